Context: an optimization exercise on an open-source flow, tuned for small area. The choices shown serve that exercise and are no tape-out recipe. At most, simulation tests tie the RTL to the original design; equivalence was not proved. Runs are listed by start time; runs that overlapped did not see each other's results, and the first one shown may already differ from the original design. The series may have gaps, and a smaller design here may also do less where the tests do not look. Only the layout flow was run in runs 7, 10 and 15 to 17; the RTL was not checked for function there. Power and IR drop assume default switching activity.

===== flow/design.v =====
package hspd_pkg;
    localparam int FRAME_W     = 40;
    localparam int COUNT_W     = 6;
    localparam int CFG_INDEX_W = 2;
    localparam int HUM_W       = 12;
    localparam int TC_W        = 13;
    localparam int TF_W        = 14;
    localparam logic [CFG_INDEX_W-1:0] CFG_BIT_THRESHOLD = 2'd0;
    localparam logic [CFG_INDEX_W-1:0] CFG_TIMEOUT_LIMIT = 2'd1;
    localparam logic [CFG_INDEX_W-1:0] CFG_MAX_EDGES     = 2'd2;
    localparam logic [7:0] BIT_THRESHOLD_RST = 8'd16;
    localparam logic [7:0] TIMEOUT_LIMIT_RST = 8'd255;
    localparam logic [7:0] MAX_EDGES_RST     = 8'd200;
    localparam logic REQ_SAMPLE = 1'b0;
    localparam logic REQ_START  = 1'b1;
    localparam logic [COUNT_W-1:0] FULL_BITS       = 6'd40;
    localparam logic [7:0]         FIRST_DATA_EDGE = 8'd4;
    localparam logic [15:0] HUM_LIMIT  = 16'd1000;
    localparam logic [14:0] TEMP_LIMIT = 15'd1250;
    localparam logic signed [16:0] F_BIAS   = 17'sd26602;
    localparam logic [15:0]        RECIP5   = 16'd52429;
    localparam int                 RECIP_SH = 18;
    localparam logic [TF_W-1:0]    F_OFFSET = 14'd5000;
    typedef struct packed {
        logic [FRAME_W-1:0] frame;
        logic [COUNT_W-1:0] count;
        logic               tmo;
    } hspd_snap_t;
    typedef struct packed {
        logic [FRAME_W-1:0]    frame;
        logic [COUNT_W-1:0]    count;
        logic                  ok;
        logic                  valid;
        logic                  tmo;
        logic [HUM_W-1:0]      hum;
        logic signed [TC_W-1:0] tc;
    } hspd_dec_t;
endpackage
module hspd_result (
    input  logic                 clk,
    input  logic                 rst_n,
    input  logic                 snap_valid,
    output logic                 snap_ready,
    input  hspd_pkg::hspd_snap_t snap,
    output logic                                result_valid,
    input  logic                                result_ready,
    output logic [hspd_pkg::FRAME_W-1:0]        result_raw_frame,
    output logic [hspd_pkg::COUNT_W-1:0]        result_bits_received,
    output logic                                result_checksum_ok,
    output logic                                result_frame_valid,
    output logic                                result_timed_out,
    output logic [hspd_pkg::HUM_W-1:0]          result_humidity_tenths,
    output logic signed [hspd_pkg::TC_W-1:0]    result_temp_c_tenths,
    output logic signed [hspd_pkg::TF_W-1:0]    result_temp_f_tenths
);
    logic                 b_valid_reg;
    hspd_pkg::hspd_snap_t b_snap_reg;
    logic                 c_valid_reg;
    hspd_pkg::hspd_dec_t  c_dec_reg;
    logic                 d_valid_reg;
    logic b_free;
    logic c_free;
    logic d_free;
    logic [7:0]                      d0, d1, d2, d3, d4;
    logic [9:0]                      byte_sum;
    logic [15:0]                     hum_raw;
    logic [14:0]                     mag_raw;
    logic [hspd_pkg::HUM_W-1:0]      hum_alt;
    logic [hspd_pkg::HUM_W-1:0]      mag_alt;
    logic [hspd_pkg::HUM_W-1:0]      mag;
    hspd_pkg::hspd_dec_t             dec_next;
    logic signed [16:0]              tc_ext;
    logic signed [16:0]              f_scaled;
    logic [31:0]                     f_prod;
    logic [hspd_pkg::TF_W-1:0]       tf_next;
    assign d_free     = !d_valid_reg || result_ready;
    assign c_free     = !c_valid_reg || d_free;
    assign b_free     = !b_valid_reg || c_free;
    assign snap_ready = b_free;
    assign d0 = b_snap_reg.frame[39:32];
    assign d1 = b_snap_reg.frame[31:24];
    assign d2 = b_snap_reg.frame[23:16];
    assign d3 = b_snap_reg.frame[15:8];
    assign d4 = b_snap_reg.frame[7:0];
    always_comb
    begin
        byte_sum = {2'b00, d0} + {2'b00, d1} + {2'b00, d2} + {2'b00, d3};
        hum_raw  = {d0, d1};
        mag_raw  = {d2[6:0], d3};
        hum_alt  = ({4'b0000, d0} << 3) + ({4'b0000, d0} << 1);
        mag_alt  = ({4'b0000, d2} << 3) + ({4'b0000, d2} << 1);
        dec_next.frame = b_snap_reg.frame;
        dec_next.count = b_snap_reg.count;
        dec_next.tmo   = b_snap_reg.tmo;
        dec_next.ok    = (d4 == byte_sum[7:0]);
        dec_next.valid = dec_next.ok && (b_snap_reg.count == hspd_pkg::FULL_BITS);
        if (hum_raw > hspd_pkg::HUM_LIMIT)
        begin
            dec_next.hum = hum_alt;
        end
        else
        begin
            dec_next.hum = hum_raw[11:0];
        end
        if (mag_raw > hspd_pkg::TEMP_LIMIT)
        begin
            mag = mag_alt;
        end
        else
        begin
            mag = mag_raw[11:0];
        end
        if (d2[7])
        begin
            dec_next.tc = -$signed({1'b0, mag});
        end
        else
        begin
            dec_next.tc = $signed({1'b0, mag});
        end
        if (!dec_next.valid)
        begin
            dec_next.hum = '0;
            dec_next.tc  = '0;
        end
    end
    always_comb
    begin
        tc_ext   = {{4{c_dec_reg.tc[12]}}, c_dec_reg.tc};
        f_scaled = (tc_ext <<< 3) + tc_ext + hspd_pkg::F_BIAS;
        f_prod   = 32'(f_scaled[15:0]) * 32'(hspd_pkg::RECIP5);
        if (c_dec_reg.valid)
        begin
            tf_next = f_prod[31:hspd_pkg::RECIP_SH] - hspd_pkg::F_OFFSET;
        end
        else
        begin
            tf_next = '0;
        end
    end
    always_ff @(posedge clk or negedge rst_n)
    begin
        if (!rst_n)
        begin
            b_valid_reg <= 1'b0;
            c_valid_reg <= 1'b0;
            d_valid_reg <= 1'b0;
        end
        else
        begin
            if (b_free)
            begin
                b_valid_reg <= snap_valid;
            end
            if (c_free)
            begin
                c_valid_reg <= b_valid_reg;
            end
            if (d_free)
            begin
                d_valid_reg <= c_valid_reg;
            end
        end
    end
    always_ff @(posedge clk)
    begin
        if (b_free && snap_valid)
        begin
            b_snap_reg <= snap;
        end
        if (c_free && b_valid_reg)
        begin
            c_dec_reg <= dec_next;
        end
        if (d_free && c_valid_reg)
        begin
            result_raw_frame       <= c_dec_reg.frame;
            result_bits_received   <= c_dec_reg.count;
            result_checksum_ok     <= c_dec_reg.ok;
            result_frame_valid     <= c_dec_reg.valid;
            result_timed_out       <= c_dec_reg.tmo;
            result_humidity_tenths <= c_dec_reg.hum;
            result_temp_c_tenths   <= c_dec_reg.tc;
            result_temp_f_tenths   <= $signed(tf_next);
        end
    end
    assign result_valid = d_valid_reg;
endmodule
module humidity_sensor_pulse_decoder_core (
    input  logic                                clk,
    input  logic                                rst_n,
    input  logic                                item_valid,
    output logic                                item_ready,
    input  logic                                item_req_type,
    input  logic                                item_pin_level,
    input  logic                                cfg_valid,
    output logic                                cfg_ready,
    input  logic [hspd_pkg::CFG_INDEX_W-1:0]    cfg_index,
    input  logic [7:0]                          cfg_data,
    output logic                                result_valid,
    input  logic                                result_ready,
    output logic [hspd_pkg::FRAME_W-1:0]        result_raw_frame,
    output logic [hspd_pkg::COUNT_W-1:0]        result_bits_received,
    output logic                                result_checksum_ok,
    output logic                                result_frame_valid,
    output logic                                result_timed_out,
    output logic [hspd_pkg::HUM_W-1:0]          result_humidity_tenths,
    output logic signed [hspd_pkg::TC_W-1:0]    result_temp_c_tenths,
    output logic signed [hspd_pkg::TF_W-1:0]    result_temp_f_tenths
);
    logic [7:0] bit_threshold_reg;
    logic [7:0] timeout_limit_reg;
    logic [7:0] max_edges_reg;
    logic a_valid_reg;
    logic a_req_reg;
    logic a_pin_reg;
    logic a_adv;
    logic                          busy_reg,        busy_next;
    logic                          last_level_reg,  last_level_next;
    logic [7:0]                    run_length_reg,  run_length_next;
    logic [7:0]                    edge_index_reg,  edge_index_next;
    logic [hspd_pkg::COUNT_W-1:0]  bit_count_reg,   bit_count_next;
    logic [hspd_pkg::FRAME_W-1:0]  frame_reg,       frame_next;
    logic [7:0]                    run_inc;
    logic [7:0]                    edge_inc;
    logic                          new_bit;
    logic                          shift_en;
    logic [hspd_pkg::FRAME_W-1:0]  frame_shifted;
    logic                          emit;
    logic                          emit_tmo;
    logic                 snap_valid;
    logic                 snap_ready;
    hspd_pkg::hspd_snap_t snap;
    assign cfg_ready = 1'b1;
    always_ff @(posedge clk or negedge rst_n)
    begin
        if (!rst_n)
        begin
            bit_threshold_reg <= hspd_pkg::BIT_THRESHOLD_RST;
            timeout_limit_reg <= hspd_pkg::TIMEOUT_LIMIT_RST;
            max_edges_reg     <= hspd_pkg::MAX_EDGES_RST;
        end
        else if (cfg_valid)
        begin
            unique case (cfg_index)
                hspd_pkg::CFG_BIT_THRESHOLD: bit_threshold_reg <= cfg_data;
                hspd_pkg::CFG_TIMEOUT_LIMIT: timeout_limit_reg <= cfg_data;
                hspd_pkg::CFG_MAX_EDGES:     max_edges_reg     <= cfg_data;
                default:                     ;
            endcase
        end
    end
    assign run_inc  = run_length_reg + 8'd1;
    assign edge_inc = edge_index_reg + 8'd1;
    assign new_bit  = run_length_reg > bit_threshold_reg;
    assign shift_en = (edge_index_reg >= hspd_pkg::FIRST_DATA_EDGE) && !edge_index_reg[0]
                      && (bit_count_reg < hspd_pkg::FULL_BITS);
    always_comb
    begin
        frame_shifted = frame_reg;
        for (int k = 0; k < 5; k++)
        begin
            if (bit_count_reg[5:3] == 3'(k))
            begin
                frame_shifted[39-8*k -: 8] = {frame_reg[38-8*k -: 7], new_bit};
            end
        end
    end
    always_comb
    begin
        busy_next       = busy_reg;
        last_level_next = last_level_reg;
        run_length_next = run_length_reg;
        edge_index_next = edge_index_reg;
        bit_count_next  = bit_count_reg;
        frame_next      = frame_reg;
        emit            = 1'b0;
        emit_tmo        = 1'b0;
        if (a_valid_reg)
        begin
            if (a_req_reg == hspd_pkg::REQ_START)
            begin
                busy_next       = 1'b1;
                last_level_next = 1'b1;
                run_length_next = '0;
                edge_index_next = '0;
                bit_count_next  = '0;
                frame_next      = '0;
            end
            else if (busy_reg)
            begin
                if (a_pin_reg == last_level_reg)
                begin
                    run_length_next = run_inc;
                    if (run_inc == timeout_limit_reg)
                    begin
                        emit      = 1'b1;
                        emit_tmo  = 1'b1;
                        busy_next = 1'b0;
                    end
                end
                else
                begin
                    if (shift_en)
                    begin
                        frame_next     = frame_shifted;
                        bit_count_next = bit_count_reg + 6'd1;
                    end
                    edge_index_next = edge_inc;
                    last_level_next = a_pin_reg;
                    run_length_next = '0;
                    if (edge_inc == max_edges_reg)
                    begin
                        emit      = 1'b1;
                        busy_next = 1'b0;
                    end
                end
            end
        end
    end
    assign a_adv      = a_valid_reg && (!emit || snap_ready);
    assign item_ready = !a_valid_reg || a_adv;
    assign snap_valid = a_valid_reg && emit;
    assign snap.frame = frame_next;
    assign snap.count = bit_count_next;
    assign snap.tmo   = emit_tmo;
    always_ff @(posedge clk or negedge rst_n)
    begin
        if (!rst_n)
        begin
            a_valid_reg    <= 1'b0;
            busy_reg       <= 1'b0;
            last_level_reg <= 1'b1;
            run_length_reg <= '0;
            edge_index_reg <= '0;
            bit_count_reg  <= '0;
            frame_reg      <= '0;
        end
        else
        begin
            if (item_ready)
            begin
                a_valid_reg <= item_valid;
            end
            if (a_adv)
            begin
                busy_reg       <= busy_next;
                last_level_reg <= last_level_next;
                run_length_reg <= run_length_next;
                edge_index_reg <= edge_index_next;
                bit_count_reg  <= bit_count_next;
                frame_reg      <= frame_next;
            end
        end
    end
    always_ff @(posedge clk)
    begin
        if (item_valid && item_ready)
        begin
            a_req_reg <= item_req_type;
            a_pin_reg <= item_pin_level;
        end
    end
    hspd_result u_result (
        .clk        (clk),
        .rst_n      (rst_n),
        .snap_valid (snap_valid),
        .snap_ready (snap_ready),
        .snap       (snap),
        .result_valid           (result_valid),
        .result_ready           (result_ready),
        .result_raw_frame       (result_raw_frame),
        .result_bits_received   (result_bits_received),
        .result_checksum_ok     (result_checksum_ok),
        .result_frame_valid     (result_frame_valid),
        .result_timed_out       (result_timed_out),
        .result_humidity_tenths (result_humidity_tenths),
        .result_temp_c_tenths   (result_temp_c_tenths),
        .result_temp_f_tenths   (result_temp_f_tenths)
    );
endmodule

===== flow/run.sh =====
#!/bin/bash
# synth_recipe.tcl (not shown) runs the flow's synth.tcl, then flattens the netlist and writes it again
# the make line also repeats each setting of config.mk as NAME=value (left out here)
make -C /OpenROAD-flow-scripts/flow DESIGN_CONFIG=/design/flow/config.mk WORK_HOME=/design/flow/orfs CLKGATE_MAP_FILE= SYNTH_SCRIPT=/design/flow/synth_recipe.tcl finish

===== flow/config.mk =====
export PLATFORM = sky130hd
export DESIGN_NAME = humidity_sensor_pulse_decoder_core
export DESIGN_NICKNAME = humidity_sensor_pulse_decoder_core
export VERILOG_FILES = /design/flow/design.v
export SDC_FILE = /design/flow/constraint.sdc
export NUM_CORES = 4
export LEC_CHECK = 0
export CAP_MARGIN = 20
export CORE_MARGIN = 2
export CORE_UTILIZATION = 40
export SLEW_MARGIN = 20

===== flow/constraint.sdc =====
create_clock -name core_clock -period 9.0 [get_ports {clk}]
set_input_delay 1.8000 -clock core_clock [delete_from_list [all_inputs] [get_ports {clk}]]
set_output_delay 1.8000 -clock core_clock [all_outputs]
set_load 0.01 [all_outputs]

==> results.py, run 1 <==
metrics = {
    "setup_path": {
        "critPathLaunch": "u_result.c_dec_reg[4]$_SDFFCE_PN0P_",
        "start_kind": "register",
        "reg2regPathDepth": 33,
        "path_max_fanout": 4,
        "end_kind": "register",
        "timing.rr.start": "u_result.c_dec_reg[4]$_SDFFCE_PN0P_",
        "worstSetupEndpoint": "u_result.result_temp_f_tenths[13]$_SDFFCE_PN0P_",
        "critPathKind": "reg -> reg",
        "required_ps": 9400,
        "slowest_delay_ps": 540,
        "slowest_stage": "fa_1",
        "path_common_cell": "ha_1",
        "ff2ff_setup_slack_ps": 420,
        "r2r-end": "u_result.result_temp_f_tenths[13]$_SDFFCE_PN0P_",
        "arrival_ps": 8980,
    },
    "synthesis": {
        "synth.most_common_cell": "edfxtp_1",
        "synthArstFlopShare": 0.304,
        "yosys_warnings": 2,
        "synth_area_leaders": "edfxtp_1 33%, ha_1 12%, dfrtp_1 10%, fa_1 9.9%, inv_1 4.0%",
        "synth_commonest_cells": "211 x edfxtp_1, 206 x inv_1, 190 x ha_1, 95 x fa_1, 79 x dfrtp_1",
        "synthesis.instances": 1606,
        "synth_ff_type": "edfxtp_1",
        "syn_area_mm2": 0.0193,
        "post-synth-top-area-cell": "edfxtp_1",
        "synth_edf_count": 211,
        "synthDistinctLibCells": 86,
        "synth_nets": 1908,
        "seq_area_frac_synth": 0.449,
        "yosysTopAreaCellShare": 0.329,
        "ys_seq_elements": 303,
        "avgSynthCellArea_um2": 12.0,
    },
    "drt": {
        "wl_per_cell_um": 19.1,
        "drt-initial-drc-count": 709,
        "vias": 12700,
        "route.detailed.drc": 0,
        "ant_nets": 0,
        "drt_wl_total_um": 45100,
        "vias_per_cell": 5.37,
        "drt_pass1_iterations": 5,
    },
    "hold_path": {
        "holdCritStartpoint": "u_result.c_dec_reg[66]$_DFFE_PP_",
        "hold_path.class": "reg -> reg",
    },
    "global_routing": {
        "grt_pass1_wl_um": 71500,
        "grt_usage": 0.183,
        "overflow": 0,
        "antenna_found_initial": 0,
        "grt_pass1_vias": 13100,
        "grt_max_degree": 68,
    },
    "floorplan": {
        "io-pin-count": 108,
        "initial_core_util": 0.404,
        "core_area_mm2": 0.0476,
        "row_count": 80,
        "dieArea_mm2": 0.0499,
        "die_w_um": 223,
        "die_h_um": 223,
    },
    "clock_tree": {
        "clk_latency_ps": 550,
        "cts_hold_repair.buffers": 0,
        "htreeDepth": 2,
        "clockBufferDepth": 3,
        "cts.sinks": 303,
        "cts-root-buf": "clkbuf_16",
        "cts_tree": "done",
        "clk_pin_slew_ps": 60,
        "cts_inserted_buffers": 36,
    },
    "placed_design": {
        "dp.cells": 2298,
        "port_buffers": 106,
        "dpl_cell_area_mm2": 0.0210,
        "gp_congestion": 0.897,
        "dp_slack_ps": -56.0,
        "post-dp-hpwl_um": 33800,
    },
    "timing": {
        "worst_pin_slew_ps": 990,
        "timing.setup.tns_ps": 0,
        "hold_violations": 0,
        "finalSetupViolations": 0,
        "max_freq_mhz": 117,
        "rsz0062_at_grt": "yes",
        "holdWs_ps": 414,
        "maxSlewHeadroom": 0.338,
        "finalMaxSlewViolations": 0,
        "fin_ws_ps": 417,
        "fin_crit_sh": 0.954,
        "period_needed_ps": 8580,
        "fin_skew_ps": 14.6,
    },
    "finish": {
        "final_nets": 2025,
        "final_cell_area_mm2": 0.0223,
        "largest_reg_flops": 74,
        "diodes": 0,
        "syn_to_final_growth_pct": 16.0,
        "drive_gt1_frac": 0.0857,
        "instances_no_fill": 2365,
        "fin_util": 0.469,
    },
    "power": {
        "vdd_ir_drop_max_mv": 0.105,
        "total_power_mw": 3.49,
        "p_leak_nw": 9.37,
        "powerDensity_mw_per_mm2": 156,
    },
    "status": {
        "status": "no timing/DRC/antenna violations",
    },
    "job": {
        "max_cap_violations": 0,
    },
}
-- how the worst min path moves through the flow --
stage / to / slack, ps / depth (start not counted)
final: u_result.result_raw_frame[32]$_DFFE_PP_ / 410 / 0
after global placement: u_result.result_humidity_tenths[9]$_DFFE_PP_ / 400 / 0
after CTS: u_result.result_raw_frame[32]$_DFFE_PP_ / 410 / 0
after global routing: u_result.result_raw_frame[32]$_DFFE_PP_ / 420 / 0
after detailed placement: u_result.result_raw_frame[17]$_DFFE_PP_ / 400 / 0
after floorplan: u_result.c_dec_reg[25]$_DFFE_PP_ / 400 / 0
-- placed cells by master (no fill, tap or decap), types with 42 or more instances in the layout --
cell type / count
edfxtp_1: 211
inv_1: 206
ha_1: 188
clkdlybuf4s50_1: 105
fa_1: 95
dfrtp_1: 79
nor2_1: 72
xnor2_1: 55
a21oi_1: 49
o21ai_0: 45
nand2_1: 42
o2bb2ai_1: 42
-- layer usage --
layer / track usage / share of wire / up-vias
li1: - / - / 6077
met5: 0 / 0 / -
met4: 0.0557 / 0.026 / 0
met3: 0.0306 / 0.039 / 71
met1: 0.233 / 0.43 / 6321
met2: 0.319 / 0.50 / 233
-- cell families (layout without fill, tap and decap cells) --
family                     count (synthesis)  count (layout)  synth area share
AOI/OAI and AO/OA                        347             347             0.137
xor gates and xnor gates                  93              93            0.0427
adders and majority gates                285             285             0.222
buffers and inverters                    254             398            0.0509
DFF                                      303             303             0.449
muxes                                     35              35            0.0194
other                                      1               1          0.000195
and+or+nand+nor                          288             288            0.0784
-- power by group --
part	total, mW	switching, mW	internal (mW)
Sequential	1.58	0.0464	1.53
Clock	1.45	0.610	0.837
Combinational	0.460	0.267	0.193
-- critical path, delay by kind of cell, from the launching register on --
kind / cells / cell delay, ps
xor gates and xnor gates: 2 / 390
and+or+nand+nor: 8 / 1460
buffers and inverters: 3 / 230
AOI/OAI and AO/OA: 10 / 1970
adders and majority gates: 10 / 3940
DFF: 1 / 420
-- cell type report --
class                      instances  area [um2]
timing repair buffer             126        1210
multi-input combinational       1049        9760
sequential                       303        8650
clock inverter                    18         159
inverter                         207         777
tap                              615         769
fill                            4301       25300
clock buffer                      47        1010
-- timing repair --
action,4_1_cts,5_1_grt
gates resized for setup,2,15
setup buffers,0,2
pin swaps,0,4
setup endpoints to repair,1,7
==> inputs of run 2 (changes only) <==
==> flow/design.v (replaced) <==
package hspd_pkg;
    localparam int FRAME_W     = 40;
    localparam int COUNT_W     = 6;
    localparam int CFG_INDEX_W = 2;
    localparam int HUM_W       = 12;
    localparam int TC_W        = 13;
    localparam int TF_W        = 14;
    localparam logic [CFG_INDEX_W-1:0] CFG_BIT_THRESHOLD = 2'd0;
    localparam logic [CFG_INDEX_W-1:0] CFG_TIMEOUT_LIMIT = 2'd1;
    localparam logic [CFG_INDEX_W-1:0] CFG_MAX_EDGES     = 2'd2;
    localparam logic [7:0] BIT_THRESHOLD_RST = 8'd16;
    localparam logic [7:0] TIMEOUT_LIMIT_RST = 8'd255;
    localparam logic [7:0] MAX_EDGES_RST     = 8'd200;
    localparam logic [7:0] EDGE_BIAS         = 8'd3;
    localparam logic [7:0] EDGE_CNT_START    = 8'd253;    
    localparam logic [7:0] EDGE_CNT_LAST_BIT = 8'd79;     
    localparam logic REQ_SAMPLE = 1'b0;
    localparam logic REQ_START  = 1'b1;
endpackage
module hspd_result (
    input  logic [39:0]        frame,
    input  logic               full,
    output logic               checksum_ok,
    output logic               frame_valid,
    output logic [11:0]        hum,
    output logic signed [12:0] tc,
    output logic signed [13:0] tf
);
    logic [7:0]  d0, d1, d2, d3, d4;
    logic [7:0]  sum;
    logic [15:0] h;
    logic [14:0] raw;
    logic        h_big;
    logic        t_big;
    logic [11:0] m;
    logic [10:0] x;
    logic [9:0]  p;
    logic [12:0] q;
    logic        neg;
    assign {d0, d1, d2, d3, d4} = frame;
    function automatic logic [9:0] div5_4r2(input logic [10:0] r);
        logic [2:0]  rem;
        logic [3:0]  t;
        logic [12:0] n;
        logic [12:0] quo;
        n   = {r, 2'b10};
        rem = 3'd0;
        quo = '0;
        for (int i = 12; i >= 0; i--)
        begin
            t = {rem, n[i]};
            if (t >= 4'd5)
            begin
                quo[i] = 1'b1;
                t      = t - 4'd5;
            end
            rem = t[2:0];
        end
        div5_4r2 = quo[9:0];
    endfunction
    always_comb
    begin
        sum         = d0 + d1 + d2 + d3;
        checksum_ok = (d4 == sum);
        frame_valid = checksum_ok && full;
        h     = {d0, d1};
        h_big = (h > 16'd1000);
        raw   = {d2[6:0], d3};
        t_big = (raw > 15'd1250);
        neg   = d2[7];
        p     = div5_4r2(raw[10:0]);
        if (h_big)
            hum = 12'(d0) * 12'd10;
        else
            hum = h[11:0];
        if (t_big)
        begin
            m = 12'(d2) * 12'd10;
            x = {d2, 3'b000};
        end
        else
        begin
            m = raw[11:0];
            x = 11'(p);
        end
        q = 13'(m) + 13'(x);
        if (neg)
        begin
            tc = -$signed({1'b0, m});
            tf = 14'sd320 - $signed({1'b0, q});
        end
        else
        begin
            tc = $signed({1'b0, m});
            tf = 14'sd320 + $signed({1'b0, q});
        end
        if (!frame_valid)
        begin
            hum = '0;
            tc  = '0;
            tf  = '0;
        end
    end
endmodule
module humidity_sensor_pulse_decoder_core (
    input  logic                                clk,
    input  logic                                rst_n,
    input  logic                                item_valid,
    output logic                                item_ready,
    input  logic                                item_req_type,
    input  logic                                item_pin_level,
    input  logic                                cfg_valid,
    output logic                                cfg_ready,
    input  logic [hspd_pkg::CFG_INDEX_W-1:0]    cfg_index,
    input  logic [7:0]                          cfg_data,
    output logic                                result_valid,
    input  logic                                result_ready,
    output logic [hspd_pkg::FRAME_W-1:0]        result_raw_frame,
    output logic [hspd_pkg::COUNT_W-1:0]        result_bits_received,
    output logic                                result_checksum_ok,
    output logic                                result_frame_valid,
    output logic                                result_timed_out,
    output logic [hspd_pkg::HUM_W-1:0]          result_humidity_tenths,
    output logic signed [hspd_pkg::TC_W-1:0]    result_temp_c_tenths,
    output logic signed [hspd_pkg::TF_W-1:0]    result_temp_f_tenths
);
    logic [7:0] bit_threshold_reg;
    logic [7:0] timeout_limit_reg;
    logic [7:0] max_edges_m3_reg;      
    logic        busy_reg;
    logic        pending_reg;
    logic        last_level_reg;
    logic [7:0]  run_length_reg;
    logic [7:0]  edge_cnt_reg;         
    logic        full_reg;             
    logic        timed_out_reg;
    logic [39:0] frame_reg;
    logic       take;
    logic       start;
    logic       smp;
    logic       edge_ev;
    logic       run_ev;
    logic [7:0] run_inc;
    logic [7:0] edge_inc;
    logic       tmo_end;
    logic       edge_end;
    logic       end_ev;
    logic       new_bit;
    logic       shift_en;
    assign cfg_ready = 1'b1;
    always_ff @(posedge clk or negedge rst_n)
    begin
        if (!rst_n)
        begin
            bit_threshold_reg <= hspd_pkg::BIT_THRESHOLD_RST;
            timeout_limit_reg <= hspd_pkg::TIMEOUT_LIMIT_RST;
            max_edges_m3_reg  <= hspd_pkg::MAX_EDGES_RST - hspd_pkg::EDGE_BIAS;
        end
        else if (cfg_valid)
        begin
            case (cfg_index)
                hspd_pkg::CFG_BIT_THRESHOLD: bit_threshold_reg <= cfg_data;
                hspd_pkg::CFG_TIMEOUT_LIMIT: timeout_limit_reg <= cfg_data;
                hspd_pkg::CFG_MAX_EDGES:     max_edges_m3_reg  <= cfg_data - hspd_pkg::EDGE_BIAS;
                default:                     ;
            endcase
        end
    end
    assign item_ready = !pending_reg || result_ready;
    assign take       = item_valid && item_ready;
    assign start      = take && (item_req_type == hspd_pkg::REQ_START);
    assign smp        = take && (item_req_type == hspd_pkg::REQ_SAMPLE) && busy_reg;
    assign edge_ev    = smp && (item_pin_level != last_level_reg);
    assign run_ev     = smp && (item_pin_level == last_level_reg);
    assign run_inc  = run_length_reg + 8'd1;
    assign edge_inc = edge_cnt_reg + 8'd1;
    assign tmo_end  = run_ev && (run_inc == timeout_limit_reg);
    assign edge_end = edge_ev && (edge_inc == max_edges_m3_reg);
    assign end_ev   = tmo_end || edge_end;
    assign new_bit  = run_length_reg > bit_threshold_reg;
    assign shift_en = edge_ev && !full_reg && edge_cnt_reg[0] && !edge_cnt_reg[7];
    always_ff @(posedge clk or negedge rst_n)
    begin
        if (!rst_n)
        begin
            busy_reg    <= 1'b0;
            pending_reg <= 1'b0;
        end
        else
        begin
            if (start)
                busy_reg <= 1'b1;
            else if (end_ev)
                busy_reg <= 1'b0;
            if (end_ev)
                pending_reg <= 1'b1;
            else if (result_ready)
                pending_reg <= 1'b0;
        end
    end
    always_ff @(posedge clk)
    begin
        if (start)
        begin
            last_level_reg <= 1'b1;
            run_length_reg <= '0;
            edge_cnt_reg   <= hspd_pkg::EDGE_CNT_START;
            full_reg       <= 1'b0;
        end
        else if (edge_ev)
        begin
            last_level_reg <= item_pin_level;
            run_length_reg <= '0;
            edge_cnt_reg   <= edge_inc;
            if (edge_cnt_reg == hspd_pkg::EDGE_CNT_LAST_BIT)
                full_reg <= 1'b1;
        end
        else if (run_ev)
        begin
            run_length_reg <= run_inc;
        end
        if (end_ev)
            timed_out_reg <= tmo_end;
    end
    always_ff @(posedge clk)
    begin
        for (int k = 0; k < 5; k++)
        begin
            if (start)
                frame_reg[39-8*k -: 8] <= '0;
            else if (shift_en && edge_cnt_reg[6:4] == 3'(k))
                frame_reg[39-8*k -: 8] <= {frame_reg[38-8*k -: 7], new_bit};
        end
    end
    assign result_valid         = pending_reg;
    assign result_raw_frame     = frame_reg;
    assign result_timed_out     = timed_out_reg;
    assign result_bits_received = full_reg ? 6'd40 : (edge_cnt_reg[7] ? 6'd0 : edge_cnt_reg[6:1]);
    hspd_result u_result (
        .frame       (frame_reg),
        .full        (full_reg),
        .checksum_ok (result_checksum_ok),
        .frame_valid (result_frame_valid),
        .hum         (result_humidity_tenths),
        .tc          (result_temp_c_tenths),
        .tf          (result_temp_f_tenths)
    );
endmodule
==> run 2 against run 1 <==
Compared with the run above: now fails the layout checks on negative setup slack; register-to-register slack better by 5900 ps; core utilization up 11 points; non-clock buffer count up 125; cell count down 41%; wire length down 53%; design area down 51%; area after synthesis down 60%; global-route usage up 3.2 points; maximum frequency down 31%; count of clock-buffer cells in the layout down 35; synthesized cell count down 43%; worst hold slack better by 82 ps; largest cell class unchanged; largest power group unchanged; highest routed layer unchanged.
==> results.py, run 2 <==
metrics = {
    "status": {
        "status": "failed layout checks",
        "violatedChecks": "negative setup slack",
    },
    "timing": {
        "fin_ws_ps": -3430,
        "maxSlewHeadroom": 0.561,
        "timing.setup.tns_ps": -41530,
        "finalMaxSlewViolations": 0,
        "period_needed_ps": 12430,
        "fin_crit_sh": 1.38,
        "fin_skew_ps": 6.51,
        "max_freq_mhz": 80.5,
        "rsz0062_at_grt": "yes",
        "worst_pin_slew_ps": 657,
        "hold_violations": 0,
        "finalSetupViolations": 14,
    },
    "synthesis": {
        "synthDistinctLibCells": 71,
        "synth_nets": 1035,
        "synth_edf_count": 1,
        "post-synth-top-area-cell": "dfxtp_1",
        "synth_area_leaders": "dfxtp_1 15%, ha_1 13%, xnor2_1 7.5%, nor2_1 5.8%, mux2i_1 5.5%",
        "synth_ff_type": "dfxtp_1",
        "synth_commonest_cells": "118 x nor2_1, 78 x ha_1, 72 x a21oi_1, 66 x xnor2_1, 62 x nand2_1",
        "ys_seq_elements": 85,
        "yosysTopAreaCellShare": 0.152,
        "yosys_warnings": 2,
        "seq_area_frac_synth": 0.243,
        "synthArstFlopShare": 0.306,
        "avgSynthCellArea_um2": 8.30,
        "synthesis.instances": 923,
        "syn_area_mm2": 0.00766,
        "synth.most_common_cell": "nor2_1",
    },
    "drt": {
        "route.detailed.drc": 0,
        "drt_pass1_iterations": 4,
        "vias_per_cell": 5.21,
        "ant_nets": 0,
        "vias": 7269,
        "drt_wl_total_um": 21200,
        "wl_per_cell_um": 15.2,
        "drt-initial-drc-count": 272,
    },
    "global_routing": {
        "antenna_found_initial": 0,
        "grt_max_degree": 44,
        "overflow": 0,
        "grt_pass1_wl_um": 35500,
        "grt_usage": 0.215,
        "grt_pass1_vias": 7016,
    },
    "finish": {
        "syn_to_final_growth_pct": 41.8,
        "largest_reg_flops": 40,
        "multi_input_area_mm2": 0.00604,
        "regArea_mm2": 0.00187,
        "final_common_cell": "buf_4",
        "final_cell_mix": "144 x buf_4, 114 x nor2_1, 94 x clkdlybuf4s50_1",
        "diodes": 0,
        "fill_cells": 1721,
        "fin_util": 0.578,
        "drive_gt1_frac": 0.259,
        "final_nets": 1267,
    },
    "clock_tree": {
        "clk_pin_slew_ps": 60,
        "clk_latency_ps": 340,
        "cts-root-buf": "clkbuf_16",
        "cts_hold_repair.buffers": 0,
        "cts.sinks": 85,
        "cts_tree": "done",
        "htreeDepth": 3,
        "cts_inserted_buffers": 9,
        "clockBufferDepth": 2,
    },
    "setup_path": {
        "slowest_stage": "dfxtp_4",
        "reg2regPathDepth": 7,
        "start_kind": "register",
        "critPathKind": "reg -> out",
        "path_max_fanout": 4,
        "arrival_ps": 10630,
        "end_kind": "output pin",
        "slowest_delay_ps": 360,
        "required_ps": 7200,
        "path_common_cell": "ha_2",
    },
    "hold_path": {
        "hold_path.class": "reg -> reg",
        "min_path_cells": 2,
    },
    "power": {
        "p_leak_nw": 5.12,
        "powerDensity_mw_per_mm2": 96.7,
        "vdd_ir_drop_max_mv": 0.125,
    },
    "floorplan": {
        "initial_core_util": 0.408,
        "row_count": 50,
        "io-pin-count": 108,
        "core_area_mm2": 0.0188,
        "dieArea_mm2": 0.0203,
        "die_h_um": 142,
        "die_w_um": 142,
    },
    "job": {
        "max_cap_violations": 0,
    },
    "placed_design": {
        "gp_congestion": 0.865,
        "post-dp-hpwl_um": 16100,
        "port_buffers": 106,
        "dp_slack_ps": -3600,
    },
}
==> run 2: changes by cell type after synthesis, sizes merged, moves of 58 or more <==
cell    before  now
dfrtp       79   13
inv        206   52
edfxtp     211    1
fa          95   17
dfxtp        0   58
ha         190   78
==> run 2: cells by family after synthesis <==
logic type               share of synthesized area
buffers and inverters                       0.0433
flip-flops                                   0.243
AO/OA/AOI/OAI                                0.176
other                                     0.000490
adder cells (fa/ha/maj)                      0.172
AND/OR/NAND/NOR                              0.179
XOR/XNOR                                     0.111
multiplexers                                0.0755
==> run 2: final cells by class <==
cell class,count,area share
Multi-Input combinational cell,754,0.556
Clock inverter,4,0.00876
Tap cell,234,0.0270
Timing Repair Buffer,251,0.193
Sequential cell,85,0.172
Clock buffer,12,0.0236
Inverter,54,0.0191
==> run 2: final timing paths <==
check / from / end / slack [ps]
min reg2reg: max_edges_m3_reg[0]$_DFFE_PN1P_ / max_edges_m3_reg[0]$_DFFE_PN1P_ / 500
max: frame_reg[16]$_SDFFE_PP0P_ / result_temp_f_tenths[12] / -3430
min in group asynchronous: rst_n / bit_threshold_reg[1]$_DFFE_PN0P_ / 1830
min: max_edges_m3_reg[0]$_DFFE_PN1P_ / max_edges_m3_reg[0]$_DFFE_PN1P_ / 500
max in group asynchronous: rst_n / timeout_limit_reg[5]$_DFFE_PN1P_ / 6860
max reg2reg: pending_reg$_DFFE_PN0P_ / timed_out_reg$_DFFE_PP_ / 6350
==> run 2: what timing repair did <==
item                       CTS  global route
resized for setup           76            15
setup buffers               23            10
setup endpoints to repair   14            14
pin swaps                   45            34
==> run 2: layer usage <==
| layer | vias to the layer above | GRT usage | part of all wire |
|---|---|---|---|
| met3 | 26 | 0.0195 | 0.024 |
| met4 | 0 | 0.0532 | 0.017 |
| li1 | 3682 | - | - |
| met1 | 3433 | 0.297 | 0.48 |
| met2 | 128 | 0.362 | 0.48 |
| met5 | - | 0 | 0 |
==> run 2: per-stage QoR <==
stage	area (um2)	hold WS, ps	total power, mW	instances
global placement	10100	478	0.617	1345
finish	10900	496	1.05	1394
CTS	10700	496	1.06	1384
global route	10900	519	1.10	1394
floorplan	8000	464	0.567	923
detailed placement	10100	485	0.620	1345
==> run 2: critical path: cells and delay by family, from the launching register on <==
kind | cells | cell delay [ps]
XOR/XNOR | 9 | 1380
AO/OA/AOI/OAI | 22 | 3430
AND/OR/NAND/NOR | 14 | 1780
adder cells (fa/ha/maj) | 13 | 2560
multiplexers | 1 | 180
buffers and inverters | 6 | 540
flip-flops | 1 | 360
==> run 2: power breakdown <==
| part | internal (mW) | switching (mW) |
|---|---|---|
| clock | 0.286 | 0.152 |
| sequential | 0.418 | 0.0339 |
| combinational | 0.0771 | 0.0824 |
==> inputs of run 3 (changes only) <==
--- a/flow/config.mk
+++ b/flow/config.mk
@@ -9,3 +9,3 @@
 export CORE_MARGIN = 2
-export CORE_UTILIZATION = 40
+export CORE_UTILIZATION = 75
 export SLEW_MARGIN = 20
==> run 3 against run 2 <==
Compared with the run above: the flow now stops in 3_5_place_dp; synthesized cell count unchanged; area after synthesis unchanged.
==> results.py, run 3 <==
metrics = {
    "synthesis": {
        "synth_edf_count": 1,
        "synthDistinctLibCells": 71,
        "avgSynthCellArea_um2": 8.30,
        "synth_ff_type": "dfxtp_1",
        "yosysTopAreaCellShare": 0.152,
        "synth.most_common_cell": "nor2_1",
        "yosys_warnings": 2,
        "synthesis.instances": 923,
        "synth_area_leaders": "dfxtp_1 15%, ha_1 13%, xnor2_1 7.5%, nor2_1 5.8%, mux2i_1 5.5%",
        "seq_area_frac_synth": 0.243,
        "post-synth-top-area-cell": "dfxtp_1",
        "synth_commonest_cells": "118 x nor2_1, 78 x ha_1, 72 x a21oi_1, 66 x xnor2_1, 62 x nand2_1",
        "synthArstFlopShare": 0.306,
        "ys_seq_elements": 85,
        "syn_area_mm2": 0.00766,
        "synth_nets": 1035,
    },
    "floorplan": {
        "die_w_um": 105,
        "initial_core_util": 0.776,
        "io-pin-count": 108,
        "die_h_um": 105,
        "row_count": 36,
    },
    "placed_design": {
        "gp_congestion": 0.962,
        "port_buffers": 106,
    },
    "status": {
        "first-error": "[ERROR DPL-0038] Utilization greater than 100%, impossible to legalize",
        "stop_stage": "3_5_place_dp",
        "status": "aborted with a tool error",
    },
}
run 3: cell counts after synthesis:
No cell type changed its count.
run 3: per-stage QoR:
stage / cell area, um2 / cells
floorplan: 8000 / 923
global placement: 9900 / 1239
run 3: cells by family after synthesis:
group | after synthesis | synth area share
xor gates and xnor gates | 97 | 0.111
muxes | 55 | 0.0755
adders and majority gates | 95 | 0.172
and+or+nand+nor | 291 | 0.179
AOI/OAI and AO/OA | 215 | 0.176
buffers and inverters | 84 | 0.0433
DFF | 85 | 0.243
other | 1 | 0.000490
run 3: how the worst max path moves through the flow:
stage | start | slack (ps) | cells past startpoint | end
after floorplan | frame_reg[16]$_SDFFE_PP0P_ | -2920 | 62 | result_temp_f_tenths[12]
after global placement | frame_reg[16]$_SDFFE_PP0P_ | -3240 | 62 | result_temp_f_tenths[12]
run 3: power by group through the flow:
stage	Clock (mW)	Combinational (mW)	Sequential (mW)
after global placement	0	0.151	0.458
after floorplan	0	0.120	0.447
==> inputs of run 4 (changes only) <==
--- a/flow/design.v
+++ b/flow/design.v
@@ -22,2 +22,4 @@
     input  logic               full,
+    input  logic [11:0]        fdiv,
+    input  logic [2:0]         frem,
     output logic               checksum_ok,
@@ -34,28 +36,8 @@
     logic        t_big;
+    logic        neg;
+    logic [11:0] hum_alt;
     logic [11:0] m;
-    logic [10:0] x;
-    logic [9:0]  p;
     logic [12:0] q;
-    logic        neg;
+    logic        q_cin;
     assign {d0, d1, d2, d3, d4} = frame;
-    function automatic logic [9:0] div5_4r2(input logic [10:0] r);
-        logic [2:0]  rem;
-        logic [3:0]  t;
-        logic [12:0] n;
-        logic [12:0] quo;
-        n   = {r, 2'b10};
-        rem = 3'd0;
-        quo = '0;
-        for (int i = 12; i >= 0; i--)
-        begin
-            t = {rem, n[i]};
-            if (t >= 4'd5)
-            begin
-                quo[i] = 1'b1;
-                t      = t - 4'd5;
-            end
-            rem = t[2:0];
-        end
-        div5_4r2 = quo[9:0];
-    endfunction
     always_comb
@@ -65,33 +47,26 @@
         frame_valid = checksum_ok && full;
-        h     = {d0, d1};
-        h_big = (h > 16'd1000);
-        raw   = {d2[6:0], d3};
-        t_big = (raw > 15'd1250);
-        neg   = d2[7];
-        p     = div5_4r2(raw[10:0]);
+        h       = {d0, d1};
+        h_big   = (h > 16'd1000);
+        hum_alt = {({3'b000, d0} + {1'b0, d0, 2'b00}), 1'b0};     
+        raw     = {d2[6:0], d3};
+        t_big   = (raw > 15'd1250);
+        neg     = d2[7];
+        if (t_big)
+        begin
+            m     = {({3'b000, d2} + {1'b0, d2, 2'b00}), 1'b0};   
+            q     = {({4'b0000, d2} + {1'b0, d2, 3'b000}), 1'b0};   
+            q_cin = neg;
+        end
+        else
+        begin
+            m     = raw[11:0];
+            q     = {1'b0, fdiv};
+            q_cin = neg ^ (frem >= 3'd3);
+        end
         if (h_big)
-            hum = 12'(d0) * 12'd10;
+            hum = hum_alt;
         else
             hum = h[11:0];
-        if (t_big)
-        begin
-            m = 12'(d2) * 12'd10;
-            x = {d2, 3'b000};
-        end
-        else
-        begin
-            m = raw[11:0];
-            x = 11'(p);
-        end
-        q = 13'(m) + 13'(x);
-        if (neg)
-        begin
-            tc = -$signed({1'b0, m});
-            tf = 14'sd320 - $signed({1'b0, q});
-        end
-        else
-        begin
-            tc = $signed({1'b0, m});
-            tf = 14'sd320 + $signed({1'b0, q});
-        end
+        tc = $signed(({1'b0, m} ^ {13{neg}}) + {12'd0, neg});
+        tf = $signed(14'd320 + ({1'b0, q} ^ {14{neg}}) + {13'd0, q_cin});
         if (!frame_valid)
@@ -137,2 +112,4 @@
     logic [39:0] frame_reg;
+    logic [11:0] fdiv_reg;             
+    logic [2:0]  frem_reg;             
     logic       take;
@@ -149,2 +126,6 @@
     logic       shift_en;
+    logic       div_en;
+    logic [4:0] div_t;
+    logic [1:0] div_c;
+    logic [2:0] div_r;
     assign cfg_ready = 1'b1;
@@ -234,2 +215,22 @@
     end
+    assign div_en = shift_en && (edge_cnt_reg[6:5] == 2'b01) && (edge_cnt_reg[4:1] != 4'd0);
+    always_comb
+    begin
+        div_t = {frem_reg, 1'b0} + (new_bit ? 5'd9 : 5'd0);
+        div_c = 2'(div_t / 5'd5);
+        div_r = 3'(div_t % 5'd5);
+    end
+    always_ff @(posedge clk)
+    begin
+        if (start)
+        begin
+            fdiv_reg <= '0;
+            frem_reg <= '0;
+        end
+        else if (div_en)
+        begin
+            fdiv_reg <= {fdiv_reg[10:0], 1'b0} + 12'(div_c);
+            frem_reg <= div_r;
+        end
+    end
     assign result_valid         = pending_reg;
@@ -241,2 +242,4 @@
         .full        (full_reg),
+        .fdiv        (fdiv_reg),
+        .frem        (frem_reg),
         .checksum_ok (result_checksum_ok),
--- a/flow/config.mk
+++ b/flow/config.mk
@@ -9,3 +9,3 @@
 export CORE_MARGIN = 2
-export CORE_UTILIZATION = 75
+export CORE_UTILIZATION = 40
 export SLEW_MARGIN = 20
==> run 4 against run 3 <==
Compared with the run above: the run now finishes clean; area after synthesis increased by 2.1%; synthesized cell count is 0.87% higher.
==> results.py, run 4 <==
metrics = {
    "drt": {
        "wl_per_cell_um": 15.8,
        "drt-initial-drc-count": 340,
        "route.detailed.drc": 0,
        "drt_wl_total_um": 20200,
        "ant_nets": 0,
        "vias_per_cell": 5.35,
        "vias": 6855,
        "drt_pass1_iterations": 5,
    },
    "finish": {
        "fill_cells": 1867,
        "largest_reg_flops": 40,
        "syn_to_final_growth_pct": 20.0,
        "final_common_cell": "nor2_1",
        "final_nets": 1092,
        "final_cell_mix": "120 x nor2_1, 106 x clkdlybuf4s50_1, 73 x nand2_1, 73 x dfxtp_1, 70 x xnor2_1",
        "fin_util": 0.485,
        "multi_input_area_mm2": 0.00534,
        "regArea_mm2": 0.00216,
        "diodes": 0,
        "drive_gt1_frac": 0.0669,
        "instances_no_fill": 1282,
    },
    "floorplan": {
        "initial_core_util": 0.404,
        "dieArea_mm2": 0.0207,
        "io-pin-count": 108,
        "row_count": 51,
        "core_area_mm2": 0.0193,
        "die_w_um": 144,
        "die_h_um": 144,
    },
    "placed_design": {
        "post-dp-hpwl_um": 15000,
        "gp_congestion": 0.806,
        "port_buffers": 106,
        "dp.cells": 1266,
        "dp_slack_ps": 2590,
    },
    "clock_tree": {
        "clk_pin_slew_ps": 70,
        "cts_hold_repair.buffers": 0,
        "cts_resized": 0,
        "clockBufferDepth": 2,
        "cts_setup_buffers": 0,
        "cts_tree": "done",
        "clk_latency_ps": 360,
        "htreeDepth": 3,
        "cts.sinks": 100,
        "cts-root-buf": "clkbuf_16",
        "cts_inserted_buffers": 9,
    },
    "timing": {
        "max_freq_mhz": 147,
        "maxSlewHeadroom": 0.341,
        "fin_skew_ps": 8.90,
        "hold_violations": 0,
        "fin_crit_sh": 0.754,
        "rsz0062_at_grt": "no",
        "worst_pin_slew_ps": 989,
        "fin_ws_ps": 2220,
        "finalMaxSlewViolations": 0,
        "timing.setup.tns_ps": 0,
        "period_needed_ps": 6780,
        "holdWs_ps": 490,
        "finalSetupViolations": 0,
    },
    "synthesis": {
        "synth_ff_type": "dfxtp_1",
        "yosys_warnings": 2,
        "synth_edf_count": 1,
        "synth.most_common_cell": "nor2_1",
        "synthDistinctLibCells": 78,
        "ys_seq_elements": 100,
        "seq_area_frac_synth": 0.276,
        "avgSynthCellArea_um2": 8.40,
        "syn_area_mm2": 0.00782,
        "yosysTopAreaCellShare": 0.187,
        "synth_nets": 1011,
        "synthArstFlopShare": 0.260,
        "synth_area_leaders": "dfxtp_1 19%, xnor2_1 7.8%, ha_1 7.4%, mux2i_1 6.7%, nor2_1 5.8%",
        "post-synth-top-area-cell": "dfxtp_1",
        "synthesis.instances": 931,
        "synth_commonest_cells": "120 x nor2_1, 74 x nand2_1, 73 x dfxtp_1, 70 x xnor2_1, 52 x mux2i_1",
    },
    "global_routing": {
        "grt_pass1_wl_um": 32900,
        "grt_usage": 0.199,
        "overflow": 0,
        "grt_max_degree": 55,
        "antenna_found_initial": 0,
        "grt_pass1_vias": 6389,
    },
    "setup_path": {
        "start_kind": "register",
        "crit_path_cell_trace": "fa_1 > fa_1 > ha_1 > inv_1 > fa_1 > inv_1 > a21oi_1 > o21bai_1 > a21o_1 > a21oi_1 > xnor2_1 > and3_1 > nand2_2 > inv_1 > and2_1 > clkdlybuf4s50_1",
        "slowest_delay_ps": 660,
        "path_max_fanout": 37,
        "end_kind": "output pin",
        "required_ps": 7200,
        "critPathKind": "reg -> out",
        "arrival_ps": 4980,
        "slowest_stage": "dfxtp_1",
    },
    "power": {
        "powerDensity_mw_per_mm2": 113,
        "vdd_ir_drop_max_mv": 0.102,
        "p_leak_nw": 3.81,
    },
    "hold_path": {
        "hold_path.class": "reg -> reg",
    },
    "status": {
        "status": "no timing/DRC/antenna violations",
    },
    "job": {
        "max_cap_violations": 0,
    },
}
-- run 4: through the flow --
step           total power [mW]  instance area, um2
3_3_place_gp              0.667                9080
3_5_place_dp              0.670                9080
6_report                   1.06                9380
4_1_cts                    1.07                9380
2_1_floorplan             0.623                7820
5_1_grt                    1.11                9380
-- run 4: report_power, final --
part | total, mW | switching [mW] | internal, mW
Combinational | 0.143 | 0.0748 | 0.0687
Clock | 0.402 | 0.184 | 0.217
Sequential | 0.516 | 0.0340 | 0.482
Total | 1.06 | 0.293 | 0.768
-- run 4: final timing paths --
| path | start | end | slack (ps) | cells after the start |
|---|---|---|---|---|
| worst max-delay path | frame_reg[17]$_SDFFE_PP0P_ | result_temp_f_tenths[0] | 2220 | 16 |
| worst min register to register | max_edges_m3_reg[2]$_DFFE_PN1P_ | max_edges_m3_reg[2]$_DFFE_PN1P_ | 490 | 2 |
| worst max register to register | bit_threshold_reg[4]$_DFFE_PN1P_ | frem_reg[2]$_SDFFE_PP0P_ | 4410 | 15 |
| worst min-delay path | max_edges_m3_reg[2]$_DFFE_PN1P_ | max_edges_m3_reg[2]$_DFFE_PN1P_ | 490 | 2 |
| max in group asynchronous | rst_n | max_edges_m3_reg[0]$_DFFE_PN1P_ | 6900 | 2 |
| min in group asynchronous | rst_n | bit_threshold_reg[7]$_DFFE_PN0P_ | 1800 | 2 |
-- run 4: logic make-up (layout without fill, tap and decap cells) --
group	count (synthesis)	count (layout)	share of synthesized area
flops	100	100	0.276
xor+xnor	109	109	0.122
compound gates	187	187	0.157
simple gates	329	329	0.204
buf+inv	79	165	0.0408
other cells	1	1	0.000480
mux	63	63	0.0824
fa+ha+maj	63	63	0.117
-- run 4: worst max-delay path, delay by kind of cell (launching register included) --
family                   cells  cell delay [ps]
AO/OA/AOI/OAI                4              490
XOR/XNOR                     1              120
adder cells (fa/ha/maj)      4             1630
buffers and inverters        4              800
flip-flops                   1              660
AND/OR/NAND/NOR              3              920
-- run 4: routing by layer --
metal	share of wire	GRT usage	wire (um)	up-vias
met5	0	0	0	-
met4	0.011	0.0418	214	0
met3	0.036	0.0337	720	12
met2	0.47	0.333	9540	124
met1	0.48	0.271	9740	3283
li1	-	-	-	3436
-- run 4: layout make-up --
cell class              instances  area share
well taps                     265      0.0354
multi-input cells             752       0.570
repair buffers                112       0.118
inverters                      37      0.0148
flip-flops and latches        100       0.230
clock inverters                 7     0.00800
clock buffers                   9      0.0240
==> inputs of run 5 (changes only) <==
==> flow/flow/run.sh (new file) <==
#!/bin/bash
# Standard layout (standard.sh), with every port buffered by a buf_1 cell.
set -o pipefail
export BUFFER_PORTS_ARGS="-buffer_cell sky130_fd_sc_hd__buf_1"
bash standard.sh > standard.log 2>&1
==> flow/standard.sh (new file) <==
#!/bin/bash
# synth_recipe.tcl (not shown) runs the flow's synth.tcl, then flattens the netlist and writes it again
# the make line also repeats each setting of config.mk as NAME=value (left out here)
make -C /OpenROAD-flow-scripts/flow DESIGN_CONFIG=/design/flow/config.mk WORK_HOME=/design/flow/orfs CLKGATE_MAP_FILE= SYNTH_SCRIPT=/design/flow/synth_recipe.tcl "${@:-finish}"
--- a/flow/config.mk
+++ b/flow/config.mk
@@ -7,5 +7,6 @@
 export LEC_CHECK = 0
-export CAP_MARGIN = 20
+export CAP_MARGIN = 0
 export CORE_MARGIN = 2
-export CORE_UTILIZATION = 40
-export SLEW_MARGIN = 20
+export CORE_UTILIZATION = 70
+export CTS_BUF_LIST = sky130_fd_sc_hd__clkbuf_8
+export SLEW_MARGIN = 0
removed: flow/run.sh
==> run 5 against run 4 <==
Compared with the run above: first-iteration DRC count is 58% higher; combinational power hardly changed; count of clock-buffer cells in the layout is 2 higher; clock power is about 30% lower; cell count is 9.8% lower; clock skew is 6.4 ps higher; die area is 42% lower; wire length is 6.2% lower; core utilization is 29 points higher; sequential power hardly changed; critical path depth stayed put; critical endpoint is now result_temp_c_tenths[1]; synthesized cell count stayed put.
==> results.py, run 5 <==
metrics = {
    "status": {
        "status": "no timing/DRC/antenna violations",
    },
    "timing": {
        "finalMaxSlewViolations": 0,
        "fin_crit_sh": 0.707,
        "max_freq_mhz": 157,
        "rsz0062_at_grt": "no",
        "maxSlewHeadroom": 0.256,
        "worst_pin_slew_ps": 1120,
        "timing.setup.tns_ps": 0,
        "fin_skew_ps": 15.3,
        "finalSetupViolations": 0,
        "period_needed_ps": 6360,
        "hold_violations": 0,
        "holdWs_ps": 494,
    },
    "synthesis": {
        "synthesis.instances": 931,
        "syn_area_mm2": 0.00782,
        "synth.most_common_cell": "nor2_1",
        "synth_area_leaders": "dfxtp_1 19%, xnor2_1 7.8%, ha_1 7.4%, mux2i_1 6.7%, nor2_1 5.8%",
        "synth_compound_area_frac": 0.157,
        "synthMuxAreaShare": 0.0824,
        "synth_ff_type": "dfxtp_1",
        "avgSynthCellArea_um2": 8.40,
        "synthAdderAreaFrac": 0.117,
        "post-synth-top-area-cell": "dfxtp_1",
        "synthArstFlopShare": 0.260,
        "yosys_warnings": 2,
        "synth_commonest_cells": "120 x nor2_1, 74 x nand2_1, 73 x dfxtp_1, 70 x xnor2_1, 52 x mux2i_1",
        "synth_comb_area_leader": "simple AND/OR/NAND/NOR gates",
        "synth-xor-area-share": 0.122,
        "synth_nets": 1011,
        "synthSimpleGateAreaFrac": 0.204,
        "synthDistinctLibCells": 78,
        "ys_seq_elements": 100,
        "synth_edf_count": 1,
        "yosysTopAreaCellShare": 0.187,
        "seq_area_frac_synth": 0.276,
    },
    "floorplan": {
        "die_w_um": 110,
        "core_area_mm2": 0.0109,
        "dieArea_mm2": 0.0120,
        "io-pin-count": 108,
        "die_h_um": 110,
        "initial_core_util": 0.718,
        "row_count": 38,
    },
    "setup_path": {
        "start_kind": "register",
        "critPathLaunch": "frame_reg[18]$_SDFFE_PP0P_",
        "crit_path_cell_trace": "fa_1 > fa_1 > inv_1 > fa_1 > inv_1 > a21oi_1 > o21bai_1 > a21o_1 > a21oi_1 > xnor2_1 > and3_1 > nand2_1 > buf_4 > inv_1 > and2_1 > buf_1",
        "r2r-end": "frem_reg[2]$_SDFFE_PP0P_",
        "crit_buf_inv": 5,
        "ff2ff_setup_slack_ps": 4350,
        "worst-path-stages": 16,
        "slowest_delay_ps": 730,
        "required_ps": 7200,
        "timing.rr.start": "run_length_reg[0]$_SDFFE_PP0P_",
        "critPathKind": "reg -> out",
        "crit_family": "adder cells",
        "end_kind": "output pin",
        "slowest_stage": "dfxtp_1",
        "reg2regPathDepth": 16,
        "worstSetupEndpoint": "result_temp_c_tenths[1]",
        "path_max_fanout": 37,
        "arrival_ps": 4560,
    },
    "clock_tree": {
        "cts_tree": "done",
        "cts_setup_buffers": 0,
        "cts.sinks": 100,
        "htreeDepth": 3,
        "clk_latency_ps": 390,
        "clk_pin_slew_ps": 100,
        "clockBufferDepth": 2,
        "cts-root-buf": "clkbuf_8",
        "cts_inserted_buffers": 9,
        "cts_resized": 0,
        "cts_hold_repair.buffers": 0,
    },
    "finish": {
        "final_common_cell": "nor2_1",
        "final_cell_mix": "120 x nor2_1, 106 x buf_1, 74 x nand2_1",
        "drive_gt1_frac": 0.0640,
        "diodes": 0,
        "instances_no_fill": 1156,
        "final_nets": 1091,
        "fill_cells": 811,
        "regArea_mm2": 0.00216,
        "final_cell_area_mm2": 0.00844,
        "multi_input_area_mm2": 0.00534,
        "largest_reg_flops": 40,
        "syn_to_final_growth_pct": 7.92,
    },
    "global_routing": {
        "overflow": 0,
        "antenna_found_initial": 0,
        "grt_pass1_vias": 6424,
        "grt_usage": 0.324,
        "grt_max_degree": 63,
        "grt_pass1_wl_um": 30700,
    },
    "drt": {
        "wl_met1_um": 8180,
        "ant_nets": 0,
        "drt-initial-drc-count": 536,
        "top_layer": "met4",
        "route.detailed.drc": 0,
        "met2_length_um": 9240,
        "wl_per_cell_um": 16.4,
        "met3WireLength_um": 1180,
        "vias": 6983,
        "drt_wl_total_um": 19000,
        "drt_pass1_iterations": 5,
        "vias_per_cell": 6.04,
    },
    "job": {
        "max_cap_violations": 0,
    },
    "placed_design": {
        "post-dp-hpwl_um": 14300,
        "dp.cells": 1140,
        "dpl_cell_area_mm2": 0.00825,
        "port_buffers": 106,
        "gp_congestion": 0.917,
    },
    "power": {
        "powerDensity_mw_per_mm2": 111,
        "vdd_ir_drop_max_mv": 0.135,
        "p_leak_nw": 3.51,
    },
    "hold_path": {
        "hold_path.class": "reg -> reg",
    },
}
==> run 5: cell counts after synthesis <==
Identical to the previous run, type by type.
==> run 5: layout make-up <==
class / instances / share of cell area
Clock inverter: 5 / 0.00430
Tap cell: 140 / 0.0208
Multi-Input combinational cell: 752 / 0.633
Clock buffer: 11 / 0.0179
Sequential cell: 100 / 0.256
Timing Repair Buffer: 111 / 0.0516
Inverter: 37 / 0.0165
==> run 5: power breakdown <==
part / switching (mW) / internal [mW]
Combinational: 0.0783 / 0.0614
Clock: 0.165 / 0.116
Sequential: 0.0341 / 0.482
Total: 0.277 / 0.660
==> run 5: kinds of logic after synthesis <==
family,Yosys count
buf+inv,79
compound gates,187
xor+xnor,109
fa+ha+maj,63
mux,63
simple gates,329
flops,100
other cells,1
==> run 5: metrics by stage <==
| stage | setup slack (ps) | utilization | power [mW] |
|---|---|---|---|
| 6_report | 2640 | 0.775 | 0.937 |
| 5_1_grt | 2320 | 0.775 | 0.979 |
| 4_1_cts | 2670 | 0.775 | 0.939 |
| 3_5_place_dp | 3120 | 0.758 | 0.663 |
| 3_3_place_gp | 3300 | 0.758 | 0.651 |
| 2_1_floorplan | 3610 | - | 0.623 |
==> run 5: tightest hold or removal path, stage by stage, from the launching register on <==
cell	delay, ps
dfstp_2	390
nand2_1	40
o21ai_0	70
==> run 5: worst min-delay path by stage <==
stage	startpoint	to	slack, ps	cells after the start
after detailed placement	max_edges_m3_reg[7]$_DFFE_PN1P_	max_edges_m3_reg[7]$_DFFE_PN1P_	480	2
after CTS	max_edges_m3_reg[7]$_DFFE_PN1P_	max_edges_m3_reg[7]$_DFFE_PN1P_	490	2
after global routing	max_edges_m3_reg[7]$_DFFE_PN1P_	max_edges_m3_reg[7]$_DFFE_PN1P_	520	2
final	max_edges_m3_reg[7]$_DFFE_PN1P_	max_edges_m3_reg[7]$_DFFE_PN1P_	490	2
after global placement	max_edges_m3_reg[7]$_DFFE_PN1P_	max_edges_m3_reg[7]$_DFFE_PN1P_	480	2
after floorplan	max_edges_m3_reg[7]$_DFFE_PN1P_	max_edges_m3_reg[7]$_DFFE_PN1P_	460	2
==> run 5: per-layer routing <==
metal,GRT usage,vias up
met5,0,-
met4,0.109,0
met3,0.0528,41
met1,0.419,3284
met2,0.552,251
li1,-,3407
==> inputs of run 6 (changes only) <==
--- a/flow/design.v
+++ b/flow/design.v
@@ -22,4 +22,4 @@
     input  logic               full,
-    input  logic [11:0]        fdiv,
-    input  logic [2:0]         frem,
+    input  logic [7:0]         mdiv,
+    input  logic [2:0]         mrem,
     output logic               checksum_ok,
@@ -39,4 +39,5 @@
     logic [11:0] m;
+    logic [10:0] x;
+    logic [1:0]  x_lo;
     logic [12:0] q;
-    logic        q_cin;
     assign {d0, d1, d2, d3, d4} = frame;
@@ -53,7 +54,13 @@
         neg     = d2[7];
+        case (mrem)
+            3'd0:    x_lo = 2'd0;
+            3'd1:    x_lo = 2'd1;
+            3'd2:    x_lo = 2'd2;
+            3'd3:    x_lo = 2'd2;
+            default: x_lo = 2'd3;
+        endcase
         if (t_big)
         begin
-            m     = {({3'b000, d2} + {1'b0, d2, 2'b00}), 1'b0};   
-            q     = {({4'b0000, d2} + {1'b0, d2, 3'b000}), 1'b0};   
-            q_cin = neg;
+            m = {({3'b000, d2} + {1'b0, d2, 2'b00}), 1'b0};   
+            x = {d2, 3'b000};                                 
         end
@@ -61,6 +68,6 @@
         begin
-            m     = raw[11:0];
-            q     = {1'b0, fdiv};
-            q_cin = neg ^ (frem >= 3'd3);
-        end
+            m = raw[11:0];
+            x = {1'b0, mdiv, x_lo};                           
+        end
+        q = {1'b0, m} + {2'b00, x};
         if (h_big)
@@ -70,3 +77,3 @@
         tc = $signed(({1'b0, m} ^ {13{neg}}) + {12'd0, neg});
-        tf = $signed(14'd320 + ({1'b0, q} ^ {14{neg}}) + {13'd0, q_cin});
+        tf = $signed(14'd320 + ({1'b0, q} ^ {14{neg}}) + {13'd0, neg});
         if (!frame_valid)
@@ -112,4 +119,4 @@
     logic [39:0] frame_reg;
-    logic [11:0] fdiv_reg;             
-    logic [2:0]  frem_reg;             
+    logic [7:0]  mdiv_reg;             
+    logic [2:0]  mrem_reg;             
     logic       take;
@@ -117,2 +124,3 @@
     logic       smp;
+    logic       level_diff;
     logic       edge_ev;
@@ -127,5 +135,3 @@
     logic       div_en;
-    logic [4:0] div_t;
-    logic [1:0] div_c;
-    logic [2:0] div_r;
+    logic [3:0] div_t;
     assign cfg_ready = 1'b1;
@@ -152,9 +158,10 @@
     assign start      = take && (item_req_type == hspd_pkg::REQ_START);
-    assign smp        = take && (item_req_type == hspd_pkg::REQ_SAMPLE) && busy_reg;
-    assign edge_ev    = smp && (item_pin_level != last_level_reg);
-    assign run_ev     = smp && (item_pin_level == last_level_reg);
+    assign smp        = take && (item_req_type == hspd_pkg::REQ_SAMPLE);
+    assign level_diff = item_pin_level != last_level_reg;
+    assign edge_ev    = smp && level_diff;
+    assign run_ev     = smp && !level_diff;
     assign run_inc  = run_length_reg + 8'd1;
     assign edge_inc = edge_cnt_reg + 8'd1;
-    assign tmo_end  = run_ev && (run_inc == timeout_limit_reg);
-    assign edge_end = edge_ev && (edge_inc == max_edges_m3_reg);
+    assign tmo_end  = busy_reg && run_ev && (run_inc == timeout_limit_reg);
+    assign edge_end = busy_reg && edge_ev && (edge_inc == max_edges_m3_reg);
     assign end_ev   = tmo_end || edge_end;
@@ -183,8 +190,12 @@
     begin
+        if (take)
+        begin
+            last_level_reg <= item_req_type || item_pin_level;
+            run_length_reg <= run_ev ? run_inc : 8'd0;
+            timed_out_reg  <= !level_diff;
+        end
         if (start)
         begin
-            last_level_reg <= 1'b1;
-            run_length_reg <= '0;
-            edge_cnt_reg   <= hspd_pkg::EDGE_CNT_START;
-            full_reg       <= 1'b0;
+            edge_cnt_reg <= hspd_pkg::EDGE_CNT_START;
+            full_reg     <= 1'b0;
         end
@@ -192,5 +203,3 @@
         begin
-            last_level_reg <= item_pin_level;
-            run_length_reg <= '0;
-            edge_cnt_reg   <= edge_inc;
+            edge_cnt_reg <= edge_inc;
             if (edge_cnt_reg == hspd_pkg::EDGE_CNT_LAST_BIT)
@@ -198,8 +207,2 @@
         end
-        else if (run_ev)
-        begin
-            run_length_reg <= run_inc;
-        end
-        if (end_ev)
-            timed_out_reg <= tmo_end;
     end
@@ -216,8 +219,3 @@
     assign div_en = shift_en && (edge_cnt_reg[6:5] == 2'b01) && (edge_cnt_reg[4:1] != 4'd0);
-    always_comb
-    begin
-        div_t = {frem_reg, 1'b0} + (new_bit ? 5'd9 : 5'd0);
-        div_c = 2'(div_t / 5'd5);
-        div_r = 3'(div_t % 5'd5);
-    end
+    assign div_t  = {mrem_reg, new_bit};
     always_ff @(posedge clk)
@@ -225,11 +223,7 @@
         if (start)
-        begin
-            fdiv_reg <= '0;
-            frem_reg <= '0;
-        end
+            mrem_reg <= '0;
         else if (div_en)
-        begin
-            fdiv_reg <= {fdiv_reg[10:0], 1'b0} + 12'(div_c);
-            frem_reg <= div_r;
-        end
+            mrem_reg <= (div_t >= 4'd5) ? 3'(div_t - 4'd5) : div_t[2:0];
+        if (div_en)
+            mdiv_reg <= {mdiv_reg[6:0], div_t >= 4'd5};
     end
@@ -242,4 +236,4 @@
         .full        (full_reg),
-        .fdiv        (fdiv_reg),
-        .frem        (frem_reg),
+        .mdiv        (mdiv_reg),
+        .mrem        (mrem_reg),
         .checksum_ok (result_checksum_ok),
==> run 6 against run 5 <==
Compared with the run above: design area down 0.43%; highest routed layer unchanged; count of clock-buffer cells in the layout down 2; sequential power down 3%; worst hold slack worse by 30 ps; flip-flop and latch count down 4; die area down 0.82%; critical endpoint is now result_temp_c_tenths[9]; first-iteration DRC count up 15%; core utilization about the same.
==> results.py, run 6 <==
metrics = {
    "drt": {
        "route.detailed.drc": 0,
        "top_layer": "met4",
        "drt_pass1_iterations": 6,
        "met2_length_um": 9410,
        "vias_per_cell": 6.13,
        "ant_nets": 0,
        "met3WireLength_um": 933,
        "wl_met1_um": 8080,
        "drt_wl_total_um": 18800,
        "wl_per_cell_um": 16.8,
        "vias": 6830,
        "drt-initial-drc-count": 615,
    },
    "setup_path": {
        "crit_buf_inv": 3,
        "path_max_fanout": 26,
        "ff2ff_setup_slack_ps": 5730,
        "end_kind": "output pin",
        "path_common_cell": "fa_1",
        "arrival_ps": 5110,
        "required_ps": 7200,
        "start_kind": "register",
        "slowest_delay_ps": 760,
        "crit_path_cell_trace": "fa_1 > fa_1 > ha_1 > inv_1 > fa_1 > nor2b_1 > o21a_1 > o211ai_1 > and3_1 > o211ai_1 > buf_4 > nor3_1 > o21ai_0 > nand2_1 > buf_1",
        "critPathKind": "reg -> out",
        "timing.rr.start": "last_level_reg$_DFFE_PP_",
        "crit_family": "adder cells",
        "reg2regPathDepth": 8,
        "r2r-end": "mrem_reg[2]$_SDFFE_PP0P_",
        "slowest_stage": "o211ai_1",
    },
    "clock_tree": {
        "htreeDepth": 3,
        "cts_setup_buffers": 0,
        "cts.sinks": 96,
        "clk_pin_slew_ps": 100,
        "clk_latency_ps": 390,
        "cts_hold_repair.buffers": 0,
        "cts_inserted_buffers": 9,
        "cts-root-buf": "clkbuf_8",
        "cts_tree": "done",
        "cts_resized": 0,
        "clockBufferDepth": 2,
    },
    "synthesis": {
        "post-synth-top-area-cell": "dfxtp_1",
        "synthDistinctLibCells": 83,
        "yosys_warnings": 2,
        "synthArstFlopShare": 0.271,
        "synth_edf_count": 18,
        "synthesis.instances": 884,
        "synth_area_leaders": "dfxtp_1 13%, ha_1 7.6%, edfxtp_1 7.0%, xnor2_1 6.9%, mux2i_1 6.7%",
        "ys_seq_elements": 96,
        "yosysTopAreaCellShare": 0.134,
        "synth_ff_type": "dfxtp_1",
        "synth.most_common_cell": "nor2_1",
        "synth_nets": 965,
        "syn_area_mm2": 0.00775,
        "seq_area_frac_synth": 0.290,
        "avgSynthCellArea_um2": 8.77,
        "synth_commonest_cells": "107 x nor2_1, 68 x nand2_1, 61 x xnor2_1, 52 x dfxtp_1, 52 x mux2i_1",
    },
    "placed_design": {
        "dpl_cell_area_mm2": 0.00822,
        "post-dp-hpwl_um": 14000,
        "port_buffers": 106,
        "gp_congestion": 0.923,
    },
    "global_routing": {
        "grt_max_degree": 47,
        "grt_pass1_wl_um": 30700,
        "overflow": 0,
        "grt_pass1_vias": 6523,
        "antenna_found_initial": 0,
        "grt_usage": 0.327,
    },
    "timing": {
        "period_needed_ps": 6910,
        "finalSetupViolations": 0,
        "rsz0062_at_grt": "no",
        "maxSlewHeadroom": 0.349,
        "finalMaxSlewViolations": 0,
        "max_freq_mhz": 145,
        "worst_pin_slew_ps": 972,
        "hold_violations": 0,
        "timing.setup.tns_ps": 0,
        "fin_crit_sh": 0.768,
        "holdWs_ps": 464,
        "fin_skew_ps": 13.5,
    },
    "finish": {
        "drive_gt1_frac": 0.0697,
        "diodes": 0,
        "final_nets": 1051,
        "final_cell_area_mm2": 0.00840,
        "final_cell_mix": "107 x nor2_1, 106 x buf_1, 68 x nand2_1",
        "final_common_cell": "nor2_1",
        "largest_reg_flops": 40,
        "syn_to_final_growth_pct": 8.38,
    },
    "power": {
        "power.internal_uw": 635,
        "swShare": 0.294,
        "p_seq_frac": 0.557,
        "combPwrFrac": 0.138,
        "switchingPower_uw": 264,
        "p_leak_nw": 3.50,
        "vdd_ir_drop_max_mv": 0.158,
        "p_clk_frac": 0.305,
        "powerDensity_mw_per_mm2": 107,
    },
    "job": {
        "max_cap_violations": 0,
    },
    "status": {
        "status": "no timing/DRC/antenna violations",
    },
    "floorplan": {
        "die_h_um": 109,
        "die_w_um": 109,
        "dieArea_mm2": 0.0119,
        "row_count": 38,
        "io-pin-count": 108,
        "core_area_mm2": 0.0108,
        "initial_core_util": 0.715,
    },
    "hold_path": {
        "holdCritStartpoint": "mdiv_reg[6]$_DFFE_PP_",
        "holdPathEnd": "mdiv_reg[7]$_DFFE_PP_",
        "min_path_cells": 0,
        "hold_path.class": "reg -> reg",
    },
}
==> run 6: how the worst max path moves through the flow <==
stage | slack, ps | depth (start not counted) | start | to
global route | 1720 | 13 | frame_reg[17]$_SDFFE_PP0P_ | result_temp_c_tenths[5]
global placement | 2630 | 13 | frame_reg[17]$_SDFFE_PP0P_ | result_temp_c_tenths[5]
finish | 2090 | 15 | frame_reg[17]$_SDFFE_PP0P_ | result_temp_c_tenths[9]
floorplan | 3010 | 18 | frame_reg[9]$_SDFFE_PP0P_ | result_temp_f_tenths[12]
detailed placement | 2590 | 13 | frame_reg[17]$_SDFFE_PP0P_ | result_temp_c_tenths[5]
CTS | 2140 | 13 | frame_reg[17]$_SDFFE_PP0P_ | result_temp_c_tenths[5]
==> run 6: power by group through the flow <==
| stage | Sequential (mW) | Clock, mW | Combinational, mW |
|---|---|---|---|
| finish | 0.501 | 0.274 | 0.124 |
| global route | 0.505 | 0.295 | 0.140 |
| CTS | 0.501 | 0.276 | 0.125 |
| detailed placement | 0.510 | 0 | 0.124 |
| global placement | 0.508 | 0 | 0.117 |
| floorplan | 0.497 | 0 | 0.0992 |
==> run 6: worst register-to-register path, cell delays in order (launching register included) <==
cell,delay (ps)
edfxtp_1,410
xnor2_1,180
and4bb_1,550
nand2_1,140
or4_1,540
nor3b_2,830
o21ai_0,260
nand2_1,150
a21oi_1,80
==> run 6: cells by family after synthesis <==
group | share of synthesized area
xor gates and xnor gates | 0.112
muxes | 0.0846
AOI/OAI and AO/OA | 0.155
other | 0.000484
adders and majority gates | 0.120
and+or+nand+nor | 0.195
buffers and inverters | 0.0426
DFF | 0.290
==> run 6: cell type report <==
cell class	instances	area (um2)
clock buffers	9	124
flip-flops and latches	96	2250
well taps	140	175
multi-input cells	705	5170
repair buffers	113	450
clock inverters	7	60.1
fillers	819	2440
inverters	45	169
==> run 6: through the flow <==
step	util	power, mW	instances	setup slack (ps)
finish	0.775	0.899	1115	2090
detailed placement	0.758	0.634	1099	2590
global placement	0.758	0.625	1099	2630
CTS	0.775	0.902	1115	2140
floorplan	-	0.596	884	3010
global route	0.775	0.939	1115	1720
==> run 6: routing by layer <==
metal,vias to the layer above,global-route usage
met5,-,0
met1,3305,0.409
met3,32,0.0610
li1,3292,-
met2,201,0.571
met4,0,0.100
==> inputs of run 7 (changes only) <==
--- a/flow/design.v
+++ b/flow/design.v
@@ -43,5 +43,17 @@
     assign {d0, d1, d2, d3, d4} = frame;
+    function automatic logic [12:0] radd12(input logic [11:0] a, input logic [11:0] b);
+        logic c;
+        logic [12:0] r;
+        c = 1'b0;
+        for (int i = 0; i < 12; i++)
+        begin
+            r[i] = a[i] ^ b[i] ^ c;
+            c    = (a[i] & b[i]) | (c & (a[i] ^ b[i]));
+        end
+        r[12] = c;
+        radd12 = r;
+    endfunction
     always_comb
     begin
-        sum         = d0 + d1 + d2 + d3;
+        sum         = 8'(radd12({4'd0, 8'(radd12({4'd0, d0}, {4'd0, d1}))}, {4'd0, 8'(radd12({4'd0, d2}, {4'd0, d3}))}));
         checksum_ok = (d4 == sum);
@@ -50,3 +62,3 @@
         h_big   = (h > 16'd1000);
-        hum_alt = {({3'b000, d0} + {1'b0, d0, 2'b00}), 1'b0};     
+        hum_alt = {11'(radd12({4'd0, d0}, {2'd0, d0, 2'b00})), 1'b0};     
         raw     = {d2[6:0], d3};
@@ -63,3 +75,3 @@
         begin
-            m = {({3'b000, d2} + {1'b0, d2, 2'b00}), 1'b0};   
+            m = {11'(radd12({4'd0, d2}, {2'd0, d2, 2'b00})), 1'b0};   
             x = {d2, 3'b000};                                 
@@ -71,3 +83,3 @@
         end
-        q = {1'b0, m} + {2'b00, x};
+        q = radd12(m, {1'b0, x});
         if (h_big)
==> run 7 against run 6 <==
Compared with the run above: critical path depth up 10; total power increased by 1.7%; clock power grew 3%; critical path type unchanged; first-iteration DRC count grew 3.4%; combinational power increased by 6%; worst hold slack improved by 13 ps; highest routed layer unchanged; still clean on timing, DRC and antenna; flip-flop and latch count unchanged; area after synthesis shrank 4.8%; cell count is 3.0% lower.
==> results.py, run 7 <==
metrics = {
    "floorplan": {
        "die_h_um": 107,
        "dieArea_mm2": 0.0114,
        "initial_core_util": 0.718,
        "die_w_um": 107,
        "io-pin-count": 108,
        "row_count": 37,
        "core_area_mm2": 0.0103,
    },
    "status": {
        "status": "no timing/DRC/antenna violations",
    },
    "synthesis": {
        "synthesis.instances": 855,
        "synth.most_common_cell": "nor2_1",
        "synth_edf_count": 18,
        "synth_nets": 938,
        "synthSimpleGateAreaFrac": 0.194,
        "synth_ff_type": "dfxtp_1",
        "synth_compound_area_frac": 0.160,
        "synthAdderAreaFrac": 0.151,
        "post-synth-top-area-cell": "dfxtp_1",
        "yosysTopAreaCellShare": 0.141,
        "synthArstFlopShare": 0.271,
        "synth_area_leaders": "dfxtp_1 14%, fa_1 10%, edfxtp_1 7.3%, nor2_1 6.0%, xnor2_1 5.6%",
        "avgSynthCellArea_um2": 8.63,
        "synth-xor-area-share": 0.0878,
        "synthDistinctLibCells": 84,
        "ys_seq_elements": 96,
        "syn_area_mm2": 0.00738,
        "synth_comb_area_leader": "simple AND/OR/NAND/NOR gates",
        "synthMuxAreaShare": 0.0398,
        "yosys_warnings": 2,
        "synth_commonest_cells": "118 x nor2_1, 72 x inv_1, 68 x a21oi_1, 56 x nand2_1, 52 x dfxtp_1",
        "seq_area_frac_synth": 0.305,
    },
    "finish": {
        "final_cell_mix": "118 x nor2_1, 106 x buf_1, 73 x inv_1",
        "final_nets": 1023,
        "final_cell_area_mm2": 0.00804,
        "diodes": 0,
        "largest_reg_flops": 40,
        "fill_cells": 730,
        "fin_util": 0.782,
        "final_common_cell": "nor2_1",
        "drive_gt1_frac": 0.0698,
        "syn_to_final_growth_pct": 8.92,
    },
    "timing": {
        "period_needed_ps": 8620,
        "rsz0062_at_grt": "no",
        "fin_skew_ps": 12.6,
        "maxSlewHeadroom": 0.489,
        "hold_violations": 0,
        "fin_ws_ps": 377,
        "timing.setup.tns_ps": 0,
        "finalSetupViolations": 0,
        "finalMaxSlewViolations": 0,
        "worst_pin_slew_ps": 767,
        "fin_crit_sh": 0.958,
        "max_freq_mhz": 116,
    },
    "drt": {
        "ant_nets": 0,
        "vias": 6623,
        "route.detailed.drc": 0,
        "drt-initial-drc-count": 636,
        "drt_pass1_iterations": 5,
        "vias_per_cell": 6.13,
        "wl_per_cell_um": 17.6,
        "drt_wl_total_um": 19000,
    },
    "power": {
        "vdd_ir_drop_max_mv": 0.154,
        "p_clk_frac": 0.307,
        "power.internal_uw": 649,
        "swShare": 0.291,
        "switchingPower_uw": 266,
        "p_leak_nw": 3.20,
        "combPwrFrac": 0.144,
        "powerDensity_mw_per_mm2": 114,
        "p_seq_frac": 0.549,
    },
    "global_routing": {
        "overflow": 0,
        "grt_pass1_vias": 6256,
        "grt_max_degree": 46,
        "grt_usage": 0.350,
        "antenna_found_initial": 0,
        "grt_pass1_wl_um": 31300,
    },
    "setup_path": {
        "required_ps": 7200,
        "critPathKind": "reg -> out",
        "start_kind": "register",
        "path_max_fanout": 11,
        "arrival_ps": 6820,
        "end_kind": "output pin",
    },
    "placed_design": {
        "post-dp-hpwl_um": 14600,
        "port_buffers": 106,
        "gp_congestion": 0.958,
        "dpl_cell_area_mm2": 0.00784,
        "dp_slack_ps": 837,
    },
    "job": {
        "max_cap_violations": 0,
    },
    "clock_tree": {
        "cts_tree": "done",
        "cts_hold_repair.buffers": 0,
        "clk_pin_slew_ps": 100,
        "clk_latency_ps": 390,
        "cts-root-buf": "clkbuf_8",
        "clockBufferDepth": 2,
        "htreeDepth": 3,
        "cts.sinks": 96,
        "cts_inserted_buffers": 9,
    },
    "hold_path": {
        "hold_path.class": "reg -> reg",
    },
}
run 7: layer usage:
layer / routed length (um) / up-vias / GRT usage / part of all wire
met5: 0 / - / 0 / 0
met4: 355 / 0 / 0.113 / 0.019
met3: 1680 / 32 / 0.0657 / 0.089
met2: 8970 / 285 / 0.560 / 0.47
met1: 8010 / 3194 / 0.482 / 0.42
li1: - / 3112 / - / -
run 7: power by group through the flow:
stage	clock (mW)	sequential [mW]	combinational [mW]
final	0.281	0.502	0.132
after global routing	0.300	0.505	0.147
after CTS	0.283	0.501	0.131
after detailed placement	0	0.510	0.129
after global placement	0	0.507	0.120
after floorplan	0	0.497	0.101
run 7: final cells by class:
cell class	count	area (um2)	share of cell area
well taps	136	170	0.0212
inverters	75	284	0.0353
repair buffers	115	465	0.0579
clock inverters	5	38.8	0.00482
flip-flops and latches	96	2250	0.280
clock buffers	11	151	0.0188
multi-input cells	643	4680	0.582
run 7: final timing paths:
path | slack, ps | start | to | cells after the start
worst min register to register | 480 | mdiv_reg[5]$_DFFE_PP_ | mdiv_reg[6]$_DFFE_PP_ | 0
min in group asynchronous | 1370 | rst_n | bit_threshold_reg[3]$_DFFE_PN0P_ | 2
worst max register to register | 5930 | run_length_reg[1]$_SDFFCE_PN0P_ | mrem_reg[0]$_SDFFE_PP0P_ | 14
worst max-delay path | 380 | frame_reg[22]$_SDFFE_PP0P_ | result_temp_f_tenths[12] | 25
max in group asynchronous | 7320 | rst_n | max_edges_m3_reg[6]$_DFFE_PN1P_ | 2
worst min-delay path | 480 | mdiv_reg[5]$_DFFE_PP_ | mdiv_reg[6]$_DFFE_PP_ | 0
run 7: what timing repair did:
action                     CTS  global route
resized for setup            0             2
setup endpoints to repair    0             1
setup buffers                0             0
hold endpoints to repair     0             0
run 7: logic make-up (layout without fill, tap and decap cells):
logic type / Yosys count / in the layout
simple gates: 296 / 296
other cells: 1 / 1
compound gates: 178 / 178
fa+ha+maj: 66 / 66
flops: 96 / 96
xor+xnor: 74 / 74
mux: 28 / 28
buf+inv: 116 / 206
run 7: through the flow:
| stage | power, mW | hold slack (ps) | cells |
|---|---|---|---|
| final | 0.915 | 477 | 1081 |
| after global placement | 0.628 | 436 | 1065 |
| after floorplan | 0.598 | 417 | 855 |
| after CTS | 0.914 | 477 | 1081 |
| after global routing | 0.952 | 482 | 1081 |
| after detailed placement | 0.639 | 454 | 1065 |
run 7: critical path, cell delays in order, from the launching register on:
cell	delay (ps)
dfxtp_1	390
nor4_1	340
buf_4	250
o211ai_2	120
nand2_1	280
nand2_1	130
inv_1	80
ha_1	160
fa_1	190
fa_1	190
fa_1	170
inv_1	50
fa_1	390
fa_1	410
fa_1	400
fa_1	400
fa_1	410
fa_1	400
fa_1	380
inv_1	70
ha_1	180
or2_2	150
a21oi_1	80
or4_1	480
a21oi_1	150
buf_1	160
==> inputs of run 8 (changes only) <==
--- a/flow/design.v
+++ b/flow/design.v
@@ -18,2 +18,20 @@
     localparam logic REQ_START  = 1'b1;
+    function automatic logic [15:0] radd(input logic [15:0] a, input logic [15:0] b, input logic cin);
+        logic c;
+        logic [15:0] r;
+        c = cin;
+        for (int i = 0; i < 16; i++)
+        begin
+            r[i] = a[i] ^ b[i] ^ c;
+            c    = (a[i] & b[i]) | (c & (a[i] ^ b[i]));
+        end
+        radd = r;
+    endfunction
+    function automatic logic rgt(input logic [15:0] a, input logic [15:0] b);
+        logic c;
+        c = 1'b0;
+        for (int i = 0; i < 16; i++)
+            c = (a[i] & !b[i]) | (c & !(a[i] ^ b[i]));
+        rgt = c;
+    endfunction
 endpackage
@@ -61,6 +79,6 @@
         h       = {d0, d1};
-        h_big   = (h > 16'd1000);
+        h_big   = hspd_pkg::rgt(h, 16'd1000);
         hum_alt = {11'(radd12({4'd0, d0}, {2'd0, d0, 2'b00})), 1'b0};     
         raw     = {d2[6:0], d3};
-        t_big   = (raw > 15'd1250);
+        t_big   = hspd_pkg::rgt({1'b0, raw}, 16'd1250);
         neg     = d2[7];
@@ -88,4 +106,4 @@
             hum = h[11:0];
-        tc = $signed(({1'b0, m} ^ {13{neg}}) + {12'd0, neg});
-        tf = $signed(14'd320 + ({1'b0, q} ^ {14{neg}}) + {13'd0, neg});
+        tc = $signed(13'(hspd_pkg::radd({4'd0, m} ^ {16{neg}}, 16'd0, neg)));
+        tf = $signed(14'(hspd_pkg::radd({3'd0, q} ^ {16{neg}}, 16'd320, neg)));
         if (!frame_valid)
@@ -162,3 +180,3 @@
                 hspd_pkg::CFG_TIMEOUT_LIMIT: timeout_limit_reg <= cfg_data;
-                hspd_pkg::CFG_MAX_EDGES:     max_edges_m3_reg  <= cfg_data - hspd_pkg::EDGE_BIAS;
+                hspd_pkg::CFG_MAX_EDGES:     max_edges_m3_reg  <= 8'(hspd_pkg::radd({8'd0, cfg_data}, 16'hFFFD, 1'b0));
                 default:                     ;
@@ -174,4 +192,4 @@
     assign run_ev     = smp && !level_diff;
-    assign run_inc  = run_length_reg + 8'd1;
-    assign edge_inc = edge_cnt_reg + 8'd1;
+    assign run_inc  = 8'(hspd_pkg::radd({8'd0, run_length_reg}, 16'd0, 1'b1));
+    assign edge_inc = 8'(hspd_pkg::radd({8'd0, edge_cnt_reg}, 16'd0, 1'b1));
     assign tmo_end  = busy_reg && run_ev && (run_inc == timeout_limit_reg);
@@ -179,3 +197,3 @@
     assign end_ev   = tmo_end || edge_end;
-    assign new_bit  = run_length_reg > bit_threshold_reg;
+    assign new_bit  = hspd_pkg::rgt({8'd0, run_length_reg}, {8'd0, bit_threshold_reg});
     assign shift_en = edge_ev && !full_reg && edge_cnt_reg[0] && !edge_cnt_reg[7];
==> run 8 against run 7 <==
Compared with the run above: first-iteration DRC count shrank 60%; total power grew 1.7%; design area shrank 7.2%; clock skew increased by 3.6 ps; critical path type unchanged; critical endpoint unchanged.
==> results.py, run 8 <==
metrics = {
    "setup_path": {
        "path_max_fanout": 7,
        "ff2ff_setup_slack_ps": 6230,
        "slowest_delay_ps": 560,
        "slowest_stage": "or4_4",
        "end_kind": "output pin",
        "crit_family": "adder cells",
        "path_common_cell": "fa_1",
        "arrival_ps": 6880,
        "critPathKind": "reg -> out",
        "crit_buf_inv": 5,
        "required_ps": 7200,
        "start_kind": "register",
    },
    "drt": {
        "ant_nets": 0,
        "drt_pass1_iterations": 4,
        "route.detailed.drc": 0,
        "drt-initial-drc-count": 255,
        "vias_per_cell": 5.55,
        "wl_per_cell_um": 16.5,
        "vias": 5016,
        "drt_wl_total_um": 14900,
    },
    "placed_design": {
        "dpl_cell_area_mm2": 0.00718,
        "port_buffers": 106,
        "post-dp-hpwl_um": 11500,
        "gp_congestion": 0.977,
    },
    "timing": {
        "worst_pin_slew_ps": 944,
        "hold_violations": 0,
        "period_needed_ps": 8680,
        "fin_crit_sh": 0.965,
        "finalMaxSlewViolations": 0,
        "max_freq_mhz": 115,
        "finalSetupViolations": 0,
        "holdWs_ps": 487,
        "timing.setup.tns_ps": 0,
        "fin_skew_ps": 16.2,
        "maxSlewHeadroom": 0.370,
    },
    "synthesis": {
        "yosys_warnings": 2,
        "synth_edf_count": 18,
        "synthDistinctLibCells": 55,
        "synth_commonest_cells": "73 x inv_1, 67 x nor2_1, 61 x ha_1, 52 x dfxtp_1, 52 x mux2i_1",
        "synthesis.instances": 670,
        "avgSynthCellArea_um2": 10.0,
        "synth_nets": 786,
        "yosysTopAreaCellShare": 0.155,
        "synth.most_common_cell": "inv_1",
        "seq_area_frac_synth": 0.335,
        "synthArstFlopShare": 0.271,
        "syn_area_mm2": 0.00671,
        "ys_seq_elements": 96,
        "post-synth-top-area-cell": "dfxtp_1",
        "synth_ff_type": "dfxtp_1",
        "synth_area_leaders": "dfxtp_1 16%, ha_1 11%, fa_1 11%, edfxtp_1 8.1%, mux2i_1 7.8%",
    },
    "status": {
        "status": "no timing/DRC/antenna violations",
    },
    "power": {
        "total_power_uw": 930,
        "p_leak_nw": 3.45,
        "vdd_ir_drop_max_mv": 0.106,
        "powerDensity_mw_per_mm2": 125,
    },
    "floorplan": {
        "dieArea_mm2": 0.0104,
        "die_w_um": 102,
        "die_h_um": 102,
        "core_area_mm2": 0.00928,
        "io-pin-count": 108,
        "row_count": 35,
        "initial_core_util": 0.723,
    },
    "clock_tree": {
        "clk_latency_ps": 380,
        "htreeDepth": 3,
        "cts_tree": "done",
        "clk_pin_slew_ps": 100,
        "clockBufferDepth": 2,
        "cts_hold_repair.buffers": 0,
        "cts.sinks": 96,
        "cts-root-buf": "clkbuf_8",
        "cts_inserted_buffers": 9,
    },
    "finish": {
        "final_cell_mix": "105 x buf_1, 73 x inv_1, 67 x nor2_1",
        "largest_reg_flops": 40,
        "diodes": 0,
        "drive_gt1_frac": 0.0877,
        "final_nets": 886,
        "final_common_cell": "buf_1",
        "syn_to_final_growth_pct": 11.2,
        "final_cell_area_mm2": 0.00746,
        "fin_util": 0.804,
        "fill_cells": 644,
    },
    "global_routing": {
        "grt_usage": 0.295,
        "overflow": 0,
        "grt_pass1_wl_um": 23700,
        "grt_pass1_vias": 4760,
        "antenna_found_initial": 0,
        "grt_max_degree": 46,
    },
    "hold_path": {
        "hold_path.class": "reg -> reg",
    },
    "job": {
        "max_cap_violations": 0,
    },
}
## run 8: worst register-to-register path, delay by kind of cell, from the launching register on
kind	cells	cell delay [ps]
XOR/XNOR	1	340
flip-flops	1	390
multiplexers	1	380
AND/OR/NAND/NOR	3	1540
## run 8: path summary, 6_finish.rpt
check,start,endpoint,cells past startpoint
hold reg to reg,mdiv_reg[5]$_DFFE_PP_,mdiv_reg[6]$_DFFE_PP_,0
max in group asynchronous,rst_n,max_edges_m3_reg[0]$_DFFE_PN1P_,2
hold / removal,mdiv_reg[5]$_DFFE_PP_,mdiv_reg[6]$_DFFE_PP_,0
min in group asynchronous,rst_n,max_edges_m3_reg[1]$_DFFE_PN0P_,2
setup / recovery,frame_reg[19]$_SDFFE_PP0P_,result_temp_f_tenths[12],25
setup reg to reg,last_level_reg$_DFFE_PP_,frame_reg[5]$_SDFFE_PP0P_,5
## run 8: cell type report
cell class	instances	area, um2	share of cell area
inverters	73	274	0.0367
clock inverters	7	95.1	0.0127
clock buffers	9	124	0.0166
flip-flops and latches	96	2250	0.302
multi-input cells	472	4070	0.545
repair buffers	118	489	0.0655
well taps	129	161	0.0216
## run 8: cell families (layout without fill, tap and decap cells)
kind of cell    count (synthesis)  count (layout)  synth area share
flops                          96              96             0.335
xor+xnor                       62              62            0.0809
mux                            62              62            0.0960
buf+inv                       102             207            0.0621
other cells                     1               1          0.000559
compound gates                 60              60            0.0552
fa+ha+maj                      99              99             0.227
simple gates                  188             188             0.143
## run 8: per-layer routing
layer | vias up | track usage | part of all wire
met3 | 26 | 0.0561 | 0.048
met1 | 2431 | 0.388 | 0.43
met5 | - | 0 | 0
met2 | 136 | 0.499 | 0.49
li1 | 2423 | - | -
met4 | 0 | 0.0923 | 0.024
## run 8: repair_timing
item                       CTS  global route
setup buffers                0             6
setup endpoints to repair    0             3
gates resized for setup      0            11
## run 8: where the power goes
part           switching, mW  internal (mW)  total [mW]  leakage [nW]
combinational         0.0695         0.0567       0.126          2.45
sequential            0.0222          0.474       0.496         0.893
clock                  0.171          0.138       0.309         0.111
total                  0.262          0.668       0.930          3.45
## run 8: stage by stage
stage               cells  setup WS (ps)
floorplan             670            833
global placement      882            654
detailed placement    882            470
CTS                   898           42.2
global route          904          -17.0
finish                904            319
==> inputs of run 9 (changes only) <==
--- a/flow/config.mk
+++ b/flow/config.mk
@@ -7,2 +7,3 @@
 export LEC_CHECK = 0
+export ABC_AREA = 1
 export CAP_MARGIN = 0
==> run 9 against run 8 <==
Compared with the run above: via count rose by 7.8%; largest cell class unchanged; wire length fell by 3.2%; sequential share of layout area rose by 0.69 points; largest power group unchanged; flip-flop and latch count did not move; non-clock buffer count fell by 9; critical path type unchanged; count of clock-buffer cells in the layout did not move; global-route usage rose by 0.24 points; cell count rose by 9.6%; design area fell by 2.5%; worst setup slack improved by 210 ps.
==> results.py, run 9 <==
metrics = {
    "timing": {
        "hold_violations": 0,
        "rsz0062_at_grt": "no",
        "max_freq_mhz": 118,
        "fin_skew_ps": 14.2,
        "holdWs_ps": 478,
        "worst_pin_slew_ps": 1070,
        "fin_crit_sh": 0.941,
        "finalSetupViolations": 0,
        "finalMaxSlewViolations": 0,
        "fin_ws_ps": 529,
        "timing.setup.tns_ps": 0,
        "period_needed_ps": 8470,
        "maxSlewHeadroom": 0.285,
    },
    "floorplan": {
        "die_h_um": 101,
        "initial_core_util": 0.720,
        "core_area_mm2": 0.00920,
        "io-pin-count": 108,
        "row_count": 35,
        "dieArea_mm2": 0.0102,
        "die_w_um": 101,
    },
    "hold_path": {
        "hold_path.class": "reg -> reg",
        "min_path_cells": 0,
        "holdCritStartpoint": "mdiv_reg[6]$_DFFE_PP_",
        "holdPathEnd": "mdiv_reg[7]$_DFFE_PP_",
    },
    "placed_design": {
        "gp_congestion": 0.970,
        "dp_slack_ps": 834,
        "dpl_cell_area_mm2": 0.00706,
        "dp.cells": 975,
        "post-dp-hpwl_um": 11400,
        "port_buffers": 106,
    },
    "setup_path": {
        "ff2ff_setup_slack_ps": 6100,
        "slowest_delay_ps": 460,
        "required_ps": 7200,
        "reg2regPathDepth": 22,
        "r2r-end": "mrem_reg[1]$_SDFFE_PP0P_",
        "crit_buf_inv": 3,
        "critPathKind": "reg -> out",
        "timing.rr.start": "run_length_reg[1]$_SDFFCE_PN0P_",
        "path_max_fanout": 8,
        "start_kind": "register",
        "slowest_stage": "fa_1",
        "crit_family": "adder cells",
        "arrival_ps": 6670,
        "end_kind": "output pin",
        "path_common_cell": "fa_1",
    },
    "synthesis": {
        "synthArstFlopShare": 0.271,
        "syn_area_mm2": 0.00662,
        "synthMuxAreaShare": 0.00170,
        "yosysTopAreaCellShare": 0.157,
        "ys_seq_elements": 96,
        "avgSynthCellArea_um2": 8.50,
        "post-synth-top-area-cell": "dfxtp_1",
        "synth_ff_type": "dfxtp_1",
        "synth.most_common_cell": "inv_1",
        "synthesis.instances": 779,
        "yosys_warnings": 2,
        "synth-xor-area-share": 0.0754,
        "synthDistinctLibCells": 39,
        "synth_area_leaders": "dfxtp_1 16%, ha_1 12%, fa_1 11%, inv_1 9.1%, edfxtp_1 8.2%",
        "synth_nets": 895,
        "synth_edf_count": 18,
        "synthSimpleGateAreaFrac": 0.114,
        "synth_compound_area_frac": 0.129,
        "synthAdderAreaFrac": 0.230,
        "synth_comb_area_leader": "adder cells",
        "synth_commonest_cells": "160 x inv_1, 93 x o21ai_0, 79 x nand2_1, 61 x ha_1, 60 x a21oi_1",
        "seq_area_frac_synth": 0.340,
    },
    "drt": {
        "drt_wl_total_um": 14500,
        "wl_per_cell_um": 14.6,
        "vias_per_cell": 5.46,
        "drt_pass1_iterations": 5,
        "drt-initial-drc-count": 280,
        "route.detailed.drc": 0,
        "ant_nets": 0,
        "vias": 5406,
    },
    "clock_tree": {
        "cts-root-buf": "clkbuf_8",
        "clk_latency_ps": 360,
        "clk_pin_slew_ps": 90,
        "cts_hold_repair.buffers": 0,
        "clockBufferDepth": 2,
        "cts_tree": "done",
        "cts_setup_buffers": 0,
        "cts_inserted_buffers": 9,
        "htreeDepth": 3,
        "cts.sinks": 96,
        "cts_resized": 0,
    },
    "finish": {
        "final_common_cell": "inv_1",
        "multi_input_area_mm2": 0.00364,
        "final_cell_area_mm2": 0.00728,
        "final_nets": 991,
        "drive_gt1_frac": 0.0466,
        "fill_cells": 676,
        "regArea_mm2": 0.00225,
        "syn_to_final_growth_pct": 9.94,
        "diodes": 0,
        "largest_reg_flops": 40,
        "final_cell_mix": "160 x inv_1, 106 x buf_1, 93 x o21ai_0",
        "instances_no_fill": 991,
        "fin_util": 0.791,
    },
    "global_routing": {
        "grt_usage": 0.298,
        "overflow": 0,
        "grt_pass1_wl_um": 24100,
        "grt_max_degree": 42,
        "antenna_found_initial": 0,
        "grt_pass1_vias": 5218,
    },
    "power": {
        "powerDensity_mw_per_mm2": 134,
        "combPwrFrac": 0.168,
        "total_power_uw": 972,
        "p_leak_nw": 3.32,
        "swShare": 0.283,
        "p_seq_frac": 0.512,
        "power.internal_uw": 697,
        "p_clk_frac": 0.320,
        "vdd_ir_drop_max_mv": 0.130,
        "switchingPower_uw": 275,
    },
    "job": {
        "max_cap_violations": 0,
    },
    "status": {
        "status": "no timing/DRC/antenna violations",
    },
}
-- run 9: cell types whose count changed after synthesis, moves of 7 or more --
| cell | change |
|---|---|
| inv_1 | +87 |
| xor2_1 | +8 |
| a21o_1 | -7 |
| and3_1 | -8 |
| nand2_1 | +46 |
| mux2_2 | -8 |
| mux2i_1 | -52 |
| o21ai_0 | +72 |
| nor2_1 | -10 |
| nand3_1 | +11 |
| and2_1 | -31 |
| a21oi_1 | +47 |
| xnor2_1 | -13 |
-- run 9: cells by family (layout without fill, tap and decap cells) --
kind of cell / after synthesis / in the layout
mux: 1 / 1
xor+xnor: 57 / 57
fa+ha+maj: 99 / 99
compound gates: 164 / 164
flops: 96 / 96
other cells: 1 / 1
simple gates: 176 / 176
buf+inv: 185 / 286
-- run 9: area by class of cell --
type	instances	share of cell area
Timing Repair Buffer	109	0.0578
Clock inverter	7	0.0129
Inverter	161	0.0834
Clock buffer	9	0.0170
Multi-Input combinational cell	498	0.501
Tap cell	111	0.0191
Sequential cell	96	0.309
-- run 9: power by group through the flow --
stage / Sequential, mW / Combinational, mW / Clock, mW
2_1_floorplan: 0.500 / 0.122 / 0
3_3_place_gp: 0.504 / 0.153 / 0
3_5_place_dp: 0.506 / 0.163 / 0
4_1_cts: 0.497 / 0.166 / 0.315
5_1_grt: 0.501 / 0.189 / 0.332
6_report: 0.498 / 0.164 / 0.311
-- run 9: per-layer routing --
metal / part of all wire / track usage
met3: 0.043 / 0.0359
met2: 0.49 / 0.509
met1: 0.45 / 0.398
met4: 0.022 / 0.0977
met5: 0 / 0
-- run 9: how the worst max path moves through the flow --
stage                                          from                  endpoint  slack (ps)  cells after the start
after floorplan           frame_reg[9]$_SDFFE_PP0P_  result_temp_f_tenths[12]         950                     27
after global placement    frame_reg[9]$_SDFFE_PP0P_  result_temp_f_tenths[12]         940                     26
after detailed placement  frame_reg[9]$_SDFFE_PP0P_  result_temp_f_tenths[12]         830                     26
after CTS                 frame_reg[9]$_SDFFE_PP0P_  result_temp_f_tenths[12]         450                     26
after global routing      frame_reg[9]$_SDFFE_PP0P_  result_temp_f_tenths[12]          50                     26
final                     frame_reg[9]$_SDFFE_PP0P_  result_temp_f_tenths[12]         530                     26
==> inputs of run 10 (changes only) <==
--- a/flow/design.v
+++ b/flow/design.v
@@ -59,3 +59,2 @@
     logic [1:0]  x_lo;
-    logic [12:0] q;
     assign {d0, d1, d2, d3, d4} = frame;
@@ -94,3 +93,3 @@
             m = {11'(radd12({4'd0, d2}, {2'd0, d2, 2'b00})), 1'b0};   
-            x = {d2, 3'b000};                                 
+            x = {d2, 3'b000};                                        
         end
@@ -99,5 +98,4 @@
             m = raw[11:0];
-            x = {1'b0, mdiv, x_lo};                           
-        end
-        q = radd12(m, {1'b0, x});
+            x = {1'b0, mdiv, x_lo};                                  
+        end
         if (h_big)
@@ -107,3 +105,3 @@
         tc = $signed(13'(hspd_pkg::radd({4'd0, m} ^ {16{neg}}, 16'd0, neg)));
-        tf = $signed(14'(hspd_pkg::radd({3'd0, q} ^ {16{neg}}, 16'd320, neg)));
+        tf = $signed(14'(hspd_pkg::radd(hspd_pkg::radd({{3{tc[12]}}, tc}, {5'd0, x} ^ {16{neg}}, neg), 16'd320, 1'b0)));
         if (!frame_valid)
==> run 10 against run 9 <==
Compared with the run above: still clean; highest routed layer unchanged; design area rose by 0.12%; maximum frequency shrank 2.3%; count of clock-buffer cells in the layout stayed put; critical path type unchanged; via count decreased by 1.3%.
==> results.py, run 10 <==
metrics = {
    "power": {
        "total_power_uw": 918,
        "powerDensity_mw_per_mm2": 126,
        "p_clk_frac": 0.294,
        "p_leak_nw": 3.36,
        "power.internal_uw": 641,
        "p_seq_frac": 0.541,
        "switchingPower_uw": 277,
        "vdd_ir_drop_max_mv": 0.108,
        "combPwrFrac": 0.165,
        "swShare": 0.302,
    },
    "clock_tree": {
        "cts_resized": 0,
        "cts_setup_buffers": 0,
        "cts-root-buf": "clkbuf_8",
        "htreeDepth": 3,
        "clockBufferDepth": 2,
        "cts_inserted_buffers": 9,
        "clk_latency_ps": 350,
        "cts.sinks": 96,
        "clk_pin_slew_ps": 100,
        "cts_hold_repair.buffers": 0,
        "cts_tree": "done",
    },
    "synthesis": {
        "synth_commonest_cells": "154 x inv_1, 79 x nand2_1, 74 x o21ai_0, 69 x nor2_1, 54 x ha_1",
        "synth_edf_count": 18,
        "post-synth-top-area-cell": "dfxtp_1",
        "synth_area_leaders": "dfxtp_1 16%, fa_1 12%, ha_1 10%, inv_1 8.7%, edfxtp_1 8.2%",
        "yosysTopAreaCellShare": 0.157,
        "synth.most_common_cell": "inv_1",
        "synth_nets": 889,
        "ys_seq_elements": 96,
        "avgSynthCellArea_um2": 8.50,
        "synthesis.instances": 779,
        "syn_area_mm2": 0.00662,
        "synth_ff_type": "dfxtp_1",
        "synthArstFlopShare": 0.271,
        "yosys_warnings": 2,
        "synthDistinctLibCells": 42,
        "seq_area_frac_synth": 0.339,
    },
    "timing": {
        "fin_crit_sh": 0.963,
        "finalMaxSlewViolations": 0,
        "fin_skew_ps": 16.3,
        "fin_ws_ps": 329,
        "hold_violations": 0,
        "period_needed_ps": 8670,
        "rsz0062_at_grt": "no",
        "finalSetupViolations": 0,
        "maxSlewHeadroom": 0.316,
        "timing.setup.tns_ps": 0,
        "max_freq_mhz": 115,
        "holdWs_ps": 478,
        "worst_pin_slew_ps": 1030,
    },
    "global_routing": {
        "antenna_found_initial": 0,
        "met3_usage": 0.0511,
        "use_met2": 0.526,
        "grt_pass1_wl_um": 23800,
        "grt-busiest-layer": "met2",
        "grt_max_degree": 41,
        "grt_usage": 0.295,
        "overflow": 0,
        "grt_pass1_vias": 5168,
        "met1_usage": 0.372,
    },
    "finish": {
        "largest_reg_flops": 40,
        "drive_gt1_frac": 0.0693,
        "final_common_cell": "inv_1",
        "diodes": 0,
        "final_cell_mix": "154 x inv_1, 105 x buf_1, 78 x nand2_1",
        "syn_to_final_growth_pct": 9.99,
        "final_nets": 985,
        "final_cell_area_mm2": 0.00729,
    },
    "setup_path": {
        "slowest_stage": "fa_1",
        "required_ps": 7200,
        "slowest_delay_ps": 450,
        "start_kind": "register",
        "end_kind": "output pin",
        "critPathLaunch": "frame_reg[22]$_SDFFE_PP0P_",
        "path_common_cell": "fa_1",
        "arrival_ps": 6870,
        "timing.rr.start": "run_length_reg[1]$_SDFFCE_PN0P_",
        "path_max_fanout": 11,
        "critPathKind": "reg -> out",
    },
    "placed_design": {
        "dpl_cell_area_mm2": 0.00706,
        "post-dp-hpwl_um": 11500,
        "port_buffers": 106,
        "gp_congestion": 0.938,
        "dp_slack_ps": 488,
    },
    "drt": {
        "ant_nets": 0,
        "vias_per_cell": 5.38,
        "wl_per_cell_um": 14.6,
        "drt_pass1_iterations": 5,
        "drt_wl_total_um": 14500,
        "route.detailed.drc": 0,
        "vias": 5336,
        "drt-initial-drc-count": 168,
    },
    "floorplan": {
        "dieArea_mm2": 0.0103,
        "die_h_um": 101,
        "core_area_mm2": 0.00920,
        "die_w_um": 101,
        "initial_core_util": 0.720,
        "row_count": 35,
        "io-pin-count": 108,
    },
    "status": {
        "status": "no timing/DRC/antenna violations",
    },
    "hold_path": {
        "hold_path.class": "reg -> reg",
        "holdCritStartpoint": "mrem_reg[2]$_SDFFE_PP0P_",
    },
    "job": {
        "max_cap_violations": 0,
    },
}
## run 10: kinds of logic after synthesis
family                     Yosys count  synth area share
and+or+nand+nor                    200             0.133
muxes                                1           0.00170
other                                1          0.000566
DFF                                 96             0.339
adders and majority gates           93             0.220
AOI/OAI and AO/OA                  149             0.120
buffers and inverters              184             0.110
xor gates and xnor gates            55            0.0750
## run 10: final timing paths
kind / endpoint / slack (ps) / cells after the start
max in group asynchronous: timeout_limit_reg[7]$_DFFE_PN1P_ / 7280 / 2
worst max register to register: mrem_reg[0]$_SDFFE_PP0P_ / 6250 / 24
worst min-delay path: mrem_reg[2]$_SDFFE_PP0P_ / 480 / 2
min in group asynchronous: bit_threshold_reg[0]$_DFFE_PN0P_ / 1410 / 2
worst min register to register: mrem_reg[2]$_SDFFE_PP0P_ / 480 / 2
worst max-delay path: result_temp_f_tenths[13] / 330 / 26
## run 10: worst max-delay path, delay by kind of cell (launching register included)
kind / cells / cell delay (ps)
compound gates: 1 / 140
xor+xnor: 2 / 360
fa+ha+maj: 14 / 4480
buf+inv: 5 / 450
flops: 1 / 380
simple gates: 4 / 710
## run 10: per-stage QoR
step	instances	util
floorplan	779	-
global placement	975	0.768
detailed placement	975	0.768
CTS	991	0.788
global route	991	0.792
finish	991	0.792
## run 10: final cells by class
cell class,instances,area (um2)
Inverter,158,593
Fill cell,676,1910
Clock buffer,9,124
Tap cell,111,139
Clock inverter,7,62.6
Multi-Input combinational cell,499,3680
Timing Repair Buffer,111,437
Sequential cell,96,2250
## run 10: layer usage
| layer | vias to the layer above | wire, um |
|---|---|---|
| met5 | - | 0 |
| met4 | 0 | 214 |
| met3 | 18 | 728 |
| met2 | 163 | 7350 |
| met1 | 2496 | 6220 |
| li1 | 2659 | - |
## run 10: power groups by stage
| stage | Clock (mW) | Sequential, mW | Combinational [mW] |
|---|---|---|---|
| after global placement | 0 | 0.504 | 0.143 |
| after global routing | 0.295 | 0.501 | 0.175 |
| after floorplan | 0 | 0.500 | 0.112 |
| after CTS | 0.277 | 0.497 | 0.152 |
| final | 0.270 | 0.497 | 0.151 |
| after detailed placement | 0 | 0.506 | 0.150 |
==> inputs of run 11 (changes only) <==
--- a/flow/design.v
+++ b/flow/design.v
@@ -59,2 +59,3 @@
     logic [1:0]  x_lo;
+    logic [12:0] q;
     assign {d0, d1, d2, d3, d4} = frame;
@@ -93,3 +94,3 @@
             m = {11'(radd12({4'd0, d2}, {2'd0, d2, 2'b00})), 1'b0};   
-            x = {d2, 3'b000};                                        
+            x = {d2, 3'b000};                                 
         end
@@ -98,4 +99,5 @@
             m = raw[11:0];
-            x = {1'b0, mdiv, x_lo};                                  
-        end
+            x = {1'b0, mdiv, x_lo};                           
+        end
+        q = radd12(m, {1'b0, x});
         if (h_big)
@@ -105,3 +107,3 @@
         tc = $signed(13'(hspd_pkg::radd({4'd0, m} ^ {16{neg}}, 16'd0, neg)));
-        tf = $signed(14'(hspd_pkg::radd(hspd_pkg::radd({{3{tc[12]}}, tc}, {5'd0, x} ^ {16{neg}}, neg), 16'd320, 1'b0)));
+        tf = $signed(14'(hspd_pkg::radd({3'd0, q} ^ {16{neg}}, 16'd320, neg)));
         if (!frame_valid)
--- a/flow/config.mk
+++ b/flow/config.mk
@@ -10,4 +10,6 @@
 export CORE_MARGIN = 2
-export CORE_UTILIZATION = 70
+export CORE_UTILIZATION = 76
 export CTS_BUF_LIST = sky130_fd_sc_hd__clkbuf_8
+export CTS_CLUSTER_DIAMETER = 60
+export CTS_CLUSTER_SIZE = 30
 export SLEW_MARGIN = 0
==> run 11 against run 10 <==
Compared with the run above: clock power grew 12%; largest power group unchanged; register-to-register slack lost 110 ps; total power grew 5.1%; via count grew 2.5%; non-clock buffer count shrank 2; highest routed layer unchanged; die area shrank 7.7%; critical path depth is the same; worst hold slack lost 6.3 ps; sequential power is essentially flat.
==> results.py, run 11 <==
metrics = {
    "global_routing": {
        "grt_pass1_vias": 5326,
        "overflow": 0,
        "grt_pass1_wl_um": 25000,
        "grt_usage": 0.327,
        "antenna_found_initial": 0,
        "grt_max_degree": 42,
    },
    "synthesis": {
        "synthArstFlopShare": 0.271,
        "avgSynthCellArea_um2": 8.50,
        "synth-xor-area-share": 0.0754,
        "synth_compound_area_frac": 0.129,
        "yosys_warnings": 2,
        "synth_comb_area_leader": "adder cells",
        "post-synth-top-area-cell": "dfxtp_1",
        "synthAdderAreaFrac": 0.230,
        "synth_nets": 895,
        "synth_commonest_cells": "160 x inv_1, 93 x o21ai_0, 79 x nand2_1, 61 x ha_1, 60 x a21oi_1",
        "yosysTopAreaCellShare": 0.157,
        "synth.most_common_cell": "inv_1",
        "synth_area_leaders": "dfxtp_1 16%, ha_1 12%, fa_1 11%, inv_1 9.1%, edfxtp_1 8.2%",
        "synth_ff_type": "dfxtp_1",
        "synthMuxAreaShare": 0.00170,
        "synth_edf_count": 18,
        "ys_seq_elements": 96,
        "synthSimpleGateAreaFrac": 0.114,
        "seq_area_frac_synth": 0.340,
        "syn_area_mm2": 0.00662,
        "synthesis.instances": 779,
        "synthDistinctLibCells": 39,
    },
    "finish": {
        "largest_reg_flops": 40,
        "diodes": 0,
        "final_common_cell": "inv_1",
        "multi_input_area_mm2": 0.00365,
        "final_cell_area_mm2": 0.00727,
        "syn_to_final_growth_pct": 9.79,
        "regArea_mm2": 0.00225,
        "final_cell_mix": "161 x inv_1, 106 x buf_1, 93 x o21ai_0",
        "final_nets": 991,
        "drive_gt1_frac": 0.0489,
        "fill_cells": 518,
    },
    "clock_tree": {
        "cts_setup_buffers": 0,
        "clk_pin_slew_ps": 100,
        "htreeDepth": 3,
        "cts_hold_repair.buffers": 0,
        "cts-root-buf": "clkbuf_8",
        "clockBufferDepth": 2,
        "cts.sinks": 96,
        "clk_latency_ps": 380,
        "cts_resized": 0,
        "cts_tree": "done",
        "cts_inserted_buffers": 9,
    },
    "floorplan": {
        "core_area_mm2": 0.00859,
        "row_count": 34,
        "initial_core_util": 0.770,
        "die_h_um": 97.3,
        "die_w_um": 97.3,
        "dieArea_mm2": 0.00947,
        "io-pin-count": 108,
    },
    "power": {
        "combPwrFrac": 0.172,
        "p_leak_nw": 3.33,
        "powerDensity_mw_per_mm2": 133,
        "vdd_ir_drop_max_mv": 0.121,
        "total_power_uw": 965,
        "power.internal_uw": 679,
        "p_clk_frac": 0.313,
        "p_seq_frac": 0.515,
        "swShare": 0.296,
        "switchingPower_uw": 286,
    },
    "setup_path": {
        "path_common_cell": "fa_1",
        "critPathKind": "reg -> out",
        "slowest_delay_ps": 470,
        "start_kind": "register",
        "path_max_fanout": 8,
        "arrival_ps": 6760,
        "required_ps": 7200,
        "end_kind": "output pin",
        "slowest_stage": "fa_1",
    },
    "timing": {
        "fin_crit_sh": 0.951,
        "rsz0062_at_grt": "no",
        "timing.setup.tns_ps": 0,
        "worst_pin_slew_ps": 1150,
        "max_freq_mhz": 117,
        "fin_skew_ps": 17.1,
        "hold_violations": 0,
        "maxSlewHeadroom": 0.234,
        "finalMaxSlewViolations": 0,
        "period_needed_ps": 8560,
        "finalSetupViolations": 0,
    },
    "drt": {
        "drt_wl_total_um": 15000,
        "ant_nets": 0,
        "drt_pass1_iterations": 5,
        "wl_per_cell_um": 15.2,
        "drt-initial-drc-count": 363,
        "route.detailed.drc": 0,
        "vias_per_cell": 5.54,
        "vias": 5470,
    },
    "job": {
        "max_cap_violations": 0,
    },
    "hold_path": {
        "hold_path.class": "reg -> reg",
    },
    "placed_design": {
        "dpl_cell_area_mm2": 0.00706,
        "port_buffers": 106,
        "gp_congestion": 0.955,
        "post-dp-hpwl_um": 11600,
    },
    "status": {
        "status": "no timing/DRC/antenna violations",
    },
}
==> run 11: power by group through the flow <==
stage	combinational (mW)	sequential, mW	clock (mW)
2_1_floorplan	0.122	0.500	0
3_3_place_gp	0.153	0.504	0
3_5_place_dp	0.164	0.506	0
4_1_cts	0.167	0.497	0.302
5_1_grt	0.190	0.501	0.318
6_report	0.166	0.497	0.302
==> run 11: final timing paths <==
check	from	end	slack, ps	cells after the start
max in group asynchronous	rst_n	max_edges_m3_reg[7]$_DFFE_PN1P_	7300	2
min in group asynchronous	rst_n	bit_threshold_reg[1]$_DFFE_PN0P_	1380	2
worst min register to register	mdiv_reg[0]$_DFFE_PP_	mdiv_reg[1]$_DFFE_PP_	470	0
worst min-delay path	mdiv_reg[0]$_DFFE_PP_	mdiv_reg[1]$_DFFE_PP_	470	0
worst max-delay path	frame_reg[9]$_SDFFE_PP0P_	result_temp_f_tenths[12]	440	26
worst max register to register	run_length_reg[0]$_SDFFCE_PN0P_	busy_reg$_DFFE_PN0P_	6140	12
==> run 11: area by class of cell <==
cell class              count  share of cell area
clock buffers              10              0.0189
clock inverters             6             0.00913
inverters                 161              0.0835
multi-input cells         498               0.503
flip-flops and latches     96               0.309
well taps                 108              0.0186
repair buffers            109              0.0579
==> run 11: critical path: cells and delay by family (launching register included) <==
kind / cells / cell delay (ps)
flops: 1 / 390
buf+inv: 3 / 280
simple gates: 7 / 790
fa+ha+maj: 13 / 4420
xor+xnor: 2 / 310
compound gates: 1 / 200
==> run 11: metal layers <==
metal	vias to the layer above	global-route usage	routed length (um)
li1	2668	-	-
met1	2577	0.414	6220
met2	192	0.567	7530
met3	33	0.0475	860
met4	0	0.135	434
met5	-	0	0
==> run 11: cell families (layout without fill, tap and decap cells) <==
kind of cell	Yosys count	in the layout
other	1	1
muxes	1	1
adders and majority gates	99	99
and+or+nand+nor	176	176
AOI/OAI and AO/OA	164	164
buffers and inverters	185	286
DFF	96	96
xor gates and xnor gates	57	57
==> run 11: stage by stage <==
step | setup slack, ps | hold slack [ps] | cells | utilization
3_5_place_dp | 731 | 443 | 972 | 0.821
5_1_grt | 103 | 482 | 988 | 0.846
6_report | 440 | 471 | 988 | 0.846
4_1_cts | 309 | 478 | 988 | 0.845
3_3_place_gp | 930 | 436 | 972 | 0.821
2_1_floorplan | 951 | 421 | 779 | -
==> inputs of run 12 (changes only) <==
--- a/flow/design.v
+++ b/flow/design.v
@@ -102,6 +102,3 @@
         q = radd12(m, {1'b0, x});
-        if (h_big)
-            hum = hum_alt;
-        else
-            hum = h[11:0];
+        hum = ({12{frame_valid & h_big}} & hum_alt) | ({12{frame_valid & !h_big}} & h[11:0]);
         tc = $signed(13'(hspd_pkg::radd({4'd0, m} ^ {16{neg}}, 16'd0, neg)));
@@ -110,3 +107,2 @@
         begin
-            hum = '0;
             tc  = '0;
@@ -238,11 +234,18 @@
     end
+    logic [4:0] byte_load;
+    logic [4:0] byte_hold;
+    logic [39:0] frame_in;
+    always_comb
+    begin
+        for (int k = 0; k < 5; k++)
+        begin
+            byte_load[k] = shift_en && (edge_cnt_reg[6:4] == 3'(k));
+            byte_hold[k] = !byte_load[k] && !start;
+            frame_in[39-8*k -: 8] = {frame_reg[38-8*k -: 7], new_bit};
+        end
+    end
     always_ff @(posedge clk)
     begin
-        for (int k = 0; k < 5; k++)
-        begin
-            if (start)
-                frame_reg[39-8*k -: 8] <= '0;
-            else if (shift_en && edge_cnt_reg[6:4] == 3'(k))
-                frame_reg[39-8*k -: 8] <= {frame_reg[38-8*k -: 7], new_bit};
-        end
+        for (int i = 0; i < 40; i++)
+            frame_reg[i] <= (byte_load[4 - i/8] & frame_in[i]) | (byte_hold[4 - i/8] & frame_reg[i]);
     end
--- a/flow/config.mk
+++ b/flow/config.mk
@@ -10,6 +10,4 @@
 export CORE_MARGIN = 2
-export CORE_UTILIZATION = 76
+export CORE_UTILIZATION = 70
 export CTS_BUF_LIST = sky130_fd_sc_hd__clkbuf_8
-export CTS_CLUSTER_DIAMETER = 60
-export CTS_CLUSTER_SIZE = 30
 export SLEW_MARGIN = 0
==> run 12 against run 11 <==
Compared with the run above: still clean; worst hold slack lost 1.2 ps; total power shrank 6.8%; non-clock buffer count is the same; design area shrank 2.0%; flip-flop and latch count is the same; synthesized cell count shrank 7.1%; critical endpoint is now result_temp_f_tenths[13]; largest power group unchanged; highest routed layer unchanged.
==> results.py, run 12 <==
metrics = {
    "status": {
        "status": "no timing/DRC/antenna violations",
    },
    "finish": {
        "diodes": 0,
        "final_nets": 945,
        "drive_gt1_frac": 0.0612,
        "final_cell_area_mm2": 0.00712,
        "final_cell_mix": "149 x inv_1, 106 x buf_1, 73 x nand2_1",
        "fin_util": 0.782,
        "instances_no_fill": 945,
        "fill_cells": 658,
        "syn_to_final_growth_pct": 10.2,
        "final_common_cell": "inv_1",
        "largest_reg_flops": 40,
    },
    "synthesis": {
        "seq_area_frac_synth": 0.348,
        "ys_seq_elements": 96,
        "avgSynthCellArea_um2": 8.93,
        "syn_area_mm2": 0.00646,
        "synthDistinctLibCells": 41,
        "synth_commonest_cells": "149 x inv_1, 73 x nand2_1, 61 x ha_1, 53 x o21ai_0",
        "synth_nets": 840,
        "yosysTopAreaCellShare": 0.161,
        "synth_comb_area_leader": "adder cells",
        "synth_edf_count": 18,
        "synthAdderAreaFrac": 0.236,
        "yosys_warnings": 2,
        "synth_ff_type": "dfxtp_1",
        "synthMuxAreaShare": 0.00329,
        "post-synth-top-area-cell": "dfxtp_1",
        "synthArstFlopShare": 0.271,
        "synth.most_common_cell": "inv_1",
        "synthesis.instances": 724,
        "synth_area_leaders": "dfxtp_1 16%, ha_1 12%, fa_1 12%, inv_1 8.7%, edfxtp_1 8.4%",
        "synth-xor-area-share": 0.0759,
        "synthSimpleGateAreaFrac": 0.131,
        "synth_compound_area_frac": 0.104,
    },
    "timing": {
        "worst_pin_slew_ps": 831,
        "fin_crit_sh": 0.946,
        "hold_violations": 0,
        "timing.setup.tns_ps": 0,
        "rsz0062_at_grt": "no",
        "max_freq_mhz": 117,
        "maxSlewHeadroom": 0.446,
        "fin_ws_ps": 483,
        "period_needed_ps": 8520,
        "fin_skew_ps": 10.3,
        "finalSetupViolations": 0,
        "finalMaxSlewViolations": 0,
        "holdWs_ps": 470,
    },
    "setup_path": {
        "crit_family": "adder cells",
        "critPathKind": "reg -> out",
        "path_max_fanout": 15,
        "slowest_stage": "fa_1",
        "start_kind": "register",
        "crit_buf_inv": 4,
        "path_common_cell": "fa_1",
        "arrival_ps": 6720,
        "required_ps": 7200,
        "slowest_delay_ps": 460,
        "end_kind": "output pin",
    },
    "clock_tree": {
        "cts_inserted_buffers": 9,
        "htreeDepth": 3,
        "clockBufferDepth": 2,
        "clk_latency_ps": 360,
        "cts_resized": 0,
        "cts-root-buf": "clkbuf_8",
        "clk_pin_slew_ps": 90,
        "cts_tree": "done",
        "cts_hold_repair.buffers": 0,
        "cts_setup_buffers": 0,
        "cts.sinks": 96,
    },
    "placed_design": {
        "dp_slack_ps": 875,
        "dpl_cell_area_mm2": 0.00694,
        "gp_congestion": 0.964,
        "dp.cells": 929,
        "port_buffers": 106,
        "post-dp-hpwl_um": 11400,
    },
    "hold_path": {
        "hold_path.class": "reg -> reg",
    },
    "floorplan": {
        "io-pin-count": 108,
        "row_count": 35,
        "initial_core_util": 0.709,
        "die_h_um": 100,
        "die_w_um": 100,
        "dieArea_mm2": 0.0100,
        "core_area_mm2": 0.00911,
    },
    "drt": {
        "drt_pass1_iterations": 5,
        "vias": 5301,
        "vias_per_cell": 5.61,
        "ant_nets": 0,
        "wl_per_cell_um": 15.1,
        "drt_wl_total_um": 14200,
        "drt-initial-drc-count": 286,
        "route.detailed.drc": 0,
    },
    "global_routing": {
        "grt_usage": 0.291,
        "met3_usage": 0.0418,
        "grt-busiest-layer": "met2",
        "grt_max_degree": 27,
        "use_met2": 0.517,
        "grt_pass1_wl_um": 22900,
        "antenna_found_initial": 0,
        "overflow": 0,
        "met1_usage": 0.375,
        "grt_pass1_vias": 5003,
    },
    "power": {
        "vdd_ir_drop_max_mv": 0.0979,
        "powerDensity_mw_per_mm2": 126,
        "total_power_uw": 899,
        "p_leak_nw": 3.21,
    },
    "job": {
        "max_cap_violations": 0,
    },
}
[run 12: changes by cell type in the layout (fill, tap and decap cells not counted), moves of 4 or more]
cell,before,now
a211oi_1,6,0
a21oi_1,60,19
inv_1,161,149
nand2_1,79,73
nand3_1,18,25
nor2_1,56,52
o21ai_0,93,53
o22ai_1,0,44
[run 12: area by class of cell]
cell class	count	area, um2	share of cell area
multi-input combinational	461	3550	0.499
sequential	96	2250	0.316
inverter	152	573	0.0805
timing repair buffer	109	420	0.0590
tap	111	139	0.0195
clock buffer	9	124	0.0174
clock inverter	7	61.3	0.00861
[run 12: layer usage]
metal,vias up,part of all wire
met3,21,0.059
met1,2549,0.40
met2,187,0.52
met4,0,0.015
li1,2544,-
met5,-,0
[run 12: where the power goes]
part	total [mW]	leakage (nW)	internal, mW	switching, mW
clock	0.277	0.0944	0.126	0.151
combinational	0.128	2.23	0.0510	0.0772
sequential	0.494	0.891	0.473	0.0210
[run 12: logic make-up (layout without fill, tap and decap cells)]
logic type	after synthesis	count (layout)
DFF	96	96
buffers and inverters	167	277
and+or+nand+nor	182	182
adders and majority gates	99	99
AOI/OAI and AO/OA	121	121
xor gates and xnor gates	56	56
other	1	1
muxes	2	2
[run 12: path summary, 6_finish.rpt]
check / to / start / cells past startpoint / slack, ps
max in group asynchronous: max_edges_m3_reg[7]$_DFFE_PN1P_ / rst_n / 2 / 7290
worst max-delay path: result_temp_f_tenths[13] / frame_reg[9]$_DFF_P_ / 27 / 480
min in group asynchronous: bit_threshold_reg[1]$_DFFE_PN0P_ / rst_n / 2 / 1400
worst min register to register: mdiv_reg[7]$_DFFE_PP_ / mdiv_reg[6]$_DFFE_PP_ / 0 / 470
worst max register to register: mrem_reg[0]$_SDFFE_PP0P_ / run_length_reg[1]$_SDFFCE_PN0P_ / 22 / 6050
worst min-delay path: mdiv_reg[7]$_DFFE_PP_ / mdiv_reg[6]$_DFFE_PP_ / 0 / 470
==> inputs of run 13 (changes only) <==
==> flow/flow/run.sh (replaced) <==
#!/bin/bash
# The standard layout (standard.sh) with two changes:
#  - every input and output port is buffered by a buf_1 cell;
#  - clock tree synthesis inserts no dummy loads.
set -o pipefail
export BUFFER_PORTS_ARGS="-buffer_cell sky130_fd_sc_hd__buf_1"
export CTS_ARGS="-sink_clustering_enable -repair_clock_nets -buf_list sky130_fd_sc_hd__clkbuf_8 -dont_use_dummy_load"
bash standard.sh > standard.log 2>&1
==> run 13 against run 12 <==
Compared with the run above: wire length down 0.53%; sequential share of layout area up 0.27 points; total power down 6.0%; count of clock-buffer cells in the layout unchanged; sequential power about the same; core utilization down 0.67 points; maximum frequency about the same; critical path depth unchanged; first-iteration DRC count down 22%; critical path type unchanged; largest power group unchanged.
==> results.py, run 13 <==
metrics = {
    "power": {
        "p_leak_nw": 3.18,
        "powerDensity_mw_per_mm2": 120,
        "vdd_ir_drop_max_mv": 0.0952,
    },
    "setup_path": {
        "slowest_stage": "fa_1",
        "timing.rr.start": "run_length_reg[1]$_SDFFCE_PN0P_",
        "critPathKind": "reg -> out",
        "reg2regPathDepth": 22,
        "ff2ff_setup_slack_ps": 6050,
        "worstSetupEndpoint": "result_temp_f_tenths[13]",
        "slowest_delay_ps": 460,
        "r2r-end": "mrem_reg[0]$_SDFFE_PP0P_",
        "path_max_fanout": 15,
        "start_kind": "register",
        "path_common_cell": "fa_1",
        "arrival_ps": 6720,
        "critPathLaunch": "frame_reg[9]$_DFF_P_",
        "required_ps": 7200,
        "end_kind": "output pin",
    },
    "drt": {
        "drt-initial-drc-count": 224,
        "drt_pass1_iterations": 5,
        "vias_per_cell": 5.57,
        "wl_per_cell_um": 15.1,
        "vias": 5222,
        "drt_wl_total_um": 14200,
        "route.detailed.drc": 0,
        "ant_nets": 0,
    },
    "placed_design": {
        "post-dp-hpwl_um": 11400,
        "gp_congestion": 0.964,
        "port_buffers": 106,
    },
    "job": {
        "max_cap_violations": 0,
    },
    "global_routing": {
        "grt_pass1_wl_um": 22700,
        "grt_max_degree": 27,
        "antenna_found_initial": 0,
        "overflow": 0,
        "grt_usage": 0.288,
        "grt_pass1_vias": 4951,
    },
    "synthesis": {
        "avgSynthCellArea_um2": 8.93,
        "synthArstFlopShare": 0.271,
        "synth.most_common_cell": "inv_1",
        "synth_area_leaders": "dfxtp_1 16%, ha_1 12%, fa_1 12%, inv_1 8.7%, edfxtp_1 8.4%",
        "synth_nets": 840,
        "synthDistinctLibCells": 41,
        "synth_edf_count": 18,
        "yosysTopAreaCellShare": 0.161,
        "post-synth-top-area-cell": "dfxtp_1",
        "ys_seq_elements": 96,
        "syn_area_mm2": 0.00646,
        "seq_area_frac_synth": 0.348,
        "synthesis.instances": 724,
        "synth_commonest_cells": "149 x inv_1, 73 x nand2_1, 61 x ha_1, 53 x o21ai_0",
        "yosys_warnings": 2,
        "synth_ff_type": "dfxtp_1",
    },
    "clock_tree": {
        "cts-root-buf": "clkbuf_8",
        "htreeDepth": 3,
        "clockBufferDepth": 2,
        "cts_setup_buffers": 0,
        "cts_hold_repair.buffers": 0,
        "clk_pin_slew_ps": 80,
        "cts_inserted_buffers": 9,
        "cts.sinks": 96,
        "cts_tree": "done",
        "cts_resized": 0,
        "clk_latency_ps": 350,
    },
    "finish": {
        "fill_cells": 674,
        "final_nets": 945,
        "diodes": 0,
        "drive_gt1_frac": 0.0556,
        "final_common_cell": "inv_1",
        "syn_to_final_growth_pct": 9.24,
        "fin_util": 0.775,
        "largest_reg_flops": 40,
        "final_cell_mix": "149 x inv_1, 106 x buf_1, 73 x nand2_1",
    },
    "floorplan": {
        "die_h_um": 100,
        "io-pin-count": 108,
        "dieArea_mm2": 0.0100,
        "row_count": 35,
        "initial_core_util": 0.709,
        "die_w_um": 100,
        "core_area_mm2": 0.00911,
    },
    "timing": {
        "hold_violations": 0,
        "rsz0062_at_grt": "no",
        "period_needed_ps": 8520,
        "max_freq_mhz": 117,
        "fin_skew_ps": 14.3,
        "fin_crit_sh": 0.947,
        "finalSetupViolations": 0,
        "finalMaxSlewViolations": 0,
        "timing.setup.tns_ps": 0,
        "maxSlewHeadroom": 0.450,
        "worst_pin_slew_ps": 825,
    },
    "status": {
        "status": "no timing/DRC/antenna violations",
    },
    "hold_path": {
        "hold_path.class": "reg -> reg",
    },
}
[run 13: cell families (layout without fill, tap and decap cells)]
family          Yosys count  in the layout  synth area share
simple gates            182            182             0.131
buf+inv                 167            270             0.102
compound gates          121            121             0.104
fa+ha+maj                99             99             0.236
flops                    96             96             0.348
xor+xnor                 56             56            0.0759
mux                       2              2           0.00329
other cells               1              1          0.000580
[run 13: where the power goes]
| part | switching [mW] | internal, mW | total [mW] |
|---|---|---|---|
| clock | 0.134 | 0.0901 | 0.224 |
| combinational | 0.0771 | 0.0510 | 0.128 |
| sequential | 0.0212 | 0.473 | 0.494 |
| total | 0.232 | 0.614 | 0.845 |
[run 13: worst min-delay path by stage]
stage | slack (ps) | from | depth (start not counted) | to
floorplan | 420 | mdiv_reg[1]$_DFFE_PP_ | 0 | mdiv_reg[2]$_DFFE_PP_
global placement | 440 | mdiv_reg[6]$_DFFE_PP_ | 0 | mdiv_reg[7]$_DFFE_PP_
detailed placement | 450 | mdiv_reg[6]$_DFFE_PP_ | 0 | mdiv_reg[7]$_DFFE_PP_
CTS | 470 | mdiv_reg[6]$_DFFE_PP_ | 0 | mdiv_reg[7]$_DFFE_PP_
global route | 470 | mdiv_reg[6]$_DFFE_PP_ | 0 | mdiv_reg[7]$_DFFE_PP_
finish | 470 | mdiv_reg[6]$_DFFE_PP_ | 0 | mdiv_reg[7]$_DFFE_PP_
[run 13: critical path, delay by kind of cell (launching register included)]
family | cells | cell delay (ps)
buffers and inverters | 4 | 660
AOI/OAI and AO/OA | 2 | 390
adders and majority gates | 13 | 3920
xor gates and xnor gates | 1 | 150
DFF | 1 | 370
and+or+nand+nor | 7 | 890
[run 13: area by class of cell]
cell class / count / area, um2 / area share
tap: 111 / 139 / 0.0197
inverter: 152 / 573 / 0.0812
sequential: 96 / 2250 / 0.319
timing repair buffer: 109 / 420 / 0.0596
clock buffer: 9 / 124 / 0.0175
multi-input combinational: 461 / 3550 / 0.504
[run 13: routing by layer]
layer	vias up	wire, um	GRT usage
li1	2537	-	-
met1	2502	5840	0.373
met2	160	7350	0.505
met3	23	747	0.0432
met4	0	221	0.0822
met5	-	0	0
[run 13: metrics by stage]
| stage | setup WS (ps) | power (mW) | instances | hold WS (ps) | instance area (um2) |
|---|---|---|---|---|---|
| global route | 71.9 | 0.885 | 938 | 473 | 7060 |
| floorplan | 1350 | 0.591 | 724 | 421 | 6460 |
| finish | 475 | 0.845 | 938 | 466 | 7060 |
| CTS | 459 | 0.847 | 938 | 466 | 7060 |
| global placement | 1110 | 0.622 | 929 | 444 | 6940 |
| detailed placement | 875 | 0.630 | 929 | 446 | 6940 |
==> inputs of run 14 (changes only) <==
--- a/flow/flow/run.sh
+++ b/flow/flow/run.sh
@@ -6,3 +6,3 @@
 export BUFFER_PORTS_ARGS="-buffer_cell sky130_fd_sc_hd__buf_1"
-export CTS_ARGS="-sink_clustering_enable -repair_clock_nets -buf_list sky130_fd_sc_hd__clkbuf_8 -dont_use_dummy_load"
+export CTS_ARGS="-sink_clustering_enable -repair_clock_nets -buf_list sky130_fd_sc_hd__clkbuf_8 -dont_use_dummy_load -sink_clustering_size 35 -sink_clustering_max_diameter 150"
 bash standard.sh > standard.log 2>&1
==> run 14 against run 13 <==
Compared with the run above: clock skew is the same; cell count unchanged; worst hold slack did not move; via count is the same; die area is the same; sequential power is essentially flat; total power unchanged; critical path depth did not move; wire length unchanged; critical endpoint unchanged; largest cell class unchanged.
==> results.py, run 14 <==
metrics = {
    "power": {
        "swShare": 0.274,
        "p_seq_frac": 0.584,
        "p_leak_nw": 3.18,
        "p_clk_frac": 0.265,
        "combPwrFrac": 0.152,
        "power.internal_uw": 614,
        "vdd_ir_drop_max_mv": 0.0952,
        "powerDensity_mw_per_mm2": 120,
        "switchingPower_uw": 232,
    },
    "synthesis": {
        "yosysTopAreaCellShare": 0.161,
        "synth_nets": 840,
        "synth_ff_type": "dfxtp_1",
        "avgSynthCellArea_um2": 8.93,
        "yosys_warnings": 2,
        "post-synth-top-area-cell": "dfxtp_1",
        "synth_edf_count": 18,
        "synth_commonest_cells": "149 x inv_1, 73 x nand2_1, 61 x ha_1, 53 x o21ai_0",
        "synth_area_leaders": "dfxtp_1 16%, ha_1 12%, fa_1 12%, inv_1 8.7%, edfxtp_1 8.4%",
        "synthDistinctLibCells": 41,
        "ys_seq_elements": 96,
        "synth.most_common_cell": "inv_1",
        "synthArstFlopShare": 0.271,
        "seq_area_frac_synth": 0.348,
        "synthesis.instances": 724,
        "syn_area_mm2": 0.00646,
    },
    "timing": {
        "maxSlewHeadroom": 0.450,
        "fin_skew_ps": 14.3,
        "fin_crit_sh": 0.947,
        "finalMaxSlewViolations": 0,
        "max_freq_mhz": 117,
        "holdWs_ps": 466,
        "finalSetupViolations": 0,
        "hold_violations": 0,
        "rsz0062_at_grt": "no",
        "period_needed_ps": 8520,
        "timing.setup.tns_ps": 0,
        "worst_pin_slew_ps": 825,
    },
    "clock_tree": {
        "cts_tree": "done",
        "clockBufferDepth": 2,
        "clk_latency_ps": 350,
        "cts_inserted_buffers": 9,
        "cts-root-buf": "clkbuf_8",
        "htreeDepth": 3,
        "cts_hold_repair.buffers": 0,
        "cts_resized": 0,
        "cts_setup_buffers": 0,
        "cts.sinks": 96,
        "clk_pin_slew_ps": 80,
    },
    "finish": {
        "drive_gt1_frac": 0.0556,
        "diodes": 0,
        "fill_cells": 674,
        "largest_reg_flops": 40,
        "final_common_cell": "inv_1",
        "final_cell_mix": "149 x inv_1, 106 x buf_1, 73 x nand2_1",
        "syn_to_final_growth_pct": 9.24,
        "final_nets": 945,
    },
    "drt": {
        "drt-initial-drc-count": 224,
        "ant_nets": 0,
        "wl_per_cell_um": 15.1,
        "drt_pass1_iterations": 5,
        "route.detailed.drc": 0,
        "drt_wl_total_um": 14200,
        "vias": 5222,
        "vias_per_cell": 5.57,
    },
    "setup_path": {
        "end_kind": "output pin",
        "path_common_cell": "fa_1",
        "start_kind": "register",
        "required_ps": 7200,
        "arrival_ps": 6720,
        "slowest_stage": "fa_1",
        "path_max_fanout": 15,
        "slowest_delay_ps": 460,
        "critPathKind": "reg -> out",
    },
    "floorplan": {
        "initial_core_util": 0.709,
        "io-pin-count": 108,
        "die_h_um": 100,
        "dieArea_mm2": 0.0100,
        "die_w_um": 100,
        "row_count": 35,
        "core_area_mm2": 0.00911,
    },
    "hold_path": {
        "hold_path.class": "reg -> reg",
    },
    "global_routing": {
        "grt_max_degree": 27,
        "grt_pass1_wl_um": 22700,
        "overflow": 0,
        "antenna_found_initial": 0,
        "grt_usage": 0.288,
        "grt_pass1_vias": 4951,
    },
    "status": {
        "status": "no timing/DRC/antenna violations",
    },
    "placed_design": {
        "gp_congestion": 0.964,
        "post-dp-hpwl_um": 11400,
        "port_buffers": 106,
    },
    "job": {
        "max_cap_violations": 0,
    },
}
-- run 14: cell counts in the layout (fill, tap and decap cells not counted) --
No cell type changed its count.
-- run 14: area by class of cell --
type,instances,area [um2],share of cell area
tap,111,139,0.0197
inverter,152,573,0.0812
clock buffer,9,124,0.0175
multi-input combinational,461,3550,0.504
sequential,96,2250,0.319
timing repair buffer,109,420,0.0596
-- run 14: power by group through the flow --
stage	clock (mW)	sequential, mW	combinational [mW]
2_1_floorplan	0	0.496	0.0946
3_3_place_gp	0	0.501	0.120
3_5_place_dp	0	0.503	0.127
4_1_cts	0.225	0.494	0.129
5_1_grt	0.241	0.497	0.147
6_report	0.224	0.494	0.128
-- run 14: path summary, 6_finish.rpt --
check	depth (start not counted)	startpoint	slack, ps	endpoint
max in group asynchronous	2	rst_n	7280	max_edges_m3_reg[7]$_DFFE_PN1P_
min	0	mdiv_reg[6]$_DFFE_PP_	470	mdiv_reg[7]$_DFFE_PP_
min in group asynchronous	2	rst_n	1410	bit_threshold_reg[1]$_DFFE_PN0P_
max	27	frame_reg[9]$_DFF_P_	480	result_temp_f_tenths[13]
min reg2reg	0	mdiv_reg[6]$_DFFE_PP_	470	mdiv_reg[7]$_DFFE_PP_
max reg2reg	22	run_length_reg[1]$_SDFFCE_PN0P_	6050	mrem_reg[0]$_SDFFE_PP0P_
-- run 14: logic make-up after synthesis --
logic type               synth area share
AO/OA/AOI/OAI                       0.104
XOR/XNOR                           0.0759
adder cells (fa/ha/maj)             0.236
buffers and inverters               0.102
flip-flops                          0.348
multiplexers                      0.00329
other                            0.000580
AND/OR/NAND/NOR                     0.131
-- run 14: through the flow --
stage          power (mW)  cells  cell area, um2  setup slack, ps   util
2_1_floorplan       0.591    724            6460             1350      -
3_3_place_gp        0.622    929            6940             1110  0.761
3_5_place_dp        0.630    929            6940              875  0.761
4_1_cts             0.847    938            7060              459  0.775
5_1_grt             0.885    938            7060             71.9  0.775
6_report            0.845    938            7060              475  0.775
-- run 14: per-layer routing --
metal	share of wire	global-route usage
met2	0.52	0.505
met4	0.016	0.0822
met1	0.41	0.373
met3	0.053	0.0432
met5	0	0
-- run 14: worst max-delay path: cells and delay by family, from the launching register on --
kind | cells | cell delay (ps)
compound gates | 2 | 390
fa+ha+maj | 13 | 3920
simple gates | 7 | 890
buf+inv | 4 | 660
flops | 1 | 370
xor+xnor | 1 | 150
==> inputs of run 15 (changes only) <==
--- a/flow/design.v
+++ b/flow/design.v
@@ -25,3 +25,3 @@
             r[i] = a[i] ^ b[i] ^ c;
-            c    = (a[i] & b[i]) | (c & (a[i] ^ b[i]));
+            c    = (a[i] & b[i]) | (a[i] & c) | (b[i] & c);
         end
@@ -35,2 +35,13 @@
         rgt = c;
+    endfunction
+    function automatic logic [15:0] rneg(input logic [15:0] a, input logic neg);
+        logic p;
+        logic [15:0] r;
+        p = 1'b0;
+        for (int i = 0; i < 16; i++)
+        begin
+            r[i] = a[i] ^ (neg & p);
+            p    = p | a[i];
+        end
+        rneg = r;
     endfunction
@@ -68,3 +79,3 @@
             r[i] = a[i] ^ b[i] ^ c;
-            c    = (a[i] & b[i]) | (c & (a[i] ^ b[i]));
+            c    = (a[i] & b[i]) | (a[i] & c) | (b[i] & c);
         end
@@ -103,4 +114,4 @@
         hum = ({12{frame_valid & h_big}} & hum_alt) | ({12{frame_valid & !h_big}} & h[11:0]);
-        tc = $signed(13'(hspd_pkg::radd({4'd0, m} ^ {16{neg}}, 16'd0, neg)));
-        tf = $signed(14'(hspd_pkg::radd({3'd0, q} ^ {16{neg}}, 16'd320, neg)));
+        tc = $signed(13'(hspd_pkg::rneg({4'd0, m}, neg)));
+        tf = $signed(14'(hspd_pkg::radd(hspd_pkg::rneg({3'd0, q}, neg), 16'd320, 1'b0)));
         if (!frame_valid)
==> flow/flow/run.sh (replaced) <==
#!/bin/bash
# The standard layout (standard.sh) with two changes:
#  - every input and output port is buffered by a buf_1 cell;
#  - clock tree synthesis inserts no dummy loads.
set -o pipefail
export BUFFER_PORTS_ARGS="-buffer_cell sky130_fd_sc_hd__buf_1"
export CTS_ARGS="-sink_clustering_enable -repair_clock_nets -buf_list sky130_fd_sc_hd__clkbuf_8 -dont_use_dummy_load"
bash standard.sh > standard.log 2>&1
==> run 15 against run 14 <==
Compared with the run above: core utilization increased by 2.1 points; cell count increased by 1.9%; register-to-register slack got worse by 160 ps; worst setup slack improved by 320 ps; critical endpoint unchanged; wire length increased by 6.0%; maximum frequency increased by 3.8%; count of clock-buffer cells in the layout unchanged; total power decreased by 0.20%; largest power group unchanged; combinational power about the same.
==> results.py, run 15 <==
metrics = {
    "status": {
        "status": "no timing/DRC/antenna violations",
    },
    "clock_tree": {
        "cts_tree": "done",
        "cts_hold_repair.buffers": 0,
        "cts.sinks": 96,
        "htreeDepth": 3,
        "cts-root-buf": "clkbuf_8",
        "clk_latency_ps": 370,
        "clockBufferDepth": 2,
        "clk_pin_slew_ps": 110,
        "cts_inserted_buffers": 9,
        "cts_resized": 0,
        "cts_setup_buffers": 0,
    },
    "timing": {
        "finalMaxSlewViolations": 0,
        "finalSetupViolations": 0,
        "fin_crit_sh": 0.912,
        "maxSlewHeadroom": 0.515,
        "period_needed_ps": 8210,
        "timing.setup.tns_ps": 0,
        "max_freq_mhz": 122,
        "fin_skew_ps": 35.7,
        "holdWs_ps": 458,
        "rsz0062_at_grt": "no",
        "worst_pin_slew_ps": 725,
        "hold_violations": 0,
    },
    "job": {
        "max_cap_violations": 0,
    },
    "global_routing": {
        "met1_usage": 0.418,
        "use_met2": 0.541,
        "overflow": 0,
        "grt_pass1_wl_um": 25300,
        "grt-busiest-layer": "met2",
        "grt_pass1_vias": 5453,
        "antenna_found_initial": 0,
        "grt_usage": 0.319,
        "grt_max_degree": 27,
        "met3_usage": 0.0464,
    },
    "synthesis": {
        "syn_area_mm2": 0.00641,
        "synth_ff_type": "dfxtp_1",
        "seq_area_frac_synth": 0.351,
        "synth.most_common_cell": "inv_1",
        "yosysTopAreaCellShare": 0.162,
        "avgSynthCellArea_um2": 8.61,
        "synthesis.instances": 744,
        "synth_commonest_cells": "140 x inv_1, 94 x nand2_1, 60 x nor2_1, 52 x dfxtp_1, 48 x o22ai_1",
        "synth_edf_count": 18,
        "synthArstFlopShare": 0.271,
        "ys_seq_elements": 96,
        "yosys_warnings": 2,
        "synth_nets": 843,
        "post-synth-top-area-cell": "dfxtp_1",
        "synthDistinctLibCells": 46,
        "synth_area_leaders": "dfxtp_1 16%, fa_1 12%, ha_1 8.6%, edfxtp_1 8.4%, inv_1 8.2%",
    },
    "placed_design": {
        "dp.cells": 947,
        "dpl_cell_area_mm2": 0.00689,
        "port_buffers": 106,
        "post-dp-hpwl_um": 11900,
        "gp_congestion": 0.956,
    },
    "drt": {
        "wl_per_cell_um": 15.7,
        "drt_wl_total_um": 15000,
        "drt-initial-drc-count": 320,
        "route.detailed.drc": 0,
        "vias": 5465,
        "vias_per_cell": 5.72,
        "drt_pass1_iterations": 6,
        "ant_nets": 0,
    },
    "power": {
        "powerDensity_mw_per_mm2": 120,
        "p_leak_nw": 3.10,
        "vdd_ir_drop_max_mv": 0.110,
    },
    "finish": {
        "instances_no_fill": 956,
        "fin_util": 0.796,
        "diodes": 0,
        "drive_gt1_frac": 0.0755,
        "final_common_cell": "inv_1",
        "final_nets": 949,
        "final_cell_mix": "140 x inv_1, 106 x buf_1, 94 x nand2_1",
        "largest_reg_flops": 40,
        "syn_to_final_growth_pct": 9.39,
        "final_cell_area_mm2": 0.00701,
    },
    "floorplan": {
        "core_area_mm2": 0.00881,
        "initial_core_util": 0.728,
        "die_w_um": 99.7,
        "io-pin-count": 108,
        "row_count": 34,
        "die_h_um": 99.7,
        "dieArea_mm2": 0.00994,
    },
    "setup_path": {
        "slowest_stage": "fa_1",
        "arrival_ps": 6410,
        "path_common_cell": "fa_1",
        "required_ps": 7200,
        "end_kind": "output pin",
        "slowest_delay_ps": 440,
        "critPathKind": "reg -> out",
        "path_max_fanout": 23,
        "start_kind": "register",
    },
    "hold_path": {
        "hold_path.class": "reg -> reg",
    },
}
==> run 15: through the flow <==
stage	total power [mW]	setup WS [ps]
floorplan	0.586	1640
global placement	0.616	1410
detailed placement	0.626	1250
CTS	0.845	818
global route	0.880	270
finish	0.844	791
==> run 15: area by class of cell <==
class                   count  area (um2)
repair buffers            108         413
fillers                   616        1800
clock buffers               9         124
inverters                 153         578
well taps                 108         135
flip-flops and latches     96        2250
multi-input cells         482        3510
==> run 15: where the power goes <==
part           internal (mW)  switching (mW)
Combinational         0.0477          0.0780
Sequential             0.473          0.0203
Clock                 0.0901           0.135
==> run 15: cells by family (layout without fill, tap and decap cells) <==
| group | Yosys count | after routing | synth area share |
|---|---|---|---|
| DFF | 96 | 96 | 0.351 |
| AOI/OAI and AO/OA | 140 | 140 | 0.127 |
| xor gates and xnor gates | 43 | 43 | 0.0588 |
| buffers and inverters | 166 | 270 | 0.101 |
| other | 1 | 1 | 0.000585 |
| adders and majority gates | 82 | 82 | 0.205 |
| and+or+nand+nor | 216 | 216 | 0.157 |
==> run 15: critical path: cells and delay by family, from the launching register on <==
kind | cells | cell delay [ps]
XOR/XNOR | 1 | 150
flip-flops | 1 | 390
AO/OA/AOI/OAI | 2 | 210
adder cells (fa/ha/maj) | 14 | 3750
AND/OR/NAND/NOR | 6 | 680
buffers and inverters | 10 | 850
==> run 15: metal layers <==
metal  vias up  routed length (um)
li1       2622                   -
met1      2589                6210
met2       216                7360
met3        38                 984
met4         0                 451
met5         -                   0
==> run 15: path summary, 6_finish.rpt <==
check,startpoint,to,slack [ps],cells after the start
max in group asynchronous,rst_n,max_edges_m3_reg[0]$_DFFE_PN1P_,7280,2
worst min register to register,mdiv_reg[5]$_DFFE_PP_,mdiv_reg[6]$_DFFE_PP_,460,0
min in group asynchronous,rst_n,bit_threshold_reg[1]$_DFFE_PN0P_,1400,2
worst min-delay path,mdiv_reg[5]$_DFFE_PP_,mdiv_reg[6]$_DFFE_PP_,460,0
worst max register to register,run_length_reg[1]$_SDFFCE_PN0P_,mrem_reg[1]$_SDFFE_PP0P_,5890,19
worst max-delay path,frame_reg[11]$_DFF_P_,result_temp_f_tenths[13],790,33
==> inputs of run 16 (changes only) <==
--- a/flow/config.mk
+++ b/flow/config.mk
@@ -10,3 +10,3 @@
 export CORE_MARGIN = 2
-export CORE_UTILIZATION = 70
+export CORE_UTILIZATION = 75
 export CTS_BUF_LIST = sky130_fd_sc_hd__clkbuf_8
==> run 16 against run 15 <==
Compared with the run above: still clean on timing, DRC and antenna; clock skew is 15 ps lower; wire length down 1.0%; non-clock buffer count unchanged; clock power shrank 2%; cell count shrank 0.31%; first-iteration DRC count increased by 34%; core utilization increased by 5.2 points; area after synthesis is the same; largest power group unchanged; highest routed layer unchanged.
==> results.py, run 16 <==
metrics = {
    "status": {
        "status": "no timing/DRC/antenna violations",
    },
    "floorplan": {
        "io-pin-count": 108,
        "die_w_um": 96.4,
        "core_area_mm2": 0.00826,
        "initial_core_util": 0.776,
        "row_count": 33,
        "die_h_um": 96.4,
        "dieArea_mm2": 0.00930,
    },
    "job": {
        "max_cap_violations": 0,
    },
    "finish": {
        "diodes": 0,
        "drive_gt1_frac": 0.0755,
        "final_common_cell": "inv_1",
        "final_cell_mix": "140 x inv_1, 106 x buf_1, 94 x nand2_1",
        "final_nets": 949,
        "fill_cells": 538,
        "final_cell_area_mm2": 0.00701,
        "syn_to_final_growth_pct": 9.33,
        "largest_reg_flops": 40,
    },
    "timing": {
        "finalMaxSlewViolations": 0,
        "finalSetupViolations": 0,
        "fin_crit_sh": 0.921,
        "hold_violations": 0,
        "rsz0062_at_grt": "no",
        "worst_pin_slew_ps": 770,
        "maxSlewHeadroom": 0.484,
        "timing.setup.tns_ps": 0,
        "period_needed_ps": 8290,
        "max_freq_mhz": 121,
        "fin_skew_ps": 20.5,
    },
    "global_routing": {
        "grt_pass1_vias": 5212,
        "antenna_found_initial": 0,
        "grt_pass1_wl_um": 23800,
        "overflow": 0,
        "grt_max_degree": 27,
        "grt_usage": 0.332,
    },
    "synthesis": {
        "yosys_warnings": 2,
        "ys_seq_elements": 96,
        "synth_edf_count": 18,
        "synth-xor-area-share": 0.0588,
        "synth_area_leaders": "dfxtp_1 16%, fa_1 12%, ha_1 8.6%, edfxtp_1 8.4%, inv_1 8.2%",
        "synthArstFlopShare": 0.271,
        "synth_nets": 843,
        "post-synth-top-area-cell": "dfxtp_1",
        "synth_commonest_cells": "140 x inv_1, 94 x nand2_1, 60 x nor2_1, 52 x dfxtp_1, 48 x o22ai_1",
        "synth_compound_area_frac": 0.127,
        "yosysTopAreaCellShare": 0.162,
        "syn_area_mm2": 0.00641,
        "synthAdderAreaFrac": 0.205,
        "synthesis.instances": 744,
        "avgSynthCellArea_um2": 8.61,
        "synthSimpleGateAreaFrac": 0.157,
        "synth_ff_type": "dfxtp_1",
        "synth_comb_area_leader": "adder cells",
        "seq_area_frac_synth": 0.351,
        "synthMuxAreaShare": 0,
        "synth.most_common_cell": "inv_1",
        "synthDistinctLibCells": 46,
    },
    "clock_tree": {
        "cts_resized": 0,
        "cts_inserted_buffers": 9,
        "cts_hold_repair.buffers": 0,
        "clockBufferDepth": 2,
        "cts_tree": "done",
        "clk_latency_ps": 360,
        "cts-root-buf": "clkbuf_8",
        "htreeDepth": 3,
        "clk_pin_slew_ps": 80,
        "cts.sinks": 96,
        "cts_setup_buffers": 0,
    },
    "setup_path": {
        "slowest_delay_ps": 440,
        "required_ps": 7200,
        "path_max_fanout": 23,
        "start_kind": "register",
        "slowest_stage": "fa_1",
        "end_kind": "output pin",
        "arrival_ps": 6490,
        "path_common_cell": "fa_1",
        "critPathKind": "reg -> out",
    },
    "power": {
        "powerDensity_mw_per_mm2": 120,
        "vdd_ir_drop_max_mv": 0.121,
        "p_leak_nw": 3.10,
    },
    "drt": {
        "vias_per_cell": 5.82,
        "drt-initial-drc-count": 430,
        "drt_pass1_iterations": 5,
        "drt_wl_total_um": 14900,
        "route.detailed.drc": 0,
        "ant_nets": 0,
        "vias": 5547,
        "wl_per_cell_um": 15.6,
    },
    "placed_design": {
        "gp_congestion": 0.951,
        "post-dp-hpwl_um": 11800,
        "port_buffers": 106,
        "dpl_cell_area_mm2": 0.00688,
    },
    "hold_path": {
        "hold_path.class": "reg -> reg",
    },
}
run 16: cell counts after synthesis:
No cell type changed its count.
run 16: area by class of cell:
type | instances | area (um2) | share of cell area
tap | 105 | 131 | 0.0188
inverter | 153 | 578 | 0.0825
sequential | 96 | 2250 | 0.321
timing repair buffer | 108 | 413 | 0.0589
multi-input combinational | 482 | 3510 | 0.501
clock buffer | 9 | 124 | 0.0177
run 16: logic make-up after synthesis:
group                    after synthesis
AO/OA/AOI/OAI                        140
XOR/XNOR                              43
adder cells (fa/ha/maj)               82
buffers and inverters                166
flip-flops                            96
other                                  1
AND/OR/NAND/NOR                      216
run 16: report_power, final:
group	internal, mW	switching (mW)
logic	0.0474	0.0770
clock network	0.0900	0.131
registers	0.473	0.0211
run 16: path summary, 6_finish.rpt:
check                           depth (start not counted)                          endpoint  slack, ps                            start
worst max-delay path                                   33          result_temp_f_tenths[13]        710            frame_reg[13]$_DFF_P_
worst min-delay path                                    0             mdiv_reg[4]$_DFFE_PP_        470            mdiv_reg[3]$_DFFE_PP_
worst max register to register                         19          mrem_reg[1]$_SDFFE_PP0P_       5660  run_length_reg[1]$_SDFFCE_PN0P_
worst min register to register                          0             mdiv_reg[4]$_DFFE_PP_        470            mdiv_reg[3]$_DFFE_PP_
max in group asynchronous                               2   max_edges_m3_reg[6]$_DFFE_PN1P_       7280                            rst_n
min in group asynchronous                               2  bit_threshold_reg[0]$_DFFE_PN0P_       1410                            rst_n
run 16: worst max-delay path, delay by kind of cell, from the launching register on:
kind	cells	cell delay (ps)
buf+inv	10	810
flops	1	420
fa+ha+maj	14	3840
simple gates	6	700
compound gates	2	200
xor+xnor	1	150
run 16: stage by stage:
step | worst slack, ps | power, mW | cells | hold slack (ps) | utilization
2_1_floorplan | 1640 | 0.586 | 744 | 421 | -
3_3_place_gp | 1390 | 0.615 | 944 | 451 | 0.833
3_5_place_dp | 1160 | 0.625 | 944 | 443 | 0.833
4_1_cts | 759 | 0.839 | 953 | 464 | 0.848
5_1_grt | 345 | 0.876 | 953 | 474 | 0.848
6_report | 710 | 0.839 | 953 | 469 | 0.848
run 16: layer usage:
metal,routed length [um],vias up,track usage,part of all wire
met5,0,-,0,0
li1,-,2614,-,-
met1,5960,2632,0.426,0.40
met3,1050,41,0.0543,0.071
met2,7460,260,0.569,0.50
met4,382,0,0.127,0.026
==> inputs of run 17 (changes only) <==
--- a/flow/config.mk
+++ b/flow/config.mk
@@ -10,3 +10,3 @@
 export CORE_MARGIN = 2
-export CORE_UTILIZATION = 75
+export CORE_UTILIZATION = 80
 export CTS_BUF_LIST = sky130_fd_sc_hd__clkbuf_8
==> run 17 against run 16 <==
Compared with the run above: global-route usage rose by 11 points; design area barely moved; die area decreased by 6.0%; sequential power up 0.8%; critical path depth did not move; flip-flop and latch count stayed put; worst setup slack lost 87 ps; total power up 3.2%.
==> results.py, run 17 <==
metrics = {
    "floorplan": {
        "die_h_um": 93.5,
        "core_area_mm2": 0.00773,
        "initial_core_util": 0.829,
        "die_w_um": 93.5,
        "io-pin-count": 108,
        "row_count": 32,
        "dieArea_mm2": 0.00874,
    },
    "timing": {
        "rsz0062_at_grt": "no",
        "max_freq_mhz": 119,
        "holdWs_ps": 449,
        "timing.setup.tns_ps": 0,
        "hold_violations": 0,
        "period_needed_ps": 8380,
        "fin_crit_sh": 0.931,
        "fin_skew_ps": 41.4,
        "worst_pin_slew_ps": 765,
        "maxSlewHeadroom": 0.488,
        "finalSetupViolations": 0,
        "finalMaxSlewViolations": 0,
        "fin_ws_ps": 623,
    },
    "drt": {
        "drt_pass1_iterations": 5,
        "vias_per_cell": 6.33,
        "vias": 6017,
        "drt-initial-drc-count": 578,
        "wl_per_cell_um": 19.2,
        "route.detailed.drc": 0,
        "ant_nets": 0,
        "drt_wl_total_um": 18300,
    },
    "synthesis": {
        "synth_area_leaders": "dfxtp_1 16%, fa_1 12%, ha_1 8.6%, edfxtp_1 8.4%, inv_1 8.2%",
        "synth_edf_count": 18,
        "seq_area_frac_synth": 0.351,
        "synth_nets": 843,
        "synthDistinctLibCells": 46,
        "yosys_warnings": 2,
        "synthArstFlopShare": 0.271,
        "avgSynthCellArea_um2": 8.61,
        "synth.most_common_cell": "inv_1",
        "syn_area_mm2": 0.00641,
        "synthesis.instances": 744,
        "synth_ff_type": "dfxtp_1",
        "yosysTopAreaCellShare": 0.162,
        "post-synth-top-area-cell": "dfxtp_1",
        "synth_commonest_cells": "140 x inv_1, 94 x nand2_1, 60 x nor2_1, 52 x dfxtp_1, 48 x o22ai_1",
        "ys_seq_elements": 96,
    },
    "global_routing": {
        "antenna_found_initial": 0,
        "grt_pass1_vias": 6166,
        "grt_pass1_wl_um": 29700,
        "overflow": 0,
        "grt_max_degree": 27,
        "grt_usage": 0.445,
    },
    "setup_path": {
        "critPathKind": "reg -> out",
        "start_kind": "register",
        "ff2ff_setup_slack_ps": 5470,
        "path_common_cell": "fa_1",
        "crit_family": "adder cells",
        "required_ps": 7200,
        "crit_buf_inv": 9,
        "arrival_ps": 6580,
        "slowest_delay_ps": 470,
        "path_max_fanout": 23,
        "slowest_stage": "dfxtp_1",
        "end_kind": "output pin",
    },
    "clock_tree": {
        "clk_pin_slew_ps": 80,
        "cts_resized": 0,
        "clk_latency_ps": 370,
        "cts_hold_repair.buffers": 0,
        "cts-root-buf": "clkbuf_8",
        "cts_tree": "done",
        "cts_setup_buffers": 0,
        "cts_inserted_buffers": 9,
        "cts.sinks": 96,
        "htreeDepth": 3,
        "clockBufferDepth": 2,
    },
    "placed_design": {
        "gp_congestion": 1.01,
        "port_buffers": 106,
        "post-dp-hpwl_um": 13600,
        "dpl_cell_area_mm2": 0.00688,
        "dp_slack_ps": 1100,
    },
    "finish": {
        "final_common_cell": "inv_1",
        "final_cell_mix": "140 x inv_1, 106 x buf_1, 94 x nand2_1",
        "final_nets": 949,
        "fill_cells": 329,
        "drive_gt1_frac": 0.0755,
        "syn_to_final_growth_pct": 9.28,
        "diodes": 0,
        "final_cell_area_mm2": 0.00700,
        "largest_reg_flops": 40,
    },
    "power": {
        "combPwrFrac": 0.164,
        "power.internal_uw": 611,
        "p_leak_nw": 3.10,
        "p_clk_frac": 0.261,
        "p_seq_frac": 0.575,
        "total_power_uw": 866,
        "vdd_ir_drop_max_mv": 0.127,
        "powerDensity_mw_per_mm2": 124,
        "swShare": 0.294,
        "switchingPower_uw": 254,
    },
    "status": {
        "status": "no timing/DRC/antenna violations",
    },
    "job": {
        "max_cap_violations": 0,
    },
    "hold_path": {
        "hold_path.class": "reg -> reg",
    },
}
==> run 17: final timing paths <==
| kind | endpoint | startpoint | cells after the start |
|---|---|---|---|
| max | result_temp_f_tenths[13] | frame_reg[8]$_DFF_P_ | 33 |
| min | mdiv_reg[3]$_DFFE_PP_ | mdiv_reg[2]$_DFFE_PP_ | 0 |
| max reg2reg | mrem_reg[1]$_SDFFE_PP0P_ | run_length_reg[1]$_SDFFCE_PN0P_ | 19 |
| min reg2reg | mdiv_reg[3]$_DFFE_PP_ | mdiv_reg[2]$_DFFE_PP_ | 0 |
| max in group asynchronous | timeout_limit_reg[5]$_DFFE_PN1P_ | rst_n | 2 |
| min in group asynchronous | bit_threshold_reg[5]$_DFFE_PN0P_ | rst_n | 2 |
==> run 17: per-layer routing <==
metal  share of wire  up-vias  GRT usage
li1                -     2617          -
met1            0.36     2825      0.518
met2            0.49      464      0.757
met3           0.096      111     0.0999
met4           0.056        0      0.256
met5               0        -          0
==> run 17: cell type report <==
cell class / instances / area [um2] / area share
Tap cell: 102 / 128 / 0.0182
Clock buffer: 9 / 124 / 0.0177
Multi-Input combinational cell: 482 / 3510 / 0.501
Inverter: 153 / 578 / 0.0826
Sequential cell: 96 / 2250 / 0.321
Timing Repair Buffer: 108 / 413 / 0.0590
==> run 17: logic make-up after synthesis <==
| kind of cell | synth area share |
|---|---|
| and+or+nand+nor | 0.157 |
| buffers and inverters | 0.101 |
| AOI/OAI and AO/OA | 0.127 |
| DFF | 0.351 |
| adders and majority gates | 0.205 |
| xor gates and xnor gates | 0.0588 |
| other | 0.000585 |
==> run 17: power by group through the flow <==
stage / sequential (mW) / combinational [mW] / clock (mW)
detailed placement: 0.504 / 0.128 / 0
floorplan: 0.496 / 0.0896 / 0
finish: 0.498 / 0.142 / 0.226
CTS: 0.496 / 0.136 / 0.221
global route: 0.499 / 0.155 / 0.236
global placement: 0.500 / 0.115 / 0
==> run 17: stage by stage <==
stage               std cells  utilization
floorplan                 744            -
global placement          941        0.890
detailed placement        941        0.890
CTS                       950        0.906
global route              950        0.906
finish                    950        0.906

==> static timing again, ports no longer ideal <==
In the flow no input, the clock included, has a driving cell. The finished layouts below were timed again as built, in two steps.
Step 1 (the two cells are an assumption about what drives the block):
set clk [get_ports {clk}]
set_driving_cell -lib_cell sky130_fd_sc_hd__clkbuf_16 $clk
set_driving_cell -lib_cell sky130_fd_sc_hd__buf_2 [delete_from_list [all_inputs] $clk]
Step 2 moves the port delays by t, midway between the first and last clock arrival at a register: inputs arrive t later, outputs are due t later. That takes back most of the time a late clock gives input paths.
Three values: no drivers, after step 1, after step 2; two values: the first two.
| run | t (ns) | slack for setup (ns) | hold WS [ns] |
|---|---|---|---|
| run 1 | 0.601 | 0.417 / 0.417 / 0.417 | 0.414 / 0.414 / 0.414 |
| run 2 | 0.374 | -3.429 / -3.469 / -3.095 | 0.496 / 0.496 / 0.496 |
| run 4 | 0.393 | 2.218 / 2.176 / 2.569 | 0.490 / 0.490 / 0.490 |
| run 5 | 0.413 | 2.640 / 2.605 / 3.018 | 0.494 / 0.494 / 0.494 |
| run 6 | 0.422 | 2.089 / 2.051 / 2.473 | 0.464 / 0.464 / 0.464 |
| run 7 | 0.417 | 0.377 / 0.345 / 0.762 | 0.477 / 0.477 / 0.477 |
| run 8 | 0.406 | 0.319 / 0.283 / 0.689 | 0.487 / 0.487 / 0.487 |
| run 9 | 0.386 | 0.529 / 0.495 / 0.881 | 0.478 / 0.478 / 0.478 |
| run 10 | 0.379 | 0.329 / 0.296 / 0.675 | 0.478 / 0.478 / 0.478 |
| run 11 | 0.405 | 0.440 / 0.404 / 0.809 | 0.471 / 0.471 / 0.471 |
| run 12 | 0.388 | 0.483 / 0.447 / 0.835 | 0.470 / 0.470 / 0.470 |
| run 13 | 0.376 | 0.475 / 0.440 / 0.815 | 0.466 / 0.466 / 0.466 |
| run 14 | 0.376 | 0.475 / 0.440 / 0.815 | 0.466 / 0.466 / 0.466 |
| run 15 | 0.387 | 0.791 / 0.757 / 1.143 | 0.458 / 0.458 / 0.458 |
| run 16 | 0.383 | 0.710 / 0.676 / 1.058 | 0.469 / 0.469 / 0.469 |
| run 17 | 0.382 | 0.623 / 0.588 / 0.970 | 0.449 / 0.449 / 0.449 |
